Source: an optimization exercise on an open RTL-to-GDS flow (aim: small area and a short achievable clock period). Production flows keep margins and buffers that such runs may drop.
RTL that was checked went through simulation tests only; none was proved equivalent to the original.
The runs stand in the order in which they began. Some may have run side by side, so a run need not build on the results above it, and the first need not be the original design.
Not every run is shown, and edits may drop behaviour that the tests do not exercise.
For runs 2, 4, 6 to 10 and 23, only the layout was checked, not whether the RTL still works.

--- flow/design.v ---
package fir_pkg;
	typedef union packed
	{
		logic [16-1:0] raw;  
		struct packed
		{
			logic                  sign;  
			logic [16-2:0] mag;   
		} sm;
	} sample_u;
	typedef union packed
	{
		logic [17-1:0] raw;
		struct packed
		{
			logic                       sign;
			logic [17-2:0] mag;
		} sm;
	} coef_u;
	localparam logic [15*17-1:0] fir_coefs = {
		{1'b1, 16'd154},  
		{1'b0, 16'd218},
		{1'b1, 16'd339},
		{1'b0, 16'd472},
		{1'b1, 16'd601},
		{1'b0, 16'd709},
		{1'b1, 16'd781},
		{1'b0, 16'd807},  
		{1'b1, 16'd781},
		{1'b0, 16'd709},
		{1'b1, 16'd601},
		{1'b0, 16'd472},
		{1'b1, 16'd339},
		{1'b0, 16'd218},
		{1'b1, 16'd154}   
	};
endpackage
`timescale 1ns/100ps
module fir_delay_line
(
	input  logic                                 clk,
	input  logic                                 arst_n,
	input  fir_pkg::sample_u                     x,     
	output logic [15-1:0][16-1:0] taps   
);
	always_ff @(posedge clk or negedge arst_n)
	begin
		if (!arst_n)
		begin
			taps <= '0;  
		end
		else
		begin
			for (int i = 15 - 1; i > 0; i--)
			begin
				taps[i] <= taps[i-1];  
			end
			taps[0] <= x.raw;  
		end
	end
endmodule
`timescale 1ns/100ps
module fir_tap_mult
(
	input  fir_pkg::sample_u                   sample,   
	input  fir_pkg::coef_u                     coef,     
	output logic signed [20-1:0]   product   
);
	localparam int prod_top = 16 + 17 - 3;
	logic [prod_top:0]               mag_full;  
	fir_pkg::sample_u                       prod_sm;   
	logic signed [20-1:0] prod_ext;  
	assign mag_full = sample.sm.mag * coef.sm.mag;  
	always_comb
	begin
		prod_sm.sm.mag  = mag_full[14 +: 16-1];
		prod_sm.sm.sign = (sample.sm.sign ^ coef.sm.sign) && (prod_sm.sm.mag != '0);
	end
	assign prod_ext = {{(20 - 16 + 1){1'b0}}, prod_sm.sm.mag};
	assign product = prod_sm.sm.sign ? -prod_ext : prod_ext;  
endmodule
`timescale 1ns/100ps
module fir_adder
(
	input  logic                                     clk,
	input  logic                                     arst_n,
	input  logic [15-1:0][20-1:0] products,  
	output logic signed [20-1:0]         acc        
);
	logic signed [20-1:0] sum;  
	always_comb
	begin
		sum = products[0];
		for (int i = 1; i < 15; i++)
		begin
			sum = sum + products[i];  
		end
	end
	always_ff @(posedge clk or negedge arst_n)
	begin
		if (!arst_n)
		begin
			acc <= '0;
		end
		else
		begin
			acc <= sum;  
		end
	end
endmodule
`timescale 1ns/100ps
module sm_out_convert
(
	input  logic                             clk,
	input  logic                             arst_n,
	input  logic signed [20-1:0] acc,  
	output fir_pkg::sample_u                 y     
);
	logic [20-1:0] acc_abs;  
	fir_pkg::sample_u                 y_next;
	assign acc_abs = acc[20-1] ? -acc : acc;
	always_comb
	begin
		y_next.sm.sign = acc[20-1];   
		y_next.sm.mag  = acc_abs[16-2:0];  
	end
	always_ff @(posedge clk or negedge arst_n)
	begin
		if (!arst_n)
		begin
			y <= '0;
		end
		else
		begin
			y <= y_next;
		end
	end
endmodule
`timescale 1ns/100ps
module fir_filter
(
	input  logic             clk,
	input  logic             arst_n,  
	input  fir_pkg::sample_u x,       
	output fir_pkg::sample_u y        
);
	logic [15-1:0][16-1:0]     taps;      
	logic [15-1:0][20-1:0] products;  
	logic signed [20-1:0]         acc;       
	fir_delay_line delay_line_i
	(
		.clk    (clk),
		.arst_n (arst_n),
		.x      (x),
		.taps   (taps)
	);
	for (genvar i = 0; i < 15; i++)
	begin : g_tap
		fir_tap_mult mult_i
		(
			.sample  (taps[i]),
			.coef    (fir_pkg::fir_coefs[i*17 +: 17]),
			.product (products[i])
		);
	end
	fir_adder adder_i
	(
		.clk      (clk),
		.arst_n   (arst_n),
		.products (products),
		.acc      (acc)
	);
	sm_out_convert convert_i
	(
		.clk    (clk),
		.arst_n (arst_n),
		.acc    (acc),
		.y      (y)
	);
endmodule
--- flow/run.sh ---
#!/bin/bash
# synth_recipe.tcl (not shown) runs the flow's synth.tcl, then flattens the netlist and writes it again
# the make line also repeats each setting of config.mk as NAME=value (left out here)
make -C /OpenROAD-flow-scripts/flow DESIGN_CONFIG=/design/flow/config.mk WORK_HOME=/design/flow/orfs CLKGATE_MAP_FILE= SYNTH_SCRIPT=/design/flow/synth_recipe.tcl finish
--- flow/config.mk ---
export PLATFORM = sky130hd
export DESIGN_NAME = fir_filter
export DESIGN_NICKNAME = fir_filter
export VERILOG_FILES = /design/flow/design.v
export SDC_FILE = /design/flow/constraint.sdc
export NUM_CORES = 4
export LEC_CHECK = 0
export CAP_MARGIN = 20
export CORE_MARGIN = 2
export CORE_UTILIZATION = 40
export PLACE_DENSITY = 0.6
export SLEW_MARGIN = 20
--- flow/constraint.sdc ---
create_clock -name core_clock -period 12.0 [get_ports {clk}]
set_input_delay 2.4000 -clock core_clock [delete_from_list [all_inputs] [get_ports {clk}]]
set_output_delay 2.4000 -clock core_clock [all_outputs]
set_load 0.01 [all_outputs]
==> impl_metrics.yaml, run 1 <==
place:
  dp_hpwl_um: 98100
  place_congestion: 0.914
  portBuffers: 33
  place_inst: 6833
critical_path:
  worst-path-max-fanout: 6
  cpMaxStageDelayCell: "dfrtp_1"
  cp-start-kind: "flip-flop"
  crit_type: "reg2reg"
  required_ns: 12.51
  crit_arrival_ns: 11.86
  path_common_cell: "fa_1"
  cp-end-kind: "flip-flop"
  slowest_delay_ns: 0.68
cells_and_area:
  layout-drive-gt1-share: 0.0327
  syn2layout_area_growth_pct: 7.44
  nets: 6964
  stdcell_count: 6904
worst_hold_path:
  hp-class: "reg2reg"
routing:
  antenna_left: 0
  drtIter0Drc: 1645
  vias_per_cell: 5.01
  dr.pass1.iters: 9
  vias: 34600
  drc_errors: 0
  wl_per_cell_um: 16.4
  routed_wl_um: 113000
synth:
  synth_cell_types: 93
  async_reset_ff_frac: 1.00
  ys_ff_latch: 272
  ys_top_cells_by_area: "fa_1 27%, ha_1 26%, dfrtp_1 13%"
  synthTopCellsByCount: "1314 x inv_1, 1037 x ha_1, 685 x fa_1, 272 x dfrtp_1, 190 x nor2_1"
  synth-edff-count: 0
  synth_area_per_cell_um2: 9.71
  synthCells: 5193
  synth_most_common_cell: "inv_1"
  synth-main-ff-cell: "dfrtp_1"
  yosysTopAreaCell: "fa_1"
  yosys_warnings: 4
  ys_seq_area_frac: 0.135
  synth_top_cell_area_share: 0.272
  netlist_area_um2: 50400
job:
  cap_violations: 0
clock_tree:
  insertion_delay_ns: 0.59
  cts_made_buffers: 39
  clk_pin_slew_ns: 0.06
  cts.sinks: 272
  cts_buffer_depth: 3
  cts_root_buffer: "clkbuf_16"
  h-tree-depth: 2
  cts_tree: "built"
  cts_setup_buffers: 0
floorplanning:
  die_h_um: 359
  initial_core_util: 0.402
  die_area_um2: 129000
  die_x_um: 359
  rows: 130
  io_pins: 34
  core_um2: 125000
global_route:
  track_usage: 0.181
  grt_pass1_wl_um: 189000
  overflow: 0
  grt_max_degree: 79
  antenna_found_initial: 0
  grt_pass1_vias: 36300
sta:
  skew_ns: 0.0262
  hold_viol_final: 0
  fmax_mhz: 88.1
  worstMarginPinSlew_ns: 0.944
  relSlewSlack: 0.370
  fin_crit_ns: 11.35
  drv_slew: 0
  setup_viol: 0
  tns_ns: 0
  rsz0062_at_grt: "no"
  post-route-period-util: 0.946
status:
  status: "complete, no violations"
layout make-up:
class	instances	area, um^2
fill	12100	71200
timing repair buffer	55	500
tap	1650	2060
antenna	1	2.50
multi-input combinational	3540	38500
clock buffer	47	1090
clock inverter	23	234
inverter	1316	4940
sequential	272	6810
what timing repair did:
item,in CTS,in global routing
gates resized for setup,0,28
endpoints found under the setup margin,0,6
hold buffers,0,0
metal layers:
metal / track usage / share of wire
met5: 0 / 0
met4: 0.0471 / 0.026
met3: 0.0207 / 0.031
met2: 0.317 / 0.49
met1: 0.236 / 0.45
critical path: cells and delay by family (launching register included):
kind            cells  cell delay (ns)
fa+ha+maj          15             6.02
xor+xnor            2             0.40
simple gates        4             0.88
flops               1             0.68
mux                 1             0.38
compound gates     12             2.29
buf+inv             9             0.63
registers in the layout, indices dropped and copies added, names as in the netlist:
name and cells:
delay_line_i.taps 240, convert_i.y 16, adder_i.acc 16
worst paths after layout:
path	from	end	cells after the start	slack, ns
max	delay_line_i.taps[70]	adder_i.acc[14]	43	0.65
min	delay_line_i.taps[223]	delay_line_i.taps[239]	0	0.39
max reg2reg	delay_line_i.taps[70]	adder_i.acc[14]	43	0.65
min reg2reg	delay_line_i.taps[223]	delay_line_i.taps[239]	0	0.39
max in group asynchronous	arst_n	delay_line_i.taps[14]	3	7.90
min in group asynchronous	arst_n	delay_line_i.taps[212]	1	1.77
per-stage QoR:
step / cell area [um^2] / utilization / hold WS, ns / setup slack [ns]
detailed placement: 52700 / 0.421 / 0.375 / 0.345
global placement: 52700 / 0.421 / 0.375 / 0.464
global route: 54200 / 0.432 / 0.396 / 0.0237
floorplan: 50400 / - / 0.347 / 1.29
CTS: 54100 / 0.431 / 0.387 / 0.337
finish: 54200 / 0.432 / 0.385 / 0.654
logic make-up after synthesis:
logic type,Yosys count,synth area share
xor+xnor,281,0.0488
mux,33,0.00680
simple gates,718,0.0707
flops,272,0.135
buf+inv,1381,0.103
fa+ha+maj,1722,0.529
compound gates,786,0.106
placed cells by master (no fill, tap or decap), types with 101 or more instances in the layout:
cell type | synthesis | routed
nand2_1 | 171 | 171
xnor2_1 | 180 | 178
a21oi_1 | 188 | 181
ha_1 | 1037 | 1037
dfrtp_1 | 272 | 272
xor2_1 | 101 | 101
o21ai_0 | 123 | 119
nor2_1 | 190 | 189
inv_1 | 1314 | 1314
fa_1 | 685 | 684
Power of run 1 is left out: the tool's default activity adds up to more than one toggle a clock period on the data nets, which glitch-free logic cannot reach.
## Run 2: large edit since run 1, in outline
flow/design.v: 180 -> 7547 lines; modules unchanged: 0
  fir_filter: edited, 41 -> 7509 lines, shown in part
  removed: fir_delay_line, fir_tap_mult, fir_adder, sm_out_convert
  code outside the modules changed too, not shown
==> module fir_filter, changes in run 2, first 78 of 7546 lines <==
@@ -1,41 +1,7509 @@
 module fir_filter
 (
-	input  logic             clk,
-	input  logic             arst_n,  
-	input  fir_pkg::sample_u x,       
-	output fir_pkg::sample_u y        
+	input  logic        clk,
+	input  logic        arst_n,  
+	input  logic [15:0] x,       
+	output logic [15:0] y        
 );
-	logic [15-1:0][16-1:0]     taps;      
-	logic [15-1:0][20-1:0] products;  
-	logic signed [20-1:0]         acc;       
-	fir_delay_line delay_line_i
-	(
-		.clk    (clk),
-		.arst_n (arst_n),
-		.x      (x),
-		.taps   (taps)
-	);
-	for (genvar i = 0; i < 15; i++)
-	begin : g_tap
-		fir_tap_mult mult_i
-		(
-			.sample  (taps[i]),
-			.coef    (fir_pkg::fir_coefs[i*17 +: 17]),
-			.product (products[i])
-		);
+	logic        sr;   
+	logic [14:0] ur;   
+	logic [16:0] u3r;  
+	logic signed [14:0] z0;
+	logic signed [14:0] z1;
+	logic signed [14:0] z2;
+	logic signed [14:0] z3;
+	logic signed [14:0] z4;
+	logic signed [14:0] z5;
+	logic signed [14:0] z6;
+	logic signed [13:0] z7;
+	logic signed [13:0] z8;
+	logic signed [13:0] z9;
+	logic signed [12:0] z10;
+	logic signed [12:0] z11;
+	logic signed [11:0] z12;
+	logic signed [10:0] z13;
+	logic signed [9:0] z14;
+	logic w1;
+	assign w1 = x[1] & x[0];
+	logic w2;
+	assign w2 = x[2] & x[1];
+	logic w3;
+	assign w3 = x[3] & x[2];
+	logic w4;
+	assign w4 = x[4] & x[3];
+	logic w5;
+	assign w5 = x[5] & x[4];
+	logic w6;
+	assign w6 = x[6] & x[5];
+	logic w7;
+	assign w7 = x[7] & x[6];
+	logic w8;
+	assign w8 = x[8] & x[7];
+	logic w9;
+	assign w9 = x[9] & x[8];
+	logic w10;
+	assign w10 = x[10] & x[9];
+	logic w11;
+	assign w11 = x[11] & x[10];
+	logic w12;
+	assign w12 = x[12] & x[11];
+	logic w13;
+	assign w13 = x[13] & x[12];
+	logic w14;
+	assign w14 = x[14] & x[13];
+	logic w15;
+	assign w15 = x[1] ^ x[0];
==> impl_metrics.yaml, run 2 <==
status:
  status: "complete, no violations"
worst_hold_path:
  hp-class: "reg2reg"
cells_and_area:
  final_cell_mix: "614 x inv_1, 360 x ha_1, 344 x fa_1"
  nFillCells: 5886
  syn2layout_area_growth_pct: 10.4
  nets: 3124
  regMostFlops: "u3r"
  largest_reg_flops: 17
  antenna_cells: 0
  layout-drive-gt1-share: 0.0420
  final_common_cell: "inv_1"
routing:
  wl_per_cell_um: 17.8
  vias_per_cell: 4.84
  dr.pass1.iters: 5
  vias: 15800
  drc_errors: 0
  antenna_left: 0
  routed_wl_um: 58100
  drtIter0Drc: 828
synth:
  synth_top_cell_area_share: 0.274
  synth-edff-count: 0
  ys_ff_latch: 253
  ys_seq_area_frac: 0.252
  async_reset_ff_frac: 1.00
  synth_area_per_cell_um2: 10.8
  netlist_area_um2: 25200
  synthTopCellsByCount: "615 x inv_1, 360 x ha_1, 344 x fa_1, 253 x dfrtp_1, 99 x xor2_1"
  yosysTopAreaCell: "fa_1"
  ys_top_cells_by_area: "fa_1 27%, dfrtp_1 25%, ha_1 18%"
  yosys_warnings: 1
  synth-main-ff-cell: "dfrtp_1"
  synth_most_common_cell: "inv_1"
  synthCells: 2323
  synth_cell_types: 71
sta:
  setup_viol: 0
  tns_ns: 0
  post-route-period-util: 0.507
  skew_ns: 0.0297
  relSlewSlack: 0.290
  rsz0062_at_grt: "no"
  worstMarginPinSlew_ns: 1.06
  fmax_mhz: 164
  drv_slew: 0
  fin_crit_ns: 6.08
  hold_viol_final: 0
critical_path:
  cp-end-kind: "flip-flop"
  cpMaxStageDelayCell: "dfrtp_1"
  path_cells: "inv_1, fa_1, o22ai_1, a21oi_1, o2bb2ai_1, maj3_1, maj3_1, a31o_2, ha_1, fa_1, a21o_1, a21o_1, a2111oi_0, o21bai_1, fa_1, xor2_1"
  cp.buffers_inverters: 1
  worst-path-max-fanout: 8
  slowest_delay_ns: 0.82
  path_common_cell: "fa_1"
  crit_arrival_ns: 6.51
  crit_family: "adder cells"
  required_ns: 12.43
  cp-start-kind: "flip-flop"
  crit_type: "reg2reg"
clock_tree:
  cts.sinks: 253
  cts_root_buffer: "clkbuf_16"
  cts_resized: 0
  cts_made_buffers: 34
  h-tree-depth: 2
  clk_pin_slew_ns: 0.06
  ctsHoldBuffers: 0
  cts_tree: "built"
  insertion_delay_ns: 0.57
  cts_setup_buffers: 0
  cts_buffer_depth: 3
floorplanning:
  initial_core_util: 0.406
  die_h_um: 255
  rows: 91
  die_area_um2: 64900
  io_pins: 34
  die_x_um: 255
  core_um2: 61900
global_route:
  grt_pass1_vias: 17500
  grt_pass1_wl_um: 95000
  overflow: 0
  grt_max_degree: 101
  track_usage: 0.191
  antenna_found_initial: 0
job:
  cap_violations: 0
place:
  place_congestion: 0.843
  dp_hpwl_um: 45800
  portBuffers: 32
[run 2: changes by cell type after synthesis, sizes merged, moves of 52 or more]
cell,previous run,this run
nand2,171,43
nor2,190,66
inv,1315,615
xnor2,180,84
fa,685,344
ha,1037,360
a21oi,189,71
clkbuf,55,3
o21ai,126,47
[run 2: area by class of cell]
class,instances,area [um^2],share of cell area
clock inverter,11,161,0.00581
inverter,615,2310,0.0831
multi-input combinational,1448,16500,0.594
timing repair buffer,50,463,0.0167
clock buffer,50,981,0.0353
sequential,253,6330,0.228
tap,837,1050,0.0377
[run 2: worst paths after layout]
kind                             start     end  slack [ns]  cells after the start
worst max-delay path            u3r[7]  z11[9]        5.92                     16
worst max register to register  u3r[7]  z11[9]        5.92                     16
worst min register to register  z7[12]  z6[14]        0.56                      2
worst min-delay path            z7[12]  z6[14]        0.56                      2
min in group asynchronous       arst_n   y[13]        1.85                      1
max in group asynchronous       arst_n   z7[3]        8.24                      3
[run 2: kinds of logic (layout without fill, tap and decap cells)]
family / after synthesis / in the layout / share of synthesized area
AO/OA/AOI/OAI: 309 / 309 / 0.0830
other: 1 / 1 / 0.000149
AND/OR/NAND/NOR: 224 / 224 / 0.0450
multiplexers: 2 / 2 / 0.000795
buffers and inverters: 622 / 726 / 0.0930
adder cells (fa/ha/maj): 729 / 729 / 0.463
flip-flops: 253 / 253 / 0.252
XOR/XNOR: 183 / 183 / 0.0637
[run 2: tightest hold or removal path, cell delays in order (launching register included)]
cell	delay (ns)
dfrtp_1	0.34
ha_1	0.14
a21oi_1	0.04
[run 2: layer usage]
metal	part of all wire	global-route usage	wire [um]	vias up
met1	0.48	0.274	27700	8041
li1	-	-	-	7474
met3	0.037	0.0306	2180	67
met5	0	0	0	-
met2	0.47	0.307	27200	216
met4	0.018	0.0406	1040	0
[run 2: per-stage QoR]
step	util	area (um^2)	setup WS (ns)	hold slack [ns]	std cells
after floorplan	-	25200	5.06	0.376	2323
after global placement	0.430	26600	5.82	0.549	3202
after detailed placement	0.430	26600	5.86	0.553	3202
after CTS	0.448	27800	5.84	0.562	3263
after global routing	0.449	27800	5.51	0.582	3264
final	0.449	27800	5.92	0.559	3264
Power of run 2 is left out for the same reason.
==> run 3: too many edits to list; what changed since run 2 <==
flow/design.v: 7547 -> 5422 lines; modules unchanged: 0
  fir_filter: edited, 7509 -> 5384 lines, shown in part
==> module fir_filter, changes in run 3, first 75 of 6001 lines <==
@@ -9,19 +9,34 @@
 	logic [14:0] ur;   
 	logic [16:0] u3r;  
-	logic signed [14:0] z0;
-	logic signed [14:0] z1;
-	logic signed [14:0] z2;
-	logic signed [14:0] z3;
-	logic signed [14:0] z4;
-	logic signed [14:0] z5;
-	logic signed [14:0] z6;
-	logic signed [13:0] z7;
-	logic signed [13:0] z8;
-	logic signed [13:0] z9;
-	logic signed [12:0] z10;
-	logic signed [12:0] z11;
-	logic signed [11:0] z12;
-	logic signed [10:0] z13;
-	logic signed [9:0] z14;
+	logic [14:0] zs0;
+	logic [2:0] zc0;
+	logic [14:0] zs1;
+	logic [2:0] zc1;
+	logic [14:0] zs2;
+	logic [2:0] zc2;
+	logic [14:0] zs3;
+	logic [2:0] zc3;
+	logic [14:0] zs4;
+	logic [2:0] zc4;
+	logic [14:0] zs5;
+	logic [2:0] zc5;
+	logic [14:0] zs6;
+	logic [2:0] zc6;
+	logic [14:0] zs7;
+	logic [2:0] zc7;
+	logic [14:0] zs8;
+	logic [2:0] zc8;
+	logic [14:0] zs9;
+	logic [2:0] zc9;
+	logic [14:0] zs10;
+	logic [2:0] zc10;
+	logic [14:0] zs11;
+	logic [2:0] zc11;
+	logic [14:0] zs12;
+	logic [2:0] zc12;
+	logic [14:0] zs13;
+	logic [2:0] zc13;
+	logic [14:0] zs14;
+	logic [2:0] zc14;
 	logic w1;
 	assign w1 = x[1] & x[0];
@@ -3027,4399 +3042,2199 @@
 	assign w1501 = ~ur[14] & sr;
 	logic w1502;
-	assign w1502 = w1484 & ~w287;
+	assign w1502 = w1484 ^ w287;
 	logic w1503;
-	assign w1503 = w1486 & w1485;
+	assign w1503 = w1484 | ~w287;
 	logic w1504;
-	assign w1504 = ~w1488 & w1487;
+	assign w1504 = w1486 ^ w1485 ^ w1503;
 	logic w1505;
-	assign w1505 = ~w1490 & w1489;
-	logic w1506;
-	assign w1506 = ~w1492 & w1491;
+	assign w1505 = (w1486 & w1485) | (w1486 & w1503) | (w1485 & w1503);
+	logic i1506;
+	assign i1506 = ~w1488;
 	logic w1507;
-	assign w1507 = ~w1494 & w1493;
+	assign w1507 = i1506 ^ w1487 ^ w1505;
 	logic w1508;
-	assign w1508 = w1496 & w1495;
-	logic w1509;
-	assign w1509 = ~w1498 & w1497;
==> impl_metrics.yaml, run 3 <==
clock_tree:
  cts_buffer_depth: 3
  cts_setup_buffers: 0
  cts_tree: "built"
  cts_resized: 0
  insertion_delay_ns: 0.56
  cts_made_buffers: 38
  h-tree-depth: 2
  ctsHoldBuffers: 0
  cts.sinks: 312
  clk_pin_slew_ns: 0.06
  cts_root_buffer: "clkbuf_16"
place:
  place_congestion: 0.864
  dp_hpwl_um: 38000
  pre_cts_ws_ns: 6.65
  portBuffers: 32
  placed_area_um2: 26100
sta:
  final.setup.worst_slack_ns: 6.82
  post-route-period-util: 0.432
  drv_slew: 0
  skew_ns: 0.0190
  setup_viol: 0
  worstMarginPinSlew_ns: 0.948
  fmax_mhz: 193
  tns_ns: 0
  hold_viol_final: 0
  rsz0062_at_grt: "no"
  relSlewSlack: 0.368
  fin_crit_ns: 5.18
global_route:
  grt_pass1_vias: 15500
  track_usage: 0.170
  grt_pass1_wl_um: 82900
  antenna_found_initial: 0
  grt_max_degree: 117
  overflow: 0
cells_and_area:
  syn2layout_area_growth_pct: 11.1
  antenna_cells: 0
  nets: 2801
  fin_area_um2: 27500
  utilization: 0.447
  layout-drive-gt1-share: 0.0430
  regMostFlops: "u3r"
  final_common_cell: "inv_1"
  final_cell_mix: "712 x inv_1, 472 x fa_1, 311 x dfrtp_1"
  nFillCells: 5592
  largest_reg_flops: 17
synth:
  synth-edff-count: 0
  yosys_warnings: 1
  synthTopCellsByCount: "713 x inv_1, 472 x fa_1, 312 x dfrtp_1, 196 x ha_1, 56 x xnor2_1"
  ys_ff_latch: 312
  synth_cell_types: 68
  ys_seq_area_frac: 0.315
  ys_top_cells_by_area: "fa_1 38%, dfrtp_1 32%, inv_1 11%"
  synth-main-ff-cell: "dfrtp_1"
  synth_area_per_cell_um2: 12.2
  netlist_area_um2: 24700
  yosysTopAreaCell: "fa_1"
  synth_most_common_cell: "inv_1"
  async_reset_ff_frac: 1.00
  synth_top_cell_area_share: 0.382
  synthCells: 2033
critical_path:
  reg2reg_depth: 16
  required_ns: 12.43
  reg2reg_setup_slack_ns: 6.82
  worst-path-max-fanout: 29
  crit_arrival_ns: 5.61
  worstReg2RegEnd: "zs5[3]"
  r2r-start: "sr"
  cp-end-kind: "flip-flop"
  crit_type: "reg2reg"
  cp-start-kind: "flip-flop"
status:
  status: "complete, no violations"
routing:
  drc_errors: 0
  dr.pass1.iters: 4
  routed_wl_um: 49700
  vias: 13400
  vias_per_cell: 4.58
  antenna_left: 0
  wl_per_cell_um: 17.0
  drtIter0Drc: 615
worst_hold_path:
  hp-class: "reg2reg"
  holdPathEnd: "zs3[14]"
  hold_path.startpoint: "zs4[14]"
  min_path_cells: 1
floorplanning:
  die_area_um2: 63900
  initial_core_util: 0.403
  core_um2: 61500
  die_h_um: 253
  rows: 91
  die_x_um: 253
  io_pins: 34
job:
  cap_violations: 0
run 3: cell count changes in the layout (fill, tap and decap cells not counted), sizes merged, moves of 15 or more:
cell / previous run / this run
o22ai: 22 / 7
fa: 344 / 472
ha: 360 / 196
a21oi: 71 / 24
o21ai: 47 / 13
a21o: 45 / 8
nor3: 22 / 7
xnor2: 84 / 56
dfrtp: 253 / 312
nor2: 66 / 30
inv: 615 / 716
xor2: 99 / 30
run 3: metal layers:
metal  share of wire  track usage  wire length, um  vias to the layer above
li1                -            -                -                     6029
met1            0.43        0.229            21600                     7132
met2            0.50        0.286            25000                      185
met3           0.038       0.0246             1880                       64
met4           0.024       0.0521             1200                        0
met5               0            0                0                        -
run 3: kinds of logic after synthesis:
kind of cell,synth area share
buffers and inverters,0.110
adder cells (fa/ha/maj),0.487
flip-flops,0.315
AO/OA/AOI/OAI,0.0347
AND/OR/NAND/NOR,0.0209
XOR/XNOR,0.0304
other,0.000303
multiplexers,0.00131
run 3: cell type report:
cell class / count / area [um^2] / area share
multi-input cells: 1000 / 14200 / 0.517
flip-flops and latches: 312 / 7810 / 0.284
inverters: 714 / 2680 / 0.0975
clock buffers: 54 / 1120 / 0.0408
well taps: 790 / 988 / 0.0360
repair buffers: 49 / 468 / 0.0170
clock inverters: 12 / 198 / 0.00719
run 3: how the worst max path moves through the flow:
stage | start | end | slack, ns
final | sr | zs5[3] | 6.82
after global routing | sr | zs5[3] | 6.58
after CTS | sr | zs5[3] | 6.77
after detailed placement | x[2] | u3r[16] | 6.65
after global placement | x[1] | u3r[16] | 6.68
after floorplan | sr | zs5[3] | 5.97
run 3: critical path: stages (launching register included):
cell and delay, ns:
dfrtp_2 0.34, buf_4 0.60, inv_2 0.04, buf_4 0.39, fa_1 0.62, inv_1 0.05, fa_1 0.48, a22o_1 0.22
a211oi_1 0.21, nor3_1 0.09, a211o_1 0.27, o2111ai_1 0.10, nand2_1 0.14, ha_1 0.24, fa_1 0.39, fa_1 0.41
fa_1 0.44
run 3: stage by stage:
stage	instances	hold slack, ns
after global routing	2931	0.462
after floorplan	2033	0.424
after CTS	2930	0.440
after global placement	2864	0.433
after detailed placement	2864	0.433
final	2931	0.440
Power of run 3 is not shown: the default activity estimate is doubtful for this run.
==> run 4: too many edits to list; what changed since run 3 <==
flow/design.v: 5422 -> 3847 lines; modules unchanged: 0
  fir_pre_stage: new, 343 lines, not shown
  fir_fa: new, 11 lines
  fir_ha: new, 10 lines
  sm_out_stage: new, 260 lines
  fir_filter: edited, 5384 -> 3182 lines, shown in part
  code outside the modules changed too, not shown
==> module fir_fa as of run 4 <==
module fir_fa
(
	input  logic a,
	input  logic b,
	input  logic ci,
	output logic s,
	output logic co
);
	assign s  = a ^ b ^ ci;
	assign co = (a & b) | (a & ci) | (b & ci);
endmodule
==> module fir_ha as of run 4 <==
module fir_ha
(
	input  logic a,
	input  logic b,
	output logic s,
	output logic co
);
	assign s  = a ^ b;
	assign co = a & b;
endmodule
==> module sm_out_stage as of run 4 <==
module sm_out_stage
(
	input  logic [14:0] zs0,
	input  logic [4:0] zc0,
	output logic        zsg,
	output logic [13:0] za
);
	logic w2871;
	assign w2871 = zs0[0] & zc0[0];
	logic w2872;
	assign w2872 = zs0[3] & zc0[1];
	logic w2873;
	assign w2873 = zs0[6] & zc0[2];
	logic w2874;
	assign w2874 = zs0[9] & zc0[3];
	logic w2875;
	assign w2875 = zs0[12] & zc0[4];
	logic w2876;
	assign w2876 = zs0[0] ^ zc0[0];
	logic w2877;
	assign w2877 = zs0[3] ^ zc0[1];
	logic w2878;
	assign w2878 = zs0[6] ^ zc0[2];
	logic w2879;
	assign w2879 = zs0[9] ^ zc0[3];
	logic w2880;
	assign w2880 = zs0[12] ^ zc0[4];
	logic w2881;
	assign w2881 = zs0[1] & w2871;
	logic w2882;
	assign w2882 = zs0[1] & w2876;
	logic w2883;
	assign w2883 = w2877 & zs0[2];
	logic w2884;
	assign w2884 = zs0[5] & zs0[4];
	logic w2885;
	assign w2885 = zs0[7] & w2873;
	logic w2886;
	assign w2886 = zs0[7] & w2878;
	logic w2887;
	assign w2887 = w2879 & zs0[8];
	logic w2888;
	assign w2888 = zs0[11] & zs0[10];
	logic w2889;
	assign w2889 = zs0[13] & w2875;
	logic w2890;
	assign w2890 = zs0[13] & w2880;
	logic w2891;
	assign w2891 = zs0[2] & w2881;
	logic w2892;
	assign w2892 = zs0[2] & w2882;
	logic w2893;
	assign w2893 = w2883 & w2881;
	logic w2894;
	assign w2894 = w2872 | w2893;
	logic w2895;
	assign w2895 = w2883 & w2882;
	logic w2896;
	assign w2896 = w2878 & w2884;
	logic w2897;
	assign w2897 = w2886 & w2884;
	logic w2898;
	assign w2898 = zs0[10] & w2874;
	logic w2899;
	assign w2899 = zs0[10] & w2887;
	logic w2900;
	assign w2900 = w2888 & w2874;
	logic w2901;
	assign w2901 = w2888 & w2887;
	logic w2902;
	assign w2902 = zs0[14] & w2889;
	logic w2903;
	assign w2903 = zs0[14] & w2890;
	logic w2904;
	assign w2904 = zs0[4] & w2894;
	logic w2905;
	assign w2905 = zs0[4] & w2895;
	logic w2906;
	assign w2906 = w2884 & w2894;
	logic w2907;
	assign w2907 = w2884 & w2895;
	logic w2908;
	assign w2908 = w2896 & w2894;
	logic w2909;
	assign w2909 = w2873 | w2908;
	logic w2910;
	assign w2910 = w2896 & w2895;
	logic w2911;
	assign w2911 = w2897 & w2894;
	logic w2912;
	assign w2912 = w2885 | w2911;
	logic w2913;
	assign w2913 = w2897 & w2895;
	logic w2914;
	assign w2914 = w2880 & w2900;
	logic w2915;
	assign w2915 = w2875 | w2914;
	logic w2916;
	assign w2916 = w2880 & w2901;
	logic w2917;
	assign w2917 = w2890 & w2900;
	logic w2918;
	assign w2918 = w2889 | w2917;
	logic w2919;
	assign w2919 = w2890 & w2901;
	logic w2920;
	assign w2920 = w2903 & w2900;
	logic w2921;
	assign w2921 = w2902 | w2920;
	logic w2922;
	assign w2922 = w2903 & w2901;
	logic w2923;
	assign w2923 = zs0[8] & w2912;
	logic w2924;
	assign w2924 = zs0[8] & w2913;
	logic w2925;
	assign w2925 = w2887 & w2912;
	logic w2926;
	assign w2926 = w2874 | w2925;
	logic w2927;
	assign w2927 = w2887 & w2913;
	logic w2928;
	assign w2928 = w2899 & w2912;
	logic w2929;
	assign w2929 = w2898 | w2928;
	logic w2930;
	assign w2930 = w2899 & w2913;
	logic w2931;
	assign w2931 = w2901 & w2912;
	logic w2932;
	assign w2932 = w2900 | w2931;
	logic w2933;
	assign w2933 = w2901 & w2913;
	logic w2934;
	assign w2934 = w2916 & w2912;
	logic w2935;
	assign w2935 = w2915 | w2934;
	logic w2936;
	assign w2936 = w2916 & w2913;
	logic w2937;
	assign w2937 = w2919 & w2912;
	logic w2938;
	assign w2938 = w2918 | w2937;
	logic w2939;
	assign w2939 = w2919 & w2913;
	logic w2940;
	assign w2940 = w2922 & w2912;
	logic w2941;
	assign w2941 = w2921 | w2940;
	logic w2942;
	assign w2942 = w2922 & w2913;
	logic w2943;
	assign w2943 = zs0[1] ^ w2871;
	logic w2944;
	assign w2944 = zs0[2] ^ w2881;
	logic w2945;
	assign w2945 = w2877 ^ w2891;
	logic w2946;
	assign w2946 = zs0[4] ^ w2894;
	logic w2947;
	assign w2947 = zs0[5] ^ w2904;
	logic w2948;
	assign w2948 = w2878 ^ w2906;
	logic w2949;
	assign w2949 = zs0[7] ^ w2909;
	logic w2950;
	assign w2950 = zs0[8] ^ w2912;
	logic w2951;
	assign w2951 = w2879 ^ w2923;
	logic w2952;
	assign w2952 = zs0[10] ^ w2926;
	logic w2953;
	assign w2953 = zs0[11] ^ w2929;
	logic w2954;
	assign w2954 = w2880 ^ w2932;
	logic w2955;
	assign w2955 = zs0[13] ^ w2935;
	logic w2956;
	assign w2956 = zs0[14] ^ w2938;
	logic w2957;
	assign w2957 = w2956 & w2876;
	logic w2958;
	assign w2958 = w2943 ^ w2957;
	logic w2959;
	assign w2959 = w2876 | w2943;
	logic w2960;
	assign w2960 = w2956 & w2959;
	logic w2961;
	assign w2961 = w2944 ^ w2960;
	logic w2962;
	assign w2962 = w2959 | w2944;
	logic w2963;
	assign w2963 = w2956 & w2962;
	logic w2964;
	assign w2964 = w2945 ^ w2963;
	logic w2965;
	assign w2965 = w2962 | w2945;
	logic w2966;
	assign w2966 = w2956 & w2965;
	logic w2967;
	assign w2967 = w2946 ^ w2966;
	logic w2968;
	assign w2968 = w2965 | w2946;
	logic w2969;
	assign w2969 = w2956 & w2968;
	logic w2970;
	assign w2970 = w2947 ^ w2969;
	logic w2971;
	assign w2971 = w2968 | w2947;
	logic w2972;
	assign w2972 = w2956 & w2971;
	logic w2973;
	assign w2973 = w2948 ^ w2972;
	logic w2974;
	assign w2974 = w2971 | w2948;
	logic w2975;
	assign w2975 = w2956 & w2974;
	logic w2976;
	assign w2976 = w2949 ^ w2975;
	logic w2977;
	assign w2977 = w2974 | w2949;
	logic w2978;
	assign w2978 = w2956 & w2977;
	logic w2979;
	assign w2979 = w2950 ^ w2978;
	logic w2980;
	assign w2980 = w2977 | w2950;
	logic w2981;
	assign w2981 = w2956 & w2980;
	logic w2982;
	assign w2982 = w2951 ^ w2981;
	logic w2983;
	assign w2983 = w2980 | w2951;
	logic w2984;
	assign w2984 = w2956 & w2983;
	logic w2985;
	assign w2985 = w2952 ^ w2984;
	logic w2986;
	assign w2986 = w2983 | w2952;
	logic w2987;
	assign w2987 = w2956 & w2986;
	logic w2988;
	assign w2988 = w2953 ^ w2987;
	logic w2989;
	assign w2989 = w2986 | w2953;
	logic w2990;
	assign w2990 = w2956 & w2989;
	logic w2991;
	assign w2991 = w2954 ^ w2990;
	logic w2992;
	assign w2992 = w2989 | w2954;
	logic w2993;
	assign w2993 = w2956 & w2992;
	logic w2994;
	assign w2994 = w2955 ^ w2993;
	logic w2995;
	assign w2995 = w2992 | w2955;
	assign zsg = w2956;
	assign za = {w2994, w2991, w2988, w2985, w2982, w2979, w2976, w2973, w2970, w2967, w2964, w2961, w2958, w2876};
endmodule
==> module fir_filter, changes in run 4, first 90 of 7691 lines <==
@@ -7,5302 +7,3100 @@
 );
 	logic        sr;   
-	logic [14:0] ur;   
-	logic [16:0] u3r;  
+	logic [15:0] vr;   
+	logic [17:0] r3r;  
 	logic [14:0] zs0;
-	logic [2:0] zc0;
+	logic [4:0] zc0;
 	logic [14:0] zs1;
-	logic [2:0] zc1;
+	logic [4:0] zc1;
 	logic [14:0] zs2;
-	logic [2:0] zc2;
+	logic [4:0] zc2;
 	logic [14:0] zs3;
-	logic [2:0] zc3;
+	logic [4:0] zc3;
 	logic [14:0] zs4;
-	logic [2:0] zc4;
+	logic [4:0] zc4;
 	logic [14:0] zs5;
-	logic [2:0] zc5;
+	logic [4:0] zc5;
 	logic [14:0] zs6;
-	logic [2:0] zc6;
+	logic [4:0] zc6;
 	logic [14:0] zs7;
-	logic [2:0] zc7;
+	logic [4:0] zc7;
 	logic [14:0] zs8;
-	logic [2:0] zc8;
+	logic [4:0] zc8;
 	logic [14:0] zs9;
-	logic [2:0] zc9;
+	logic [4:0] zc9;
 	logic [14:0] zs10;
-	logic [2:0] zc10;
+	logic [4:0] zc10;
 	logic [14:0] zs11;
-	logic [2:0] zc11;
+	logic [4:0] zc11;
 	logic [14:0] zs12;
-	logic [2:0] zc12;
+	logic [4:0] zc12;
 	logic [14:0] zs13;
-	logic [2:0] zc13;
+	logic [4:0] zc13;
 	logic [14:0] zs14;
-	logic [2:0] zc14;
-	logic w1;
-	assign w1 = x[1] & x[0];
-	logic w2;
-	assign w2 = x[2] & x[1];
-	logic w3;
-	assign w3 = x[3] & x[2];
-	logic w4;
-	assign w4 = x[4] & x[3];
-	logic w5;
-	assign w5 = x[5] & x[4];
-	logic w6;
-	assign w6 = x[6] & x[5];
-	logic w7;
-	assign w7 = x[7] & x[6];
-	logic w8;
-	assign w8 = x[8] & x[7];
-	logic w9;
-	assign w9 = x[9] & x[8];
-	logic w10;
-	assign w10 = x[10] & x[9];
-	logic w11;
-	assign w11 = x[11] & x[10];
-	logic w12;
-	assign w12 = x[12] & x[11];
-	logic w13;
-	assign w13 = x[13] & x[12];
-	logic w14;
-	assign w14 = x[14] & x[13];
-	logic w15;
-	assign w15 = x[1] ^ x[0];
-	logic w16;
-	assign w16 = x[2] ^ x[1];
-	logic w17;
-	assign w17 = x[3] ^ x[2];
-	logic w18;
-	assign w18 = x[4] ^ x[3];
-	logic w19;
-	assign w19 = x[5] ^ x[4];
-	logic w20;
--- a/flow/config.mk
+++ b/flow/config.mk
@@ -11,2 +11,4 @@
 export PLACE_DENSITY = 0.6
 export SLEW_MARGIN = 20
+export SYNTH_HIERARCHICAL = 1
+export SYNTH_MINIMUM_KEEP_SIZE = 0
==> impl_metrics.yaml, run 4 <==
clock_tree:
  cts_root_buffer: "clkbuf_16"
  cts_setup_buffers: 0
  cts_tree: "built"
  cts.sinks: 338
  ctsHoldBuffers: 0
  cts_made_buffers: 39
  cts_resized: 0
  h-tree-depth: 2
  cts_buffer_depth: 3
  insertion_delay_ns: 0.56
  clk_pin_slew_ns: 0.06
sta:
  relSlewSlack: 0.404
  fmax_mhz: 217
  tns_ns: 0
  post-route-period-util: 0.385
  drv_slew: 0
  hold_viol_final: 0
  final.setup.worst_slack_ns: 7.38
  rsz0062_at_grt: "no"
  whs_ns: 0.472
  fin_crit_ns: 4.62
  setup_viol: 0
  worstMarginPinSlew_ns: 0.895
  skew_ns: 0.0166
global_route:
  antenna_found_initial: 0
  grt_pass1_wl_um: 77000
  track_usage: 0.169
  grt_pass1_vias: 13900
  grt_max_degree: 173
  overflow: 0
routing:
  vias: 12000
  wl_per_cell_um: 19.9
  antenna_left: 0
  vias_per_cell: 5.03
  drc_errors: 0
  dr.pass1.iters: 7
  drtIter0Drc: 605
  routed_wl_um: 47300
cells_and_area:
  final_cell_mix: "414 x fa_1, 247 x ha_1, 225 x dfrtp_1"
  layout-drive-gt1-share: 0.134
  regMostFlops: "r3r"
  largest_reg_flops: 18
  final_common_cell: "fa_1"
  antenna_cells: 0
  reg.largest.list: "r3r (18), vr (16)"
  nets: 2262
  syn2layout_area_growth_pct: 10.1
place:
  portBuffers: 32
  pre_cts_ws_ns: 6.82
  dp_hpwl_um: 35500
  place_congestion: 0.848
critical_path:
  cp-start-kind: "input pin"
  crit_arrival_ns: 5.02
  slowest_delay_ns: 0.51
  path_cells: "clkdlybuf4s50_1, ha_1, and2_4, a221oi_2, nand2_1, a21oi_1, o21bai_1, fa_1, xnor2_1, xnor2_1"
  path_common_cell: "xnor2_1"
  cpMaxStageDelayCell: "clkdlybuf4s50_1"
  cp-end-kind: "flip-flop"
  crit_type: "in2reg"
  worst-path-max-fanout: 4
  cp.buffers_inverters: 1
  crit_family: "adder cells"
  required_ns: 12.40
synth:
  yosys_warnings: 7
  synth_most_common_cell: "fa_1"
  netlist_area_um2: 23300
  synthTopCellsByCount: "414 x fa_1, 247 x ha_1, 225 x dfrtp_1, 134 x inv_1, 113 x dfstp_2"
  ys_seq_area_frac: 0.369
  synth-edff-count: 0
  synthCells: 1545
  async_reset_ff_frac: 1.00
  ys_top_cells_by_area: "fa_1 36%, dfrtp_1 24%, ha_1 13%"
  ys_ff_latch: 338
  yosysTopAreaCell: "fa_1"
  synth_cell_types: 76
  synth_area_per_cell_um2: 15.1
  synth-main-ff-cell: "dfrtp_1"
  synth_top_cell_area_share: 0.355
floorplanning:
  rows: 88
  die_area_um2: 60300
  core_um2: 57700
  die_h_um: 245
  die_x_um: 245
  initial_core_util: 0.404
  io_pins: 34
worst_hold_path:
  hp-class: "reg2reg"
job:
  cap_violations: 0
status:
  status: "complete, no violations"
## run 4: cell count changes in the layout (fill, tap and decap cells not counted), sizes merged, moves of 18 or more
| cell | previous run | this run |
|---|---|---|
| fa | 472 | 414 |
| dfrtp | 312 | 225 |
| dfstp | 0 | 113 |
| xnor2 | 56 | 35 |
| inv | 716 | 139 |
| ha | 196 | 247 |
| a21oi | 24 | 42 |
| o22ai | 7 | 25 |
## run 4: worst paths after layout
kind                                 end   start  slack, ns  depth (start not counted)
worst max-delay path              r3r[9]    x[4]       7.38                         10
worst min-delay path             zs3[12]  zc4[4]       0.47                          1
worst max register to register   zs10[2]  vr[12]       7.80                          9
worst min register to register   zs3[12]  zc4[4]       0.47                          1
max in group asynchronous         zs4[1]  arst_n       8.86                          2
min in group asynchronous       zs12[14]  arst_n       1.82                          1
## run 4: cells by family (layout without fill, tap and decap cells)
kind of cell               Yosys count  count (layout)  share of synthesized area
AOI/OAI and AO/OA                  169             169                     0.0513
xor gates and xnor gates            62              62                     0.0233
adders and majority gates          676             676                      0.495
buffers and inverters              197             259                     0.0405
DFF                                338             338                      0.369
muxes                                1               1                   0.000429
other                                2               8                   0.000322
and+or+nand+nor                    100             100                     0.0209
## run 4: per-module statistics from Yosys (local to each module, per instance)
module,cells,cell area (um^2),flip-flops and latches,times used
sm_out_stage,126,960,0,1
fir_fa,1,20.0,0,411
fir_ha,1,12.5,0,191
fir_pre_stage,138,1150,0,1
fir_filter,679,10600,338,1
## run 4: final cells by class
class	instances	area [um^2]
fill	5104	32000
multi-input combinational	1016	13800
sequential	338	8600
clock buffer	60	1120
tap	765	957
inverter	140	539
timing repair buffer	48	457
clock inverter	11	204
## run 4: metrics by stage
step                utilization  cell area, um^2  std cells
finish                    0.445            25700       2378
detailed placement        0.422            24400       2307
global placement          0.422            24400       2307
global route              0.445            25700       2378
floorplan                     -            23300       1551
CTS                       0.445            25700       2378
## run 4: per-layer routing
| layer | up-vias | share of wire | global-route usage |
|---|---|---|---|
| li1 | 5148 | - | - |
| met1 | 6495 | 0.44 | 0.231 |
| met2 | 234 | 0.49 | 0.277 |
| met3 | 77 | 0.044 | 0.0306 |
| met4 | 0 | 0.025 | 0.0501 |
| met5 | - | 0 | 0 |
Power of run 4 is not shown: the default activity estimate is doubtful for this run.
--- run 5: outline of the changes from run 4 ---
flow/design.v: 3847 -> 3863 lines; modules unchanged: 3
  sm_out_stage: edited, 260 -> 266 lines
  fir_filter: edited, 3182 -> 3192 lines, shown in part
==> module sm_out_stage as of run 5 <==
module sm_out_stage
(
	input  logic [14:0] zs0,
	input  logic [3:0] zc0,
	output logic        zsg,
	output logic [13:0] za
);
	logic w2874;
	assign w2874 = zs0[0] & zc0[0];
	logic w2875;
	assign w2875 = zs0[4] & zc0[1];
	logic w2876;
	assign w2876 = zs0[8] & zc0[2];
	logic w2877;
	assign w2877 = zs0[12] & zc0[3];
	logic w2878;
	assign w2878 = zs0[0] ^ zc0[0];
	logic w2879;
	assign w2879 = zs0[4] ^ zc0[1];
	logic w2880;
	assign w2880 = zs0[8] ^ zc0[2];
	logic w2881;
	assign w2881 = zs0[12] ^ zc0[3];
	logic w2882;
	assign w2882 = zs0[1] & w2874;
	logic w2883;
	assign w2883 = zs0[1] & w2878;
	logic w2884;
	assign w2884 = zs0[3] & zs0[2];
	logic w2885;
	assign w2885 = zs0[5] & w2875;
	logic w2886;
	assign w2886 = zs0[5] & w2879;
	logic w2887;
	assign w2887 = zs0[7] & zs0[6];
	logic w2888;
	assign w2888 = zs0[9] & w2876;
	logic w2889;
	assign w2889 = zs0[9] & w2880;
	logic w2890;
	assign w2890 = zs0[11] & zs0[10];
	logic w2891;
	assign w2891 = zs0[13] & w2877;
	logic w2892;
	assign w2892 = zs0[13] & w2881;
	logic w2893;
	assign w2893 = zs0[2] & w2882;
	logic w2894;
	assign w2894 = zs0[2] & w2883;
	logic w2895;
	assign w2895 = w2884 & w2882;
	logic w2896;
	assign w2896 = w2884 & w2883;
	logic w2897;
	assign w2897 = zs0[6] & w2885;
	logic w2898;
	assign w2898 = zs0[6] & w2886;
	logic w2899;
	assign w2899 = w2887 & w2885;
	logic w2900;
	assign w2900 = w2887 & w2886;
	logic w2901;
	assign w2901 = zs0[10] & w2888;
	logic w2902;
	assign w2902 = zs0[10] & w2889;
	logic w2903;
	assign w2903 = w2890 & w2888;
	logic w2904;
	assign w2904 = w2890 & w2889;
	logic w2905;
	assign w2905 = zs0[14] & w2891;
	logic w2906;
	assign w2906 = zs0[14] & w2892;
	logic w2907;
	assign w2907 = w2879 & w2895;
	logic w2908;
	assign w2908 = w2875 | w2907;
	logic w2909;
	assign w2909 = w2879 & w2896;
	logic w2910;
	assign w2910 = w2886 & w2895;
	logic w2911;
	assign w2911 = w2885 | w2910;
	logic w2912;
	assign w2912 = w2886 & w2896;
	logic w2913;
	assign w2913 = w2898 & w2895;
	logic w2914;
	assign w2914 = w2897 | w2913;
	logic w2915;
	assign w2915 = w2898 & w2896;
	logic w2916;
	assign w2916 = w2900 & w2895;
	logic w2917;
	assign w2917 = w2899 | w2916;
	logic w2918;
	assign w2918 = w2900 & w2896;
	logic w2919;
	assign w2919 = w2881 & w2903;
	logic w2920;
	assign w2920 = w2877 | w2919;
	logic w2921;
	assign w2921 = w2881 & w2904;
	logic w2922;
	assign w2922 = w2892 & w2903;
	logic w2923;
	assign w2923 = w2891 | w2922;
	logic w2924;
	assign w2924 = w2892 & w2904;
	logic w2925;
	assign w2925 = w2906 & w2903;
	logic w2926;
	assign w2926 = w2905 | w2925;
	logic w2927;
	assign w2927 = w2906 & w2904;
	logic w2928;
	assign w2928 = w2880 & w2917;
	logic w2929;
	assign w2929 = w2876 | w2928;
	logic w2930;
	assign w2930 = w2880 & w2918;
	logic w2931;
	assign w2931 = w2889 & w2917;
	logic w2932;
	assign w2932 = w2888 | w2931;
	logic w2933;
	assign w2933 = w2889 & w2918;
	logic w2934;
	assign w2934 = w2902 & w2917;
	logic w2935;
	assign w2935 = w2901 | w2934;
	logic w2936;
	assign w2936 = w2902 & w2918;
	logic w2937;
	assign w2937 = w2904 & w2917;
	logic w2938;
	assign w2938 = w2903 | w2937;
	logic w2939;
	assign w2939 = w2904 & w2918;
	logic w2940;
	assign w2940 = w2921 & w2917;
	logic w2941;
	assign w2941 = w2920 | w2940;
	logic w2942;
	assign w2942 = w2921 & w2918;
	logic w2943;
	assign w2943 = w2924 & w2917;
	logic w2944;
	assign w2944 = w2923 | w2943;
	logic w2945;
	assign w2945 = w2924 & w2918;
	logic w2946;
	assign w2946 = w2927 & w2917;
	logic w2947;
	assign w2947 = w2926 | w2946;
	logic w2948;
	assign w2948 = w2927 & w2918;
	logic w2949;
	assign w2949 = zs0[1] ^ w2874;
	logic w2950;
	assign w2950 = zs0[2] ^ w2882;
	logic w2951;
	assign w2951 = zs0[3] ^ w2893;
	logic w2952;
	assign w2952 = w2879 ^ w2895;
	logic w2953;
	assign w2953 = zs0[5] ^ w2908;
	logic w2954;
	assign w2954 = zs0[6] ^ w2911;
	logic w2955;
	assign w2955 = zs0[7] ^ w2914;
	logic w2956;
	assign w2956 = w2880 ^ w2917;
	logic w2957;
	assign w2957 = zs0[9] ^ w2929;
	logic w2958;
	assign w2958 = zs0[10] ^ w2932;
	logic w2959;
	assign w2959 = zs0[11] ^ w2935;
	logic w2960;
	assign w2960 = w2881 ^ w2938;
	logic w2961;
	assign w2961 = zs0[13] ^ w2941;
	logic w2962;
	assign w2962 = zs0[14] ^ w2944;
	logic w2963;
	assign w2963 = w2962 & w2878;
	logic w2964;
	assign w2964 = w2949 ^ w2963;
	logic w2965;
	assign w2965 = w2878 | w2949;
	logic w2966;
	assign w2966 = w2962 & w2965;
	logic w2967;
	assign w2967 = w2950 ^ w2966;
	logic w2968;
	assign w2968 = w2965 | w2950;
	logic w2969;
	assign w2969 = w2962 & w2968;
	logic w2970;
	assign w2970 = w2951 ^ w2969;
	logic w2971;
	assign w2971 = w2968 | w2951;
	logic w2972;
	assign w2972 = w2962 & w2971;
	logic w2973;
	assign w2973 = w2952 ^ w2972;
	logic w2974;
	assign w2974 = w2971 | w2952;
	logic w2975;
	assign w2975 = w2962 & w2974;
	logic w2976;
	assign w2976 = w2953 ^ w2975;
	logic w2977;
	assign w2977 = w2974 | w2953;
	logic w2978;
	assign w2978 = w2962 & w2977;
	logic w2979;
	assign w2979 = w2954 ^ w2978;
	logic w2980;
	assign w2980 = w2977 | w2954;
	logic w2981;
	assign w2981 = w2962 & w2980;
	logic w2982;
	assign w2982 = w2955 ^ w2981;
	logic w2983;
	assign w2983 = w2980 | w2955;
	logic w2984;
	assign w2984 = w2962 & w2983;
	logic w2985;
	assign w2985 = w2956 ^ w2984;
	logic w2986;
	assign w2986 = w2983 | w2956;
	logic w2987;
	assign w2987 = w2962 & w2986;
	logic w2988;
	assign w2988 = w2957 ^ w2987;
	logic w2989;
	assign w2989 = w2986 | w2957;
	logic w2990;
	assign w2990 = w2962 & w2989;
	logic w2991;
	assign w2991 = w2958 ^ w2990;
	logic w2992;
	assign w2992 = w2989 | w2958;
	logic w2993;
	assign w2993 = w2962 & w2992;
	logic w2994;
	assign w2994 = w2959 ^ w2993;
	logic w2995;
	assign w2995 = w2992 | w2959;
	logic w2996;
	assign w2996 = w2962 & w2995;
	logic w2997;
	assign w2997 = w2960 ^ w2996;
	logic w2998;
	assign w2998 = w2995 | w2960;
	logic w2999;
	assign w2999 = w2962 & w2998;
	logic w3000;
	assign w3000 = w2961 ^ w2999;
	logic w3001;
	assign w3001 = w2998 | w2961;
	assign zsg = w2962;
	assign za = {w3000, w2997, w2994, w2991, w2988, w2985, w2982, w2979, w2976, w2973, w2970, w2967, w2964, w2878};
endmodule
==> module fir_filter, changes in run 5, first 67 of 1569 lines <==
@@ -10,33 +10,33 @@
 	logic [17:0] r3r;  
 	logic [14:0] zs0;
-	logic [4:0] zc0;
+	logic [3:0] zc0;
 	logic [14:0] zs1;
-	logic [4:0] zc1;
+	logic [3:0] zc1;
 	logic [14:0] zs2;
-	logic [4:0] zc2;
+	logic [3:0] zc2;
 	logic [14:0] zs3;
-	logic [4:0] zc3;
+	logic [3:0] zc3;
 	logic [14:0] zs4;
-	logic [4:0] zc4;
+	logic [3:0] zc4;
 	logic [14:0] zs5;
-	logic [4:0] zc5;
+	logic [3:0] zc5;
 	logic [14:0] zs6;
-	logic [4:0] zc6;
+	logic [3:0] zc6;
 	logic [14:0] zs7;
-	logic [4:0] zc7;
+	logic [3:0] zc7;
 	logic [14:0] zs8;
-	logic [4:0] zc8;
+	logic [3:0] zc8;
 	logic [14:0] zs9;
-	logic [4:0] zc9;
+	logic [3:0] zc9;
 	logic [14:0] zs10;
-	logic [4:0] zc10;
+	logic [3:0] zc10;
 	logic [14:0] zs11;
-	logic [4:0] zc11;
+	logic [3:0] zc11;
 	logic [14:0] zs12;
-	logic [4:0] zc12;
+	logic [3:0] zc12;
 	logic [14:0] zs13;
-	logic [4:0] zc13;
+	logic [3:0] zc13;
 	logic [14:0] zs14;
-	logic [4:0] zc14;
+	logic [3:0] zc14;
 	logic w168;
 	assign w168 = vr[6] ^ vr[0];
@@ -2200,7 +2200,7 @@
 	fir_fa u1709 (.a(s1688), .b(w1686), .ci(c1705), .s(s1707), .co(c1708));
 	logic s1710, c1711;
-	fir_ha u1712 (.a(s1692), .b(c1689), .s(s1710), .co(c1711));
+	fir_fa u1712 (.a(s1692), .b(c1689), .ci(c1708), .s(s1710), .co(c1711));
 	logic s1713, c1714;
-	fir_fa u1715 (.a(w1695), .b(c1693), .ci(c1711), .s(s1713), .co(c1714));
+	fir_ha u1715 (.a(w1695), .b(c1693), .s(s1713), .co(c1714));
 	logic i1716;
 	assign i1716 = ~w1697;
@@ -2210,9 +2210,9 @@
 	assign i1720 = ~w1699;
 	logic s1721, c1722;
-	fir_ha u1723 (.a(i1720), .b(w1698), .s(s1721), .co(c1722));
+	fir_fa u1723 (.a(i1720), .b(w1698), .ci(c1718), .s(s1721), .co(c1722));
 	logic s1724, c1725;
 	fir_fa u1726 (.a(w1701), .b(w1700), .ci(c1722), .s(s1724), .co(c1725));
 	logic s1727, c1728;
==> impl_metrics.yaml, run 5 <==
synth:
  netlist_area_um2: 23000
  yosysTopAreaCell: "fa_1"
  ys_top_cells_by_area: "fa_1 36%, dfrtp_1 22%, dfstp_2 13%"
  synth_cell_types: 74
  synth_most_common_cell: "fa_1"
  synthTopCellsByCount: "415 x fa_1, 244 x ha_1, 205 x dfrtp_1, 139 x inv_1, 117 x dfstp_2"
  synth-main-ff-cell: "dfrtp_1"
  synth-edff-count: 0
  synthCells: 1553
  async_reset_ff_frac: 1.00
  ys_seq_area_frac: 0.356
  synth_area_per_cell_um2: 14.8
  synth_top_cell_area_share: 0.361
  yosys_warnings: 7
  ys_ff_latch: 322
global_route:
  grt_max_degree: 147
  overflow: 0
  track_usage: 0.170
  grt_pass1_vias: 13800
  grt_pass1_wl_um: 77000
  antenna_found_initial: 0
clock_tree:
  cts.sinks: 322
  cts_tree: "built"
  h-tree-depth: 2
  ctsHoldBuffers: 0
  cts_buffer_depth: 3
  insertion_delay_ns: 0.55
  cts_setup_buffers: 0
  clk_pin_slew_ns: 0.06
  cts_resized: 0
  cts_root_buffer: "clkbuf_16"
  cts_made_buffers: 38
place:
  dp_hpwl_um: 35400
  portBuffers: 32
  place_congestion: 0.868
critical_path:
  crit_type: "in2reg"
  worst-path-max-fanout: 4
  crit_arrival_ns: 4.95
  required_ns: 12.40
  r2r-start: "r3r[10]"
  reg2reg_depth: 9
  cp-end-kind: "flip-flop"
  cp-start-kind: "input pin"
  reg2reg_setup_slack_ns: 7.51
  startpoint: "x[4]"
sta:
  hold_viol_final: 0
  drv_slew: 0
  fmax_mhz: 220
  post-route-period-util: 0.379
  relSlewSlack: 0.382
  fin_crit_ns: 4.55
  setup_viol: 0
  worstMarginPinSlew_ns: 0.926
  rsz0062_at_grt: "no"
  skew_ns: 0.0189
  tns_ns: 0
cells_and_area:
  antenna_cells: 0
  largest_reg_flops: 18
  nets: 2268
  syn2layout_area_growth_pct: 9.89
  layout-drive-gt1-share: 0.135
  final_common_cell: "fa_1"
  final_cell_mix: "415 x fa_1, 244 x ha_1, 205 x dfrtp_1"
  reg.largest.list: "r3r (18), vr (16)"
  utilization: 0.447
  regMostFlops: "r3r"
  nFillCells: 4974
routing:
  dr.pass1.iters: 5
  vias: 11800
  drc_errors: 0
  drtIter0Drc: 569
  wl_per_cell_um: 19.8
  vias_per_cell: 4.98
  antenna_left: 0
  routed_wl_um: 47100
floorplanning:
  die_h_um: 244
  die_x_um: 244
  rows: 87
  die_area_um2: 59500
  io_pins: 34
  core_um2: 56600
  initial_core_util: 0.407
worst_hold_path:
  min_path_cells: 1
  hold_path.startpoint: "zc4[3]"
  hp-class: "reg2reg"
status:
  status: "complete, no violations"
job:
  cap_violations: 0
[run 5: changes by cell type after synthesis, sizes merged, moves of 9 or more]
cell,before,now
o22ai,25,15
a21oi,42,30
nand2b,1,11
dfrtp,225,205
xnor2,35,26
maj3,15,4
[run 5: cell families (layout without fill, tap and decap cells)]
group | Yosys count | after routing | share of synthesized area
AND/OR/NAND/NOR | 135 | 135 | 0.0302
adder cells (fa/ha/maj) | 663 | 663 | 0.495
other | 2 | 6 | 0.000326
XOR/XNOR | 58 | 58 | 0.0221
AO/OA/AOI/OAI | 174 | 174 | 0.0543
flip-flops | 322 | 322 | 0.356
buffers and inverters | 198 | 262 | 0.0410
multiplexers | 1 | 1 | 0.000435
[run 5: worst paths after layout]
check | to
worst min register to register | zs3[12]
max in group asynchronous | zc13[0]
min in group asynchronous | zs13[14]
worst max-delay path | r3r[9]
worst min-delay path | zs3[12]
worst max register to register | zs2[3]
[run 5: layout make-up]
class,count,area (um^2),area share
Clock buffer,57,1110,0.0440
Timing Repair Buffer,52,483,0.0191
Multi-Input combinational cell,1037,13900,0.549
Sequential cell,322,8200,0.324
Inverter,140,526,0.0208
Tap cell,756,946,0.0374
Clock inverter,13,138,0.00544
[run 5: modules after synthesis (local to each module, per instance)]
module | flops+latches | copies in the design | cells | cell area [um^2]
fir_filter | 322 | 1 | 679 | 10300
fir_pre_stage | 0 | 1 | 138 | 1150
sm_out_stage | 0 | 1 | 135 | 978
fir_fa | 0 | 411 | 1 | 20.0
fir_ha | 0 | 190 | 1 | 12.5
[run 5: critical path, stage by stage]
cell	delay, ns
clkdlybuf4s50_1	0.51
ha_1	0.40
and2_4	0.16
a221oi_2	0.33
nand2_1	0.13
a21oi_1	0.24
o21bai_1	0.11
fa_1	0.39
xnor2_1	0.15
xnor2_1	0.13
[run 5: per-layer routing]
metal	vias up	wire length, um	track usage
li1	5188	-	-
met1	6391	21700	0.242
met2	200	22900	0.278
met3	51	1720	0.0243
met4	0	805	0.0366
met5	-	0	0
[run 5: per-stage QoR]
step	hold WS (ns)	cell area (um^2)	worst slack, ns	std cells
2_1_floorplan	0.443	23000	7.52	1557
3_3_place_gp	0.459	24000	6.93	2307
3_5_place_dp	0.457	24000	6.88	2307
4_1_cts	0.476	25300	7.47	2377
5_1_grt	0.493	25300	7.29	2377
6_report	0.470	25300	7.45	2377
Power of run 5 is not shown: the default activity estimate is doubtful for this run.
==> run 6: changes to the inputs <==
==> flow/design.v: back to that of run 4 <==
==> flow/flow/run.sh (new file) <==
#!/bin/bash
# Layout flow: the standard flow (standard.sh), with faster port buffers.
# The flow's port buffering picks a slow delay-cell buffer for every port; here
# buffer_ports is told to use a plain buffer instead. Everything else is standard.
set -e
cp standard.sh standard_sh_copy.log
export BUFFER_PORTS_ARGS="-buffer_cell sky130_fd_sc_hd__buf_2"
bash standard.sh > standard_run.log 2>&1
==> flow/standard.sh (new file) <==
#!/bin/bash
# synth_recipe.tcl (not shown) runs the flow's synth.tcl, then flattens the netlist and writes it again
# the make line also repeats each setting of config.mk as NAME=value (left out here)
make -C /OpenROAD-flow-scripts/flow DESIGN_CONFIG=/design/flow/config.mk WORK_HOME=/design/flow/orfs CLKGATE_MAP_FILE= SYNTH_SCRIPT=/design/flow/synth_recipe.tcl "${@:-finish}"
removed: flow/run.sh
==> impl_metrics.yaml, run 6 <==
worst_hold_path:
  hp-class: "reg2reg"
  holdPathEnd: "zs2[12]"
  min_path_cells: 1
  hold_path.startpoint: "zc3[4]"
synth:
  ys_top_cells_by_area: "fa_1 36%, dfrtp_1 24%, ha_1 13%"
  synth-edff-count: 0
  synth-main-ff-cell: "dfrtp_1"
  ys_seq_area_frac: 0.369
  ys_ff_latch: 338
  netlist_area_um2: 23300
  synthXorXnorAreaFrac: 0.0233
  synth_fa_ha_area_frac: 0.495
  synth_comb_area_leader: "adder cells"
  synth.area.mux_share: 0.000429
  synth_cell_types: 76
  synth-compound-area-share: 0.0513
  synth_area_per_cell_um2: 15.1
  async_reset_ff_frac: 1.00
  yosys.area_share.simple: 0.0209
  yosys_warnings: 7
  synthTopCellsByCount: "414 x fa_1, 247 x ha_1, 225 x dfrtp_1, 134 x inv_1, 113 x dfstp_2"
  yosysTopAreaCell: "fa_1"
  synth_most_common_cell: "fa_1"
  synth_top_cell_area_share: 0.355
  synthCells: 1545
clock_tree:
  cts.sinks: 338
  ctsHoldBuffers: 0
  clk_pin_slew_ns: 0.06
  h-tree-depth: 2
  cts_tree: "built"
  cts_made_buffers: 39
  cts_buffer_depth: 3
  insertion_delay_ns: 0.56
  cts_resized: 0
  cts_setup_buffers: 0
  cts_root_buffer: "clkbuf_16"
cells_and_area:
  layout-drive-gt1-share: 0.154
  nets: 2262
  stdcell_count: 2378
  final_common_cell: "fa_1"
  reg.largest.list: "r3r (18), vr (16)"
  syn2layout_area_growth_pct: 9.44
  fin_area_um2: 25500
  largest_reg_flops: 18
  antenna_cells: 0
  final_cell_mix: "414 x fa_1, 247 x ha_1, 225 x dfrtp_1"
  regMostFlops: "r3r"
critical_path:
  worstReg2RegEnd: "zs10[5]"
  reg2reg_depth: 9
  crit_type: "reg2reg"
  cp-end-kind: "flip-flop"
  worst-path-max-fanout: 8
  r2r-start: "vr[11]"
  path_common_cell: "fa_1"
  slowest_delay_ns: 0.63
  cp.buffers_inverters: 2
  path_cells: "inv_1, fa_1, fa_1, fa_1, inv_1, fa_1, fa_1, fa_1, fa_1"
  reg2reg_setup_slack_ns: 7.75
  cpMaxStageDelayCell: "dfrtp_1"
  crit_arrival_ns: 4.73
  required_ns: 12.49
  crit_family: "adder cells"
  cp-start-kind: "flip-flop"
sta:
  tns_ns: 0
  drv_slew: 0
  post-route-period-util: 0.354
  rsz0062_at_grt: "no"
  fmax_mhz: 236
  setup_viol: 0
  worstMarginPinSlew_ns: 1.06
  fin_crit_ns: 4.25
  relSlewSlack: 0.294
  skew_ns: 0.0230
  hold_viol_final: 0
global_route:
  track_usage: 0.173
  grt_pass1_wl_um: 78700
  grt_max_degree: 166
  antenna_found_initial: 1
  overflow: 0
  grt_pass1_vias: 13900
status:
  status: "complete, no violations"
place:
  placed_area_um2: 24200
  portBuffers: 32
  dp_hpwl_um: 36000
  place_congestion: 0.847
  place_inst: 2307
routing:
  dr.pass1.iters: 5
  routed_wl_um: 48400
  wl_per_cell_um: 20.3
  vias: 11900
  drc_errors: 0
  antenna_left: 0
  drtIter0Drc: 653
  vias_per_cell: 5.01
floorplanning:
  io_pins: 34
  core_um2: 57700
  die_x_um: 245
  die_area_um2: 60300
  initial_core_util: 0.404
  rows: 88
  die_h_um: 245
job:
  cap_violations: 0
run 6: changes by cell type in the layout (fill, tap and decap cells not counted), moves of 6 or more:
cell             before  now
buf_2                 1   31
clkdlybuf4s50_1      30    0
dfrtp_1             205  225
a21oi_1              29   40
nand2b_1             11    1
o22ai_1              14   24
xnor2_1              26   35
a221oi_1              6    0
maj3_2                0    6
o21ai_0              22   16
run 6: worst max-delay path by stage:
stage,startpoint,cells past startpoint,slack (ns),endpoint
CTS,vr[11],9,7.72,zs10[5]
detailed placement,x[4],10,7.30,r3r[9]
floorplan,x[4],10,7.52,r3r[9]
global placement,x[4],10,7.34,r3r[9]
finish,vr[11],9,7.75,zs10[5]
global route,vr[11],10,7.59,zs10[2]
run 6: logic make-up (layout without fill, tap and decap cells):
family | after synthesis | count (layout)
flops | 338 | 338
fa+ha+maj | 676 | 676
simple gates | 100 | 100
buf+inv | 197 | 259
other cells | 2 | 8
mux | 1 | 1
compound gates | 169 | 169
xor+xnor | 62 | 62
run 6: metal layers:
metal  vias up  global-route usage  wire, um
met1      6430               0.241     21500
met5         -                   0         0
met4         0              0.0579      1460
met2       257               0.277     23300
li1       5135                   -         -
met3        92              0.0275      2150
run 6: per-stage QoR:
stage               utilization  hold slack, ns  setup WS, ns
CTS                       0.442           0.462          7.72
global route              0.442           0.476          7.59
finish                    0.442           0.466          7.75
detailed placement        0.419           0.455          7.30
floorplan                     -           0.443          7.52
global placement          0.419           0.457          7.34
run 6: worst register-to-register path: cells and delay by family (launching register included):
kind / cells / cell delay, ns
buffers and inverters: 2 / 0.44
flip-flops: 1 / 0.63
adder cells (fa/ha/maj): 7 / 3.12
run 6: area by class of cell:
type | instances | area (um^2)
Fill cell | 5072 | 32200
Multi-Input combinational cell | 1016 | 13800
Sequential cell | 338 | 8600
Clock buffer | 60 | 1140
Tap cell | 765 | 957
Inverter | 140 | 539
Timing Repair Buffer | 48 | 303
Clock inverter | 11 | 180
run 6: modules after synthesis (local to each module, per instance):
module	times used	cell area, um^2
fir_fa	411	20.0
fir_filter	1	10600
fir_ha	191	12.5
fir_pre_stage	1	1150
sm_out_stage	1	960
Power of run 6 is not shown: the default activity estimate is doubtful for this run.
==> run 7: changes to the inputs <==
--- a/flow/design.v
+++ b/flow/design.v
@@ -403,265 +403,4 @@
 endmodule
 `timescale 1ns/100ps
-module sm_out_stage
-(
-	input  logic [14:0] zs0,
-	input  logic [4:0] zc0,
-	output logic        zsg,
-	output logic [13:0] za
-);
-	logic w2871;
-	assign w2871 = zs0[0] & zc0[0];
-	logic w2872;
-	assign w2872 = zs0[3] & zc0[1];
-	logic w2873;
-	assign w2873 = zs0[6] & zc0[2];
-	logic w2874;
-	assign w2874 = zs0[9] & zc0[3];
-	logic w2875;
-	assign w2875 = zs0[12] & zc0[4];
-	logic w2876;
-	assign w2876 = zs0[0] ^ zc0[0];
-	logic w2877;
-	assign w2877 = zs0[3] ^ zc0[1];
-	logic w2878;
-	assign w2878 = zs0[6] ^ zc0[2];
-	logic w2879;
-	assign w2879 = zs0[9] ^ zc0[3];
-	logic w2880;
-	assign w2880 = zs0[12] ^ zc0[4];
-	logic w2881;
-	assign w2881 = zs0[1] & w2871;
-	logic w2882;
-	assign w2882 = zs0[1] & w2876;
-	logic w2883;
-	assign w2883 = w2877 & zs0[2];
-	logic w2884;
-	assign w2884 = zs0[5] & zs0[4];
-	logic w2885;
-	assign w2885 = zs0[7] & w2873;
-	logic w2886;
-	assign w2886 = zs0[7] & w2878;
-	logic w2887;
-	assign w2887 = w2879 & zs0[8];
-	logic w2888;
-	assign w2888 = zs0[11] & zs0[10];
-	logic w2889;
-	assign w2889 = zs0[13] & w2875;
-	logic w2890;
-	assign w2890 = zs0[13] & w2880;
-	logic w2891;
-	assign w2891 = zs0[2] & w2881;
-	logic w2892;
-	assign w2892 = zs0[2] & w2882;
-	logic w2893;
-	assign w2893 = w2883 & w2881;
-	logic w2894;
-	assign w2894 = w2872 | w2893;
-	logic w2895;
-	assign w2895 = w2883 & w2882;
-	logic w2896;
-	assign w2896 = w2878 & w2884;
-	logic w2897;
-	assign w2897 = w2886 & w2884;
-	logic w2898;
-	assign w2898 = zs0[10] & w2874;
-	logic w2899;
-	assign w2899 = zs0[10] & w2887;
-	logic w2900;
-	assign w2900 = w2888 & w2874;
-	logic w2901;
-	assign w2901 = w2888 & w2887;
-	logic w2902;
-	assign w2902 = zs0[14] & w2889;
-	logic w2903;
-	assign w2903 = zs0[14] & w2890;
-	logic w2904;
-	assign w2904 = zs0[4] & w2894;
-	logic w2905;
-	assign w2905 = zs0[4] & w2895;
-	logic w2906;
-	assign w2906 = w2884 & w2894;
-	logic w2907;
-	assign w2907 = w2884 & w2895;
-	logic w2908;
-	assign w2908 = w2896 & w2894;
-	logic w2909;
-	assign w2909 = w2873 | w2908;
-	logic w2910;
-	assign w2910 = w2896 & w2895;
-	logic w2911;
-	assign w2911 = w2897 & w2894;
-	logic w2912;
-	assign w2912 = w2885 | w2911;
-	logic w2913;
-	assign w2913 = w2897 & w2895;
-	logic w2914;
-	assign w2914 = w2880 & w2900;
-	logic w2915;
-	assign w2915 = w2875 | w2914;
-	logic w2916;
-	assign w2916 = w2880 & w2901;
-	logic w2917;
-	assign w2917 = w2890 & w2900;
-	logic w2918;
-	assign w2918 = w2889 | w2917;
-	logic w2919;
-	assign w2919 = w2890 & w2901;
-	logic w2920;
-	assign w2920 = w2903 & w2900;
-	logic w2921;
-	assign w2921 = w2902 | w2920;
-	logic w2922;
-	assign w2922 = w2903 & w2901;
-	logic w2923;
-	assign w2923 = zs0[8] & w2912;
-	logic w2924;
-	assign w2924 = zs0[8] & w2913;
-	logic w2925;
-	assign w2925 = w2887 & w2912;
-	logic w2926;
-	assign w2926 = w2874 | w2925;
-	logic w2927;
-	assign w2927 = w2887 & w2913;
-	logic w2928;
-	assign w2928 = w2899 & w2912;
-	logic w2929;
-	assign w2929 = w2898 | w2928;
-	logic w2930;
-	assign w2930 = w2899 & w2913;
-	logic w2931;
-	assign w2931 = w2901 & w2912;
-	logic w2932;
-	assign w2932 = w2900 | w2931;
-	logic w2933;
-	assign w2933 = w2901 & w2913;
-	logic w2934;
-	assign w2934 = w2916 & w2912;
-	logic w2935;
-	assign w2935 = w2915 | w2934;
-	logic w2936;
-	assign w2936 = w2916 & w2913;
-	logic w2937;
-	assign w2937 = w2919 & w2912;
-	logic w2938;
-	assign w2938 = w2918 | w2937;
-	logic w2939;
-	assign w2939 = w2919 & w2913;
-	logic w2940;
-	assign w2940 = w2922 & w2912;
-	logic w2941;
-	assign w2941 = w2921 | w2940;
-	logic w2942;
-	assign w2942 = w2922 & w2913;
-	logic w2943;
-	assign w2943 = zs0[1] ^ w2871;
-	logic w2944;
-	assign w2944 = zs0[2] ^ w2881;
-	logic w2945;
-	assign w2945 = w2877 ^ w2891;
-	logic w2946;
-	assign w2946 = zs0[4] ^ w2894;
-	logic w2947;
-	assign w2947 = zs0[5] ^ w2904;
-	logic w2948;
-	assign w2948 = w2878 ^ w2906;
-	logic w2949;
-	assign w2949 = zs0[7] ^ w2909;
-	logic w2950;
-	assign w2950 = zs0[8] ^ w2912;
-	logic w2951;
-	assign w2951 = w2879 ^ w2923;
-	logic w2952;
-	assign w2952 = zs0[10] ^ w2926;
-	logic w2953;
-	assign w2953 = zs0[11] ^ w2929;
-	logic w2954;
-	assign w2954 = w2880 ^ w2932;
-	logic w2955;
-	assign w2955 = zs0[13] ^ w2935;
-	logic w2956;
-	assign w2956 = zs0[14] ^ w2938;
-	logic w2957;
-	assign w2957 = w2956 & w2876;
-	logic w2958;
-	assign w2958 = w2943 ^ w2957;
-	logic w2959;
-	assign w2959 = w2876 | w2943;
-	logic w2960;
-	assign w2960 = w2956 & w2959;
-	logic w2961;
-	assign w2961 = w2944 ^ w2960;
-	logic w2962;
-	assign w2962 = w2959 | w2944;
-	logic w2963;
-	assign w2963 = w2956 & w2962;
-	logic w2964;
-	assign w2964 = w2945 ^ w2963;
-	logic w2965;
-	assign w2965 = w2962 | w2945;
-	logic w2966;
-	assign w2966 = w2956 & w2965;
-	logic w2967;
-	assign w2967 = w2946 ^ w2966;
-	logic w2968;
-	assign w2968 = w2965 | w2946;
-	logic w2969;
-	assign w2969 = w2956 & w2968;
-	logic w2970;
-	assign w2970 = w2947 ^ w2969;
-	logic w2971;
-	assign w2971 = w2968 | w2947;
-	logic w2972;
-	assign w2972 = w2956 & w2971;
-	logic w2973;
-	assign w2973 = w2948 ^ w2972;
-	logic w2974;
-	assign w2974 = w2971 | w2948;
-	logic w2975;
-	assign w2975 = w2956 & w2974;
-	logic w2976;
-	assign w2976 = w2949 ^ w2975;
-	logic w2977;
-	assign w2977 = w2974 | w2949;
-	logic w2978;
-	assign w2978 = w2956 & w2977;
-	logic w2979;
-	assign w2979 = w2950 ^ w2978;
-	logic w2980;
-	assign w2980 = w2977 | w2950;
-	logic w2981;
-	assign w2981 = w2956 & w2980;
-	logic w2982;
-	assign w2982 = w2951 ^ w2981;
-	logic w2983;
-	assign w2983 = w2980 | w2951;
-	logic w2984;
-	assign w2984 = w2956 & w2983;
-	logic w2985;
-	assign w2985 = w2952 ^ w2984;
-	logic w2986;
-	assign w2986 = w2983 | w2952;
-	logic w2987;
-	assign w2987 = w2956 & w2986;
-	logic w2988;
-	assign w2988 = w2953 ^ w2987;
-	logic w2989;
-	assign w2989 = w2986 | w2953;
-	logic w2990;
-	assign w2990 = w2956 & w2989;
-	logic w2991;
-	assign w2991 = w2954 ^ w2990;
-	logic w2992;
-	assign w2992 = w2989 | w2954;
-	logic w2993;
-	assign w2993 = w2956 & w2992;
-	logic w2994;
-	assign w2994 = w2955 ^ w2993;
-	logic w2995;
-	assign w2995 = w2992 | w2955;
-	assign zsg = w2956;
-	assign za = {w2994, w2991, w2988, w2985, w2982, w2979, w2976, w2973, w2970, w2967, w2964, w2961, w2958, w2876};
-endmodule
-`timescale 1ns/100ps
 module fir_filter
 (
@@ -3702,10 +3441,259 @@
 	logic s2868, c2869;
 	fir_ha u2870 (.a(zs1[14]), .b(c2866), .s(s2868), .co(c2869));
+	logic w2871;
+	assign w2871 = zs0[0] & zc0[0];
+	logic w2872;
+	assign w2872 = zs0[3] & zc0[1];
+	logic w2873;
+	assign w2873 = zs0[6] & zc0[2];
+	logic w2874;
+	assign w2874 = zs0[9] & zc0[3];
+	logic w2875;
+	assign w2875 = zs0[12] & zc0[4];
+	logic w2876;
+	assign w2876 = zs0[0] ^ zc0[0];
+	logic w2877;
+	assign w2877 = zs0[3] ^ zc0[1];
+	logic w2878;
+	assign w2878 = zs0[6] ^ zc0[2];
+	logic w2879;
+	assign w2879 = zs0[9] ^ zc0[3];
+	logic w2880;
+	assign w2880 = zs0[12] ^ zc0[4];
+	logic w2881;
+	assign w2881 = zs0[1] & w2871;
+	logic w2882;
+	assign w2882 = zs0[1] & w2876;
+	logic w2883;
+	assign w2883 = w2877 & zs0[2];
+	logic w2884;
+	assign w2884 = zs0[5] & zs0[4];
+	logic w2885;
+	assign w2885 = zs0[7] & w2873;
+	logic w2886;
+	assign w2886 = zs0[7] & w2878;
+	logic w2887;
+	assign w2887 = w2879 & zs0[8];
+	logic w2888;
+	assign w2888 = zs0[11] & zs0[10];
+	logic w2889;
+	assign w2889 = zs0[13] & w2875;
+	logic w2890;
+	assign w2890 = zs0[13] & w2880;
+	logic w2891;
+	assign w2891 = zs0[2] & w2881;
+	logic w2892;
+	assign w2892 = zs0[2] & w2882;
+	logic w2893;
+	assign w2893 = w2883 & w2881;
+	logic w2894;
+	assign w2894 = w2872 | w2893;
+	logic w2895;
+	assign w2895 = w2883 & w2882;
+	logic w2896;
+	assign w2896 = w2878 & w2884;
+	logic w2897;
+	assign w2897 = w2886 & w2884;
+	logic w2898;
+	assign w2898 = zs0[10] & w2874;
+	logic w2899;
+	assign w2899 = zs0[10] & w2887;
+	logic w2900;
+	assign w2900 = w2888 & w2874;
+	logic w2901;
+	assign w2901 = w2888 & w2887;
+	logic w2902;
+	assign w2902 = zs0[14] & w2889;
+	logic w2903;
+	assign w2903 = zs0[14] & w2890;
+	logic w2904;
+	assign w2904 = zs0[4] & w2894;
+	logic w2905;
+	assign w2905 = zs0[4] & w2895;
+	logic w2906;
+	assign w2906 = w2884 & w2894;
+	logic w2907;
+	assign w2907 = w2884 & w2895;
+	logic w2908;
+	assign w2908 = w2896 & w2894;
+	logic w2909;
+	assign w2909 = w2873 | w2908;
+	logic w2910;
+	assign w2910 = w2896 & w2895;
+	logic w2911;
+	assign w2911 = w2897 & w2894;
+	logic w2912;
+	assign w2912 = w2885 | w2911;
+	logic w2913;
+	assign w2913 = w2897 & w2895;
+	logic w2914;
+	assign w2914 = w2880 & w2900;
+	logic w2915;
+	assign w2915 = w2875 | w2914;
+	logic w2916;
+	assign w2916 = w2880 & w2901;
+	logic w2917;
+	assign w2917 = w2890 & w2900;
+	logic w2918;
+	assign w2918 = w2889 | w2917;
+	logic w2919;
+	assign w2919 = w2890 & w2901;
+	logic w2920;
+	assign w2920 = w2903 & w2900;
+	logic w2921;
+	assign w2921 = w2902 | w2920;
+	logic w2922;
+	assign w2922 = w2903 & w2901;
+	logic w2923;
+	assign w2923 = zs0[8] & w2912;
+	logic w2924;
+	assign w2924 = zs0[8] & w2913;
+	logic w2925;
+	assign w2925 = w2887 & w2912;
+	logic w2926;
+	assign w2926 = w2874 | w2925;
+	logic w2927;
+	assign w2927 = w2887 & w2913;
+	logic w2928;
+	assign w2928 = w2899 & w2912;
+	logic w2929;
+	assign w2929 = w2898 | w2928;
+	logic w2930;
+	assign w2930 = w2899 & w2913;
+	logic w2931;
+	assign w2931 = w2901 & w2912;
+	logic w2932;
+	assign w2932 = w2900 | w2931;
+	logic w2933;
+	assign w2933 = w2901 & w2913;
+	logic w2934;
+	assign w2934 = w2916 & w2912;
+	logic w2935;
+	assign w2935 = w2915 | w2934;
+	logic w2936;
+	assign w2936 = w2916 & w2913;
+	logic w2937;
+	assign w2937 = w2919 & w2912;
+	logic w2938;
+	assign w2938 = w2918 | w2937;
+	logic w2939;
+	assign w2939 = w2919 & w2913;
+	logic w2940;
+	assign w2940 = w2922 & w2912;
+	logic w2941;
+	assign w2941 = w2921 | w2940;
+	logic w2942;
+	assign w2942 = w2922 & w2913;
+	logic w2943;
+	assign w2943 = zs0[1] ^ w2871;
+	logic w2944;
+	assign w2944 = zs0[2] ^ w2881;
+	logic w2945;
+	assign w2945 = w2877 ^ w2891;
+	logic w2946;
+	assign w2946 = zs0[4] ^ w2894;
+	logic w2947;
+	assign w2947 = zs0[5] ^ w2904;
+	logic w2948;
+	assign w2948 = w2878 ^ w2906;
+	logic w2949;
+	assign w2949 = zs0[7] ^ w2909;
+	logic w2950;
+	assign w2950 = zs0[8] ^ w2912;
+	logic w2951;
+	assign w2951 = w2879 ^ w2923;
+	logic w2952;
+	assign w2952 = zs0[10] ^ w2926;
+	logic w2953;
+	assign w2953 = zs0[11] ^ w2929;
+	logic w2954;
+	assign w2954 = w2880 ^ w2932;
+	logic w2955;
+	assign w2955 = zs0[13] ^ w2935;
+	logic w2956;
+	assign w2956 = zs0[14] ^ w2938;
+	logic w2957;
+	assign w2957 = w2956 & w2876;
+	logic w2958;
+	assign w2958 = w2943 ^ w2957;
+	logic w2959;
+	assign w2959 = w2876 | w2943;
+	logic w2960;
+	assign w2960 = w2956 & w2959;
+	logic w2961;
+	assign w2961 = w2944 ^ w2960;
+	logic w2962;
+	assign w2962 = w2959 | w2944;
+	logic w2963;
+	assign w2963 = w2956 & w2962;
+	logic w2964;
+	assign w2964 = w2945 ^ w2963;
+	logic w2965;
+	assign w2965 = w2962 | w2945;
+	logic w2966;
+	assign w2966 = w2956 & w2965;
+	logic w2967;
+	assign w2967 = w2946 ^ w2966;
+	logic w2968;
+	assign w2968 = w2965 | w2946;
+	logic w2969;
+	assign w2969 = w2956 & w2968;
+	logic w2970;
+	assign w2970 = w2947 ^ w2969;
+	logic w2971;
+	assign w2971 = w2968 | w2947;
+	logic w2972;
+	assign w2972 = w2956 & w2971;
+	logic w2973;
+	assign w2973 = w2948 ^ w2972;
+	logic w2974;
+	assign w2974 = w2971 | w2948;
+	logic w2975;
+	assign w2975 = w2956 & w2974;
+	logic w2976;
+	assign w2976 = w2949 ^ w2975;
+	logic w2977;
+	assign w2977 = w2974 | w2949;
+	logic w2978;
+	assign w2978 = w2956 & w2977;
+	logic w2979;
+	assign w2979 = w2950 ^ w2978;
+	logic w2980;
+	assign w2980 = w2977 | w2950;
+	logic w2981;
+	assign w2981 = w2956 & w2980;
+	logic w2982;
+	assign w2982 = w2951 ^ w2981;
+	logic w2983;
+	assign w2983 = w2980 | w2951;
+	logic w2984;
+	assign w2984 = w2956 & w2983;
+	logic w2985;
+	assign w2985 = w2952 ^ w2984;
+	logic w2986;
+	assign w2986 = w2983 | w2952;
+	logic w2987;
+	assign w2987 = w2956 & w2986;
+	logic w2988;
+	assign w2988 = w2953 ^ w2987;
+	logic w2989;
+	assign w2989 = w2986 | w2953;
+	logic w2990;
+	assign w2990 = w2956 & w2989;
+	logic w2991;
+	assign w2991 = w2954 ^ w2990;
+	logic w2992;
+	assign w2992 = w2989 | w2954;
+	logic w2993;
+	assign w2993 = w2956 & w2992;
+	logic w2994;
+	assign w2994 = w2955 ^ w2993;
+	logic w2995;
+	assign w2995 = w2992 | w2955;
 	logic [15:0] r1n;
 	logic [17:0] r3n;
 	fir_pre_stage pre_i (.x(x), .r1n(r1n), .r3n(r3n));
-	logic        zsg;
 	logic [13:0] za;
-	sm_out_stage out_i (.zs0(zs0), .zc0(zc0), .zsg(zsg), .za(za));
+	assign za = {w2994, w2991, w2988, w2985, w2982, w2979, w2976, w2973, w2970, w2967, w2964, w2961, w2958, w2876};
 	logic [14:0] zn0;
 	assign zn0 = {s2868, s2865, s2862, s2859, s2856, s2853, s2850, s2847, s2844, s2841, s2838, s2835, s2832, s2828, s2824};
@@ -3842,5 +3830,5 @@
 			zc13 <= cn13;
 			zc14 <= cn14;
-			y   <= {zsg, 1'b0, za};  
+			y   <= {w2956, 1'b0, za};  
 		end
 	end
==> impl_metrics.yaml, run 7 <==
synth:
  yosysTopAreaCell: "fa_1"
  synth_fa_ha_area_frac: 0.505
  synth-main-ff-cell: "dfrtp_1"
  yosys_warnings: 7
  synthCells: 1515
  synth-compound-area-share: 0.0402
  ys_top_cells_by_area: "fa_1 36%, dfrtp_1 24%, ha_1 13%"
  synth_area_per_cell_um2: 15.2
  async_reset_ff_frac: 1.00
  synth.area.mux_share: 0.000867
  ys_seq_area_frac: 0.372
  synth_most_common_cell: "fa_1"
  ys_ff_latch: 338
  netlist_area_um2: 23100
  synth_cell_types: 73
  synth_comb_area_leader: "adder cells"
  synthXorXnorAreaFrac: 0.0223
  synthTopCellsByCount: "414 x fa_1, 246 x ha_1, 225 x dfrtp_1, 144 x inv_1, 113 x dfstp_2"
  synth_top_cell_area_share: 0.359
  yosys.area_share.simple: 0.0216
  synth-edff-count: 0
routing:
  drc_errors: 0
  vias: 11700
  routed_wl_um: 47200
  drtIter0Drc: 539
  antenna_left: 0
  vias_per_cell: 4.96
  wl_per_cell_um: 20.0
  wl_met1_um: 21200
  route.met2.wl_um: 23200
  highest_layer: "met4"
  dr_wl_met3_um: 1900
  dr.pass1.iters: 4
global_route:
  track_usage: 0.169
  grt_pass1_wl_um: 76500
  grt_pass1_vias: 13700
  overflow: 0
  antenna_found_initial: 0
  grt_max_degree: 130
clock_tree:
  cts_resized: 0
  clk_pin_slew_ns: 0.06
  cts_tree: "built"
  cts_root_buffer: "clkbuf_16"
  insertion_delay_ns: 0.55
  cts_setup_buffers: 0
  ctsHoldBuffers: 0
  cts_buffer_depth: 3
  cts.sinks: 338
  h-tree-depth: 2
  cts_made_buffers: 38
critical_path:
  path_cells: "inv_1, fa_1, fa_1, fa_1, inv_1, fa_1, ha_1, fa_1, inv_1, fa_1"
  cpMaxStageDelayCell: "dfrtp_1"
  path_common_cell: "fa_1"
  crit_arrival_ns: 4.91
  cp-end-kind: "flip-flop"
  worst-path-max-fanout: 8
  required_ns: 12.42
  crit_type: "reg2reg"
  slowest_delay_ns: 0.75
  cp-start-kind: "flip-flop"
floorplanning:
  initial_core_util: 0.403
  rows: 88
  core_um2: 57400
  io_pins: 34
  die_x_um: 244
  die_area_um2: 59700
  die_h_um: 244
cells_and_area:
  regMostFlops: "r3r"
  antenna_cells: 0
  reg.largest.list: "r3r (18), vr (16)"
  largest_reg_flops: 18
  nets: 2241
  final_common_cell: "fa_1"
  layout-drive-gt1-share: 0.156
  syn2layout_area_growth_pct: 10.2
  final_cell_mix: "414 x fa_1, 246 x ha_1, 225 x dfrtp_1"
sta:
  fmax_mhz: 223
  post-route-period-util: 0.374
  final.setup.worst_slack_ns: 7.52
  tns_ns: 0
  hold_viol_final: 0
  setup_viol: 0
  skew_ns: 0.0126
  rsz0062_at_grt: "no"
  relSlewSlack: 0.375
  drv_slew: 0
  fin_crit_ns: 4.48
  whs_ns: 0.472
  worstMarginPinSlew_ns: 0.937
status:
  status: "complete, no violations"
worst_hold_path:
  hp-class: "reg2reg"
place:
  portBuffers: 32
  place_congestion: 0.827
  dp_hpwl_um: 35100
  pre_cts_ws_ns: 7.16
job:
  cap_violations: 0
==> run 7: layout make-up <==
class	count	area, um^2
Sequential cell	338	8600
Timing Repair Buffer	48	330
Fill cell	4954	31900
Clock buffer	55	1160
Tap cell	765	957
Inverter	146	548
Clock inverter	15	204
Multi-Input combinational cell	991	13700
==> run 7: critical path, delay by kind of cell, from the launching register on <==
| kind | cells | cell delay, ns |
|---|---|---|
| fa+ha+maj | 7 | 3.07 |
| buf+inv | 3 | 0.54 |
| flops | 1 | 0.75 |
==> run 7: logic make-up (layout without fill, tap and decap cells) <==
group / Yosys count / in the layout
adders and majority gates: 689 / 689
DFF: 338 / 338
buffers and inverters: 192 / 264
AOI/OAI and AO/OA: 129 / 129
and+or+nand+nor: 105 / 105
xor gates and xnor gates: 58 / 58
other: 2 / 8
muxes: 2 / 2
==> run 7: path summary, 6_finish.rpt <==
kind                       cells past startpoint  startpoint       to  slack [ns]
hold reg to reg                                1      zc5[4]  zs4[12]        0.47
max in group asynchronous                      4      arst_n   zs7[3]        7.89
min in group asynchronous                      1      arst_n  zc11[4]        1.76
setup reg to reg                              10      vr[11]  zs10[2]        7.52
setup / recovery                              10      vr[11]  zs10[2]        7.52
hold / removal                                 1      zc5[4]  zs4[12]        0.47
==> run 7: through the flow <==
step | utilization | instances | instance area, um^2
2_1_floorplan | - | 1521 | 23100
3_3_place_gp | 0.419 | 2286 | 24000
3_5_place_dp | 0.419 | 2286 | 24000
4_1_cts | 0.443 | 2356 | 25400
5_1_grt | 0.444 | 2358 | 25500
6_report | 0.444 | 2358 | 25500
==> run 7: Yosys stat by module (local to each module, per instance) <==
module	cells	area [um^2]	copies in the design	flops+latches
fir_pre_stage	140	1140	1	0
fir_filter	773	11300	1	338
fir_fa	1	20.0	411	0
fir_ha	1	12.5	191	0
==> run 7: metal layers <==
metal / track usage / vias up
met5: 0 / -
met2: 0.277 / 182
met4: 0.0418 / 0
li1: - / 5046
met1: 0.238 / 6399
met3: 0.0268 / 57
Power of run 7 is not shown: the default activity estimate is doubtful for this run.
==> run 8: changes to the inputs <==
--- a/flow/config.mk
+++ b/flow/config.mk
@@ -9,4 +9,5 @@
 export CORE_MARGIN = 2
 export CORE_UTILIZATION = 40
+export CTS_BUF_LIST = sky130_fd_sc_hd__clkbuf_4 sky130_fd_sc_hd__clkbuf_8
 export PLACE_DENSITY = 0.6
 export SLEW_MARGIN = 20
==> impl_metrics.yaml, run 8 <==
status:
  status: "complete, no violations"
cells_and_area:
  largest_reg_flops: 18
  reg.largest.list: "r3r (18), vr (16)"
  nets: 2258
  syn2layout_area_growth_pct: 9.60
  layout-drive-gt1-share: 0.176
  utilization: 0.441
  final_common_cell: "fa_1"
  final_cell_mix: "414 x fa_1, 246 x ha_1, 225 x dfrtp_1"
  regMostFlops: "r3r"
clock_tree:
  cts_made_buffers: 56
  clk_pin_slew_ns: 0.06
  ctsHoldBuffers: 0
  cts_setup_buffers: 0
  cts_tree: "built"
  h-tree-depth: 2
  cts_buffer_depth: 3
  cts_root_buffer: "clkbuf_8"
  cts_resized: 0
  cts.sinks: 338
  insertion_delay_ns: 0.66
routing:
  drc_errors: 0
  wl_per_cell_um: 19.8
  dr.pass1.iters: 5
  vias_per_cell: 4.94
  routed_wl_um: 47400
  drtIter0Drc: 489
  vias: 11800
  antenna_left: 0
synth:
  ys_top_cells_by_area: "fa_1 36%, dfrtp_1 24%, ha_1 13%"
  synth-edff-count: 0
  synthCells: 1515
  synth_cell_types: 73
  synth_top_cell_area_share: 0.359
  yosysTopAreaCell: "fa_1"
  synthTopCellsByCount: "414 x fa_1, 246 x ha_1, 225 x dfrtp_1, 144 x inv_1, 113 x dfstp_2"
  ys_seq_area_frac: 0.372
  ys_ff_latch: 338
  async_reset_ff_frac: 1.00
  synth-main-ff-cell: "dfrtp_1"
  netlist_area_um2: 23100
  synth_most_common_cell: "fa_1"
  synth_area_per_cell_um2: 15.2
  yosys_warnings: 7
critical_path:
  cp.buffers_inverters: 2
  crit_arrival_ns: 5.12
  cpMaxStageDelayCell: "dfrtp_1"
  crit_type: "reg2reg"
  slowest_delay_ns: 0.76
  crit_family: "adder cells"
  path_common_cell: "fa_1"
  cp-start-kind: "flip-flop"
  required_ns: 12.55
  worst-path-max-fanout: 8
  path_cells: "inv_1, fa_1, fa_1, fa_1, inv_1, fa_1, fa_1, fa_1, fa_1"
  cp-end-kind: "flip-flop"
sta:
  rsz0062_at_grt: "no"
  fmax_mhz: 219
  relSlewSlack: 0.374
  post-route-period-util: 0.380
  drv_slew: 0
  final.setup.worst_slack_ns: 7.44
  skew_ns: 0.0553
  fin_crit_ns: 4.56
  hold_viol_final: 0
  setup_viol: 0
  tns_ns: 0
  worstMarginPinSlew_ns: 0.939
global_route:
  overflow: 0
  grt_pass1_wl_um: 77100
  grt_pass1_vias: 13800
  grt_max_degree: 130
  track_usage: 0.170
  antenna_found_initial: 1
floorplanning:
  io_pins: 34
  die_h_um: 244
  initial_core_util: 0.403
  core_um2: 57400
  die_x_um: 244
  rows: 88
  die_area_um2: 59700
place:
  portBuffers: 32
  dp_hpwl_um: 35100
  place_congestion: 0.827
  pre_cts_ws_ns: 7.16
job:
  cap_violations: 0
worst_hold_path:
  hp-class: "reg2reg"
run 8: path summary, 6_finish.rpt:
check                            start        to  slack [ns]  cells after the start
worst max register to register  vr[11]   zs10[5]        7.44                      9
worst max-delay path            vr[11]   zs10[5]        7.44                      9
worst min register to register  zc5[4]   zs4[12]        0.47                      1
min in group asynchronous       arst_n  zs10[13]        1.60                      1
max in group asynchronous       arst_n    zc7[2]        8.13                      4
worst min-delay path            zc5[4]   zs4[12]        0.47                      1
run 8: through the flow:
step | hold WS, ns | instance area [um^2] | cells
final | 0.471 | 25300 | 2392
after global routing | 0.490 | 25300 | 2392
after CTS | 0.478 | 25300 | 2390
after detailed placement | 0.461 | 24000 | 2286
after global placement | 0.456 | 24000 | 2286
after floorplan | 0.443 | 23100 | 1521
run 8: routing by layer:
layer  share of wire  track usage
met4           0.023       0.0421
met5               0            0
met2            0.49        0.278
met3           0.042       0.0279
met1            0.44        0.239
run 8: per-module statistics from Yosys (local to each module, per instance):
module         cells  flops+latches
fir_ha             1              0
fir_pre_stage    140              0
fir_filter       773            338
fir_fa             1              0
run 8: cell families (layout without fill, tap and decap cells):
group / count (synthesis) / count (layout) / share of synthesized area
compound gates: 129 / 129 / 0.0402
flops: 338 / 338 / 0.372
simple gates: 105 / 105 / 0.0216
buf+inv: 192 / 297 / 0.0372
other cells: 2 / 9 / 0.000325
mux: 2 / 2 / 0.000867
fa+ha+maj: 689 / 689 / 0.505
xor+xnor: 58 / 58 / 0.0223
run 8: cell type report:
type / count / area, um^2
Fill cell: 4983 / 32000
Multi-Input combinational cell: 991 / 13700
Sequential cell: 338 / 8600
Clock buffer: 95 / 1170
Tap cell: 765 / 957
Inverter: 146 / 548
Timing Repair Buffer: 47 / 307
Clock inverter: 9 / 70.1
Antenna cell: 1 / 2.50
Power of run 8 is not shown: the default activity estimate is doubtful for this run.
==> run 9: changes to the inputs <==
==> flow/config.mk (replaced) <==
export PLATFORM = sky130hd
export DESIGN_NAME = fir_filter
export DESIGN_NICKNAME = fir_filter
export VERILOG_FILES = /design/flow/design.v
export SDC_FILE = /design/flow/constraint.sdc
export NUM_CORES = 4
export LEC_CHECK = 0
export CAP_MARGIN = 50
export CORE_MARGIN = 2
export CORE_UTILIZATION = 40
export PLACE_DENSITY = 0.6
export SLEW_MARGIN = 80
export SYNTH_HIERARCHICAL = 1
export SYNTH_MINIMUM_KEEP_SIZE = 0
==> impl_metrics.yaml, run 9 <==
cells_and_area:
  largest_reg_flops: 18
  syn2layout_area_growth_pct: 14.1
  reg.largest.list: "r3r (18), vr (16)"
  antenna_cells: 0
  final_common_cell: "fa_1"
  regArea_um2: 8680
  regMostFlops: "r3r"
  final_cell_mix: "413 x fa_1, 243 x ha_1, 198 x dfrtp_1"
  nFillCells: 4887
  multi_input_area_um2: 14000
  nets: 2268
  layout-drive-gt1-share: 0.214
critical_path:
  worst-path-max-fanout: 9
  cp.buffers_inverters: 5
  crit_type: "reg2reg"
  path_cells: "inv_2, ha_1, inv_1, fa_1, nor2b_2, o41ai_4, clkdlybuf4s50_1, a2111oi_4, clkdlybuf4s50_1, a2111oi_2, clkdlybuf4s50_1, o21ai_0, a21oi_1, maj3_1"
  cp-end-kind: "flip-flop"
  cpMaxStageDelayCell: "clkdlybuf4s50_1"
  crit_family: "buffers and inverters"
  cp-start-kind: "flip-flop"
  path_common_cell: "clkdlybuf4s50_1"
  slowest_delay_ns: 0.58
  crit_arrival_ns: 5.09
  required_ns: 12.48
clock_tree:
  clk_pin_slew_ns: 0.06
  cts_setup_buffers: 0
  h-tree-depth: 2
  cts_buffer_depth: 3
  ctsHoldBuffers: 0
  cts_root_buffer: "clkbuf_16"
  insertion_delay_ns: 0.56
  cts_resized: 0
  cts_tree: "built"
  cts.sinks: 338
  cts_made_buffers: 39
routing:
  vias: 11800
  drc_errors: 0
  vias_per_cell: 4.96
  antenna_left: 0
  wl_per_cell_um: 20.1
  drtIter0Drc: 616
  routed_wl_um: 48000
  dr.pass1.iters: 5
synth:
  netlist_area_um2: 23100
  yosysTopAreaCell: "fa_1"
  synthTopCellsByCount: "414 x fa_1, 246 x ha_1, 225 x dfrtp_1, 144 x inv_1, 113 x dfstp_2"
  ys_ff_latch: 338
  ys_seq_area_frac: 0.372
  synth_cell_types: 73
  synth_area_per_cell_um2: 15.2
  synth-main-ff-cell: "dfrtp_1"
  synthCells: 1515
  ys_top_cells_by_area: "fa_1 36%, dfrtp_1 24%, ha_1 13%"
  synth-edff-count: 0
  synth_top_cell_area_share: 0.359
  synth_most_common_cell: "fa_1"
  async_reset_ff_frac: 1.00
  yosys_warnings: 7
sta:
  tns_ns: 0
  fmax_mhz: 217
  drv_slew: 0
  rsz0062_at_grt: "no"
  skew_ns: 0.0195
  setup_viol: 0
  hold_viol_final: 0
  post-route-period-util: 0.384
  fin_crit_ns: 4.61
global_route:
  grt_pass1_wl_um: 77500
  grt_util_met3: 0.0380
  grt_pass1_vias: 14000
  grt_max_degree: 27
  grtUsageMet1: 0.229
  track_usage: 0.171
  overflow: 0
  antenna_found_initial: 0
  grt.busiest_layer: "met2"
  met2_usage: 0.283
worst_hold_path:
  hp-class: "reg2reg"
job:
  cap_violations: 0
floorplanning:
  die_area_um2: 59700
  core_um2: 57400
  io_pins: 34
  initial_core_util: 0.403
  die_h_um: 244
  die_x_um: 244
  rows: 88
status:
  status: "complete, no violations"
place:
  place_congestion: 0.827
  portBuffers: 32
  dp_hpwl_um: 36700
==> run 9: cell count changes in the layout (fill, tap and decap cells not counted), sizes merged <==
cell / previous run / this run
clkbuf: 95 / 62
buf: 47 / 65
clkdlybuf4s50: 0 / 6
bufinv: 0 / 3
clkinv: 7 / 6
clkinvlp: 1 / 2
diode: 1 / 0
==> run 9: kinds of logic after synthesis <==
group,share of synthesized area
AOI/OAI and AO/OA,0.0402
xor gates and xnor gates,0.0223
adders and majority gates,0.505
buffers and inverters,0.0372
DFF,0.372
muxes,0.000867
other,0.000325
and+or+nand+nor,0.0216
==> run 9: modules after synthesis (local to each module, per instance) <==
module,cells inside,area (um^2)
fir_filter,773,11300
fir_fa,1,20.0
fir_pre_stage,140,1140
fir_ha,1,12.5
==> run 9: final timing paths <==
kind / startpoint / end / slack [ns] / cells after the start
hold reg to reg: zc4[4] / zs3[12] / 0.47 / 1
setup / recovery: vr[5] / zc10[0] / 7.39 / 14
max in group asynchronous: arst_n / zs14[2] / 9.08 / 7
min in group asynchronous: arst_n / zs10[13] / 1.65 / 1
hold / removal: zc4[4] / zs3[12] / 0.47 / 1
setup reg to reg: vr[5] / zc10[0] / 7.39 / 14
==> run 9: routing by layer <==
metal  routed length (um)  vias to the layer above  part of all wire
li1                     -                     5103                 -
met1                20600                     6445              0.43
met2                23800                      206              0.50
met3                 2310                       85             0.048
met4                 1280                        0             0.027
met5                    0                        -                 0
==> run 9: area by class of cell <==
| class | instances | area share |
|---|---|---|
| multi-input combinational | 991 | 0.530 |
| timing repair buffer | 74 | 0.0339 |
| tap | 765 | 0.0363 |
| inverter | 146 | 0.0214 |
| clock inverter | 12 | 0.00617 |
| sequential | 338 | 0.329 |
| clock buffer | 59 | 0.0425 |
==> run 9: per-stage QoR <==
step                setup WS, ns  hold WS [ns]  cells  utilization  instance area, um^2
finish                      7.39         0.467   2385        0.459                26400
global route                7.18         0.486   2385        0.459                26400
CTS                         7.36         0.473   2381        0.456                26200
detailed placement          7.41         0.453   2310        0.434                24900
global placement            7.15         0.456   2286        0.419                24000
floorplan                   7.69         0.443   1521            -                23100
Power of run 9 is not shown: the default activity estimate is doubtful for this run.
==> run 10: changes to the inputs <==
==> flow/design.v: back to that of run 4 <==
==> impl_metrics.yaml, run 10 <==
global_route:
  met2_usage: 0.292
  grt_util_met3: 0.0258
  track_usage: 0.176
  grt_pass1_vias: 14200
  grt.busiest_layer: "met2"
  overflow: 0
  antenna_found_initial: 0
  grtUsageMet1: 0.243
  grt_max_degree: 37
  grt_pass1_wl_um: 80200
sta:
  hold_viol_final: 0
  rsz0062_at_grt: "no"
  setup_viol: 0
  tns_ns: 0
  fin_crit_ns: 4.28
  fmax_mhz: 234
  drv_slew: 0
  post-route-period-util: 0.357
  skew_ns: 0.0274
cells_and_area:
  regMostFlops: "r3r"
  antenna_cells: 0
  stdcell_count: 2407
  final_common_cell: "fa_1"
  nets: 2291
  largest_reg_flops: 18
  final_cell_mix: "413 x fa_1, 243 x ha_1, 201 x dfrtp_1"
  reg.largest.list: "r3r (18), vr (16)"
  syn2layout_area_growth_pct: 12.4
  layout-drive-gt1-share: 0.206
place:
  place_inst: 2333
  portBuffers: 32
  place_congestion: 0.847
  dp_hpwl_um: 37700
critical_path:
  required_ns: 12.49
  crit_arrival_ns: 4.76
  crit_type: "in2reg"
  cp-start-kind: "input pin"
  worst-path-max-fanout: 4
  reg2reg_depth: 10
  worstReg2RegEnd: "zs10[2]"
  cp-end-kind: "flip-flop"
  r2r-start: "vr[11]"
  startpoint: "x[4]"
  reg2reg_setup_slack_ns: 8.02
clock_tree:
  ctsHoldBuffers: 0
  h-tree-depth: 2
  cts_buffer_depth: 3
  cts_root_buffer: "clkbuf_16"
  clk_pin_slew_ns: 0.06
  cts.sinks: 338
  cts_tree: "built"
  cts_made_buffers: 39
  cts_resized: 0
  insertion_delay_ns: 0.57
  cts_setup_buffers: 0
synth:
  netlist_area_um2: 23300
  synth_cell_types: 76
  ys_ff_latch: 338
  synth_most_common_cell: "fa_1"
  yosysTopAreaCell: "fa_1"
  synth_area_per_cell_um2: 15.1
  ys_top_cells_by_area: "fa_1 36%, dfrtp_1 24%, ha_1 13%"
  synthCells: 1545
  synth_top_cell_area_share: 0.355
  async_reset_ff_frac: 1.00
  synthTopCellsByCount: "414 x fa_1, 247 x ha_1, 225 x dfrtp_1, 134 x inv_1, 113 x dfstp_2"
  synth-main-ff-cell: "dfrtp_1"
  ys_seq_area_frac: 0.369
  yosys_warnings: 7
  synth-edff-count: 0
routing:
  antenna_left: 0
  vias_per_cell: 5.02
  drc_errors: 0
  dr.pass1.iters: 5
  wl_per_cell_um: 20.4
  drtIter0Drc: 561
  vias: 12100
  routed_wl_um: 49200
worst_hold_path:
  holdPathEnd: "zs11[12]"
  hp-class: "reg2reg"
  hold_path.startpoint: "zc12[4]"
  min_path_cells: 1
floorplanning:
  initial_core_util: 0.404
  die_x_um: 245
  die_area_um2: 60300
  core_um2: 57700
  io_pins: 34
  rows: 88
  die_h_um: 245
job:
  cap_violations: 0
status:
  status: "complete, no violations"
==> run 10: changes by cell type after synthesis, sizes merged, moves of 9 or more <==
cell   delta
a21oi    +20
nor2     +14
maj3     -14
buf      +13
nand2    -15
a31oi     +9
o22ai    +20
==> run 10: routing by layer <==
metal  part of all wire  vias to the layer above
met4              0.019                        0
met5                  0                        -
met3              0.037                       62
li1                   -                     5205
met2               0.50                      212
met1               0.44                     6610
==> run 10: how the worst max path moves through the flow <==
stage                   to  cells after the start
floorplan           r3r[9]                     10
global route        r3r[9]                     12
global placement    r3r[9]                     10
CTS                 r3r[9]                     11
detailed placement  r3r[9]                     11
finish              r3r[9]                     12
==> run 10: cell families (layout without fill, tap and decap cells) <==
group / count (synthesis) / after routing / synth area share
compound gates: 169 / 169 / 0.0513
other cells: 2 / 8 / 0.000322
flops: 338 / 338 / 0.369
buf+inv: 197 / 288 / 0.0405
mux: 1 / 1 / 0.000429
simple gates: 100 / 100 / 0.0209
fa+ha+maj: 676 / 676 / 0.495
xor+xnor: 62 / 62 / 0.0233
==> run 10: final cells by class <==
class / instances / area (um^2)
timing repair buffer: 77 / 785
clock inverter: 14 / 141
multi-input combinational: 1016 / 14000
inverter: 140 / 559
sequential: 338 / 8670
clock buffer: 57 / 1110
tap: 765 / 957
fill: 5034 / 31500
==> run 10: worst max-delay path, cell delays in order <==
cell	delay (ns)
buf_2	0.14
ha_1	0.35
and2_4	0.16
a221oi_2	0.22
clkbuf_1	0.19
buf_1	0.15
nand2_1	0.10
a21oi_1	0.24
o21bai_1	0.11
fa_1	0.38
xnor2_1	0.18
xnor2_1	0.14
==> run 10: Yosys stat by module, one instance, submodules excluded <==
module         flops+latches  cell area (um^2)  times used
fir_filter               338             10600           1
fir_ha                     0              12.5         191
sm_out_stage               0               960           1
fir_fa                     0              20.0         411
fir_pre_stage              0              1150           1
==> run 10: per-stage QoR <==
stage / utilization / hold WS, ns / setup slack, ns / area, um^2
after floorplan: - / 0.443 / 7.52 / 23300
after global placement: 0.419 / 0.457 / 7.34 / 24200
after detailed placement: 0.431 / 0.455 / 7.25 / 24900
after CTS: 0.453 / 0.478 / 7.85 / 26100
after global routing: 0.454 / 0.489 / 7.61 / 26200
final: 0.454 / 0.471 / 7.72 / 26200
Power of run 10 is not shown: the default activity estimate is doubtful for this run.
==> run 11: too many edits to list; what changed since run 10 <==
flow/design.v: 3847 -> 4277 lines; modules unchanged: 2
  fir_pre_stage: edited, 343 -> 831 lines, not shown
  fir_filter: edited, 3182 -> 3385 lines, shown in part
  removed: sm_out_stage
  code outside the modules changed too, not shown
==> module fir_filter as of run 11, first 73 of 3385 lines <==
module fir_filter
(
	input  logic        clk,
	input  logic        arst_n,  
	input  logic [15:0] x,       
	output logic [15:0] y        
);
	logic        sr;   
	logic [15:0] vr;   
	logic [17:0] r3r;  
	logic [18:0] r5r;  
	logic [14:0] zs0;
	logic [4:0] zc0;
	logic [14:0] zs1;
	logic [4:0] zc1;
	logic [14:0] zs2;
	logic [4:0] zc2;
	logic [14:0] zs3;
	logic [4:0] zc3;
	logic [14:0] zs4;
	logic [4:0] zc4;
	logic [14:0] zs5;
	logic [4:0] zc5;
	logic [14:0] zs6;
	logic [4:0] zc6;
	logic [14:0] zs7;
	logic [4:0] zc7;
	logic [14:0] zs8;
	logic [4:0] zc8;
	logic [14:0] zs9;
	logic [4:0] zc9;
	logic [14:0] zs10;
	logic [4:0] zc10;
	logic [14:0] zs11;
	logic [4:0] zc11;
	logic [14:0] zs12;
	logic [4:0] zc12;
	logic [14:0] zs13;
	logic [4:0] zc13;
	logic [14:0] zs14;
	logic [4:0] zc14;
	logic s411, c412;
	fir_ha u413 (.a(r3r[1]), .b(sr), .s(s411), .co(c412));
	logic i414;
	assign i414 = ~sr;
	logic s415, c416;
	fir_fa u417 (.a(vr[0]), .b(r3r[4]), .ci(i414), .s(s415), .co(c416));
	logic i418;
	assign i418 = ~r3r[0];
	logic s419, c420;
	fir_fa u421 (.a(vr[1]), .b(r3r[5]), .ci(i418), .s(s419), .co(c420));
	logic i422;
	assign i422 = ~r3r[1];
	logic s423, c424;
	fir_fa u425 (.a(vr[2]), .b(r3r[6]), .ci(i422), .s(s423), .co(c424));
	logic i426;
	assign i426 = ~r3r[2];
	logic s427, c428;
	fir_fa u429 (.a(vr[3]), .b(r3r[7]), .ci(i426), .s(s427), .co(c428));
	logic i430;
	assign i430 = ~r3r[3];
	logic s431, c432;
	fir_fa u433 (.a(vr[4]), .b(r3r[8]), .ci(i430), .s(s431), .co(c432));
	logic i434;
	assign i434 = ~r3r[4];
	logic s435, c436;
	fir_fa u437 (.a(vr[5]), .b(r3r[9]), .ci(i434), .s(s435), .co(c436));
	logic i438;
	assign i438 = ~r3r[5];
	logic s439, c440;
	fir_fa u441 (.a(vr[6]), .b(r3r[10]), .ci(i438), .s(s439), .co(c440));
	logic i442;
	assign i442 = ~r3r[6];
--- a/flow/config.mk
+++ b/flow/config.mk
@@ -6,9 +6,9 @@
 export NUM_CORES = 4
 export LEC_CHECK = 0
-export CAP_MARGIN = 50
+export CAP_MARGIN = 20
 export CORE_MARGIN = 2
 export CORE_UTILIZATION = 40
 export PLACE_DENSITY = 0.6
-export SLEW_MARGIN = 80
+export SLEW_MARGIN = 20
 export SYNTH_HIERARCHICAL = 1
 export SYNTH_MINIMUM_KEEP_SIZE = 0
==> impl_metrics.yaml, run 11 <==
status:
  status: "complete, no violations"
cells_and_area:
  regMostFlops: "r5r"
  final_cell_mix: "427 x fa_1, 250 x dfrtp_1, 205 x ha_1"
  final_common_cell: "fa_1"
  layout-drive-gt1-share: 0.134
  regArea_um2: 9040
  antenna_cells: 0
  reg.largest.list: "r5r (19), r3r (18), vr (16)"
  largest_reg_flops: 19
  nFillCells: 5319
  syn2layout_area_growth_pct: 9.02
  nets: 2331
  stdcell_count: 2495
  multi_input_area_um2: 14100
  utilization: 0.439
sta:
  drv_slew: 0
  post-route-period-util: 0.332
  skew_ns: 0.0331
  worstMarginPinSlew_ns: 1.00
  fin_crit_ns: 3.98
  setup_viol: 0
  tns_ns: 0
  relSlewSlack: 0.332
  whs_ns: 0.481
  rsz0062_at_grt: "no"
  hold_viol_final: 0
  fmax_mhz: 251
floorplanning:
  initial_core_util: 0.403
  die_area_um2: 62600
  die_x_um: 250
  rows: 90
  io_pins: 34
  die_h_um: 250
  core_um2: 60100
synth:
  async_reset_ff_frac: 1.00
  synth_area_per_cell_um2: 14.6
  synthTopCellsByCount: "427 x fa_1, 250 x dfrtp_1, 205 x ha_1, 188 x inv_1, 106 x dfstp_2"
  ys_ff_latch: 356
  synth_top_cell_area_share: 0.353
  yosys_warnings: 7
  synthCells: 1660
  netlist_area_um2: 24200
  ys_seq_area_frac: 0.373
  synth_most_common_cell: "fa_1"
  synth-edff-count: 0
  ys_top_cells_by_area: "fa_1 35%, dfrtp_1 26%, dfstp_2 11%"
  yosysTopAreaCell: "fa_1"
  synth_cell_types: 75
  synth-main-ff-cell: "dfrtp_1"
clock_tree:
  cts_resized: 0
  insertion_delay_ns: 0.59
  h-tree-depth: 2
  cts_buffer_depth: 3
  cts_tree: "built"
  cts_setup_buffers: 0
  cts.sinks: 356
  clk_pin_slew_ns: 0.06
  cts_made_buffers: 40
  cts_root_buffer: "clkbuf_16"
  ctsHoldBuffers: 0
routing:
  highest_layer: "met5"
  wl_per_cell_um: 21.1
  drc_errors: 0
  vias_per_cell: 5.02
  vias: 12500
  routed_wl_um: 52600
  wl_met1_um: 23700
  dr_wl_met3_um: 2580
  dr.pass1.iters: 5
  route.met2.wl_um: 24900
  antenna_left: 0
  drtIter0Drc: 792
place:
  place_congestion: 0.842
  place_inst: 2421
  portBuffers: 32
  dp_hpwl_um: 40300
critical_path:
  cp-start-kind: "flip-flop"
  crit_arrival_ns: 4.48
  startpoint: "vr[14]"
  worst-path-max-fanout: 6
  required_ns: 12.50
  r2r-start: "vr[14]"
  cp-end-kind: "flip-flop"
  crit_type: "reg2reg"
job:
  cap_violations: 0
global_route:
  grt_pass1_wl_um: 84400
  overflow: 0
  grt_max_degree: 77
  grt_pass1_vias: 14700
  antenna_found_initial: 1
  track_usage: 0.179
worst_hold_path:
  hp-class: "reg2reg"
  hold_path.startpoint: "zc2[4]"
## run 11: cell count changes after synthesis, moves of 13 or more
cell,delta
inv_1,+54
ha_1,-42
o22ai_1,-18
dfrtp_1,+25
xor2_1,+14
fa_1,+13
a21o_1,+13
## run 11: worst paths after layout
path / cells after the start / slack (ns) / end
setup / recovery: 7 / 8.02 / zs7[2]
hold / removal: 1 / 0.48 / zs1[12]
hold reg to reg: 1 / 0.48 / zs1[12]
max in group asynchronous: 3 / 8.10 / vr[1]
setup reg to reg: 7 / 8.02 / zs7[2]
min in group asynchronous: 1 / 1.75 / zs9[14]
## run 11: per-module statistics from Yosys (local to each module, per instance)
| module | flops+latches | cells |
|---|---|---|
| fir_pre_stage | 0 | 281 |
| fir_ha | 0 | 1 |
| fir_fa | 0 | 1 |
| fir_filter | 356 | 829 |
## run 11: cells by family (layout without fill, tap and decap cells)
kind of cell | after synthesis | after routing | share of synthesized area
adder cells (fa/ha/maj) | 649 | 649 | 0.466
flip-flops | 356 | 356 | 0.373
buffers and inverters | 253 | 301 | 0.0479
AO/OA/AOI/OAI | 188 | 188 | 0.0559
AND/OR/NAND/NOR | 124 | 124 | 0.0251
XOR/XNOR | 88 | 88 | 0.0318
other | 2 | 7 | 0.000310
## run 11: per-layer routing
| metal | vias up | global-route usage |
|---|---|---|
| li1 | 5386 | - |
| met1 | 6798 | 0.252 |
| met2 | 247 | 0.283 |
| met3 | 86 | 0.0383 |
| met4 | 2 | 0.0508 |
| met5 | - | 0 |
## run 11: final cells by class
type / instances / share of cell area
well taps: 782 / 0.0370
multi-input cells: 1056 / 0.532
clock buffers: 55 / 0.0427
repair buffers: 39 / 0.00843
clock inverters: 19 / 0.0111
flip-flops and latches: 356 / 0.342
inverters: 188 / 0.0267
## run 11: through the flow
stage / area (um^2) / worst slack [ns]
global route: 26400 / 7.69
global placement: 25000 / 7.41
detailed placement: 25000 / 7.38
CTS: 26400 / 7.98
floorplan: 24300 / 7.90
finish: 26400 / 8.02
## run 11: worst max-delay path, stage by stage, from the launching register on
cell and delay [ns]:
dfrtp_1 0.53, inv_1 0.49, fa_1 0.54, fa_1 0.55, fa_1 0.44, fa_1 0.45
fa_1 0.40, fa_1 0.49
Power of run 11 is not shown: the default activity estimate is doubtful for this run.
--- run 12: outline of the changes from run 11 ---
flow/design.v: 4277 -> 4261 lines; modules unchanged: 3
  fir_filter: edited, 3385 -> 3369 lines, shown in part
==> module fir_filter, changes in run 12, first 71 of 2082 lines <==
@@ -11,33 +11,33 @@
 	logic [18:0] r5r;  
 	logic [14:0] zs0;
-	logic [4:0] zc0;
+	logic [3:0] zc0;
 	logic [14:0] zs1;
-	logic [4:0] zc1;
+	logic [3:0] zc1;
 	logic [14:0] zs2;
-	logic [4:0] zc2;
+	logic [3:0] zc2;
 	logic [14:0] zs3;
-	logic [4:0] zc3;
+	logic [3:0] zc3;
 	logic [14:0] zs4;
-	logic [4:0] zc4;
+	logic [3:0] zc4;
 	logic [14:0] zs5;
-	logic [4:0] zc5;
+	logic [3:0] zc5;
 	logic [14:0] zs6;
-	logic [4:0] zc6;
+	logic [3:0] zc6;
 	logic [14:0] zs7;
-	logic [4:0] zc7;
+	logic [3:0] zc7;
 	logic [14:0] zs8;
-	logic [4:0] zc8;
+	logic [3:0] zc8;
 	logic [14:0] zs9;
-	logic [4:0] zc9;
+	logic [3:0] zc9;
 	logic [14:0] zs10;
-	logic [4:0] zc10;
+	logic [3:0] zc10;
 	logic [14:0] zs11;
-	logic [4:0] zc11;
+	logic [3:0] zc11;
 	logic [14:0] zs12;
-	logic [4:0] zc12;
+	logic [3:0] zc12;
 	logic [14:0] zs13;
-	logic [4:0] zc13;
+	logic [3:0] zc13;
 	logic [14:0] zs14;
-	logic [4:0] zc14;
+	logic [3:0] zc14;
 	logic s411, c412;
 	fir_ha u413 (.a(r3r[1]), .b(sr), .s(s411), .co(c412));
@@ -2070,1172 +2070,1156 @@
 	logic s1781, c1782;
 	fir_fa u1783 (.a(i1126), .b(c1752), .ci(c1779), .s(s1781), .co(c1782));
-	logic i1784;
-	assign i1784 = ~zs14[0];
-	logic s1785, c1786;
-	fir_fa u1787 (.a(i1784), .b(c1101), .ci(s1103), .s(s1785), .co(c1786));
-	logic i1788;
-	assign i1788 = ~zs14[1];
-	logic s1789, c1790;
-	fir_fa u1791 (.a(i1788), .b(c1104), .ci(s1106), .s(s1789), .co(c1790));
-	logic i1792;
-	assign i1792 = ~zs14[2];
-	logic s1793, c1794;
-	fir_fa u1795 (.a(i1792), .b(c1107), .ci(s1109), .s(s1793), .co(c1794));
-	logic i1796;
-	assign i1796 = ~zs14[3];
-	logic s1797, c1798;
-	fir_fa u1799 (.a(i1796), .b(c1110), .ci(s1112), .s(s1797), .co(c1798));
-	logic i1800;
-	assign i1800 = ~c1113;
-	logic s1801, c1802;
==> impl_metrics.yaml, run 12 <==
status:
  status: "complete, no violations"
clock_tree:
  cts_made_buffers: 40
  cts_resized: 0
  cts.sinks: 342
  insertion_delay_ns: 0.56
  clk_pin_slew_ns: 0.06
  ctsHoldBuffers: 0
  cts_root_buffer: "clkbuf_16"
  h-tree-depth: 2
  cts_buffer_depth: 3
  cts_setup_buffers: 0
  cts_tree: "built"
cells_and_area:
  final_common_cell: "fa_1"
  largest_reg_flops: 19
  antenna_cells: 0
  layout-drive-gt1-share: 0.139
  reg.largest.list: "r5r (19), r3r (18), vr (16)"
  syn2layout_area_growth_pct: 8.84
  regMostFlops: "r5r"
  utilization: 0.440
  final_cell_mix: "427 x fa_1, 236 x dfrtp_1, 205 x ha_1"
  nets: 2309
  stdcell_count: 2463
synth:
  ys_seq_area_frac: 0.364
  synth_area_per_cell_um2: 14.6
  ys_top_cells_by_area: "fa_1 36%, dfrtp_1 25%, dfstp_2 12%"
  async_reset_ff_frac: 1.00
  synth-main-ff-cell: "dfrtp_1"
  synth_cell_types: 76
  yosysTopAreaCell: "fa_1"
  synth-edff-count: 0
  synthCells: 1638
  synthTopCellsByCount: "427 x fa_1, 236 x dfrtp_1, 205 x ha_1, 186 x inv_1, 106 x dfstp_2"
  ys_ff_latch: 342
  synth_most_common_cell: "fa_1"
  yosys_warnings: 7
  synth_top_cell_area_share: 0.358
  netlist_area_um2: 23800
sta:
  skew_ns: 0.0169
  tns_ns: 0
  fmax_mhz: 249
  fin_crit_ns: 4.01
  relSlewSlack: 0.337
  rsz0062_at_grt: "no"
  setup_viol: 0
  drv_slew: 0
  worstMarginPinSlew_ns: 0.994
  post-route-period-util: 0.334
  hold_viol_final: 0
worst_hold_path:
  min_path_cells: 1
  hold_path.startpoint: "zs7[13]"
  hp-class: "reg2reg"
  holdPathEnd: "zs6[13]"
routing:
  highest_layer: "met4"
  antenna_left: 0
  route.met2.wl_um: 25400
  vias_per_cell: 5.02
  wl_per_cell_um: 21.1
  routed_wl_um: 52000
  dr_wl_met3_um: 3080
  vias: 12400
  drc_errors: 0
  drtIter0Drc: 643
  wl_met1_um: 22400
  dr.pass1.iters: 5
floorplanning:
  die_h_um: 248
  die_x_um: 248
  initial_core_util: 0.404
  rows: 89
  io_pins: 34
  die_area_um2: 61600
  core_um2: 59000
critical_path:
  worst-path-max-fanout: 5
  crit_arrival_ns: 4.42
  cp-end-kind: "flip-flop"
  crit_type: "reg2reg"
  worstReg2RegEnd: "zs8[2]"
  reg2reg_depth: 7
  required_ns: 12.41
  r2r-start: "r3r[12]"
  cp-start-kind: "flip-flop"
  reg2reg_setup_slack_ns: 7.99
global_route:
  grt_max_degree: 178
  grt_pass1_vias: 14600
  grt_pass1_wl_um: 82900
  track_usage: 0.182
  overflow: 0
  antenna_found_initial: 1
place:
  place_inst: 2390
  dp_hpwl_um: 40300
  place_congestion: 0.847
  portBuffers: 32
job:
  cap_violations: 0
-- run 12: cell type report --
cell class | count | area [um^2]
inverter | 188 | 707
multi-input combinational | 1050 | 14000
clock inverter | 8 | 80.1
fill | 5254 | 33100
tap | 773 | 967
timing repair buffer | 37 | 220
sequential | 342 | 8690
clock buffer | 65 | 1270
-- run 12: per-stage QoR --
stage	setup WS (ns)	hold slack, ns	area, um^2
2_1_floorplan	7.90	0.456	23900
3_3_place_gp	7.62	0.466	24600
3_5_place_dp	7.58	0.472	24600
4_1_cts	7.93	0.490	26000
5_1_grt	7.84	0.506	26000
6_report	7.99	0.483	26000
-- run 12: kinds of logic (layout without fill, tap and decap cells) --
group,Yosys count,after routing,synth area share
flops,342,342,0.364
xor+xnor,88,88,0.0323
simple gates,127,127,0.0259
other cells,2,6,0.000315
buf+inv,250,298,0.0482
fa+ha+maj,652,652,0.475
compound gates,177,177,0.0539
-- run 12: worst max-delay path by stage --
stage / start / endpoint / slack [ns]
2_1_floorplan: x[0] / r3r[15] / 7.90
3_3_place_gp: x[1] / r3r[15] / 7.62
3_5_place_dp: x[1] / r3r[15] / 7.58
4_1_cts: r5r[18] / zs9[9] / 7.93
5_1_grt: r5r[18] / zs9[9] / 7.84
6_report: r3r[12] / zs8[2] / 7.99
-- run 12: critical path, stage by stage, from the launching register on --
cell,delay [ns]
dfrtp_1,0.74
inv_1,0.36
ha_1,0.40
fa_1,0.58
fa_1,0.46
fa_1,0.45
fa_1,0.38
fa_1,0.48
-- run 12: Yosys stat by module, one instance, submodules excluded --
module         cells inside  cell area (um^2)  copies in the design  flops+latches
fir_filter              806             11600                     1            342
fir_fa                    1              20.0                   425              0
fir_ha                    1              12.5                   126              0
fir_pre_stage           281              2150                     1              0
-- run 12: per-layer routing --
layer  track usage  vias to the layer above
li1              -                     5312
met1         0.251                     6690
met2         0.294                      294
met3        0.0382                       68
met4        0.0459                        0
met5             0                        -
Power of run 12 is not shown: the default activity estimate is doubtful for this run.
==> run 13: changes to the inputs <==
==> flow/design.v: back to that of run 11 <==
--- a/flow/config.mk
+++ b/flow/config.mk
@@ -8,6 +8,6 @@
 export CAP_MARGIN = 20
 export CORE_MARGIN = 2
-export CORE_UTILIZATION = 40
-export PLACE_DENSITY = 0.6
+export CORE_UTILIZATION = 60
+export PLACE_DENSITY = 0.75
 export SLEW_MARGIN = 20
 export SYNTH_HIERARCHICAL = 1
==> impl_metrics.yaml, run 13 <==
routing:
  antenna_left: 0
  wl_per_cell_um: 23.0
  wl_met1_um: 21900
  routed_wl_um: 51400
  drc_errors: 0
  vias: 12800
  dr.pass1.iters: 5
  drtIter0Drc: 801
  dr_wl_met3_um: 3460
  route.met2.wl_um: 24800
  highest_layer: "met4"
  vias_per_cell: 5.70
synth:
  synthXorXnorAreaFrac: 0.0318
  netlist_area_um2: 24200
  yosys_warnings: 7
  ys_top_cells_by_area: "fa_1 35%, dfrtp_1 26%, dfstp_2 11%"
  synth-main-ff-cell: "dfrtp_1"
  ys_ff_latch: 356
  synth_top_cell_area_share: 0.353
  synth.area.mux_share: 0
  synth_fa_ha_area_frac: 0.466
  synth_area_per_cell_um2: 14.6
  synth-compound-area-share: 0.0559
  yosysTopAreaCell: "fa_1"
  yosys.area_share.simple: 0.0251
  async_reset_ff_frac: 1.00
  synthTopCellsByCount: "427 x fa_1, 250 x dfrtp_1, 205 x ha_1, 188 x inv_1, 106 x dfstp_2"
  synth-edff-count: 0
  synthCells: 1660
  synth_comb_area_leader: "adder cells"
  ys_seq_area_frac: 0.373
  synth_cell_types: 75
  synth_most_common_cell: "fa_1"
clock_tree:
  cts.sinks: 356
  ctsHoldBuffers: 0
  cts_tree: "built"
  cts_buffer_depth: 3
  cts_root_buffer: "clkbuf_16"
  clk_pin_slew_ns: 0.06
  cts_setup_buffers: 0
  cts_resized: 0
  cts_made_buffers: 41
  h-tree-depth: 2
  insertion_delay_ns: 0.56
floorplanning:
  io_pins: 34
  initial_core_util: 0.609
  die_x_um: 205
  core_um2: 39800
  die_area_um2: 42000
  die_h_um: 205
  rows: 73
critical_path:
  crit_type: "reg2reg"
  worst-path-max-fanout: 6
  reg2reg_setup_slack_ns: 8.02
  crit_arrival_ns: 4.40
  cp-end-kind: "flip-flop"
  cp-start-kind: "flip-flop"
  required_ns: 12.42
cells_and_area:
  final_cell_mix: "427 x fa_1, 250 x dfrtp_1, 205 x ha_1"
  antenna_cells: 0
  nets: 2331
  final_common_cell: "fa_1"
  utilization: 0.654
  regMostFlops: "r5r"
  largest_reg_flops: 19
  reg.largest.list: "r5r (19), r3r (18), vr (16)"
  nFillCells: 2829
  layout-drive-gt1-share: 0.134
  syn2layout_area_growth_pct: 7.55
place:
  place_congestion: 0.870
  portBuffers: 32
  dp_hpwl_um: 38800
  pre_cts_ws_ns: 7.56
status:
  status: "complete, no violations"
sta:
  tns_ns: 0
  drv_slew: 0
  fin_crit_ns: 3.98
  post-route-period-util: 0.331
  relSlewSlack: 0.370
  hold_viol_final: 0
  fmax_mhz: 251
  skew_ns: 0.0186
  worstMarginPinSlew_ns: 0.945
  whs_ns: 0.473
  rsz0062_at_grt: "no"
  final.setup.worst_slack_ns: 8.02
  setup_viol: 0
global_route:
  grt_pass1_vias: 14800
  overflow: 0
  antenna_found_initial: 0
  grt_max_degree: 176
  grt_pass1_wl_um: 82700
  track_usage: 0.269
worst_hold_path:
  hp-class: "reg2reg"
job:
  cap_violations: 0
-- run 13: cells by family after synthesis --
logic type	count (synthesis)
fa+ha+maj	649
flops	356
buf+inv	253
compound gates	188
simple gates	124
xor+xnor	88
other cells	2
-- run 13: final cells by class --
cell class / instances / area, um^2 / share of cell area
clock buffer: 63 / 1250 / 0.0480
multi-input combinational: 1056 / 14100 / 0.539
tap: 525 / 657 / 0.0252
clock inverter: 13 / 126 / 0.00485
timing repair buffer: 38 / 231 / 0.00888
inverter: 188 / 706 / 0.0271
sequential: 356 / 9040 / 0.347
-- run 13: modules after synthesis, one instance, submodules excluded --
module | flops+latches | area [um^2] | cells inside
fir_fa | 0 | 20.0 | 1
fir_ha | 0 | 12.5 | 1
fir_filter | 356 | 12000 | 829
fir_pre_stage | 0 | 2150 | 281
-- run 13: path summary, 6_finish.rpt --
kind / start / to / cells past startpoint
hold / removal: zc1[4] / zs0[12] / 1
hold reg to reg: zc1[4] / zs0[12] / 1
setup / recovery: vr[6] / zs2[2] / 7
max in group asynchronous: arst_n / r5r[8] / 2
setup reg to reg: vr[6] / zs2[2] / 7
min in group asynchronous: arst_n / y[10] / 1
-- run 13: critical path, stage by stage, from the launching register on --
cell and delay [ns]:
dfrtp_1 0.62, inv_1 0.41, ha_1 0.42, fa_1 0.59, fa_1 0.47, fa_1 0.47, fa_1 0.42, fa_1 0.45
-- run 13: metrics by stage --
stage | instance area [um^2] | cells
final | 26100 | 2239
after global routing | 26100 | 2239
after CTS | 26100 | 2239
after detailed placement | 24700 | 2163
after global placement | 24700 | 2163
after floorplan | 24300 | 1665
-- run 13: layer usage --
metal  up-vias  global-route usage
met5         -                   0
met4         0              0.0642
met3        90              0.0587
met2       365               0.425
met1      6918               0.387
li1       5392                   -
Power of run 13 is not shown: the default activity estimate is doubtful for this run.
==> run 14: changes to the inputs <==
==> flow/design.v: back to that of run 12 <==
--- a/flow/config.mk
+++ b/flow/config.mk
@@ -8,6 +8,8 @@
 export CAP_MARGIN = 20
 export CORE_MARGIN = 2
-export CORE_UTILIZATION = 60
-export PLACE_DENSITY = 0.75
+export CORE_UTILIZATION = 40
+export CTS_CLUSTER_DIAMETER = 80
+export CTS_CLUSTER_SIZE = 24
+export PLACE_DENSITY = 0.6
 export SLEW_MARGIN = 20
 export SYNTH_HIERARCHICAL = 1
==> impl_metrics.yaml, run 14 <==
status:
  status: "complete, no violations"
worst_hold_path:
  hp-class: "reg2reg"
synth:
  yosys_warnings: 7
  synth_cell_types: 76
  synthTopCellsByCount: "427 x fa_1, 236 x dfrtp_1, 205 x ha_1, 186 x inv_1, 106 x dfstp_2"
  synth_area_per_cell_um2: 14.6
  synth-main-ff-cell: "dfrtp_1"
  synth_top_cell_area_share: 0.358
  ys_ff_latch: 342
  ys_seq_area_frac: 0.364
  async_reset_ff_frac: 1.00
  synth_most_common_cell: "fa_1"
  yosysTopAreaCell: "fa_1"
  synth-edff-count: 0
  ys_top_cells_by_area: "fa_1 36%, dfrtp_1 25%, dfstp_2 12%"
  netlist_area_um2: 23800
  synthCells: 1638
place:
  portBuffers: 32
  place_congestion: 0.847
  dp_hpwl_um: 40300
  placed_area_um2: 24600
  pre_cts_ws_ns: 7.58
cells_and_area:
  multi_input_area_um2: 14000
  reg.largest.list: "r5r (19), r3r (18), vr (16)"
  nFillCells: 5295
  nets: 2292
  layout-drive-gt1-share: 0.127
  antenna_cells: 0
  utilization: 0.430
  largest_reg_flops: 19
  final_cell_mix: "427 x fa_1, 236 x dfrtp_1, 205 x ha_1"
  syn2layout_area_growth_pct: 6.45
  fin_area_um2: 25400
  regArea_um2: 8690
  regMostFlops: "r5r"
  final_common_cell: "fa_1"
sta:
  hold_viol_final: 0
  tns_ns: 0
  rsz0062_at_grt: "no"
  final.setup.worst_slack_ns: 8.00
  worstMarginPinSlew_ns: 0.992
  skew_ns: 0.0417
  fmax_mhz: 250
  setup_viol: 0
  relSlewSlack: 0.338
  drv_slew: 0
  post-route-period-util: 0.334
  fin_crit_ns: 4.00
routing:
  vias: 12200
  wl_per_cell_um: 21.0
  drc_errors: 0
  antenna_left: 0
  vias_per_cell: 5.00
  drtIter0Drc: 758
  dr.pass1.iters: 5
  routed_wl_um: 51100
critical_path:
  crit_arrival_ns: 4.46
  crit_type: "reg2reg"
  worst-path-max-fanout: 6
  required_ns: 12.45
  cp-start-kind: "flip-flop"
  cp-end-kind: "flip-flop"
clock_tree:
  cts.sinks: 342
  cts_root_buffer: "clkbuf_16"
  insertion_delay_ns: 0.58
  cts_setup_buffers: 0
  cts_made_buffers: 23
  cts_buffer_depth: 3
  h-tree-depth: 1
  cts_resized: 0
  clk_pin_slew_ns: 0.10
  ctsHoldBuffers: 0
  cts_tree: "built"
global_route:
  antenna_found_initial: 1
  track_usage: 0.177
  grt_max_degree: 178
  grt_pass1_vias: 14300
  grt_pass1_wl_um: 81600
  overflow: 0
floorplanning:
  die_area_um2: 61600
  die_h_um: 248
  die_x_um: 248
  core_um2: 59000
  io_pins: 34
  rows: 89
  initial_core_util: 0.404
job:
  cap_violations: 0
## run 14: changes by cell type after synthesis, sizes merged, moves of 3 or more
cell and change:
nand3 +4, maj3 +3, nand2b -4, dfrtp -14, a21oi -9, nor2 -6, or3 +4, nand2 +6
## run 14: metrics by stage
step / instances / hold WS, ns
floorplan: 1642 / 0.456
global placement: 2390 / 0.466
detailed placement: 2390 / 0.472
CTS: 2431 / 0.488
global route: 2431 / 0.517
finish: 2431 / 0.482
## run 14: kinds of logic (layout without fill, tap and decap cells)
kind of cell             after synthesis  after routing  synth area share
AO/OA/AOI/OAI                        177            177            0.0539
XOR/XNOR                              88             88            0.0323
adder cells (fa/ha/maj)              652            652             0.475
buffers and inverters                250            266            0.0482
flip-flops                           342            342             0.364
other                                  2              6          0.000315
AND/OR/NAND/NOR                      127            127            0.0259
## run 14: worst paths after layout
check	from	to	slack, ns	cells past startpoint
setup / recovery	r5r[18]	zs5[9]	8.00	8
setup reg to reg	r5r[18]	zs5[9]	8.00	8
hold reg to reg	zs3[11]	zs2[11]	0.48	1
min in group asynchronous	arst_n	zs8[14]	1.81	1
hold / removal	zs3[11]	zs2[11]	0.48	1
max in group asynchronous	arst_n	zc12[0]	8.73	2
## run 14: worst max-delay path: stages, from the launching register on
cell,delay (ns)
dfrtp_1,0.56
inv_1,0.32
ha_1,0.31
fa_1,0.49
fa_1,0.50
fa_1,0.45
fa_1,0.40
fa_1,0.40
fa_1,0.44
## run 14: cell type report
type                       instances  area share
clock inverter                    15     0.00715
inverter                         188      0.0278
sequential                       342       0.342
multi-input combinational       1050       0.552
tap                              773      0.0381
timing repair buffer              37     0.00867
clock buffer                      26      0.0235
## run 14: Yosys stat by module (local to each module, per instance)
module | cells inside | times used | cell area [um^2] | flops+latches
fir_ha | 1 | 126 | 12.5 | 0
fir_fa | 1 | 425 | 20.0 | 0
fir_pre_stage | 281 | 1 | 2150 | 0
fir_filter | 806 | 1 | 11600 | 342
## run 14: layer usage
layer / part of all wire / GRT usage
met2: 0.49 / 0.290
met3: 0.052 / 0.0315
met5: 0 / 0
met1: 0.44 / 0.250
met4: 0.019 / 0.0368
Power of run 14 is not shown: the default activity estimate is doubtful for this run.
==> run 15: changes to the inputs <==
--- a/flow/config.mk
+++ b/flow/config.mk
@@ -9,5 +9,5 @@
 export CORE_MARGIN = 2
 export CORE_UTILIZATION = 40
-export CTS_CLUSTER_DIAMETER = 80
+export CTS_CLUSTER_DIAMETER = 110
 export CTS_CLUSTER_SIZE = 24
 export PLACE_DENSITY = 0.6
==> impl_metrics.yaml, run 15 <==
status:
  status: "complete, no violations"
critical_path:
  path_common_cell: "fa_1"
  crit_type: "reg2reg"
  path_cells: "inv_1, ha_1, fa_1, fa_1, fa_1, fa_1, fa_1"
  cp-end-kind: "flip-flop"
  reg2reg_depth: 7
  cpMaxStageDelayCell: "dfrtp_1"
  slowest_delay_ns: 0.77
  crit_arrival_ns: 4.43
  startpoint: "r3r[12]"
  cp_num_cells: 7
  r2r-start: "r3r[12]"
  cp.buffers_inverters: 1
  cp-start-kind: "flip-flop"
  crit_family: "adder cells"
  worst-path-max-fanout: 5
  required_ns: 12.41
sta:
  setup_viol: 0
  tns_ns: 0
  post-route-period-util: 0.335
  drv_slew: 0
  fin_crit_ns: 4.02
  worstMarginPinSlew_ns: 0.968
  fmax_mhz: 248
  hold_viol_final: 0
  relSlewSlack: 0.355
  rsz0062_at_grt: "no"
  skew_ns: 0.0292
synth:
  ys_top_cells_by_area: "fa_1 36%, dfrtp_1 25%, dfstp_2 12%"
  synth-main-ff-cell: "dfrtp_1"
  synth_top_cell_area_share: 0.358
  ys_ff_latch: 342
  synthCells: 1638
  yosysTopAreaCell: "fa_1"
  async_reset_ff_frac: 1.00
  synth_most_common_cell: "fa_1"
  netlist_area_um2: 23800
  yosys_warnings: 7
  synthTopCellsByCount: "427 x fa_1, 236 x dfrtp_1, 205 x ha_1, 186 x inv_1, 106 x dfstp_2"
  synth_area_per_cell_um2: 14.6
  synth-edff-count: 0
  synth_cell_types: 76
  ys_seq_area_frac: 0.364
worst_hold_path:
  min_path_cells: 1
  hp-class: "reg2reg"
  hold_path.startpoint: "zs3[11]"
global_route:
  grt_max_degree: 178
  grt_pass1_wl_um: 81800
  grt_pass1_vias: 14300
  track_usage: 0.178
  overflow: 0
  antenna_found_initial: 1
cells_and_area:
  multi_input_area_um2: 14000
  reg.largest.list: "r5r (19), r3r (18), vr (16)"
  largest_reg_flops: 19
  regMostFlops: "r5r"
  regArea_um2: 8690
  nFillCells: 5325
  final_common_cell: "fa_1"
  antenna_cells: 0
  layout-drive-gt1-share: 0.116
  nets: 2287
  syn2layout_area_growth_pct: 5.48
  final_cell_mix: "427 x fa_1, 236 x dfrtp_1, 205 x ha_1"
clock_tree:
  ctsHoldBuffers: 0
  h-tree-depth: 1
  cts.sinks: 342
  cts_made_buffers: 18
  cts_setup_buffers: 0
  cts_tree: "built"
  cts_resized: 0
  insertion_delay_ns: 0.56
  cts_root_buffer: "clkbuf_16"
  cts_buffer_depth: 3
  clk_pin_slew_ns: 0.10
routing:
  drc_errors: 0
  vias: 12200
  vias_per_cell: 5.02
  routed_wl_um: 51200
  wl_per_cell_um: 21.1
  dr.pass1.iters: 5
  drtIter0Drc: 706
  antenna_left: 0
place:
  place_congestion: 0.847
  portBuffers: 32
  dp_hpwl_um: 40300
floorplanning:
  die_h_um: 248
  die_area_um2: 61600
  core_um2: 59000
  rows: 89
  die_x_um: 248
  io_pins: 34
  initial_core_util: 0.404
job:
  cap_violations: 0
## run 15: cell count changes in the layout (fill, tap and decap cells not counted), moves of 3 or more
cell       before  now
clkinv_8        3    0
clkbuf_1        2   12
inv_6           3    0
clkbuf_16      23   18
inv_8           4    0
## run 15: final timing paths
check | endpoint | slack, ns
setup / recovery | zs8[2] | 7.98
hold / removal | zs2[11] | 0.49
setup reg to reg | zs8[2] | 7.98
hold reg to reg | zs2[11] | 0.49
max in group asynchronous | zs2[0] | 8.76
min in group asynchronous | zs7[12] | 1.84
## run 15: cells by family (layout without fill, tap and decap cells)
logic type                 Yosys count  after routing  share of synthesized area
AOI/OAI and AO/OA                  177            177                     0.0539
xor gates and xnor gates            88             88                     0.0323
adders and majority gates          652            652                      0.475
buffers and inverters              250            257                     0.0482
DFF                                342            342                      0.364
other                                2              6                   0.000315
and+or+nand+nor                    127            127                     0.0259
## run 15: per-module statistics from Yosys (local to each module, per instance)
module / times used / cell area (um^2) / flip-flops and latches
fir_pre_stage: 1 / 2150 / 0
fir_fa: 425 / 20.0 / 0
fir_filter: 1 / 11600 / 342
fir_ha: 126 / 12.5 / 0
## run 15: stage by stage
stage	setup slack, ns	utilization	instance area [um^2]	hold WS (ns)	cells
final	7.98	0.426	25200	0.486	2422
after global routing	7.82	0.426	25200	0.511	2422
after CTS	7.92	0.426	25200	0.496	2422
after detailed placement	7.58	0.417	24600	0.472	2390
after global placement	7.62	0.417	24600	0.466	2390
after floorplan	7.90	-	23900	0.456	1642
## run 15: routing by layer
layer | vias to the layer above | wire (um) | track usage
li1 | 5241 | - | -
met2 | 239 | 25100 | 0.294
met1 | 6634 | 22500 | 0.248
met5 | - | 0 | 0
met3 | 42 | 2790 | 0.0352
met4 | 0 | 701 | 0.0301
## run 15: final cells by class
type,instances,share of cell area
Clock inverter,2,0.00199
Tap cell,773,0.0385
Sequential cell,342,0.346
Clock buffer,30,0.0197
Timing Repair Buffer,37,0.00875
Multi-Input combinational cell,1050,0.557
Inverter,188,0.0281
Power of run 15 is not shown: the default activity estimate is doubtful for this run.
==> run 16: changes to the inputs <==
--- a/flow/config.mk
+++ b/flow/config.mk
@@ -8,8 +8,8 @@
 export CAP_MARGIN = 20
 export CORE_MARGIN = 2
-export CORE_UTILIZATION = 40
-export CTS_CLUSTER_DIAMETER = 110
-export CTS_CLUSTER_SIZE = 24
-export PLACE_DENSITY = 0.6
+export CORE_UTILIZATION = 60
+export CTS_CLUSTER_DIAMETER = 100
+export CTS_CLUSTER_SIZE = 26
+export PLACE_DENSITY = 0.75
 export SLEW_MARGIN = 20
 export SYNTH_HIERARCHICAL = 1
==> impl_metrics.yaml, run 16 <==
status:
  status: "complete, no violations"
synth:
  async_reset_ff_frac: 1.00
  synth_area_per_cell_um2: 14.6
  synthCells: 1638
  synth-edff-count: 0
  ys_top_cells_by_area: "fa_1 36%, dfrtp_1 25%, dfstp_2 12%"
  ys_seq_area_frac: 0.364
  yosys_warnings: 7
  ys_ff_latch: 342
  synth-main-ff-cell: "dfrtp_1"
  synth_cell_types: 76
  synth_most_common_cell: "fa_1"
  netlist_area_um2: 23800
  synth_top_cell_area_share: 0.358
  yosysTopAreaCell: "fa_1"
  synthTopCellsByCount: "427 x fa_1, 236 x dfrtp_1, 205 x ha_1, 186 x inv_1, 106 x dfstp_2"
critical_path:
  crit_type: "in2async"
  cp-end-kind: "asynchronous set/reset pin"
  worst-path-max-fanout: 165
  cp-start-kind: "input pin"
  required_ns: 12.55
  reg2reg_depth: 8
  crit_arrival_ns: 4.72
routing:
  routed_wl_um: 49000
  dr.pass1.iters: 5
  vias: 12300
  vias_per_cell: 5.69
  wl_per_cell_um: 22.6
  antenna_left: 0
  drc_errors: 0
  drtIter0Drc: 791
clock_tree:
  cts_made_buffers: 17
  cts_tree: "built"
  insertion_delay_ns: 0.54
  clk_pin_slew_ns: 0.10
  h-tree-depth: 1
  ctsHoldBuffers: 0
  cts_buffer_depth: 3
  cts_root_buffer: "clkbuf_16"
  cts_setup_buffers: 0
  cts.sinks: 342
  cts_resized: 0
sta:
  relSlewSlack: 0.375
  setup_viol: 0
  fin_crit_ns: 4.16
  drv_slew: 0
  fmax_mhz: 240
  hold_viol_final: 0
  post-route-period-util: 0.347
  tns_ns: 0
  skew_ns: 0.0266
  worstMarginPinSlew_ns: 0.938
  rsz0062_at_grt: "no"
global_route:
  antenna_found_initial: 0
  overflow: 0
  grt_pass1_wl_um: 79100
  grt_pass1_vias: 14400
  grt_max_degree: 166
  track_usage: 0.257
place:
  place_congestion: 0.916
  portBuffers: 32
  dp_hpwl_um: 38100
  placed_area_um2: 24300
floorplanning:
  initial_core_util: 0.604
  core_um2: 39500
  io_pins: 34
  die_area_um2: 41400
  die_x_um: 203
  rows: 73
  die_h_um: 203
cells_and_area:
  fin_area_um2: 24800
  antenna_cells: 0
  largest_reg_flops: 19
  syn2layout_area_growth_pct: 3.95
  nets: 2286
  regMostFlops: "r5r"
  nFillCells: 2861
  layout-drive-gt1-share: 0.118
  reg.largest.list: "r5r (19), r3r (18), vr (16)"
  final_cell_mix: "427 x fa_1, 236 x dfrtp_1, 205 x ha_1"
  final_common_cell: "fa_1"
worst_hold_path:
  hp-class: "reg2reg"
  min_path_cells: 1
job:
  cap_violations: 0
[run 16: cell counts after synthesis]
No cell type changed its count.
[run 16: path summary, 6_finish.rpt]
check | from | end | slack (ns)
max in group core_clock | r5r[18] | zs9[9] | 7.96
setup reg to reg | r5r[18] | zs9[9] | 7.96
hold / removal | zs3[11] | zs2[11] | 0.49
hold reg to reg | zs3[11] | zs2[11] | 0.49
min in group asynchronous | arst_n | y[8] | 1.86
setup / recovery | arst_n | vr[4] | 7.84
[run 16: final cells by class]
| type | count | area, um^2 | area share |
|---|---|---|---|
| tap | 525 | 657 | 0.0265 |
| clock inverter | 5 | 38.8 | 0.00156 |
| inverter | 188 | 707 | 0.0285 |
| multi-input combinational | 1050 | 14000 | 0.566 |
| sequential | 342 | 8690 | 0.351 |
| timing repair buffer | 37 | 220 | 0.00888 |
| clock buffer | 24 | 452 | 0.0182 |
[run 16: worst max-delay path: stages]
cell and delay [ns]:
buf_8 0.54, buf_12 0.70, buf_4 0.79
[run 16: modules after synthesis, one instance, submodules excluded]
| module | times used | cells |
|---|---|---|
| fir_filter | 1 | 806 |
| fir_pre_stage | 1 | 281 |
| fir_fa | 425 | 1 |
| fir_ha | 126 | 1 |
[run 16: metrics by stage]
step / instances / hold WS [ns] / setup slack, ns / util
2_1_floorplan: 1642 / 0.456 / 7.90 / -
3_3_place_gp: 2142 / 0.465 / 7.28 / 0.616
3_5_place_dp: 2142 / 0.468 / 7.24 / 0.616
4_1_cts: 2171 / 0.488 / 7.80 / 0.628
5_1_grt: 2171 / 0.509 / 7.45 / 0.628
6_report: 2171 / 0.489 / 7.84 / 0.628
[run 16: logic make-up (layout without fill, tap and decap cells)]
kind of cell / count (synthesis) / count (layout) / synth area share
compound gates: 177 / 177 / 0.0539
xor+xnor: 88 / 88 / 0.0323
fa+ha+maj: 652 / 652 / 0.475
buf+inv: 250 / 254 / 0.0482
flops: 342 / 342 / 0.364
other cells: 2 / 6 / 0.000315
simple gates: 127 / 127 / 0.0259
[run 16: routing by layer]
layer  vias to the layer above  track usage  wire length, um  part of all wire
met4                         0       0.0743             1410             0.029
met1                      6688        0.362            20400              0.42
met3                        76       0.0654             3690             0.075
met5                         -            0                0                 0
met2                       340        0.402            23500              0.48
li1                       5240            -                -                 -
Power of run 16 is not shown: the default activity estimate is doubtful for this run.
==> run 17: changes to the inputs <==
--- a/flow/config.mk
+++ b/flow/config.mk
@@ -8,8 +8,8 @@
 export CAP_MARGIN = 20
 export CORE_MARGIN = 2
-export CORE_UTILIZATION = 60
+export CORE_UTILIZATION = 40
 export CTS_CLUSTER_DIAMETER = 100
-export CTS_CLUSTER_SIZE = 26
-export PLACE_DENSITY = 0.75
+export CTS_CLUSTER_SIZE = 20
+export PLACE_DENSITY = 0.6
 export SLEW_MARGIN = 20
 export SYNTH_HIERARCHICAL = 1
==> impl_metrics.yaml, run 17 <==
floorplanning:
  die_area_um2: 61600
  die_h_um: 248
  core_um2: 59000
  io_pins: 34
  rows: 89
  initial_core_util: 0.404
  die_x_um: 248
synth:
  synth_fa_ha_area_frac: 0.475
  synthCells: 1638
  synth_comb_area_leader: "adder cells"
  ys_seq_area_frac: 0.364
  synth_cell_types: 76
  yosys.area_share.simple: 0.0259
  yosys_warnings: 7
  synth_top_cell_area_share: 0.358
  synthXorXnorAreaFrac: 0.0323
  synth_area_per_cell_um2: 14.6
  netlist_area_um2: 23800
  ys_top_cells_by_area: "fa_1 36%, dfrtp_1 25%, dfstp_2 12%"
  ys_ff_latch: 342
  synth-main-ff-cell: "dfrtp_1"
  synth-edff-count: 0
  synth.area.mux_share: 0
  synthTopCellsByCount: "427 x fa_1, 236 x dfrtp_1, 205 x ha_1, 186 x inv_1, 106 x dfstp_2"
  async_reset_ff_frac: 1.00
  synth_most_common_cell: "fa_1"
  yosysTopAreaCell: "fa_1"
  synth-compound-area-share: 0.0539
critical_path:
  required_ns: 12.44
  cp-end-kind: "flip-flop"
  setup.worst_path.end: "zs5[9]"
  startpoint: "r5r[18]"
  worstReg2RegEnd: "zs5[9]"
  r2r-start: "r5r[18]"
  reg2reg_setup_slack_ns: 8.00
  cp-start-kind: "flip-flop"
  reg2reg_depth: 8
  worst-path-max-fanout: 6
  crit_type: "reg2reg"
  crit_arrival_ns: 4.44
place:
  pre_cts_ws_ns: 7.58
  place_congestion: 0.847
  dp_hpwl_um: 40300
  portBuffers: 32
  place_inst: 2390
routing:
  antenna_left: 0
  dr.pass1.iters: 5
  drc_errors: 0
  wl_per_cell_um: 21.1
  vias_per_cell: 5.04
  drtIter0Drc: 761
  vias: 12200
  routed_wl_um: 51300
sta:
  tns_ns: 0
  hold_viol_final: 0
  skew_ns: 0.0242
  fmax_mhz: 250
  post-route-period-util: 0.334
  fin_crit_ns: 4.00
  relSlewSlack: 0.357
  whs_ns: 0.487
  setup_viol: 0
  worstMarginPinSlew_ns: 0.964
  rsz0062_at_grt: "no"
  drv_slew: 0
  final.setup.worst_slack_ns: 8.00
job:
  cap_violations: 0
cells_and_area:
  regMostFlops: "r5r"
  antenna_cells: 0
  largest_reg_flops: 19
  syn2layout_area_growth_pct: 5.75
  final_cell_mix: "427 x fa_1, 236 x dfrtp_1, 205 x ha_1"
  stdcell_count: 2427
  final_common_cell: "fa_1"
  nFillCells: 5305
  nets: 2290
  reg.largest.list: "r5r (19), r3r (18), vr (16)"
  layout-drive-gt1-share: 0.120
worst_hold_path:
  hp-class: "reg2reg"
global_route:
  grt_pass1_vias: 14300
  antenna_found_initial: 1
  overflow: 0
  grt_max_degree: 178
  grt_pass1_wl_um: 82000
  track_usage: 0.178
clock_tree:
  insertion_delay_ns: 0.56
  cts_resized: 0
  cts_root_buffer: "clkbuf_16"
  cts_tree: "built"
  h-tree-depth: 1
  cts_buffer_depth: 3
  cts.sinks: 342
  cts_setup_buffers: 0
  clk_pin_slew_ns: 0.09
  cts_made_buffers: 21
  ctsHoldBuffers: 0
status:
  status: "complete, no violations"
## run 17: cell counts after synthesis
Identical to the previous run, type by type.
## run 17: cell families after synthesis
kind of cell    after synthesis
compound gates              177
xor+xnor                     88
fa+ha+maj                   652
buf+inv                     250
flops                       342
other cells                   2
simple gates                127
## run 17: cell type report
| class | count | area, um^2 | area share |
|---|---|---|---|
| inverter | 188 | 707 | 0.0280 |
| sequential | 342 | 8690 | 0.345 |
| clock buffer | 33 | 581 | 0.0230 |
| clock inverter | 4 | 30.0 | 0.00119 |
| multi-input combinational | 1050 | 14000 | 0.556 |
| timing repair buffer | 37 | 220 | 0.00873 |
| tap | 773 | 967 | 0.0384 |
## run 17: stage by stage
| stage | area, um^2 | util |
|---|---|---|
| after floorplan | 23900 | - |
| after global placement | 24600 | 0.417 |
| after detailed placement | 24600 | 0.417 |
| after CTS | 25200 | 0.427 |
| after global routing | 25200 | 0.427 |
| final | 25200 | 0.427 |
## run 17: how the worst min path moves through the flow
| stage | startpoint | end | slack [ns] | depth (start not counted) |
|---|---|---|---|---|
| global placement | zs7[13] | zs6[13] | 0.47 | 1 |
| detailed placement | zs11[13] | zs10[13] | 0.47 | 1 |
| CTS | zs3[11] | zs2[11] | 0.49 | 1 |
| floorplan | zs11[14] | zs10[14] | 0.46 | 1 |
| finish | zs3[11] | zs2[11] | 0.49 | 1 |
| global route | zs8[14] | zs7[14] | 0.51 | 1 |
## run 17: routing by layer
layer	global-route usage	part of all wire	routed length, um	vias to the layer above
met5	0	0	0	-
met4	0.0336	0.015	792	0
met3	0.0238	0.045	2300	48
met2	0.292	0.49	25000	230
met1	0.256	0.45	23100	6704
li1	-	-	-	5246
## run 17: per-module statistics from Yosys, one instance, submodules excluded
module	cells	flip-flops and latches	cell area (um^2)
fir_ha	1	0	12.5
fir_filter	806	342	11600
fir_fa	1	0	20.0
fir_pre_stage	281	0	2150
## run 17: critical path, cell delays in order (launching register included)
cell and delay (ns):
dfrtp_1 0.56, inv_1 0.33, ha_1 0.31, fa_1 0.49
fa_1 0.50, fa_1 0.45, fa_1 0.40, fa_1 0.40
fa_1 0.44
Power of run 17 is not shown: the default activity estimate is doubtful for this run.
==> run 18: changes to the inputs <==
--- a/flow/config.mk
+++ b/flow/config.mk
@@ -9,4 +9,5 @@
 export CORE_MARGIN = 2
 export CORE_UTILIZATION = 40
+export CTS_BUF_LIST = sky130_fd_sc_hd__clkbuf_8 sky130_fd_sc_hd__clkbuf_16
 export CTS_CLUSTER_DIAMETER = 100
 export CTS_CLUSTER_SIZE = 20
==> impl_metrics.yaml, run 18 <==
status:
  status: "complete, no violations"
floorplanning:
  rows: 89
  io_pins: 34
  initial_core_util: 0.404
  die_h_um: 248
  die_x_um: 248
  core_um2: 59000
  die_area_um2: 61600
sta:
  setup_viol: 0
  worstMarginPinSlew_ns: 0.965
  post-route-period-util: 0.334
  tns_ns: 0
  rsz0062_at_grt: "no"
  relSlewSlack: 0.357
  drv_slew: 0
  hold_viol_final: 0
  fmax_mhz: 250
  fin_crit_ns: 4.00
  skew_ns: 0.0238
critical_path:
  reg2reg_depth: 8
  reg2reg_setup_slack_ns: 8.00
  crit_arrival_ns: 4.44
  cp-start-kind: "flip-flop"
  crit_type: "reg2reg"
  cp-end-kind: "flip-flop"
  worst-path-max-fanout: 6
  required_ns: 12.44
routing:
  vias: 12200
  dr.pass1.iters: 5
  antenna_left: 0
  vias_per_cell: 5.04
  drtIter0Drc: 746
  wl_per_cell_um: 21.1
  drc_errors: 0
  routed_wl_um: 51300
synth:
  ys_ff_latch: 342
  synth-edff-count: 0
  ys_top_cells_by_area: "fa_1 36%, dfrtp_1 25%, dfstp_2 12%"
  synth-main-ff-cell: "dfrtp_1"
  synth_most_common_cell: "fa_1"
  synth_top_cell_area_share: 0.358
  yosys_warnings: 7
  async_reset_ff_frac: 1.00
  synthTopCellsByCount: "427 x fa_1, 236 x dfrtp_1, 205 x ha_1, 186 x inv_1, 106 x dfstp_2"
  synth_area_per_cell_um2: 14.6
  netlist_area_um2: 23800
  yosysTopAreaCell: "fa_1"
  synthCells: 1638
  ys_seq_area_frac: 0.364
  synth_cell_types: 76
global_route:
  track_usage: 0.178
  overflow: 0
  grt_pass1_wl_um: 82000
  grt_pass1_vias: 14300
  grt_max_degree: 178
  antenna_found_initial: 1
clock_tree:
  cts_made_buffers: 21
  cts.sinks: 342
  cts_resized: 0
  cts_root_buffer: "clkbuf_16"
  h-tree-depth: 1
  cts_tree: "built"
  cts_setup_buffers: 0
  ctsHoldBuffers: 0
  clk_pin_slew_ns: 0.09
  insertion_delay_ns: 0.56
  cts_buffer_depth: 3
job:
  cap_violations: 0
cells_and_area:
  final_cell_mix: "427 x fa_1, 236 x dfrtp_1, 205 x ha_1"
  largest_reg_flops: 19
  regArea_um2: 8690
  nets: 2290
  reg.largest.list: "r5r (19), r3r (18), vr (16)"
  layout-drive-gt1-share: 0.120
  regMostFlops: "r5r"
  multi_input_area_um2: 14000
  nFillCells: 5305
  syn2layout_area_growth_pct: 5.75
  antenna_cells: 0
  final_common_cell: "fa_1"
worst_hold_path:
  min_path_cells: 1
  hp-class: "reg2reg"
place:
  dp_hpwl_um: 40300
  portBuffers: 32
  place_congestion: 0.847
==> run 18: changes by cell type in the layout (fill, tap and decap cells not counted) <==
cell / before / now
clkbuf_1: 11 / 0
inv_1: 186 / 197
==> run 18: path summary, 6_finish.rpt <==
| kind | from | end |
|---|---|---|
| max | r5r[18] | zs5[9] |
| min | zs3[11] | zs2[11] |
| max reg2reg | r5r[18] | zs5[9] |
| min reg2reg | zs3[11] | zs2[11] |
| max in group asynchronous | arst_n | zc9[0] |
| min in group asynchronous | arst_n | zs8[14] |
==> run 18: layout make-up <==
type | instances | share of cell area
Multi-Input combinational cell | 1050 | 0.556
Sequential cell | 342 | 0.345
Tap cell | 773 | 0.0384
Inverter | 188 | 0.0280
Clock buffer | 22 | 0.0214
Timing Repair Buffer | 37 | 0.00873
Clock inverter | 15 | 0.00283
==> run 18: per-stage QoR <==
step           setup WS (ns)  hold slack, ns  std cells  instance area (um^2)  utilization
3_3_place_gp            7.62           0.466       2390                 24600        0.417
3_5_place_dp            7.58           0.472       2390                 24600        0.417
5_1_grt                 7.86           0.513       2427                 25200        0.427
4_1_cts                 7.96           0.493       2427                 25200        0.427
6_report                8.00           0.487       2427                 25200        0.427
2_1_floorplan           7.90           0.456       1642                 23900            -
==> run 18: per-layer routing <==
metal	global-route usage	vias up	share of wire
met1	0.256	6689	0.45
met2	0.292	254	0.49
met3	0.0238	48	0.047
met4	0.0336	0	0.015
met5	0	-	0
li1	-	5245	-
==> run 18: worst max-delay path: stages, from the launching register on <==
cell     delay, ns
dfrtp_1       0.56
inv_1         0.33
ha_1          0.31
fa_1          0.49
fa_1          0.50
fa_1          0.45
fa_1          0.40
fa_1          0.40
fa_1          0.44
==> run 18: logic make-up after synthesis <==
kind of cell    share of synthesized area
xor+xnor                           0.0323
other cells                      0.000315
compound gates                     0.0539
fa+ha+maj                           0.475
buf+inv                            0.0482
flops                               0.364
simple gates                       0.0259
==> run 18: modules after synthesis (local to each module, per instance) <==
module,times used,area [um^2],cells inside,flip-flops and latches
fir_pre_stage,1,2150,281,0
fir_ha,126,12.5,1,0
fir_fa,425,20.0,1,0
fir_filter,1,11600,806,342
Power of run 18 is not shown: the default activity estimate is doubtful for this run.
==> run 19: changes to the inputs <==
--- a/flow/config.mk
+++ b/flow/config.mk
@@ -8,9 +8,8 @@
 export CAP_MARGIN = 20
 export CORE_MARGIN = 2
-export CORE_UTILIZATION = 40
-export CTS_BUF_LIST = sky130_fd_sc_hd__clkbuf_8 sky130_fd_sc_hd__clkbuf_16
+export CORE_UTILIZATION = 45
 export CTS_CLUSTER_DIAMETER = 100
-export CTS_CLUSTER_SIZE = 20
-export PLACE_DENSITY = 0.6
+export CTS_CLUSTER_SIZE = 22
+export PLACE_DENSITY = 0.65
 export SLEW_MARGIN = 20
 export SYNTH_HIERARCHICAL = 1
==> impl_metrics.yaml, run 19 <==
critical_path:
  cp-start-kind: "flip-flop"
  r2r-start: "r5r[18]"
  reg2reg_depth: 8
  required_ns: 12.49
  reg2reg_setup_slack_ns: 7.91
  crit_arrival_ns: 4.58
  crit_type: "reg2reg"
  cp-end-kind: "flip-flop"
  worstReg2RegEnd: "zs9[9]"
  worst-path-max-fanout: 6
cells_and_area:
  layout-drive-gt1-share: 0.117
  antenna_cells: 0
  final_cell_mix: "427 x fa_1, 236 x dfrtp_1, 205 x ha_1"
  regMostFlops: "r5r"
  largest_reg_flops: 19
  nets: 2287
  syn2layout_area_growth_pct: 4.98
  final_common_cell: "fa_1"
  reg.largest.list: "r5r (19), r3r (18), vr (16)"
sta:
  skew_ns: 0.0154
  drv_slew: 0
  tns_ns: 0
  fin_crit_ns: 4.09
  relSlewSlack: 0.284
  rsz0062_at_grt: "no"
  worstMarginPinSlew_ns: 1.07
  hold_viol_final: 0
  post-route-period-util: 0.341
  setup_viol: 0
  fmax_mhz: 244
  final.setup.worst_slack_ns: 7.91
synth:
  synth_top_cell_area_share: 0.358
  ys_seq_area_frac: 0.364
  synthCells: 1638
  yosys_warnings: 7
  synth_cell_types: 76
  synth_most_common_cell: "fa_1"
  yosysTopAreaCell: "fa_1"
  synthTopCellsByCount: "427 x fa_1, 236 x dfrtp_1, 205 x ha_1, 186 x inv_1, 106 x dfstp_2"
  netlist_area_um2: 23800
  ys_top_cells_by_area: "fa_1 36%, dfrtp_1 25%, dfstp_2 12%"
  async_reset_ff_frac: 1.00
  synth-main-ff-cell: "dfrtp_1"
  synth-edff-count: 0
  synth_area_per_cell_um2: 14.6
  ys_ff_latch: 342
global_route:
  track_usage: 0.201
  grt_max_degree: 137
  met2_usage: 0.330
  grt_pass1_wl_um: 82300
  overflow: 0
  antenna_found_initial: 1
  grt_util_met3: 0.0297
  grtUsageMet1: 0.289
  grt_pass1_vias: 14200
  grt.busiest_layer: "met2"
clock_tree:
  cts_setup_buffers: 0
  h-tree-depth: 1
  cts.sinks: 342
  cts_made_buffers: 19
  insertion_delay_ns: 0.55
  cts_resized: 0
  cts_buffer_depth: 3
  ctsHoldBuffers: 0
  cts_root_buffer: "clkbuf_16"
  cts_tree: "built"
  clk_pin_slew_ns: 0.09
routing:
  drtIter0Drc: 886
  wl_per_cell_um: 21.9
  dr.pass1.iters: 5
  vias_per_cell: 5.27
  drc_errors: 0
  antenna_left: 0
  routed_wl_um: 51200
  vias: 12300
place:
  pre_cts_ws_ns: 7.51
  place_congestion: 0.880
  portBuffers: 32
  dp_hpwl_um: 39800
floorplanning:
  die_x_um: 234
  core_um2: 52400
  initial_core_util: 0.455
  die_area_um2: 54900
  die_h_um: 234
  rows: 84
  io_pins: 34
worst_hold_path:
  min_path_cells: 1
  hp-class: "reg2reg"
  hold_path.startpoint: "zs6[13]"
  holdPathEnd: "zs5[13]"
status:
  status: "complete, no violations"
job:
  cap_violations: 0
[run 19: critical path: stages (launching register included)]
cell,delay (ns)
dfrtp_1,0.56
inv_1,0.32
ha_1,0.31
fa_1,0.51
fa_1,0.53
fa_1,0.47
fa_1,0.41
fa_1,0.41
fa_1,0.51
[run 19: cell families (layout without fill, tap and decap cells)]
group,after synthesis,after routing,synth area share
xor gates and xnor gates,88,88,0.0323
AOI/OAI and AO/OA,177,177,0.0539
buffers and inverters,250,256,0.0482
DFF,342,342,0.364
adders and majority gates,652,652,0.475
and+or+nand+nor,127,127,0.0259
other,2,6,0.000315
[run 19: per-layer routing]
metal	routed length, um	up-vias	part of all wire
met2	25100	295	0.49
met1	22600	6693	0.44
li1	-	5250	-
met4	867	2	0.017
met5	13	-	0.00025
met3	2660	60	0.052
[run 19: worst max-delay path by stage]
stage | startpoint | to | slack, ns | depth (start not counted)
detailed placement | x[1] | r3r[15] | 7.51 | 10
finish | r5r[18] | zs9[9] | 7.91 | 8
global route | r5r[18] | zs9[9] | 7.82 | 8
global placement | x[1] | r3r[15] | 7.63 | 10
CTS | r5r[18] | zs9[9] | 7.88 | 8
floorplan | x[0] | r3r[15] | 7.90 | 10
[run 19: metrics by stage]
step / instances / utilization / instance area, um^2 / hold slack, ns
2_1_floorplan: 1642 / - / 23900 / 0.456
3_3_place_gp: 2304 / 0.467 / 24500 / 0.472
3_5_place_dp: 2304 / 0.467 / 24500 / 0.468
4_1_cts: 2336 / 0.477 / 25000 / 0.496
5_1_grt: 2336 / 0.477 / 25000 / 0.510
6_report: 2336 / 0.477 / 25000 / 0.488
[run 19: cell type report]
class | count | area [um^2]
inverter | 188 | 707
multi-input combinational | 1050 | 14000
clock inverter | 2 | 20.0
sequential | 342 | 8690
timing repair buffer | 36 | 216
fill | 4457 | 27400
tap | 688 | 861
clock buffer | 30 | 517
[run 19: per-module statistics from Yosys, one instance, submodules excluded]
module | copies in the design | flip-flops and latches | area, um^2 | cells
fir_fa | 425 | 0 | 20.0 | 1
fir_filter | 1 | 342 | 11600 | 806
fir_ha | 126 | 0 | 12.5 | 1
fir_pre_stage | 1 | 0 | 2150 | 281
Power of run 19 is not shown: the default activity estimate is doubtful for this run.
==> run 20: changes to the inputs <==
--- a/flow/config.mk
+++ b/flow/config.mk
@@ -8,8 +8,8 @@
 export CAP_MARGIN = 20
 export CORE_MARGIN = 2
-export CORE_UTILIZATION = 45
-export CTS_CLUSTER_DIAMETER = 100
-export CTS_CLUSTER_SIZE = 22
-export PLACE_DENSITY = 0.65
+export CORE_UTILIZATION = 40
+export CTS_CLUSTER_DIAMETER = 90
+export CTS_CLUSTER_SIZE = 24
+export PLACE_DENSITY = 0.6
 export SLEW_MARGIN = 20
 export SYNTH_HIERARCHICAL = 1
==> impl_metrics.yaml, run 20 <==
critical_path:
  cp.buffers_inverters: 1
  cpMaxStageDelayCell: "dfrtp_1"
  crit_family: "adder cells"
  reg2reg_setup_slack_ns: 8.00
  crit_type: "reg2reg"
  cp-start-kind: "flip-flop"
  slowest_delay_ns: 0.56
  required_ns: 12.43
  crit_arrival_ns: 4.43
  worst-path-max-fanout: 6
  path_cells: "inv_1, ha_1, fa_1, fa_1, fa_1, fa_1, fa_1, fa_1"
  cp-end-kind: "flip-flop"
  path_common_cell: "fa_1"
routing:
  vias: 12100
  vias_per_cell: 5.01
  dr.pass1.iters: 5
  drc_errors: 0
  antenna_left: 0
  routed_wl_um: 51100
  wl_per_cell_um: 21.1
  drtIter0Drc: 721
sta:
  rsz0062_at_grt: "no"
  fmax_mhz: 250
  setup_viol: 0
  tns_ns: 0
  skew_ns: 0.0217
  hold_viol_final: 0
  post-route-period-util: 0.333
  relSlewSlack: 0.339
  worstMarginPinSlew_ns: 0.991
  drv_slew: 0
  fin_crit_ns: 4.00
synth:
  synth_cell_types: 76
  yosysTopAreaCell: "fa_1"
  yosys_warnings: 7
  netlist_area_um2: 23800
  synthTopCellsByCount: "427 x fa_1, 236 x dfrtp_1, 205 x ha_1, 186 x inv_1, 106 x dfstp_2"
  ys_top_cells_by_area: "fa_1 36%, dfrtp_1 25%, dfstp_2 12%"
  synthCells: 1638
  ys_ff_latch: 342
  synth_top_cell_area_share: 0.358
  synth_most_common_cell: "fa_1"
  ys_seq_area_frac: 0.364
  synth_area_per_cell_um2: 14.6
  synth-main-ff-cell: "dfrtp_1"
  async_reset_ff_frac: 1.00
  synth-edff-count: 0
clock_tree:
  cts_resized: 0
  h-tree-depth: 1
  cts.sinks: 342
  insertion_delay_ns: 0.55
  clk_pin_slew_ns: 0.10
  cts_tree: "built"
  cts_setup_buffers: 0
  ctsHoldBuffers: 0
  cts_root_buffer: "clkbuf_16"
  cts_buffer_depth: 3
  cts_made_buffers: 19
global_route:
  grt_pass1_vias: 14300
  grt_max_degree: 178
  overflow: 0
  grt_pass1_wl_um: 81700
  track_usage: 0.177
  antenna_found_initial: 1
status:
  status: "complete, no violations"
cells_and_area:
  final_cell_mix: "427 x fa_1, 236 x dfrtp_1, 205 x ha_1"
  layout-drive-gt1-share: 0.121
  nets: 2288
  multi_input_area_um2: 14000
  syn2layout_area_growth_pct: 5.70
  largest_reg_flops: 19
  nFillCells: 5311
  final_common_cell: "fa_1"
  antenna_cells: 0
  reg.largest.list: "r5r (19), r3r (18), vr (16)"
  utilization: 0.427
  regArea_um2: 8690
  regMostFlops: "r5r"
place:
  portBuffers: 32
  place_congestion: 0.847
  dp_hpwl_um: 40300
floorplanning:
  initial_core_util: 0.404
  core_um2: 59000
  die_x_um: 248
  rows: 89
  io_pins: 34
  die_area_um2: 61600
  die_h_um: 248
worst_hold_path:
  hp-class: "reg2reg"
job:
  cap_violations: 0
[run 20: cell counts after synthesis]
No cell type changed its count.
[run 20: layer usage]
metal | track usage | part of all wire | up-vias
met5 | 0 | 0 | -
met1 | 0.248 | 0.44 | 6578
met4 | 0.0341 | 0.018 | 0
li1 | - | - | 5246
met3 | 0.0366 | 0.057 | 54
met2 | 0.290 | 0.48 | 255
[run 20: cell type report]
cell class / instances / share of cell area
clock inverter: 7 / 0.00328
inverter: 188 / 0.0280
timing repair buffer: 37 / 0.00874
multi-input combinational: 1050 / 0.556
clock buffer: 27 / 0.0205
sequential: 342 / 0.345
tap: 773 / 0.0384
[run 20: kinds of logic after synthesis]
family,Yosys count,synth area share
other,2,0.000315
adders and majority gates,652,0.475
and+or+nand+nor,127,0.0259
buffers and inverters,250,0.0482
DFF,342,0.364
AOI/OAI and AO/OA,177,0.0539
xor gates and xnor gates,88,0.0323
[run 20: per-module statistics from Yosys, one instance, submodules excluded]
module,times used,cell area (um^2),cells inside,flip-flops and latches
fir_fa,425,20.0,1,0
fir_pre_stage,1,2150,281,0
fir_ha,126,12.5,1,0
fir_filter,1,11600,806,342
[run 20: worst paths after layout]
kind                          from  endpoint  depth (start not counted)
max                        r5r[18]    zs5[9]                          8
min                        zs7[13]   zs6[13]                          1
max reg2reg                r5r[18]    zs5[9]                          8
min reg2reg                zs7[13]   zs6[13]                          1
max in group asynchronous   arst_n    zs8[0]                          2
min in group asynchronous   arst_n   zs8[14]                          1
[run 20: per-stage QoR]
| stage | worst slack (ns) | instances | cell area [um^2] | hold slack (ns) |
|---|---|---|---|---|
| 2_1_floorplan | 7.90 | 1642 | 23900 | 0.456 |
| 3_3_place_gp | 7.62 | 2390 | 24600 | 0.466 |
| 3_5_place_dp | 7.58 | 2390 | 24600 | 0.472 |
| 4_1_cts | 7.95 | 2424 | 25200 | 0.499 |
| 5_1_grt | 7.85 | 2424 | 25200 | 0.518 |
| 6_report | 8.00 | 2424 | 25200 | 0.491 |
Power of run 20 is not shown: the default activity estimate is doubtful for this run.
==> run 21: changes to the inputs <==
==> flow/design.v: back to that of run 11 <==
--- a/flow/config.mk
+++ b/flow/config.mk
@@ -9,6 +9,6 @@
 export CORE_MARGIN = 2
 export CORE_UTILIZATION = 40
-export CTS_CLUSTER_DIAMETER = 90
-export CTS_CLUSTER_SIZE = 24
+export CTS_CLUSTER_DIAMETER = 100
+export CTS_CLUSTER_SIZE = 22
 export PLACE_DENSITY = 0.6
 export SLEW_MARGIN = 20
==> impl_metrics.yaml, run 21 <==
status:
  status: "complete, no violations"
critical_path:
  reg2reg_setup_slack_ns: 8.03
  required_ns: 12.50
  crit_type: "reg2reg"
  cp-start-kind: "flip-flop"
  cp-end-kind: "flip-flop"
  r2r-start: "vr[14]"
  reg2reg_depth: 7
  worst-path-max-fanout: 6
  crit_arrival_ns: 4.47
  worstReg2RegEnd: "zs7[2]"
routing:
  vias: 12300
  wl_per_cell_um: 21.1
  drtIter0Drc: 759
  dr.pass1.iters: 5
  antenna_left: 0
  routed_wl_um: 51700
  vias_per_cell: 5.00
  drc_errors: 0
floorplanning:
  core_um2: 60100
  die_area_um2: 62600
  rows: 90
  die_h_um: 250
  die_x_um: 250
  initial_core_util: 0.403
  io_pins: 34
synth:
  ys_ff_latch: 356
  synth_area_per_cell_um2: 14.6
  ys_top_cells_by_area: "fa_1 35%, dfrtp_1 26%, dfstp_2 11%"
  synth_cell_types: 75
  synthTopCellsByCount: "427 x fa_1, 250 x dfrtp_1, 205 x ha_1, 188 x inv_1, 106 x dfstp_2"
  async_reset_ff_frac: 1.00
  netlist_area_um2: 24200
  synth-main-ff-cell: "dfrtp_1"
  synth_top_cell_area_share: 0.353
  yosys_warnings: 7
  synth_most_common_cell: "fa_1"
  synth-edff-count: 0
  ys_seq_area_frac: 0.373
  synthCells: 1660
  yosysTopAreaCell: "fa_1"
sta:
  hold_viol_final: 0
  drv_slew: 0
  setup_viol: 0
  tns_ns: 0
  fmax_mhz: 252
  skew_ns: 0.0281
  rsz0062_at_grt: "no"
  relSlewSlack: 0.336
  post-route-period-util: 0.331
  fin_crit_ns: 3.97
  worstMarginPinSlew_ns: 0.996
clock_tree:
  ctsHoldBuffers: 0
  insertion_delay_ns: 0.58
  cts_tree: "built"
  cts_buffer_depth: 3
  cts_made_buffers: 20
  h-tree-depth: 1
  clk_pin_slew_ns: 0.09
  cts_root_buffer: "clkbuf_16"
  cts_resized: 0
  cts.sinks: 356
  cts_setup_buffers: 0
place:
  place_inst: 2421
  place_congestion: 0.842
  dp_hpwl_um: 40300
  portBuffers: 32
  placed_area_um2: 25000
job:
  cap_violations: 0
cells_and_area:
  reg.largest.list: "r5r (19), r3r (18), vr (16)"
  fin_area_um2: 25600
  final_common_cell: "fa_1"
  regArea_um2: 9040
  largest_reg_flops: 19
  final_cell_mix: "427 x fa_1, 250 x dfrtp_1, 205 x ha_1"
  antenna_cells: 0
  multi_input_area_um2: 14100
  nFillCells: 5385
  nets: 2311
  layout-drive-gt1-share: 0.111
  syn2layout_area_growth_pct: 5.67
  regMostFlops: "r5r"
  stdcell_count: 2457
global_route:
  track_usage: 0.176
  overflow: 0
  grtUsageMet1: 0.253
  met2_usage: 0.284
  grt.busiest_layer: "met2"
  grt_max_degree: 77
  grt_util_met3: 0.0282
  antenna_found_initial: 0
  grt_pass1_wl_um: 83400
  grt_pass1_vias: 14400
worst_hold_path:
  holdPathEnd: "zs1[12]"
  hold_path.startpoint: "zc2[4]"
  min_path_cells: 1
  hp-class: "reg2reg"
## run 21: cell count changes after synthesis, moves of 4 or more
cell,delta
nand2_1,-5
a21oi_1,+8
nand2b_1,+4
nand3_1,-4
nor2_1,+6
dfrtp_1,+14
maj3_2,-5
or3_1,-4
## run 21: worst max-delay path by stage
stage                       from      end  slack, ns  depth (start not counted)
final                     vr[14]   zs7[2]       8.03                          7
after global routing      arst_n   vr[13]       7.70                          3
after CTS                 arst_n   r5r[1]       7.97                          3
after detailed placement  arst_n   vr[14]       7.38                          3
after global placement    arst_n   r3r[0]       7.41                          3
after floorplan             x[0]  r3r[15]       7.90                         10
## run 21: layout make-up
| type | instances | share of cell area |
|---|---|---|
| timing repair buffer | 39 | 0.00870 |
| tap | 782 | 0.0382 |
| sequential | 356 | 0.353 |
| multi-input combinational | 1056 | 0.549 |
| clock inverter | 2 | 0.00181 |
| inverter | 188 | 0.0276 |
| clock buffer | 34 | 0.0220 |
## run 21: modules after synthesis (local to each module, per instance)
module / times used / cells
fir_filter: 1 / 829
fir_ha: 125 / 1
fir_fa: 425 / 1
fir_pre_stage: 1 / 281
## run 21: critical path, cell delays in order, from the launching register on
cell,delay (ns)
dfrtp_1,0.54
inv_1,0.49
fa_1,0.54
fa_1,0.54
fa_1,0.44
fa_1,0.45
fa_1,0.39
fa_1,0.49
## run 21: metrics by stage
| stage | hold WS (ns) | setup WS, ns | util |
|---|---|---|---|
| floorplan | 0.443 | 7.90 | - |
| global placement | 0.460 | 7.41 | 0.416 |
| detailed placement | 0.456 | 7.38 | 0.416 |
| CTS | 0.491 | 7.97 | 0.426 |
| global route | 0.510 | 7.70 | 0.426 |
| finish | 0.485 | 8.03 | 0.426 |
## run 21: cells by family after synthesis
| logic type | Yosys count | synth area share |
|---|---|---|
| compound gates | 188 | 0.0559 |
| xor+xnor | 88 | 0.0318 |
| fa+ha+maj | 649 | 0.466 |
| buf+inv | 253 | 0.0479 |
| flops | 356 | 0.373 |
| other cells | 2 | 0.000310 |
| simple gates | 124 | 0.0251 |
## run 21: per-layer routing
layer	vias to the layer above	wire [um]
met5	-	0
met2	207	24900
met1	6708	23500
met3	57	2410
li1	5318	-
met4	0	987
Power of run 21 is not shown: the default activity estimate is doubtful for this run.
==> run 22: changes to the inputs <==
==> flow/design.v: back to that of run 12 <==
==> impl_metrics.yaml, run 22 <==
critical_path:
  cp-start-kind: "flip-flop"
  path_common_cell: "fa_1"
  cp-end-kind: "flip-flop"
  slowest_delay_ns: 0.74
  cpMaxStageDelayCell: "dfrtp_1"
  crit_arrival_ns: 4.38
  worst-path-max-fanout: 5
  path_cells: "inv_1, ha_1, fa_1, fa_1, fa_1, fa_1, fa_1"
  crit_type: "reg2reg"
  cp.buffers_inverters: 1
  required_ns: 12.40
  crit_family: "adder cells"
synth:
  synth_top_cell_area_share: 0.358
  ys_ff_latch: 342
  synthXorXnorAreaFrac: 0.0323
  synth_most_common_cell: "fa_1"
  yosys.area_share.simple: 0.0259
  synth_comb_area_leader: "adder cells"
  synth-edff-count: 0
  synth-compound-area-share: 0.0539
  synth_fa_ha_area_frac: 0.475
  synth-main-ff-cell: "dfrtp_1"
  synthTopCellsByCount: "427 x fa_1, 236 x dfrtp_1, 205 x ha_1, 186 x inv_1, 106 x dfstp_2"
  synth.area.mux_share: 0
  synth_area_per_cell_um2: 14.6
  netlist_area_um2: 23800
  yosys_warnings: 7
  ys_seq_area_frac: 0.364
  ys_top_cells_by_area: "fa_1 36%, dfrtp_1 25%, dfstp_2 12%"
  async_reset_ff_frac: 1.00
  yosysTopAreaCell: "fa_1"
  synthCells: 1638
  synth_cell_types: 76
routing:
  vias_per_cell: 5.02
  antenna_left: 0
  wl_per_cell_um: 21.1
  drtIter0Drc: 730
  drc_errors: 0
  routed_wl_um: 51200
  vias: 12200
  dr.pass1.iters: 5
cells_and_area:
  nets: 2288
  layout-drive-gt1-share: 0.118
  antenna_cells: 0
  regMostFlops: "r5r"
  final_common_cell: "fa_1"
  largest_reg_flops: 19
  syn2layout_area_growth_pct: 5.49
  reg.largest.list: "r5r (19), r3r (18), vr (16)"
  final_cell_mix: "427 x fa_1, 236 x dfrtp_1, 205 x ha_1"
clock_tree:
  cts_tree: "built"
  cts_setup_buffers: 0
  cts_made_buffers: 19
  insertion_delay_ns: 0.55
  cts_resized: 0
  h-tree-depth: 1
  clk_pin_slew_ns: 0.09
  cts.sinks: 342
  cts_buffer_depth: 3
  cts_root_buffer: "clkbuf_16"
  ctsHoldBuffers: 0
sta:
  fmax_mhz: 251
  fin_crit_ns: 3.98
  drv_slew: 0
  skew_ns: 0.0249
  rsz0062_at_grt: "no"
  relSlewSlack: 0.346
  tns_ns: 0
  whs_ns: 0.489
  post-route-period-util: 0.332
  setup_viol: 0
  hold_viol_final: 0
  worstMarginPinSlew_ns: 0.982
global_route:
  track_usage: 0.178
  grt_max_degree: 178
  overflow: 0
  grt_pass1_wl_um: 81700
  antenna_found_initial: 1
  grt_pass1_vias: 14300
status:
  status: "complete, no violations"
floorplanning:
  rows: 89
  die_h_um: 248
  io_pins: 34
  core_um2: 59000
  initial_core_util: 0.404
  die_x_um: 248
  die_area_um2: 61600
place:
  place_congestion: 0.847
  portBuffers: 32
  dp_hpwl_um: 40300
job:
  cap_violations: 0
worst_hold_path:
  hp-class: "reg2reg"
==> run 22: cell count changes after synthesis, sizes merged, moves of 4 or more <==
cell,previous run,this run
dfrtp,250,236
a21oi,38,29
nand3,4,8
nand2b,10,6
nor2,35,29
nand2,32,38
or3,1,5
==> run 22: path summary, 6_finish.rpt <==
| kind | from | end | slack (ns) | cells after the start |
|---|---|---|---|---|
| worst max-delay path | r3r[12] | zs8[2] | 8.02 | 7 |
| worst min-delay path | zs3[11] | zs2[11] | 0.49 | 1 |
| worst max register to register | r3r[12] | zs8[2] | 8.02 | 7 |
| worst min register to register | zs3[11] | zs2[11] | 0.49 | 1 |
| max in group asynchronous | arst_n | zs2[0] | 8.74 | 2 |
| min in group asynchronous | arst_n | zs8[14] | 1.83 | 1 |
==> run 22: per-module statistics from Yosys (local to each module, per instance) <==
module | cells | copies in the design | flops+latches
fir_fa | 1 | 425 | 0
fir_filter | 806 | 1 | 342
fir_ha | 1 | 126 | 0
fir_pre_stage | 281 | 1 | 0
==> run 22: kinds of logic after synthesis <==
| group | Yosys count |
|---|---|
| adders and majority gates | 652 |
| DFF | 342 |
| buffers and inverters | 250 |
| AOI/OAI and AO/OA | 177 |
| and+or+nand+nor | 127 |
| xor gates and xnor gates | 88 |
| other | 2 |
==> run 22: final cells by class <==
type / count / area (um^2)
fillers: 5306 / 33900
multi-input cells: 1050 / 14000
flip-flops and latches: 342 / 8690
well taps: 773 / 967
inverters: 188 / 707
clock buffers: 31 / 531
repair buffers: 37 / 220
clock inverters: 2 / 17.5
==> run 22: metrics by stage <==
stage / cells / area (um^2) / setup slack (ns) / util
2_1_floorplan: 1642 / 23900 / 7.90 / -
3_3_place_gp: 2390 / 24600 / 7.62 / 0.417
3_5_place_dp: 2390 / 24600 / 7.58 / 0.417
4_1_cts: 2423 / 25200 / 7.96 / 0.426
5_1_grt: 2423 / 25200 / 7.85 / 0.426
6_report: 2423 / 25200 / 8.02 / 0.426
==> run 22: worst register-to-register path, stage by stage, from the launching register on <==
cell and delay, ns:
dfrtp_1 0.74, inv_1 0.36, ha_1 0.40, fa_1 0.58, fa_1 0.46, fa_1 0.45
fa_1 0.39, fa_1 0.47
==> run 22: metal layers <==
| metal | up-vias | track usage | part of all wire |
|---|---|---|---|
| met2 | 253 | 0.292 | 0.49 |
| met4 | 0 | 0.0361 | 0.018 |
| li1 | 5244 | - | - |
| met1 | 6606 | 0.249 | 0.44 |
| met5 | - | 0 | 0 |
| met3 | 54 | 0.0329 | 0.053 |
Power of run 22 is not shown: the default activity estimate is doubtful for this run.
==> run 23: too many edits to list; what changed since run 22 <==
flow/design.v: 4261 -> 4266 lines; modules unchanged: 3
  fir_filter: edited, 3369 -> 3374 lines, shown in part
==> module fir_filter as of run 23, first 73 of 3374 lines <==
module fir_filter
(
	input  logic        clk,
	input  logic        arst_n,  
	input  logic [15:0] x,       
	output logic [15:0] y        
);
	logic        sr;   
	logic [15:0] vr;   
	logic [17:0] r3r;  
	logic [18:0] r5r;  
	logic        nt1r;  
	logic        nt3r;  
	logic        nt5r;  
	logic [14:0] zs0;
	logic [3:0] zc0;
	logic [14:0] zs1;
	logic [3:0] zc1;
	logic [14:0] zs2;
	logic [3:0] zc2;
	logic [14:0] zs3;
	logic [3:0] zc3;
	logic [14:0] zs4;
	logic [3:0] zc4;
	logic [14:0] zs5;
	logic [3:0] zc5;
	logic [14:0] zs6;
	logic [3:0] zc6;
	logic [14:0] zs7;
	logic [3:0] zc7;
	logic [14:0] zs8;
	logic [3:0] zc8;
	logic [14:0] zs9;
	logic [3:0] zc9;
	logic [14:0] zs10;
	logic [3:0] zc10;
	logic [14:0] zs11;
	logic [3:0] zc11;
	logic [14:0] zs12;
	logic [3:0] zc12;
	logic [14:0] zs13;
	logic [3:0] zc13;
	logic [14:0] zs14;
	logic [3:0] zc14;
	logic s411, c412;
	fir_ha u413 (.a(r3r[1]), .b(sr), .s(s411), .co(c412));
	logic i414;
	assign i414 = ~sr;
	logic s415, c416;
	fir_fa u417 (.a(vr[0]), .b(r3r[4]), .ci(i414), .s(s415), .co(c416));
	logic i418;
	assign i418 = ~r3r[0];
	logic s419, c420;
	fir_fa u421 (.a(vr[1]), .b(r3r[5]), .ci(i418), .s(s419), .co(c420));
	logic i422;
	assign i422 = ~r3r[1];
	logic s423, c424;
	fir_fa u425 (.a(vr[2]), .b(r3r[6]), .ci(i422), .s(s423), .co(c424));
	logic i426;
	assign i426 = ~r3r[2];
	logic s427, c428;
	fir_fa u429 (.a(vr[3]), .b(r3r[7]), .ci(i426), .s(s427), .co(c428));
	logic i430;
	assign i430 = ~r3r[3];
	logic s431, c432;
	fir_fa u433 (.a(vr[4]), .b(r3r[8]), .ci(i430), .s(s431), .co(c432));
	logic i434;
	assign i434 = ~r3r[4];
	logic s435, c436;
	fir_fa u437 (.a(vr[5]), .b(r3r[9]), .ci(i434), .s(s435), .co(c436));
	logic i438;
	assign i438 = ~r3r[5];
	logic s439, c440;
==> impl_metrics.yaml, run 23 <==
routing:
  wl_per_cell_um: 21.1
  routed_wl_um: 51600
  drc_errors: 0
  dr.pass1.iters: 19
  drtIter0Drc: 621
  antenna_left: 0
  vias_per_cell: 5.02
  vias: 12300
cells_and_area:
  reg.largest.list: "r5r (19), r3r (18), vr (16)"
  final_common_cell: "fa_1"
  layout-drive-gt1-share: 0.115
  regMostFlops: "r5r"
  largest_reg_flops: 19
  antenna_cells: 0
  final_cell_mix: "427 x fa_1, 236 x dfrtp_1, 205 x ha_1"
  nets: 2308
  syn2layout_area_growth_pct: 5.49
sta:
  relSlewSlack: 0.402
  tns_ns: 0
  worstMarginPinSlew_ns: 0.896
  fmax_mhz: 249
  hold_viol_final: 0
  drv_slew: 0
  setup_viol: 0
  rsz0062_at_grt: "no"
  fin_crit_ns: 4.02
  skew_ns: 0.0149
  post-route-period-util: 0.335
  final.setup.worst_slack_ns: 7.98
  whs_ns: 0.494
synth:
  ys_top_cells_by_area: "fa_1 36%, dfrtp_1 25%, dfstp_2 12%"
  yosysTopAreaCell: "fa_1"
  synth_area_per_cell_um2: 14.4
  yosys_warnings: 7
  synth-main-ff-cell: "dfrtp_1"
  netlist_area_um2: 23900
  ys_ff_latch: 344
  synth_most_common_cell: "fa_1"
  synthTopCellsByCount: "427 x fa_1, 236 x dfrtp_1, 205 x ha_1, 197 x inv_1, 108 x dfstp_2"
  synth_cell_types: 74
  synthCells: 1656
  synth_top_cell_area_share: 0.357
  async_reset_ff_frac: 1.00
  ys_seq_area_frac: 0.365
  synth-edff-count: 0
critical_path:
  cp.buffers_inverters: 1
  cpMaxStageDelayCell: "dfrtp_1"
  path_cells: "inv_1, ha_1, fa_1, fa_1, fa_1, fa_1, fa_1"
  cp-start-kind: "flip-flop"
  cp-end-kind: "flip-flop"
  path_common_cell: "fa_1"
  crit_family: "adder cells"
  reg2reg_setup_slack_ns: 7.98
  worst-path-max-fanout: 5
  slowest_delay_ns: 0.74
  crit_type: "reg2reg"
  crit_arrival_ns: 4.43
  required_ns: 12.42
clock_tree:
  cts.sinks: 344
  cts_made_buffers: 19
  insertion_delay_ns: 0.55
  cts_setup_buffers: 0
  clk_pin_slew_ns: 0.09
  cts_tree: "built"
  cts_root_buffer: "clkbuf_16"
  cts_buffer_depth: 3
  h-tree-depth: 1
  ctsHoldBuffers: 0
  cts_resized: 0
status:
  status: "complete, no violations"
floorplanning:
  die_area_um2: 61800
  initial_core_util: 0.405
  core_um2: 59100
  die_h_um: 249
  die_x_um: 249
  rows: 89
  io_pins: 34
global_route:
  overflow: 0
  grt_pass1_wl_um: 82400
  grt.busiest_layer: "met2"
  grtUsageMet1: 0.257
  grt_pass1_vias: 14300
  grt_max_degree: 121
  antenna_found_initial: 2
  track_usage: 0.175
  met2_usage: 0.283
  grt_util_met3: 0.0240
place:
  dp_hpwl_um: 40400
  place_congestion: 0.853
  pre_cts_ws_ns: 7.35
  portBuffers: 32
worst_hold_path:
  hp-class: "reg2reg"
job:
  cap_violations: 0
-- run 23: changes by cell type after synthesis, moves of 6 or more --
| cell | delta |
|---|---|
| inv_1 | +11 |
| a21oi_1 | +9 |
| maj3_2 | -8 |
| nor3_1 | +8 |
| nor2b_1 | -7 |
| o21ai_0 | +7 |
| nand2_1 | -6 |
-- run 23: metal layers --
layer	wire (um)	part of all wire
met1	23800	0.46
met2	24700	0.48
met3	2360	0.046
met4	718	0.014
met5	0	0
-- run 23: through the flow --
stage / cells / utilization / instance area, um^2
after floorplan: 1660 / - / 23900
after global placement: 2410 / 0.418 / 24700
after detailed placement: 2410 / 0.418 / 24700
after CTS: 2444 / 0.427 / 25200
after global routing: 2444 / 0.427 / 25200
final: 2444 / 0.427 / 25200
-- run 23: final cells by class --
class | instances | area, um^2
clock buffers | 31 | 531
repair buffers | 39 | 223
multi-input cells | 1057 | 14000
fillers | 5286 | 33900
well taps | 773 | 967
clock inverters | 3 | 18.8
inverters | 197 | 739
flip-flops and latches | 344 | 8740
-- run 23: path summary, 6_finish.rpt --
check / end / startpoint / cells past startpoint
max: zs8[2] / r3r[12] / 7
max reg2reg: zs8[2] / r3r[12] / 7
max in group asynchronous: zs6[8] / arst_n / 3
min: zs6[13] / zs7[13] / 1
min reg2reg: zs6[13] / zs7[13] / 1
min in group asynchronous: zs10[14] / arst_n / 1
-- run 23: Yosys stat by module, one instance, submodules excluded --
module / copies in the design / flops+latches / cells / area (um^2)
fir_fa: 425 / 0 / 1 / 20.0
fir_ha: 126 / 0 / 1 / 12.5
fir_pre_stage: 1 / 0 / 281 / 2150
fir_filter: 1 / 344 / 824 / 11700
-- run 23: cell families (layout without fill, tap and decap cells) --
kind of cell	count (synthesis)	count (layout)	share of synthesized area
simple gates	124	124	0.0261
fa+ha+maj	646	646	0.470
compound gates	192	192	0.0557
xor+xnor	89	89	0.0326
buf+inv	259	270	0.0494
other cells	2	6	0.000314
flops	344	344	0.365
Power of run 23 is not shown: the default activity estimate is doubtful for this run.

==> afterwards: timing with drivers on the ports <==
The flow's constraints put no driver on any port. The routed layouts listed below were extracted and timed again, unchanged, in two steps.
Step 1, drivers: a clkbuf_16 drives clk and a buf_2 each remaining input, both assumed.
Step 2, shift: input delay + t, output delay - t, t = (earliest + latest rising clock arrival at the registers) / 2. This alone moves slack from input paths to output paths.
Slacks: ideal / step 1 / step 2; pairs: ideal / step 1.
| run | t, ns | setup WS [ns] | worst setup path after step 2 |
|---|---|---|---|
| run 1 | 0.645 | 0.654 / 0.654 / 0.654 | register to register |
| run 2 | 0.616 | 5.916 / 5.916 / 5.916 | register to register |
| run 3 | 0.614 | 6.821 / 6.821 / 6.690 | input to register |
| run 4 | 0.607 | 7.382 / 7.414 / 6.806 | input to register |
| run 5 | 0.601 | 7.452 / 7.485 / 6.884 | input to register |
| run 6 | 0.603 | 7.754 / 7.754 / 7.294 | input to register |
| run 7 | 0.601 | 7.517 / 7.517 / 7.295 | input, reset recovery |
| run 8 | 0.694 | 7.436 / 7.436 / 7.436 | register to register |
| run 9 | 0.606 | 7.389 / 7.389 / 7.389 | register to register |
| run 10 | 0.611 | 7.722 / 7.747 / 7.135 | input to register |
| run 11 | 0.623 | 8.019 / 8.019 / 7.484 | input, reset recovery |
| run 12 | 0.605 | 7.991 / 7.991 / 7.571 | input to register |
| run 13 | 0.595 | 8.024 / 8.024 / 7.577 | input to register |
| run 14 | 0.614 | 7.996 / 7.996 / 7.563 | input to register |
| run 15 | 0.603 | 7.976 / 7.976 / 7.560 | input to register |
| run 16 | 0.581 | 7.837 / 7.838 / 7.258 | input, reset recovery |
| run 17 | 0.603 | 7.996 / 7.996 / 7.566 | input to register |
| run 18 | 0.603 | 7.998 / 7.998 / 7.563 | input to register |
| run 19 | 0.595 | 7.909 / 7.909 / 7.475 | input to register |
| run 20 | 0.591 | 8.003 / 8.003 / 7.561 | input to register |
| run 21 | 0.619 | 8.031 / 8.031 / 7.480 | input, reset recovery |
| run 22 | 0.593 | 8.019 / 8.019 / 7.566 | input to register |
| run 23 | 0.595 | 7.983 / 7.983 / 7.461 | input, reset recovery |
After both steps every run listed still meets setup and hold. The setup slack of run 10, which loses most, moves by +0.025 ns with the drivers and by -0.587 ns with both steps. The worst setup slack also covers recovery checks on asynchronous resets.
